This design comes from an exercise in tuning for small area and a short achievable clock period on the open sky130 flow, not from production work.
Where RTL was checked, it was by simulation tests only, not by an equivalence proof against the original.
Order is by start time. A run may have started before the one above it ended, and the first run may already hold edits.
Not every run is shown, and edits may drop behaviour that the tests do not exercise.
Function not checked in runs 3 to 6 and 8 to 13: the RTL went through the layout flow alone.
No activity file was given, so power comes from the tool's default toggle rates.

<file path="flow/run.sh">
#!/bin/bash
# synth_recipe.tcl (not shown) runs the flow's synth.tcl, then flattens the netlist and writes it again
# the make line also repeats each setting of config.mk as NAME=value (left out here)
make -C /OpenROAD-flow-scripts/flow DESIGN_CONFIG=/design/flow/config.mk WORK_HOME=/design/flow/orfs CLKGATE_MAP_FILE= SYNTH_SCRIPT=/design/flow/synth_recipe.tcl finish
</file>
<file path="flow/config.mk">
export PLATFORM = sky130hd
export DESIGN_NAME = gshare_fetch_predictor
export DESIGN_NICKNAME = gshare_fetch_predictor
export VERILOG_FILES = /design/flow/design.v
export SDC_FILE = /design/flow/constraint.sdc
export NUM_CORES = 4
export LEC_CHECK = 0
export CAP_MARGIN = 20
export CORE_MARGIN = 2
export CORE_UTILIZATION = 40
export SLEW_MARGIN = 20
</file>
<file path="flow/constraint.sdc">
create_clock -name core_clock -period 6.5 [get_ports {clk}]
set_input_delay 1.3000 -clock core_clock [delete_from_list [all_inputs] [get_ports {clk}]]
set_output_delay 1.3000 -clock core_clock [all_outputs]
set_load 0.01 [all_outputs]
</file>
<file path="flow/design.v">
module gshare_fetch_predictor #(
    parameter int          HIST_BITS = 5,
    parameter logic [31:0] RESET_PC  = 32'h0000_0000
) (
    input  logic                 clk,
    input  logic                 Reset,
    input  logic                 PC_write,
    input  logic [31:0]          imem_inst,
    output logic [31:0]          pc_out,
    output logic [31:0]          IF_inst,
    output logic [31:0]          nextPC,
    output logic                 prediction,
    output logic [31:0]          branch_target,
    output logic [31:0]          updated_pc_IF,
    output logic [HIST_BITS-1:0] GHPT_index_IF,
    output logic [HIST_BITS-1:0] GHR_IF,
    output logic [HIST_BITS-1:0] G_BTB_index_IF,
    input  logic                 ex_valid,
    input  logic                 ex_taken,
    input  logic [31:0]          ex_target,
    input  logic [31:0]          ex_pc,
    input  logic [HIST_BITS-1:0] ex_GHPT_index,
    input  logic [HIST_BITS-1:0] ex_G_BTB_index,
    input  logic [HIST_BITS-1:0] ex_GHR,
    input  logic                 ex_mispredict,
    input  logic [31:0]          ex_correct_pc
);
    localparam int ENTRIES = 1 << HIST_BITS;
    localparam int TAG_LSB = HIST_BITS + 2;
    localparam int TAG_W   = 32 - TAG_LSB;
    logic [31:0]                     pc_q, pc_d;
    logic [HIST_BITS-1:0]            ghr_q, ghr_d;
    logic [ENTRIES-1:0][1:0]         pht_q, pht_d;
    logic [ENTRIES-1:0]              btb_vld_q, btb_vld_d;
    logic [ENTRIES-1:0][TAG_W-1:0]   btb_tag_q, btb_tag_d;
    logic [ENTRIES-1:0][31:0]        btb_tgt_q, btb_tgt_d;
    logic [HIST_BITS-1:0] btb_idx;
    logic [HIST_BITS-1:0] pht_idx;
    logic                 hit;
    logic [1:0]           ex_cnt;
    logic unused_ok;
    assign unused_ok = ^{ex_pc[TAG_LSB-1:0], ex_GHR[HIST_BITS-1]};
    assign btb_idx        = pc_q[TAG_LSB-1:2];
    assign pht_idx        = btb_idx ^ ghr_q;
    assign hit            = btb_vld_q[btb_idx] && (btb_tag_q[btb_idx] == pc_q[31:TAG_LSB]);
    assign prediction     = hit && pht_q[pht_idx][1];
    assign branch_target  = hit ? btb_tgt_q[btb_idx] : 32'd0;
    assign nextPC         = pc_q + 32'd4;
    assign updated_pc_IF  = prediction ? branch_target : nextPC;
    assign pc_out         = pc_q;
    assign IF_inst        = imem_inst;
    assign GHPT_index_IF  = pht_idx;
    assign GHR_IF         = ghr_q;
    assign G_BTB_index_IF = btb_idx;
    always_comb begin
        pc_d  = pc_q;
        ghr_d = ghr_q;
        if (ex_valid && ex_mispredict) begin
            pc_d  = ex_correct_pc;
            ghr_d = {ex_GHR[HIST_BITS-2:0], ex_taken};
        end else if (PC_write) begin
            pc_d = updated_pc_IF;
            if (hit) begin
                ghr_d = {ghr_q[HIST_BITS-2:0], prediction};
            end
        end
    end
    always_comb begin
        pht_d     = pht_q;
        btb_vld_d = btb_vld_q;
        btb_tag_d = btb_tag_q;
        btb_tgt_d = btb_tgt_q;
        ex_cnt    = pht_q[ex_GHPT_index];
        if (ex_valid) begin
            if (ex_taken) begin
                if (ex_cnt != 2'b11) pht_d[ex_GHPT_index] = ex_cnt + 2'd1;
                btb_vld_d[ex_G_BTB_index] = 1'b1;
                btb_tag_d[ex_G_BTB_index] = ex_pc[31:TAG_LSB];
                btb_tgt_d[ex_G_BTB_index] = ex_target;
            end else if (ex_cnt != 2'b00) begin
                pht_d[ex_GHPT_index] = ex_cnt - 2'd1;
            end
        end
    end
    always_ff @(posedge clk or posedge Reset) begin
        if (Reset) begin
            pc_q      <= RESET_PC;
            ghr_q     <= '0;
            pht_q     <= {ENTRIES{2'b01}};
            btb_vld_q <= '0;
        end else begin
            pc_q      <= pc_d;
            ghr_q     <= ghr_d;
            pht_q     <= pht_d;
            btb_vld_q <= btb_vld_d;
        end
    end
    always_ff @(posedge clk) begin
        btb_tag_q <= btb_tag_d;
        btb_tgt_q <= btb_tgt_d;
    end
endmodule
</file>
==> impl_metrics.csv, run 1 <==
group,metric,value,unit
logic_synthesis,syn_area,99600,um2
detailed_routing,drcViolationCount,0,
sta,fin_crit,6.414,ns
clocking,clkTransAtPathRegs,0.06,ns
finish,nets,6923,
logic_synthesis,ys_types,71,
critical_path,crit_start,"pc_q[5]",
logic_synthesis,ys_warn_count,1,
status,outcome,"complete, no violations",
logic_synthesis,synthCells,6520,
critical_path,slowest_delay,0.64,ns
critical_path,start_kind,"register",
placed_design,place_area,107300,um2
critical_path,cp_slowest_cell,"dfrtp_4",
critical_path,reg2reg_depth,16,
detailed_routing,via_per_inst,6.116,
logic_synthesis,synth_seq_cells,1957,
clocking,htree_levels,4,
finish,syn2layout_area_growth,15.68,%
sta,max-slew-margin-rel,0.1906,
finish,final_cells,10290,
critical_path,cp_common_cell,"buf_4",
logic_synthesis,synth_edf_count,1824,
sta,finalHoldViolations,0,
sta,skew,0.04620,ns
sta,holdWs,0.4518,ns
logic_synthesis,avgSynthCellArea,15.28,um2
pwr,irDropWorstVdd,0.3221,mV
sta,slew_viol_final,0,
global_routing,overflow,0,
floorplanning,dieHeight,503.0,um
placed_design,dp_cells,9827,
sta,fin_crit_sh,0.9868,
sta,max_freq,155.9,MHz
global_routing,grt_pass1_vias,62450,
clocking,cts.path.max_buffers,3,
finish,utilization,0.4642,
sta,rsz0062_at_grt,"no",
global_routing,grt_max_degree,98,
hold_path,min_from,"btb_vld_q[6]",
critical_path,worstSetupPathType,"register to output port",
sta,fin_tns_setup,0,ns
detailed_routing,vias,62930,
floorplanning,ios,325,
detailed_routing,dr.first_iter.drc_count,7505,
finish,final_area,115200,um2
hold_path,hold_depth,1,
finish,layout_common_cells,"1824 x edfxtp_1, 1458 x mux2_2, 595 x nand2_1",
floorplanning,rows,183,
clocking,cts-root-buf,"clkbuf_16",
critical_path,critPathArrivalTime,5.11,ns
logic_synthesis,synth-async-reset-ratio,0.06796,
placed_design,place.gp.congestion,0.8538,
logic_synthesis,synth_area_leaders,"edfxtp_1 55%, mux2_2 16%, mux4_2 11%",
finish,fillCellCount,21590,
critical_path,r2r-start,"pc_q[2]",
floorplanning,die_w,503.0,um
logic_synthesis,ys_seq_area_frac,0.5837,
detailed_routing,routedWlPerCell,31.56,um
floorplanning,start_util,0.4013,
critical_path,crit_chain,"buf_12 -> nand3b_1 -> buf_4 -> o221ai_1 -> a21oi_1 -> a21oi_2 -> xnor2_1 -> buf_4 -> nand4_1 -> nor4b_4 -> buf_12 -> buf_4 -> buf_8 -> and3_2 -> nor2_1 -> dlygate4sd2_1",
placed_design,dp_hpwl,190000,um
finish,drive_gt1_frac,0.4110,
critical_path,cp_top_family,"buffers and inverters",
clocking,cts_tree,"built",
logic_synthesis,yosys.area.top_type,"edfxtp_1",
floorplanning,dieArea,253000,um2
global_routing,grt_usage,0.2525,
global_routing,grt_pass1_wl,461400,um
clocking,cts.sinks,1957,
placed_design,portBuffers,252,
critical_path,cp.required,5.20,ns
critical_path,cp.depth,16,
pwr,leakagePower,39.90,nW
logic_synthesis,synth_ff_type,"edfxtp_1",
clocking,clk_latency,0.88,ns
pwr,powerDensity,326.4,nW/um2
detailed_routing,postRouteAntennaNets,0,
critical_path,cp_max_fo,23,
sta,worst_pin_slew,1.211,ns
flow_run,maxCapViolations,0,
finish,layout_commonest_cell,"edfxtp_1",
critical_path,endpoint_kind,"output port",
detailed_routing,routed_wl,324700,um
clocking,cts_made_buffers,214,
global_routing,antenna_found_initial,35,
logic_synthesis,yosysTopAreaCellShare,0.5499,
critical_path,cp_num_buf_inv,7,
hold_path,hold_path_class,"register to register",
sta,finalSetupViolations,0,
logic_synthesis,syn-num-nets,6676,
floorplanning,core-area,248200,um2
detailed_routing,drt-pass1-iter-count,7,
==> registers in the layout, indices dropped and copies added (netlist names) <==
signal and flops:
pht_q 64, btb_tag_q 800, btb_vld_q 32, pc_q 32, ghr_q 5, btb_tgt_q 1024
==> routing by layer <==
layer  vias up  routed length [um]  GRT usage
met5         -                  67          0
met4        10               15010     0.1026
met3       703               27170    0.05096
met2      2924              155500     0.4118
met1     33170              126900     0.3296
li1      26120                   -          -
==> worst register-to-register path: cells and delay by family, from the launching register on <==
| kind | cells | cell delay [ns] |
|---|---|---|
| buffers and inverters | 7 | 1.24 |
| AO/OA/AOI/OAI | 5 | 1.20 |
| AND/OR/NAND/NOR | 2 | 0.68 |
| multiplexers | 1 | 0.58 |
| flip-flops | 1 | 0.46 |
| XOR/XNOR | 1 | 0.18 |
==> layout make-up <==
type / instances / area (um2) / area share
flip-flops and latches: 1957 / 58160 / 0.5048
multi-input cells: 3920 / 39400 / 0.3420
repair buffers: 652 / 6716 / 0.05830
clock buffers: 286 / 5738 / 0.04980
well taps: 3330 / 4167 / 0.03616
clock inverters: 102 / 883.3 / 0.007667
inverters: 22 / 103.9 / 0.0009014
diodes: 19 / 47.55 / 0.0004127
==> synthesized netlist by cell type (all sizes together) (10+ instances only) <==
cell	number
edfxtp	1824
a21o	10
nand4	17
dfstp	32
and2	18
xor2	22
mux2i	201
and3	17
o31ai	14
mux4	474
xnor2	43
nor3	24
dfrtp	101
nor2b	12
mux2	1464
nor4	11
a221oi	17
nor3b	39
nand2	616
a211oi	13
a2111oi	11
a22oi	39
buf	239
a22o	14
nor2	107
o21bai	22
o221ai	21
inv	19
clkbuf	382
o21ai	449
o22ai	22
a21oi	107
a31o	18
nand3	41
==> repair_timing <==
action                     in CTS  in global routing
cloned                          9                  0
setup buffers                  37                  4
pin swaps                      15                  5
setup endpoints to repair      66                 32
resized for setup             135                 26
hold buffers                    0                  0
==> power breakdown <==
part | switching [mW] | total, mW | internal (mW) | leakage, nW
combinational | 5.75 | 10.6 | 4.81 | 17.9
sequential | 0.525 | 15.2 | 14.7 | 18.7
clock | 5.22 | 11.8 | 6.58 | 3.24
==> cells by family after synthesis <==
| family | count (synthesis) | share of synthesized area |
|---|---|---|
| AO/OA/AOI/OAI | 785 | 0.04765 |
| adder cells (fa/ha/maj) | 7 | 0.0008793 |
| flip-flops | 1957 | 0.5837 |
| XOR/XNOR | 65 | 0.005904 |
| AND/OR/NAND/NOR | 924 | 0.04021 |
| buffers and inverters | 643 | 0.02867 |
| multiplexers | 2139 | 0.2929 |
==> worst paths after layout <==
path | to | slack [ns]
worst max-delay path | updated_pc_IF[9] | 0.09
worst min-delay path | btb_vld_q[6] | 0.45
worst max register to register | pc_q[4] | 1.98
worst min register to register | btb_vld_q[6] | 0.45
max in group asynchronous | pc_q[6] | 4.01
min in group asynchronous | pht_q[17] | 1.14
==> per-stage QoR <==
stage               worst slack (ns)  total power, mW
floorplan                    0.06991            21.45
global placement              0.1038            25.28
detailed placement           0.05910            25.41
CTS                        -0.004222            37.75
global route                0.007471            38.77
finish                       0.08583            37.60
==> inputs of run 2 (changes only) <==
==> flow/design.v (replaced) <==
module gshare_fetch_predictor #(
    parameter int          HIST_BITS = 5,
    parameter logic [31:0] RESET_PC  = 32'h0000_0000
) (
    input  logic                 clk,
    input  logic                 Reset,
    input  logic                 PC_write,
    input  logic [31:0]          imem_inst,
    output logic [31:0]          pc_out,
    output logic [31:0]          IF_inst,
    output logic [31:0]          nextPC,
    output logic                 prediction,
    output logic [31:0]          branch_target,
    output logic [31:0]          updated_pc_IF,
    output logic [HIST_BITS-1:0] GHPT_index_IF,
    output logic [HIST_BITS-1:0] GHR_IF,
    output logic [HIST_BITS-1:0] G_BTB_index_IF,
    input  logic                 ex_valid,
    input  logic                 ex_taken,
    input  logic [31:0]          ex_target,
    input  logic [31:0]          ex_pc,
    input  logic [HIST_BITS-1:0] ex_GHPT_index,
    input  logic [HIST_BITS-1:0] ex_G_BTB_index,
    input  logic [HIST_BITS-1:0] ex_GHR,
    input  logic                 ex_mispredict,
    input  logic [31:0]          ex_correct_pc
);
    localparam int ENTRIES = 1 << HIST_BITS;
    localparam int TAG_LSB = HIST_BITS + 2;
    localparam int TAG_W   = 32 - TAG_LSB;
    logic [31:0]                     pc_q;
    logic [HIST_BITS-1:0]            ghr_q;
    logic [ENTRIES-1:0][1:0]         pht_q;
    logic [ENTRIES-1:0]              btb_vld_q;
    logic [ENTRIES-1:0][TAG_W-1:0]   btb_tag_q;
    logic [ENTRIES-1:0][31:0]        btb_tgt_q;
    logic [HIST_BITS-1:0] btb_idx;
    logic [HIST_BITS-1:0] pht_idx;
    logic [ENTRIES-1:0]   btb_sel, pht_sel, btb_we, pht_we;
    logic [TAG_W-1:0]     tag_rd;
    logic [31:0]          tgt_rd;
    logic                 vld_rd, ctr_rd;
    logic                 hit;
    logic unused_ok;
    assign unused_ok = ^{ex_pc[TAG_LSB-1:0], ex_GHR[HIST_BITS-1]};
    assign btb_idx = pc_q[TAG_LSB-1:2];
    assign pht_idx = btb_idx ^ ghr_q;
    always_comb begin
        for (int i = 0; i < ENTRIES; i++) begin
            btb_sel[i] = (btb_idx == HIST_BITS'(i));
            pht_sel[i] = (pht_idx == HIST_BITS'(i));
            btb_we[i]  = ex_valid && ex_taken && (ex_G_BTB_index == HIST_BITS'(i));
            pht_we[i]  = ex_valid && (ex_GHPT_index == HIST_BITS'(i));
        end
    end
    always_comb begin
        tag_rd = '0;
        tgt_rd = '0;
        vld_rd = 1'b0;
        ctr_rd = 1'b0;
        for (int i = 0; i < ENTRIES; i++) begin
            tag_rd = tag_rd | ({TAG_W{btb_sel[i]}} & btb_tag_q[i]);
            tgt_rd = tgt_rd | ({32{btb_sel[i]}} & btb_tgt_q[i]);
            vld_rd = vld_rd | (btb_sel[i] & btb_vld_q[i]);
            ctr_rd = ctr_rd | (pht_sel[i] & pht_q[i][1]);
        end
    end
    assign hit            = vld_rd && (tag_rd == pc_q[31:TAG_LSB]);
    assign prediction     = hit && ctr_rd;
    assign branch_target  = hit ? tgt_rd : 32'd0;
    assign nextPC         = pc_q + 32'd4;
    assign updated_pc_IF  = prediction ? tgt_rd : nextPC;
    assign pc_out         = pc_q;
    assign IF_inst        = imem_inst;
    assign GHPT_index_IF  = pht_idx;
    assign GHR_IF         = ghr_q;
    assign G_BTB_index_IF = btb_idx;
    always_ff @(posedge clk or posedge Reset) begin
        if (Reset) begin
            pc_q  <= RESET_PC;
            ghr_q <= '0;
        end else if (ex_valid && ex_mispredict) begin
            pc_q  <= ex_correct_pc;
            ghr_q <= {ex_GHR[HIST_BITS-2:0], ex_taken};
        end else if (PC_write) begin
            pc_q <= updated_pc_IF;
            if (hit) ghr_q <= {ghr_q[HIST_BITS-2:0], ctr_rd};
        end
    end
    always_ff @(posedge clk or posedge Reset) begin
        if (Reset) begin
            pht_q     <= {ENTRIES{2'b01}};
            btb_vld_q <= '0;
        end else begin
            for (int i = 0; i < ENTRIES; i++) begin
                if (pht_we[i]) begin
                    if (ex_taken) begin
                        if (pht_q[i] != 2'b11) pht_q[i] <= pht_q[i] + 2'd1;
                    end else if (pht_q[i] != 2'b00) begin
                        pht_q[i] <= pht_q[i] - 2'd1;
                    end
                end
                if (btb_we[i]) btb_vld_q[i] <= 1'b1;
            end
        end
    end
    always_ff @(posedge clk) begin
        for (int i = 0; i < ENTRIES; i++) begin
            if (btb_we[i]) begin
                btb_tag_q[i] <= ex_pc[31:TAG_LSB];
                btb_tgt_q[i] <= ex_target;
            end
        end
    end
endmodule
==> impl_metrics.csv, run 2 <==
group,metric,value,unit
placed_design,place.gp.congestion,0.8946,
logic_synthesis,synth_mux_area_frac,0.02912,
clocking,cts_hold_buf,0,
global_routing,grt_pass1_wl,389500,um
sta,finalHoldViolations,0,
finish,reg_top3,"btb_tgt_q (1024), btb_tag_q (800), pht_q (64)",
logic_synthesis,yosys.area.top_type,"edfxtp_1",
logic_synthesis,yosysTopAreaCellShare,0.7238,
logic_synthesis,synth_ff_type,"edfxtp_1",
placed_design,dp_hpwl,164800,um
global_routing,overflow,0,
detailed_routing,dr_wl_met3,35750,um
critical_path,worstSetupPathType,"register to output port",
critical_path,cp.required,5.20,ns
sta,fin_crit_sh,1.033,
logic_synthesis,avgSynthCellArea,16.59,um2
hold_path,hold_path_class,"register to register",
hold_path,hold_end,"btb_vld_q[23]",
sta,finalSetupViolations,64,
detailed_routing,wl_met1,103500,um
floorplanning,die_w,438.9,um
sta,max-slew-margin-rel,0.03434,
floorplanning,start_util,0.4029,
logic_synthesis,synth_seq_cells,1957,
logic_synthesis,synth_area_leaders,"edfxtp_1 72%, a22oi_1 4.7%, dfrtp_1 3.3%",
sta,holdWs,0.4649,ns
critical_path,cp_max_fo,9,
pwr,power.switching,8.880,mW
detailed_routing,dr.first_iter.drc_count,8376,
finish,layout_common_cells,"1824 x edfxtp_1, 465 x a22oi_1, 370 x buf_4",
logic_synthesis,synth_comb_area_leader,"compound AO/OA/AOI/OAI gates",
detailed_routing,routedWlPerCell,36.87,um
finish,syn2layout_area_growth,20.67,%
finish,top_register,"btb_tgt_q",
status,so_faults,"setup timing",
floorplanning,core-area,187800,um2
placed_design,place_ws,-0.4129,ns
logic_synthesis,ys_seq_area_frac,0.7684,
sta,fin_crit,6.711,ns
clocking,cts.sinks,1957,
critical_path,reg2reg_depth,21,
sta,slew_viol_final,0,
placed_design,dp_cells,7364,
floorplanning,dieArea,192700,um2
finish,nets,5291,
clocking,cts-root-buf,"clkbuf_16",
logic_synthesis,synth.most_common_cell,"edfxtp_1",
logic_synthesis,syn_area,75670,um2
logic_synthesis,synth_compound_area_frac,0.1128,
hold_path,hold_depth,1,
detailed_routing,via_per_inst,6.483,
global_routing,grt_pass1_vias,47780,
logic_synthesis,synth_fa_ha_area_frac,0.0009921,
logic_synthesis,synth_edf_count,1824,
pwr,p_sw_frac,0.2854,
critical_path,reg2reg_slack,1.63,ns
sta,worst_pin_slew,1.437,ns
clocking,cts_tree,"built",
sta,layout_setup_ws,-0.2115,ns
sta,skew,0.05315,ns
clocking,clk_latency,0.85,ns
clocking,htree_levels,4,
placed_design,portBuffers,252,
critical_path,r2r-end,"pc_q[21]",
detailed_routing,wl_met2,129200,um
pwr,leakagePower,29.92,nW
pwr,powerDensity,340.8,nW/um2
critical_path,crit_start,"pc_q[4]",
detailed_routing,topRoutingLayerUsed,"met5",
pwr,seq_power_share,0.455,
flow_run,maxCapViolations,0,
hold_path,min_from,"btb_vld_q[23]",
detailed_routing,routed_wl,287300,um
floorplanning,rows,159,
logic_synthesis,synthCells,4562,
finish,largest_reg_flops,1024,
finish,drive_gt1_frac,0.2226,
global_routing,antenna_found_initial,25,
status,outcome,"finished with violations",
logic_synthesis,yosys.area_share.simple,0.05767,
detailed_routing,vias,50530,
global_routing,grt_usage,0.2913,
finish,layout_commonest_cell,"edfxtp_1",
logic_synthesis,synthTopCellsByCount,"1824 x edfxtp_1, 470 x a22oi_1, 189 x clkbuf_1",
sta,max_freq,149.0,MHz
logic_synthesis,syn-num-nets,4717,
finish,utilization,0.4862,
pwr,irDropWorstVdd,0.2904,mV
critical_path,start_kind,"register",
critical_path,r2r-start,"pc_q[4]",
critical_path,endpoint_kind,"output port",
logic_synthesis,synth-async-reset-ratio,0.06796,
finish,final_cells,7794,
global_routing,grt_max_degree,130,
critical_path,critPathArrivalTime,5.41,ns
logic_synthesis,ys_warn_count,1,
clocking,cts_made_buffers,186,
clocking,cts.path.max_buffers,3,
pwr,cell_internal_pwr,22.23,mW
sta,rsz0062_at_grt,"yes",
detailed_routing,postRouteAntennaNets,0,
logic_synthesis,synth-xor-area-share,0.005672,
detailed_routing,drcViolationCount,0,
floorplanning,dieHeight,438.9,um
clocking,clkTransAtPathRegs,0.06,ns
detailed_routing,drt-pass1-iter-count,29,
logic_synthesis,ys_types,83,
pwr,pwr-share-comb,0.197,
floorplanning,ios,325,
pwr,p_clk_frac,0.348,
==> run 2: critical path: stages, from the launching register on <==
cell	delay, ns
dfrtp_4	0.44
buf_16	0.20
buf_8	0.22
nor2_2	0.08
buf_12	0.15
buf_4	0.16
a32o_1	0.26
a22oi_1	0.25
nand4_1	0.20
or3_4	0.39
a2111oi_4	0.46
buf_4	0.18
nand4_1	0.23
buf_4	0.24
nor4_4	0.19
buf_12	0.18
buf_12	0.12
buf_6	0.09
buf_6	0.10
mux2i_4	0.22
buf_2	0.17
==> run 2: through the flow <==
stage	setup TNS (ns)	power, mW	cell area [um2]
finish	-7.594	31.11	91310
global route	-11.20	31.70	91300
CTS	-2.843	30.81	90700
detailed placement	-16.81	19.84	83730
global placement	-14.94	19.81	83730
floorplan	0	16.66	75670
==> run 2: kinds of logic after synthesis <==
group           after synthesis
compound gates             1159
xor+xnor                     49
fa+ha+maj                     6
buf+inv                     421
flops                      1957
mux                         199
simple gates                771
==> run 2: repair_timing <==
action	4_1_cts	5_1_grt
setup buffers	58	16
cloned	6	4
gates resized for setup	425	128
pin swaps	31	41
setup endpoints to repair	65	65
==> run 2: layer usage <==
metal / GRT usage / up-vias
met2: 0.4493 / 3865
met3: 0.06445 / 819
met1: 0.3858 / 26020
li1: - / 19810
met4: 0.1549 / 12
met5: 0 / -
==> run 2: worst max path at each step <==
stage,end,slack (ns),depth (start not counted)
after global routing,updated_pc_IF[27],-0.30,20
final,updated_pc_IF[30],-0.21,20
after global placement,updated_pc_IF[24],-0.39,19
after floorplan,updated_pc_IF[19],0.46,17
after CTS,updated_pc_IF[14],-0.17,21
after detailed placement,updated_pc_IF[24],-0.41,19
==> run 2: layout make-up <==
type	count	area, um2
inverter	92	352.8
tap	2495	3122
clock inverter	106	983.4
antenna	8	20.02
multi-input combinational	2184	16880
fill	15700	96490
timing repair buffer	715	6827
sequential	1957	58150
clock buffer	237	4970
==> run 2: power groups by stage <==
| stage | clock network, mW | registers (mW) | logic (mW) |
|---|---|---|---|
| global placement | 0 | 14.4 | 5.41 |
| CTS | 10.8 | 14.1 | 5.82 |
| finish | 10.8 | 14.1 | 6.13 |
| floorplan | 0 | 14.4 | 2.30 |
| global route | 11.3 | 14.2 | 6.21 |
| detailed placement | 0 | 14.4 | 5.44 |
==> inputs of run 3 (changes only) <==
--- a/flow/design.v
+++ b/flow/design.v
@@ -34,9 +34,11 @@
     logic [ENTRIES-1:0]              btb_vld_q;
     logic [ENTRIES-1:0][TAG_W-1:0]   btb_tag_q;
     logic [ENTRIES-1:0][31:0]        btb_tgt_q;
+    logic [ENTRIES-1:0]              sel_q;      
+    logic [ENTRIES-1:0]              sel_d;
     logic [HIST_BITS-1:0] btb_idx;
     logic [HIST_BITS-1:0] pht_idx;
-    logic [ENTRIES-1:0]   btb_sel, pht_sel, btb_we, pht_we;
+    logic [ENTRIES-1:0]   btb_sel, pht_sel, btb_we, pht_we, cor_sel, tgt_sel;
     logic [TAG_W-1:0]     tag_rd;
     logic [31:0]          tgt_rd;
     logic                 vld_rd, ctr_rd;
@@ -47,7 +49,9 @@
     assign pht_idx = btb_idx ^ ghr_q;
     always_comb begin
         for (int i = 0; i < ENTRIES; i++) begin
-            btb_sel[i] = (btb_idx == HIST_BITS'(i));
+            btb_sel[i] = sel_q[i];
+            cor_sel[i] = (ex_correct_pc[TAG_LSB-1:2] == HIST_BITS'(i));
+            tgt_sel[i] = (tgt_rd[TAG_LSB-1:2] == HIST_BITS'(i));
             pht_sel[i] = (pht_idx == HIST_BITS'(i));
             btb_we[i]  = ex_valid && ex_taken && (ex_G_BTB_index == HIST_BITS'(i));
             pht_we[i]  = ex_valid && (ex_GHPT_index == HIST_BITS'(i));
@@ -65,7 +69,7 @@
             ctr_rd = ctr_rd | (pht_sel[i] & pht_q[i][1]);
         end
     end
-    assign hit            = vld_rd && (tag_rd == pc_q[31:TAG_LSB]);
+    assign hit            = vld_rd && !(|(tag_rd ^ pc_q[31:TAG_LSB]));
     assign prediction     = hit && ctr_rd;
     assign branch_target  = hit ? tgt_rd : 32'd0;
     assign nextPC         = pc_q + 32'd4;
@@ -86,6 +90,15 @@
             pc_q <= updated_pc_IF;
             if (hit) ghr_q <= {ghr_q[HIST_BITS-2:0], ctr_rd};
         end
+    end
+    always_comb begin
+        sel_d = sel_q;
+        if (ex_valid && ex_mispredict) sel_d = cor_sel;
+        else if (PC_write) sel_d = prediction ? tgt_sel : {sel_q[ENTRIES-2:0], sel_q[ENTRIES-1]};
+    end
+    always_ff @(posedge clk or posedge Reset) begin
+        if (Reset) sel_q <= ENTRIES'(1) << RESET_PC[TAG_LSB-1:2];
+        else       sel_q <= sel_d;
     end
     always_ff @(posedge clk or posedge Reset) begin
         if (Reset) begin
==> impl_metrics.csv, run 3 <==
group,metric,value,unit
finish,drive_gt1_frac,0.1305,
critical_path,cp.required,5.20,ns
sta,finalHoldViolations,0,
critical_path,r2r-start,"pc_q[5]",
finish,reg_top3,"btb_tgt_q (1024), btb_tag_q (800), pht_q (64)",
clocking,cts.sinks,1989,
detailed_routing,drcViolationCount,0,
critical_path,worstSetupPathType,"register to output port",
critical_path,cp_num_buf_inv,3,
logic_synthesis,synth_area_leaders,"edfxtp_1 72%, a22oi_1 7.4%, dfrtp_1 4.4%",
logic_synthesis,synth.most_common_cell,"edfxtp_1",
floorplanning,start_util,0.4033,
sta,max_freq,156.4,MHz
logic_synthesis,ys_seq_area_frac,0.7766,
detailed_routing,wl_met2,136900,um
logic_synthesis,synth-async-reset-ratio,0.08296,
detailed_routing,postRouteAntennaNets,0,
critical_path,cp_slowest_cell,"dfrtp_4",
floorplanning,dieHeight,439.6,um
critical_path,reg2reg_slack,2.20,ns
logic_synthesis,synth_ff_type,"edfxtp_1",
sta,rsz0062_at_grt,"no",
critical_path,slowest_delay,0.72,ns
detailed_routing,vias,50670,
floorplanning,core-area,188200,um2
critical_path,r2r-end,"pc_q[1]",
floorplanning,rows,159,
logic_synthesis,synth_seq_cells,1989,
sta,worst_pin_slew,1.218,ns
critical_path,endpoint_kind,"output port",
clocking,cts.path.max_buffers,3,
global_routing,grt_pass1_vias,46580,
clocking,cts_tree,"built",
logic_synthesis,synthTopCellsByCount,"1824 x edfxtp_1, 751 x a22oi_1, 216 x a21oi_1",
clocking,cts_made_buffers,196,
placed_design,portBuffers,252,
sta,slew_viol_final,0,
placed_design,place_area,82270,um2
logic_synthesis,yosys.area.top_type,"edfxtp_1",
global_routing,antenna_found_initial,36,
sta,max-slew-margin-rel,0.1879,
critical_path,start_kind,"register",
floorplanning,dieArea,193200,um2
detailed_routing,drt-pass1-iter-count,8,
flow_run,maxCapViolations,0,
logic_synthesis,ys_warn_count,1,
floorplanning,ios,325,
detailed_routing,topRoutingLayerUsed,"met5",
finish,final_cells,7721,
placed_design,place.gp.congestion,0.8768,
pwr,powerDensity,331.3,nW/um2
finish,utilization,0.4733,
placed_design,dp_cells,7333,
finish,final_area,89070,um2
finish,largest_reg_flops,1024,
global_routing,overflow,0,
global_routing,grt_usage,0.2932,
floorplanning,die_w,439.6,um
global_routing,grt_pass1_wl,390700,um
critical_path,reg2reg_depth,10,
finish,fillCellCount,15960,
clocking,clkTransAtPathRegs,0.06,ns
status,outcome,"complete, no violations",
finish,top_register,"btb_tgt_q",
finish,layout_commonest_cell,"edfxtp_1",
sta,skew,0.03242,ns
detailed_routing,dr.first_iter.drc_count,7868,
detailed_routing,wl_met1,104200,um
global_routing,grt_max_degree,121,
hold_path,hold_end,"btb_vld_q[5]",
logic_synthesis,avgSynthCellArea,16.05,um2
hold_path,min_from,"btb_vld_q[5]",
detailed_routing,routedWlPerCell,38.00,um
sta,fin_tns_setup,0,ns
sta,fin_crit,6.393,ns
hold_path,hold_depth,1,
critical_path,cp_common_cell,"buf_12",
critical_path,critPathArrivalTime,5.09,ns
sta,fin_crit_sh,0.9836,
clocking,cts-root-buf,"clkbuf_16",
pwr,irDropWorstVdd,0.2586,mV
logic_synthesis,syn-num-nets,4878,
pwr,leakagePower,28.42,nW
logic_synthesis,ys_types,63,
critical_path,cp_top_family,"simple AND/OR/NAND/NOR gates",
logic_synthesis,synth_edf_count,1824,
finish,syn2layout_area_growth,17.36,%
clocking,clk_latency,0.85,ns
finish,layout_common_cells,"1824 x edfxtp_1, 751 x a22oi_1, 242 x clkdlybuf4s50_1",
sta,finalSetupViolations,0,
detailed_routing,via_per_inst,6.563,
logic_synthesis,yosysTopAreaCellShare,0.7217,
logic_synthesis,syn_area,75900,um2
detailed_routing,dr_wl_met3,34150,um
logic_synthesis,synthCells,4728,
pwr,power,29.51,mW
critical_path,cp_max_fo,67,
clocking,htree_levels,4,
detailed_routing,routed_wl,293400,um
critical_path,crit_chain,"buf_12 -> a22oi_1 -> nand4_1 -> nor3_1 -> a21o_1 -> nand3_1 -> nor4_2 -> and4b_2 -> buf_12 -> a21oi_1 -> nor2_1 -> clkdlybuf4s50_1",
finish,nets,5197,
placed_design,dp_hpwl,165600,um
hold_path,hold_path_class,"register to register",
[run 3: layout make-up]
class / instances / area, um2 / share of cell area
antenna: 17 / 42.54 / 0.0004776
clock buffer: 247 / 5334 / 0.05988
clock inverter: 113 / 1132 / 0.01271
inverter: 34 / 132.6 / 0.001489
multi-input combinational: 2372 / 15640 / 0.1756
sequential: 1989 / 59060 / 0.6631
tap: 2495 / 3122 / 0.03505
timing repair buffer: 454 / 4602 / 0.05167
[run 3: metal layers]
layer,vias up,global-route usage
li1,19960,-
met1,26280,0.3780
met2,3758,0.4712
met3,674,0.05722
met4,10,0.1524
met5,-,0
[run 3: stage by stage]
| step | hold WS, ns | worst slack (ns) |
|---|---|---|
| 2_1_floorplan | 0.4396 | 0.7929 |
| 3_3_place_gp | 0.4515 | 0.8985 |
| 3_5_place_dp | 0.4539 | 0.8753 |
| 4_1_cts | 0.4693 | 0.03936 |
| 5_1_grt | 0.4824 | 0.001464 |
| 6_report | 0.4699 | 0.1068 |
[run 3: timing repair]
item                       in CTS  in global routing
setup buffers                   1                 10
hold buffers                    0                  0
resized for setup               0                 18
setup endpoints to repair       1                 35
[run 3: worst max-delay path by stage]
stage | endpoint | cells past startpoint | start
2_1_floorplan | btb_vld_q[0] | 1 | Reset
4_1_cts | updated_pc_IF[6] | 11 | sel_q[14]
3_3_place_gp | branch_target[6] | 12 | sel_q[27]
6_report | updated_pc_IF[6] | 12 | sel_q[24]
5_1_grt | updated_pc_IF[25] | 13 | sel_q[24]
3_5_place_dp | branch_target[6] | 12 | sel_q[27]
[run 3: power breakdown]
group | leakage [nW] | switching (mW) | internal [mW]
Clock | 3.17 | 4.91 | 6.62
Combinational | 6.85 | 2.20 | 1.02
Sequential | 18.4 | 0.564 | 14.2
Total | 28.4 | 7.67 | 21.8
[run 3: logic make-up (layout without fill, tap and decap cells)]
logic type	after synthesis	after routing	synth area share
compound gates	1414	1414	0.1324
xor+xnor	39	39	0.004698
fa+ha+maj	1	1	0.0001648
buf+inv	367	848	0.02170
flops	1989	1989	0.7766
mux	10	10	0.001368
other cells	0	17	0
simple gates	908	908	0.06304
==> inputs of run 4 (changes only) <==
--- a/flow/config.mk
+++ b/flow/config.mk
@@ -7,5 +7,9 @@
 export LEC_CHECK = 0
 export CAP_MARGIN = 20
 export CORE_MARGIN = 2
-export CORE_UTILIZATION = 40
+export CORE_UTILIZATION = 55
+export CTS_BUF_LIST = sky130_fd_sc_hd__clkbuf_8
+export CTS_CLUSTER_SIZE = 30
+export PLACE_DENSITY = 0.7
+export SETUP_SLACK_MARGIN = 0.8
 export SLEW_MARGIN = 20
==> impl_metrics.csv, run 4 <==
group,metric,value,unit
critical_path,cp_common_cell,"buf_6",
logic_synthesis,synth-async-reset-ratio,0.08296,
critical_path,r2r-end,"sel_q[29]",
floorplanning,ios,325,
critical_path,r2r-start,"sel_q[13]",
hold_path,hold_depth,1,
logic_synthesis,synthTopCellsByCount,"1824 x edfxtp_1, 751 x a22oi_1, 216 x a21oi_1",
critical_path,slowest_delay,0.53,ns
global_routing,grt_max_degree,166,
logic_synthesis,synth.most_common_cell,"edfxtp_1",
global_routing,grt_pass1_vias,50830,
floorplanning,dieHeight,375.5,um
sta,finalHoldViolations,0,
logic_synthesis,ys_seq_area_frac,0.7766,
sta,finalSetupViolations,0,
clocking,clk_latency,1.05,ns
sta,skew,0.07434,ns
sta,fin_crit,6.027,ns
floorplanning,start_util,0.5534,
clocking,cts.path.max_buffers,4,
pwr,leakagePower,30.76,nW
critical_path,worstSetupPathType,"register to output port",
finish,largest_reg_flops,1024,
flow_run,maxCapViolations,0,
global_routing,overflow,0,
logic_synthesis,ys_warn_count,1,
critical_path,cp.required,5.20,ns
critical_path,cp_num_buf_inv,5,
clocking,htree_levels,5,
finish,reg_top3,"btb_tgt_q (1024), btb_tag_q (800), pht_q (64)",
critical_path,start_kind,"register",
logic_synthesis,synth_seq_cells,1989,
global_routing,grt_usage,0.4172,
sta,fin_crit_sh,0.9272,
detailed_routing,postRouteAntennaNets,0,
critical_path,reg2reg_depth,15,
placed_design,portBuffers,252,
detailed_routing,vias,54940,
critical_path,crit_chain,"buf_12 -> buf_4 -> a22oi_1 -> nand2_1 -> nor3_1 -> a21oi_1 -> nor4_4 -> nand4_1 -> and4b_4 -> buf_6 -> buf_6 -> a21oi_4 -> nor2_4 -> buf_6",
finish,syn2layout_area_growth,20.57,%
critical_path,critPathArrivalTime,4.73,ns
sta,max-slew-margin-rel,0.1747,
critical_path,reg2reg_slack,2.25,ns
clocking,clkTransAtPathRegs,0.06,ns
logic_synthesis,synth_ff_type,"edfxtp_1",
global_routing,antenna_found_initial,32,
logic_synthesis,ys_types,63,
finish,drive_gt1_frac,0.2194,
logic_synthesis,synth_area_leaders,"edfxtp_1 72%, a22oi_1 7.4%, dfrtp_1 4.4%",
hold_path,hold_path_class,"register to register",
status,outcome,"complete, no violations",
clocking,cts-root-buf,"clkbuf_8",
detailed_routing,routedWlPerCell,40.34,um
detailed_routing,drt-pass1-iter-count,11,
global_routing,grt_pass1_wl,401700,um
detailed_routing,dr.first_iter.drc_count,10650,
sta,slew_viol_final,0,
critical_path,cp.depth,14,
clocking,cts_tree,"built",
sta,holdWs,0.4698,ns
critical_path,cp_max_fo,9,
floorplanning,die_w,375.5,um
sta,fin_tns_setup,0,ns
finish,layout_common_cells,"1824 x edfxtp_1, 736 x a22oi_1, 333 x clkbuf_8",
sta,worst_pin_slew,1.235,ns
detailed_routing,drcViolationCount,0,
detailed_routing,routed_wl,300000,um
pwr,powerDensity,315.9,nW/um2
logic_synthesis,syn-num-nets,4878,
finish,nets,5541,
floorplanning,core-area,137200,um2
critical_path,crit_start,"sel_q[13]",
logic_synthesis,synthCells,4728,
critical_path,cp_slowest_cell,"dfrtp_4",
clocking,cts_made_buffers,324,
detailed_routing,via_per_inst,7.388,
floorplanning,rows,136,
clocking,cts.sinks,1989,
critical_path,endpoint_kind,"output port",
hold_path,hold_end,"btb_vld_q[0]",
floorplanning,dieArea,141000,um2
logic_synthesis,yosysTopAreaCellShare,0.7217,
critical_path,cp_top_family,"simple AND/OR/NAND/NOR gates",
placed_design,dp_hpwl,146500,um
sta,rsz0062_at_grt,"yes",
pwr,irDropWorstVdd,0.2622,mV
logic_synthesis,syn_area,75900,um2
finish,top_register,"btb_tgt_q",
finish,fillCellCount,8876,
hold_path,min_from,"btb_vld_q[0]",
logic_synthesis,avgSynthCellArea,16.05,um2
logic_synthesis,yosys.area.top_type,"edfxtp_1",
placed_design,place.gp.congestion,0.9212,
logic_synthesis,synth_edf_count,1824,
finish,layout_commonest_cell,"edfxtp_1",
sta,max_freq,165.9,MHz
clocking,cts_hold_buf,0,
[run 4: cell counts after synthesis]
Identical to the previous run, type by type.
[run 4: metrics by stage]
step	utilization	power, mW	setup slack, ns	std cells	area [um2]
after floorplan	-	16.17	1.671	4728	75900
after global placement	0.5933	17.89	0.1484	6618	81370
after detailed placement	0.5936	17.93	0.1284	6620	81420
after CTS	0.6578	28.27	0.6245	7350	90220
after global routing	0.6668	29.38	0.4831	7413	91450
final	0.6672	28.91	0.4733	7436	91510
[run 4: cell type report]
class | instances | area [um2] | share of cell area
Sequential cell | 1989 | 59070 | 0.6455
Multi-Input combinational cell | 2373 | 16880 | 0.1845
Timing Repair Buffer | 669 | 7423 | 0.08112
Clock buffer | 333 | 4583 | 0.05008
Tap cell | 1794 | 2245 | 0.02453
Clock inverter | 214 | 1101 | 0.01203
Inverter | 34 | 131.4 | 0.001436
Antenna cell | 30 | 75.07 | 0.0008204
[run 4: repair_timing]
item	4_1_cts	5_1_grt
pin swaps	64	72
setup endpoints to repair	66	69
gates resized for setup	462	180
setup buffers	176	52
gates cloned	7	3
[run 4: worst register-to-register path: cells and delay by family, from the launching register on]
| kind | cells | cell delay [ns] |
|---|---|---|
| and+or+nand+nor | 5 | 1.46 |
| buffers and inverters | 6 | 1.21 |
| AOI/OAI and AO/OA | 4 | 0.91 |
| DFF | 1 | 0.53 |
[run 4: per-layer routing]
metal | GRT usage | routed length, um | up-vias
met1 | 0.5182 | 94270 | 26890
met4 | 0.2720 | 24130 | 34
met3 | 0.2023 | 56690 | 1507
met5 | 0 | 488 | -
met2 | 0.5816 | 124400 | 5843
li1 | - | - | 20670
[run 4: how the worst max path moves through the flow]
stage | slack (ns) | to
floorplan | 1.67 | btb_tag_q[450]
global placement | 0.15 | updated_pc_IF[2]
detailed placement | 0.13 | updated_pc_IF[2]
CTS | 0.62 | branch_target[15]
global route | 0.48 | branch_target[15]
finish | 0.47 | updated_pc_IF[5]
[run 4: cells by family (layout without fill, tap and decap cells)]
kind of cell / after synthesis / in the layout / synth area share
fa+ha+maj: 1 / 1 / 0.0001648
simple gates: 908 / 908 / 0.06304
flops: 1989 / 1989 / 0.7766
mux: 10 / 10 / 0.001368
compound gates: 1414 / 1415 / 0.1324
other cells: 0 / 30 / 0
buf+inv: 367 / 1250 / 0.02170
xor+xnor: 39 / 39 / 0.004698
[run 4: power breakdown]
part / leakage [nW] / switching [mW] / internal (mW)
sequential: 18.4 / 0.298 / 14.2
combinational: 9.09 / 2.94 / 1.47
clock: 3.28 / 4.92 / 5.08
total: 30.8 / 8.16 / 20.7
==> inputs of run 5 (changes only) <==
==> flow/design.v (replaced) <==
module gshare_fetch_predictor #(
    parameter int          HIST_BITS = 5,
    parameter logic [31:0] RESET_PC  = 32'h0000_0000
) (
    input  logic                 clk,
    input  logic                 Reset,
    input  logic                 PC_write,
    input  logic [31:0]          imem_inst,
    output logic [31:0]          pc_out,
    output logic [31:0]          IF_inst,
    output logic [31:0]          nextPC,
    output logic                 prediction,
    output logic [31:0]          branch_target,
    output logic [31:0]          updated_pc_IF,
    output logic [HIST_BITS-1:0] GHPT_index_IF,
    output logic [HIST_BITS-1:0] GHR_IF,
    output logic [HIST_BITS-1:0] G_BTB_index_IF,
    input  logic                 ex_valid,
    input  logic                 ex_taken,
    input  logic [31:0]          ex_target,
    input  logic [31:0]          ex_pc,
    input  logic [HIST_BITS-1:0] ex_GHPT_index,
    input  logic [HIST_BITS-1:0] ex_G_BTB_index,
    input  logic [HIST_BITS-1:0] ex_GHR,
    input  logic                 ex_mispredict,
    input  logic [31:0]          ex_correct_pc
);
    localparam int ENTRIES = 1 << HIST_BITS;
    localparam int TAG_LSB = HIST_BITS + 2;
    localparam int TAG_W   = 32 - TAG_LSB;
    logic [31:0]                     pc_q, pc_d;
    logic [HIST_BITS-1:0]            ghr_q, ghr_d;
    logic [ENTRIES-1:0][1:0]         pht_q;
    logic [ENTRIES-1:0]              btb_vld_q;
    logic [ENTRIES-1:0][TAG_W-1:0]   btb_tag_q;
    logic [ENTRIES-1:0][31:0]        btb_tgt_q;
    logic [31:2]                     npc_q, npc_d;
    logic [ENTRIES-1:0]              sel_q, sel_d;
    logic                            hit_q, hit_d;
    logic                            pred_q, pred_d;
    logic [31:0]                     bt_q, bt_d;
    logic unused_ok;
    assign unused_ok = ^{ex_pc[TAG_LSB-1:0], ex_GHR[HIST_BITS-1]};
    assign nextPC         = {npc_q, pc_q[1:0]};
    assign prediction     = pred_q;
    assign branch_target  = bt_q;
    assign updated_pc_IF  = pred_q ? bt_q : nextPC;
    assign pc_out         = pc_q;
    assign IF_inst        = imem_inst;
    assign GHPT_index_IF  = pc_q[TAG_LSB-1:2] ^ ghr_q;
    assign GHR_IF         = ghr_q;
    assign G_BTB_index_IF = pc_q[TAG_LSB-1:2];
    logic [31:0]        cor_inc, upd_inc;
    logic [ENTRIES-1:0] cor_sel, bt_sel, seq_sel;
    assign cor_inc = ex_correct_pc + 32'd4;
    assign upd_inc = updated_pc_IF + 32'd4;
    always_comb begin
        for (int i = 0; i < ENTRIES; i++) begin
            cor_sel[i] = (ex_correct_pc[TAG_LSB-1:2] == HIST_BITS'(i));
            bt_sel[i]  = (bt_q[TAG_LSB-1:2] == HIST_BITS'(i));
        end
        seq_sel = pred_q ? bt_sel : {sel_q[ENTRIES-2:0], sel_q[ENTRIES-1]};
    end
    always_comb begin
        pc_d  = pc_q;
        npc_d = npc_q;
        sel_d = sel_q;
        ghr_d = ghr_q;
        if (ex_valid && ex_mispredict) begin
            pc_d  = ex_correct_pc;
            npc_d = cor_inc[31:2];
            sel_d = cor_sel;
            ghr_d = {ex_GHR[HIST_BITS-2:0], ex_taken};
        end else if (PC_write) begin
            pc_d  = updated_pc_IF;
            npc_d = upd_inc[31:2];
            sel_d = seq_sel;
            if (hit_q) ghr_d = {ghr_q[HIST_BITS-2:0], pred_q};
        end
    end
    logic                 btb_wr, pht_wr;
    logic [1:0]           ex_cnt, ex_cnt_new;
    assign btb_wr = ex_valid && ex_taken;
    assign pht_wr = ex_valid;
    always_comb begin
        ex_cnt = '0;
        for (int i = 0; i < ENTRIES; i++)
            if (ex_GHPT_index == HIST_BITS'(i)) ex_cnt = pht_q[i];
        ex_cnt_new = ex_cnt;
        if (ex_taken) begin
            if (ex_cnt != 2'b11) ex_cnt_new = ex_cnt + 2'd1;
        end else if (ex_cnt != 2'b00) begin
            ex_cnt_new = ex_cnt - 2'd1;
        end
    end
    logic [HIST_BITS-1:0] nidx, npidx;
    logic [ENTRIES-1:0]   npsel;
    logic [TAG_W-1:0]     tag_rd;
    logic [31:0]          tgt_rd;
    logic                 vld_rd, ctr_rd;
    logic                 btb_byp, pht_byp;
    logic                 hit_rd, hit_ex, ctr_n;
    assign nidx  = pc_d[TAG_LSB-1:2];
    assign npidx = nidx ^ ghr_d;
    always_comb begin
        tag_rd = '0;
        tgt_rd = '0;
        vld_rd = 1'b0;
        ctr_rd = 1'b0;
        for (int i = 0; i < ENTRIES; i++) begin
            npsel[i] = (npidx == HIST_BITS'(i));
            tag_rd = tag_rd | ({TAG_W{sel_d[i]}} & btb_tag_q[i]);
            tgt_rd = tgt_rd | ({32{sel_d[i]}} & btb_tgt_q[i]);
            vld_rd = vld_rd | (sel_d[i] & btb_vld_q[i]);
            ctr_rd = ctr_rd | (npsel[i] & pht_q[i][1]);
        end
    end
    assign btb_byp = btb_wr && (ex_G_BTB_index == nidx);
    assign pht_byp = pht_wr && (ex_GHPT_index == npidx);
    assign hit_rd  = vld_rd && (tag_rd == pc_d[31:TAG_LSB]);
    assign hit_ex  = (ex_pc[31:TAG_LSB] == pc_d[31:TAG_LSB]);
    assign hit_d   = btb_byp ? hit_ex : hit_rd;
    assign ctr_n   = pht_byp ? ex_cnt_new[1] : ctr_rd;
    assign pred_d  = hit_d && ctr_n;
    assign bt_d    = hit_d ? (btb_byp ? ex_target : tgt_rd) : 32'd0;
    always_ff @(posedge clk or posedge Reset) begin
        if (Reset) begin
            pc_q   <= RESET_PC;
            npc_q  <= RESET_PC[31:2] + 30'd1;
            sel_q  <= ENTRIES'(1) << RESET_PC[TAG_LSB-1:2];
            ghr_q  <= '0;
            hit_q  <= 1'b0;
            pred_q <= 1'b0;
            bt_q   <= '0;
        end else begin
            pc_q   <= pc_d;
            npc_q  <= npc_d;
            sel_q  <= sel_d;
            ghr_q  <= ghr_d;
            hit_q  <= hit_d;
            pred_q <= pred_d;
            bt_q   <= bt_d;
        end
    end
    always_ff @(posedge clk or posedge Reset) begin
        if (Reset) begin
            pht_q     <= {ENTRIES{2'b01}};
            btb_vld_q <= '0;
        end else begin
            for (int i = 0; i < ENTRIES; i++) begin
                if (pht_wr && ex_GHPT_index == HIST_BITS'(i)) pht_q[i] <= ex_cnt_new;
                if (btb_wr && ex_G_BTB_index == HIST_BITS'(i)) btb_vld_q[i] <= 1'b1;
            end
        end
    end
    always_ff @(posedge clk) begin
        for (int i = 0; i < ENTRIES; i++) begin
            if (btb_wr && ex_G_BTB_index == HIST_BITS'(i)) begin
                btb_tag_q[i] <= ex_pc[31:TAG_LSB];
                btb_tgt_q[i] <= ex_target;
            end
        end
    end
endmodule
==> flow/config.mk (replaced) <==
export PLATFORM = sky130hd
export DESIGN_NAME = gshare_fetch_predictor
export DESIGN_NICKNAME = gshare_fetch_predictor
export VERILOG_FILES = /design/flow/design.v
export SDC_FILE = /design/flow/constraint.sdc
export NUM_CORES = 4
export LEC_CHECK = 0
export ABC_CLOCK_PERIOD_IN_PS = 3000
export CAP_MARGIN = 20
export CORE_MARGIN = 2
export CORE_UTILIZATION = 40
export SETUP_SLACK_MARGIN = 3.0
export SLEW_MARGIN = 20
==> impl_metrics.csv, run 5 <==
group,metric,value,unit
sta,finalSetupViolations,0,
critical_path,crit_chain,"bufbuf_16 -> a21boi_4 -> o221ai_4 -> buf_4 -> buf_6 -> nand3_1 -> nand4_1 -> nand3b_1 -> nor4_2 -> xnor2_1 -> a2111oi_4 -> nand4_1 -> o41ai_4 -> buf_12 -> buf_12 -> o211a_1",
pwr,power,31.09,mW
logic_synthesis,synth_seq_cells,2053,
critical_path,cp_slowest_cell,"nor4_2",
critical_path,reg2reg_depth,14,
detailed_routing,drcViolationCount,0,
finish,fillCellCount,16160,
logic_synthesis,synth_ff_type,"edfxtp_1",
clocking,cts-root-buf,"clkbuf_16",
critical_path,crit_start,"PC_write",
critical_path,cp_top_family,"simple AND/OR/NAND/NOR gates",
clocking,cts.sinks,2053,
sta,fin_tns_setup,0,ns
logic_synthesis,synth_compound_area_frac,0.1144,
logic_synthesis,ys_seq_area_frac,0.7670,
sta,finalHoldViolations,0,
floorplanning,dieHeight,448.2,um
placed_design,place_ws,0.2158,ns
global_routing,grt_usage,0.3028,
critical_path,cp_num_buf_inv,5,
global_routing,grt_pass1_wl,418000,um
logic_synthesis,yosys.area.top_type,"edfxtp_1",
finish,largest_reg_flops,1024,
finish,utilization,0.4980,
floorplanning,dieArea,200900,um2
floorplanning,rows,163,
critical_path,cp_max_fo,26,
critical_path,critPathArrivalTime,5.38,ns
pwr,leakagePower,33.48,nW
detailed_routing,dr.first_iter.drc_count,8474,
critical_path,slowest_delay,0.39,ns
sta,max-slew-margin-rel,0.1831,
sta,fin_crit,4.602,ns
critical_path,cp.required,7.28,ns
placed_design,dp_cells,7663,
logic_synthesis,ys_warn_count,1,
logic_synthesis,yosysTopAreaCellShare,0.6939,
critical_path,cp.depth,16,
status,outcome,"complete, no violations",
logic_synthesis,syn_area,78940,um2
logic_synthesis,synth_comb_area_leader,"compound AO/OA/AOI/OAI gates",
clocking,cts_hold_buf,0,
finish,layout_common_cells,"1824 x edfxtp_1, 766 x a22oi_1, 399 x buf_4",
floorplanning,ios,325,
logic_synthesis,synth-xor-area-share,0.01087,
sta,rsz0062_at_grt,"yes",
critical_path,r2r-end,"bt_q[27]",
detailed_routing,via_per_inst,6.393,
detailed_routing,postRouteAntennaNets,0,
logic_synthesis,synth_edf_count,1824,
hold_path,hold_path_class,"register to register",
logic_synthesis,synthCells,4843,
hold_path,hold_depth,1,
sta,fin_crit_sh,0.7080,
clocking,clk_latency,0.89,ns
detailed_routing,vias,53620,
clocking,cts_tree,"built",
placed_design,dp_hpwl,166500,um
logic_synthesis,yosys.area_share.simple,0.06310,
logic_synthesis,synth_area_leaders,"edfxtp_1 69%, a22oi_1 7.4%, dfrtp_1 6.2%",
sta,skew,0.04302,ns
finish,layout_commonest_cell,"edfxtp_1",
logic_synthesis,synth_fa_ha_area_frac,0.0004121,
placed_design,place.gp.congestion,0.9321,
floorplanning,core-area,196800,um2
critical_path,start_kind,"input port",
detailed_routing,routed_wl,310000,um
global_routing,overflow,0,
logic_synthesis,synth_mux_area_frac,0.02170,
critical_path,setup.worst_path.end,"bt_q[27]",
flow_run,maxCapViolations,0,
finish,nets,5709,
logic_synthesis,syn-num-nets,4993,
floorplanning,start_util,0.4011,
sta,worst_pin_slew,1.225,ns
clocking,cts.path.max_buffers,3,
clocking,htree_levels,4,
critical_path,worstSetupPathType,"input port to register",
global_routing,grt_pass1_vias,50090,
sta,slew_viol_final,0,
logic_synthesis,ys_types,83,
clocking,cts_made_buffers,202,
finish,reg_top3,"btb_tgt_q (1024), btb_tag_q (800), pht_q (64)",
pwr,powerDensity,317.3,nW/um2
finish,top_register,"btb_tgt_q",
detailed_routing,routedWlPerCell,36.97,um
finish,drive_gt1_frac,0.2521,
logic_synthesis,synth.most_common_cell,"edfxtp_1",
placed_design,portBuffers,252,
logic_synthesis,avgSynthCellArea,16.30,um2
sta,max_freq,217.3,MHz
finish,syn2layout_area_growth,24.15,%
logic_synthesis,synthTopCellsByCount,"1824 x edfxtp_1, 783 x a22oi_1, 231 x nand2_1",
global_routing,antenna_found_initial,26,
floorplanning,die_w,448.2,um
critical_path,r2r-start,"bt_q[2]",
global_routing,grt_max_degree,110,
detailed_routing,drt-pass1-iter-count,6,
pwr,irDropWorstVdd,0.2290,mV
clocking,clkTransAtPathRegs,0.06,ns
logic_synthesis,synth-async-reset-ratio,0.1115,
critical_path,endpoint_kind,"register",
finish,final_cells,8387,
critical_path,reg2reg_slack,1.93,ns
sta,layout_setup_ws,1.898,ns
## run 5: what timing repair did
action,4_1_cts,5_1_grt
cloned,19,4
setup endpoints to repair,465,293
setup buffers,226,82
pin swaps,97,71
hold endpoints to repair,0,0
gates resized for setup,396,204
## run 5: final cells by class
cell class	instances	area (um2)	share of cell area
Tap cell	2640	3303	0.03370
Clock inverter	102	938.4	0.009575
Clock buffer	279	5568	0.05681
Inverter	58	310.3	0.003166
Timing Repair Buffer	824	8404	0.08576
Sequential cell	2053	60580	0.6181
Multi-Input combinational cell	2420	18870	0.1926
Antenna cell	11	27.53	0.0002809
## run 5: cells by family after synthesis
kind of cell,after synthesis
compound gates,1198
xor+xnor,98
flops,2053
mux,156
fa+ha+maj,3
buf+inv,383
simple gates,952
## run 5: stage by stage
stage	hold WS, ns	instance area (um2)
after global placement	0.4517	86280
after detailed placement	0.4543	86330
final	0.4701	98000
after global routing	0.4742	98000
after CTS	0.4695	96680
after floorplan	0.4396	79730
## run 5: worst reg2reg max path, stage by stage, from the launching register on
cell and delay, ns:
dfrtp_4 0.60, nand4bb_2 0.44, nor4_2 0.54, or3_4 0.34, buf_6 0.48, a221oi_1 0.23, nand3_1 0.14, nor4_1 0.08
a211oi_2 0.17, buf_4 0.16, nand4_1 0.31, o41ai_4 0.39, buf_12 0.24, buf_12 0.20, o211a_1 0.18
## run 5: where the power goes
| part | total, mW | internal [mW] | leakage, nW | switching (mW) |
|---|---|---|---|---|
| registers | 15.0 | 14.7 | 19.3 | 0.242 |
| logic | 4.51 | 1.63 | 11.1 | 2.88 |
| clock network | 11.6 | 6.48 | 3.17 | 5.13 |
## run 5: worst min path at each step
| stage | from | to |
|---|---|---|
| global route | btb_vld_q[6] | btb_vld_q[6] |
| finish | btb_vld_q[23] | btb_vld_q[23] |
| detailed placement | btb_vld_q[6] | btb_vld_q[6] |
| global placement | btb_vld_q[10] | btb_vld_q[10] |
| CTS | btb_vld_q[6] | btb_vld_q[6] |
| floorplan | btb_vld_q[10] | btb_vld_q[10] |
## run 5: layer usage
layer,up-vias,share of wire,track usage,wire (um)
li1,21020,-,-,-
met1,27720,0.37,0.4115,113500
met2,4067,0.44,0.4514,136600
met3,791,0.13,0.06727,38960
met4,20,0.067,0.1697,20790
met5,-,0.00041,0,127
==> inputs of run 6 (changes only) <==
--- a/flow/design.v
+++ b/flow/design.v
@@ -38,13 +38,13 @@
     logic [ENTRIES-1:0]              sel_q, sel_d;
     logic                            hit_q, hit_d;
     logic                            pred_q, pred_d;
-    logic [31:0]                     bt_q, bt_d;
+    logic [31:0]                     tgt_q, tgt_d;    
     logic unused_ok;
     assign unused_ok = ^{ex_pc[TAG_LSB-1:0], ex_GHR[HIST_BITS-1]};
     assign nextPC         = {npc_q, pc_q[1:0]};
     assign prediction     = pred_q;
-    assign branch_target  = bt_q;
-    assign updated_pc_IF  = pred_q ? bt_q : nextPC;
+    assign branch_target  = hit_q ? tgt_q : 32'd0;
+    assign updated_pc_IF  = pred_q ? tgt_q : nextPC;
     assign pc_out         = pc_q;
     assign IF_inst        = imem_inst;
     assign GHPT_index_IF  = pc_q[TAG_LSB-1:2] ^ ghr_q;
@@ -57,7 +57,7 @@
     always_comb begin
         for (int i = 0; i < ENTRIES; i++) begin
             cor_sel[i] = (ex_correct_pc[TAG_LSB-1:2] == HIST_BITS'(i));
-            bt_sel[i]  = (bt_q[TAG_LSB-1:2] == HIST_BITS'(i));
+            bt_sel[i]  = (tgt_q[TAG_LSB-1:2] == HIST_BITS'(i));
         end
         seq_sel = pred_q ? bt_sel : {sel_q[ENTRIES-2:0], sel_q[ENTRIES-1]};
     end
@@ -122,7 +122,7 @@
     assign hit_d   = btb_byp ? hit_ex : hit_rd;
     assign ctr_n   = pht_byp ? ex_cnt_new[1] : ctr_rd;
     assign pred_d  = hit_d && ctr_n;
-    assign bt_d    = hit_d ? (btb_byp ? ex_target : tgt_rd) : 32'd0;
+    assign tgt_d   = btb_byp ? ex_target : tgt_rd;
     always_ff @(posedge clk or posedge Reset) begin
         if (Reset) begin
             pc_q   <= RESET_PC;
@@ -131,7 +131,6 @@
             ghr_q  <= '0;
             hit_q  <= 1'b0;
             pred_q <= 1'b0;
-            bt_q   <= '0;
         end else begin
             pc_q   <= pc_d;
             npc_q  <= npc_d;
@@ -139,9 +138,9 @@
             ghr_q  <= ghr_d;
             hit_q  <= hit_d;
             pred_q <= pred_d;
-            bt_q   <= bt_d;
         end
     end
+    always_ff @(posedge clk) tgt_q <= tgt_d;
     always_ff @(posedge clk or posedge Reset) begin
         if (Reset) begin
             pht_q     <= {ENTRIES{2'b01}};
--- a/flow/config.mk
+++ b/flow/config.mk
@@ -5,7 +5,6 @@
 export SDC_FILE = /design/flow/constraint.sdc
 export NUM_CORES = 4
 export LEC_CHECK = 0
-export ABC_CLOCK_PERIOD_IN_PS = 3000
 export CAP_MARGIN = 20
 export CORE_MARGIN = 2
 export CORE_UTILIZATION = 40
==> impl_metrics.csv, run 6 <==
group,metric,value,unit
status,outcome,"complete, no violations",
floorplanning,core-area,201900,um2
finish,drive_gt1_frac,0.2413,
clocking,cts.sinks,2053,
finish,utilization,0.4971,
sta,fin_crit_sh,0.6242,
pwr,pwr-share-comb,0.152,
critical_path,r2r-end,"pred_q",
detailed_routing,drcViolationCount,0,
logic_synthesis,yosys.area.top_type,"edfxtp_1",
logic_synthesis,avgSynthCellArea,15.49,um2
logic_synthesis,ys_warn_count,1,
floorplanning,start_util,0.4017,
finish,fillCellCount,16850,
pwr,seq_power_share,0.478,
floorplanning,dieArea,206400,um2
critical_path,cp_max_fo,8,
logic_synthesis,ys_seq_area_frac,0.7446,
sta,max_freq,246.5,MHz
detailed_routing,drt-pass1-iter-count,5,
hold_path,min_from,"btb_vld_q[11]",
critical_path,cp.required,7.23,ns
critical_path,reg2reg_slack,2.44,ns
flow_run,maxCapViolations,0,
sta,fin_crit,4.057,ns
finish,reg_top3,"btb_tgt_q (1024), btb_tag_q (800), pht_q (64)",
hold_path,hold_end,"btb_vld_q[11]",
finish,layout_common_cells,"1824 x edfxtp_1, 584 x a22oi_1, 390 x buf_4",
global_routing,grt.busiest_layer,"met2",
global_routing,grt_usage,0.3152,
finish,largest_reg_flops,1024,
logic_synthesis,synthTopCellsByCount,"1824 x edfxtp_1, 585 x a22oi_1, 288 x o31ai_1",
sta,fin_tns_setup,0,ns
logic_synthesis,syn_area,81100,um2
pwr,irDropWorstVdd,0.3092,mV
sta,rsz0062_at_grt,"yes",
critical_path,slowest_delay,0.60,ns
pwr,p_clk_frac,0.370,
clocking,clk_latency,0.90,ns
clocking,cts_made_buffers,205,
floorplanning,die_w,454.3,um
logic_synthesis,yosysTopAreaCellShare,0.6754,
sta,slew_viol_final,0,
critical_path,worstSetupPathType,"register to register",
pwr,p_sw_frac,0.2746,
floorplanning,rows,165,
placed_design,portBuffers,252,
floorplanning,dieHeight,454.3,um
clocking,cts_tree,"built",
detailed_routing,vias,57400,
global_routing,grt_max_degree,155,
pwr,power.switching,8.618,mW
global_routing,grt_pass1_wl,447600,um
logic_synthesis,synth_seq_cells,2053,
logic_synthesis,synth.most_common_cell,"edfxtp_1",
clocking,clkTransAtPathRegs,0.06,ns
critical_path,start_kind,"register",
placed_design,dp_hpwl,188800,um
sta,finalHoldViolations,0,
logic_synthesis,synth_edf_count,1824,
critical_path,endpoint_kind,"register",
hold_path,hold_depth,1,
pwr,leakagePower,34.43,nW
sta,max-slew-margin-rel,0.1943,
clocking,htree_levels,4,
critical_path,r2r-start,"pred_q",
logic_synthesis,ys_types,96,
logic_synthesis,synthCells,5235,
hold_path,hold_path_class,"register to register",
critical_path,cp_num_buf_inv,6,
critical_path,reg2reg_depth,16,
finish,syn2layout_area_growth,23.75,%
finish,layout_commonest_cell,"edfxtp_1",
finish,top_register,"btb_tgt_q",
global_routing,antenna_found_initial,34,
global_routing,grt_pass1_vias,54060,
detailed_routing,routed_wl,335600,um
placed_design,place.gp.congestion,0.9513,
finish,nets,6063,
pwr,powerDensity,312.6,nW/um2
clocking,cts-root-buf,"clkbuf_16",
pwr,cell_internal_pwr,22.76,mW
critical_path,critPathArrivalTime,4.79,ns
detailed_routing,routedWlPerCell,38.22,um
logic_synthesis,synth-async-reset-ratio,0.09596,
global_routing,overflow,0,
detailed_routing,via_per_inst,6.537,
sta,skew,0.05731,ns
critical_path,cp_top_family,"simple AND/OR/NAND/NOR gates",
detailed_routing,postRouteAntennaNets,0,
pwr,power,31.38,mW
global_routing,use_met3,0.07916,
logic_synthesis,synth_ff_type,"edfxtp_1",
logic_synthesis,synth_area_leaders,"edfxtp_1 68%, a22oi_1 5.4%, dfrtp_1 5.0%",
sta,worst_pin_slew,1.205,ns
sta,finalSetupViolations,0,
global_routing,grt_use_met2,0.4745,
global_routing,grtUsageMet1,0.3995,
clocking,cts.path.max_buffers,3,
detailed_routing,dr.first_iter.drc_count,9530,
clocking,cts_hold_buf,0,
floorplanning,ios,325,
critical_path,cp_slowest_cell,"or4_4",
critical_path,crit_chain,"buf_12 -> buf_12 -> buf_16 -> nand2b_4 -> a211oi_2 -> buf_6 -> nor3_4 -> buf_6 -> o2111ai_2 -> or4_4 -> o21a_1 -> o211ai_1 -> and4bb_1 -> nand4_1 -> buf_4 -> a22oi_2",
logic_synthesis,syn-num-nets,5385,
## run 6: changes by cell type in the layout (fill, tap and decap cells not counted), sizes merged, moves of 78 or more
cell and change:
o31ai +221, a22oi -197, nand3 +98, inv +81, o2111ai +78
## run 6: what timing repair did
action,CTS,global route
setup endpoints to repair,656,160
resized for setup,505,192
cloned,20,5
pin swaps,75,51
setup buffers,136,89
## run 6: logic make-up (layout without fill, tap and decap cells)
logic type | after synthesis | count (layout) | synth area share
simple gates | 1118 | 1125 | 0.07283
flops | 2053 | 2053 | 0.7446
fa+ha+maj | 2 | 2 | 0.0002777
xor+xnor | 76 | 77 | 0.008208
buf+inv | 503 | 1351 | 0.02885
compound gates | 1343 | 1343 | 0.1261
mux | 140 | 140 | 0.01911
other cells | 0 | 17 | 0
## run 6: worst max-delay path by stage
stage               slack, ns               end  cells after the start        startpoint
floorplan                2.50            pred_q                     15     ex_mispredict
global placement         0.19            pred_q                     13     ex_mispredict
detailed placement       0.12            pred_q                     13     ex_mispredict
CTS                      2.59  updated_pc_IF[5]                      3            pred_q
global route             2.51            pred_q                     16  ex_correct_pc[5]
finish                   2.44            pred_q                     16            pred_q
## run 6: final cells by class
| type | instances | area [um2] | area share |
|---|---|---|---|
| Sequential cell | 2053 | 60410 | 0.6019 |
| Multi-Input combinational cell | 2687 | 20940 | 0.2086 |
| Timing Repair Buffer | 825 | 8516 | 0.08485 |
| Inverter | 141 | 584.3 | 0.005822 |
| Antenna cell | 17 | 42.54 | 0.0004239 |
| Clock inverter | 103 | 957.2 | 0.009537 |
| Clock buffer | 282 | 5570 | 0.05550 |
| Tap cell | 2672 | 3343 | 0.03331 |
## run 6: stage by stage
| step | hold WS (ns) | worst slack (ns) | cell area, um2 | instances |
|---|---|---|---|---|
| after floorplan | 0.4400 | 2.499 | 81620 | 5235 |
| after global placement | 0.4514 | 0.1869 | 88870 | 8124 |
| after detailed placement | 0.4547 | 0.1175 | 88960 | 8128 |
| after global routing | 0.4841 | 2.508 | 100300 | 8769 |
| final | 0.4709 | 2.443 | 100400 | 8780 |
| after CTS | 0.4713 | 2.589 | 98740 | 8669 |
## run 6: metal layers
layer  part of all wire  vias up
li1                   -    22450
met1               0.35    29220
met2               0.44     4569
met3               0.13     1137
met4              0.085       24
met5            0.00044        -
## run 6: worst reg2reg max path, delay by kind of cell (launching register included)
family                 cells  cell delay (ns)
buffers and inverters      6             0.95
AO/OA/AOI/OAI              5             1.04
AND/OR/NAND/NOR            5             1.47
flip-flops                 1             0.47
## run 6: power by group through the flow
stage	clock network, mW	registers, mW	logic, mW
2_1_floorplan	0	15.2	1.90
3_3_place_gp	0	15.3	3.99
3_5_place_dp	0	15.3	4.02
4_1_cts	11.6	15.0	4.39
5_1_grt	12.1	15.0	4.84
6_report	11.6	15.0	4.77
==> inputs of run 7 (changes only) <==
--- a/flow/design.v
+++ b/flow/design.v
@@ -95,29 +95,41 @@
     end
     logic [HIST_BITS-1:0] nidx, npidx;
     logic [ENTRIES-1:0]   npsel;
-    logic [TAG_W-1:0]     tag_rd;
     logic [31:0]          tgt_rd;
-    logic                 vld_rd, ctr_rd;
+    logic                 ctr_rd;
     logic                 btb_byp, pht_byp;
     logic                 hit_rd, hit_ex, ctr_n;
     assign nidx  = pc_d[TAG_LSB-1:2];
     assign npidx = nidx ^ ghr_d;
     always_comb begin
-        tag_rd = '0;
-        tgt_rd = '0;
-        vld_rd = 1'b0;
         ctr_rd = 1'b0;
         for (int i = 0; i < ENTRIES; i++) begin
             npsel[i] = (npidx == HIST_BITS'(i));
-            tag_rd = tag_rd | ({TAG_W{sel_d[i]}} & btb_tag_q[i]);
-            tgt_rd = tgt_rd | ({32{sel_d[i]}} & btb_tgt_q[i]);
-            vld_rd = vld_rd | (sel_d[i] & btb_vld_q[i]);
             ctr_rd = ctr_rd | (npsel[i] & pht_q[i][1]);
         end
     end
+    logic [TAG_W-1:0] tag_rdn;
+    logic [31:0]      tgt_rdn;
+    logic             vld_rdn;
+    for (genvar b = 0; b < TAG_W; b++) begin : g_tag
+        logic [ENTRIES-1:0] col;
+        for (genvar i = 0; i < ENTRIES; i++) begin : g_e
+            assign col[i] = btb_tag_q[i][b];
+        end
+        btb_col_rd u_rd (.sel(sel_d), .d(col), .yn(tag_rdn[b]));
+    end
+    for (genvar b = 0; b < 32; b++) begin : g_tgt
+        logic [ENTRIES-1:0] col;
+        for (genvar i = 0; i < ENTRIES; i++) begin : g_e
+            assign col[i] = btb_tgt_q[i][b];
+        end
+        btb_col_rd u_rd (.sel(sel_d), .d(col), .yn(tgt_rdn[b]));
+    end
+    btb_col_rd u_vld_rd (.sel(sel_d), .d(btb_vld_q), .yn(vld_rdn));
+    assign tgt_rd = ~tgt_rdn;
+    tag_hit u_hit (.rdn(tag_rdn), .pc(pc_d[31:TAG_LSB]), .vldn(vld_rdn), .hit(hit_rd));
     assign btb_byp = btb_wr && (ex_G_BTB_index == nidx);
     assign pht_byp = pht_wr && (ex_GHPT_index == npidx);
-    assign hit_rd  = vld_rd && (tag_rd == pc_d[31:TAG_LSB]);
     assign hit_ex  = (ex_pc[31:TAG_LSB] == pc_d[31:TAG_LSB]);
     assign hit_d   = btb_byp ? hit_ex : hit_rd;
     assign ctr_n   = pht_byp ? ex_cnt_new[1] : ctr_rd;
@@ -161,3 +173,63 @@
         end
     end
 endmodule
+module btb_col_rd (
+    input  logic [31:0] sel,
+    input  logic [31:0] d,
+    output logic        yn
+);
+    logic [3:0]  g;
+    for (genvar m = 0; m < 4; m++) begin : g_g
+        rd8 u (.sel(sel[8*m +: 8]), .d(d[8*m +: 8]), .y(g[m]));
+    end
+    cell_nor4 u_o (.a(g[0]), .b(g[1]), .c(g[2]), .d(g[3]), .y(yn));
+endmodule
+module rd8 (
+    input  logic [7:0] sel,
+    input  logic [7:0] d,
+    output logic       y
+);
+    assign y = ~(~((sel[0] & d[0]) | (sel[1] & d[1])) & ~((sel[2] & d[2]) | (sel[3] & d[3])) &
+                 ~((sel[4] & d[4]) | (sel[5] & d[5])) & ~((sel[6] & d[6]) | (sel[7] & d[7])));
+endmodule
+module tag_hit (
+    input  logic [24:0] rdn,
+    input  logic [24:0] pc,
+    input  logic        vldn,
+    output logic        hit
+);
+    logic [27:0] miss;
+    logic [6:0]  ok;
+    logic [1:0]  bad;
+    for (genvar b = 0; b < 25; b++) begin : g_x
+        cell_xnor2 u (.a(rdn[b]), .b(pc[b]), .y(miss[b]));
+    end
+    assign miss[25] = vldn;
+    assign miss[26] = 1'b0;
+    assign miss[27] = 1'b0;
+    for (genvar m = 0; m < 6; m++) begin : g_o
+        cell_nor4 u (.a(miss[4*m]), .b(miss[4*m+1]), .c(miss[4*m+2]), .d(miss[4*m+3]), .y(ok[m]));
+    end
+    cell_nor2 u_o6 (.a(miss[24]), .b(miss[25]), .y(ok[6]));
+    cell_nand4 u_b0 (.a(ok[0]), .b(ok[1]), .c(ok[2]), .d(ok[3]), .y(bad[0]));
+    cell_nand3 u_b1 (.a(ok[4]), .b(ok[5]), .c(ok[6]), .y(bad[1]));
+    cell_nor2 u_h (.a(bad[0]), .b(bad[1]), .y(hit));
+endmodule
+module cell_aoi22 (input logic a1, a2, b1, b2, output logic y);
+    assign y = ~((a1 & a2) | (b1 & b2));
+endmodule
+module cell_nand4 (input logic a, b, c, d, output logic y);
+    assign y = ~(a & b & c & d);
+endmodule
+module cell_nand3 (input logic a, b, c, output logic y);
+    assign y = ~(a & b & c);
+endmodule
+module cell_nor4 (input logic a, b, c, d, output logic y);
+    assign y = ~(a | b | c | d);
+endmodule
+module cell_nor2 (input logic a, b, output logic y);
+    assign y = ~(a | b);
+endmodule
+module cell_xnor2 (input logic a, b, output logic y);
+    assign y = ~(a ^ b);
+endmodule
--- a/flow/config.mk
+++ b/flow/config.mk
@@ -10,3 +10,4 @@
 export CORE_UTILIZATION = 40
 export SETUP_SLACK_MARGIN = 3.0
 export SLEW_MARGIN = 20
+export SYNTH_HIERARCHICAL = 1
==> impl_metrics.csv, run 7 <==
group,metric,value,unit
finish,nets,5452,
floorplanning,dieArea,197300,um2
critical_path,cp.required,7.28,ns
floorplanning,core-area,192600,um2
pwr,leakagePower,31.66,nW
logic_synthesis,synth_comb_area_leader,"compound AO/OA/AOI/OAI gates",
hold_path,hold_path_class,"register to register",
sta,skew,0.02857,ns
detailed_routing,vias,49800,
clocking,cts_tree,"built",
detailed_routing,drcViolationCount,0,
logic_synthesis,yosys.area.top_type,"edfxtp_1",
clocking,cts-root-buf,"clkbuf_16",
finish,layout_common_cells,"1824 x edfxtp_1, 905 x a22oi_1, 290 x buf_4",
finish,syn2layout_area_growth,23.80,%
pwr,cell_internal_pwr,22.96,mW
finish,top_register,"btb_tgt_q",
critical_path,reg2reg_depth,16,
hold_path,hold_end,"btb_vld_q[17]",
detailed_routing,routedWlPerCell,34.26,um
logic_synthesis,synth_fa_ha_area_frac,0.0002906,
logic_synthesis,synthCells,4526,
sta,finalHoldViolations,0,
logic_synthesis,syn-num-nets,4676,
floorplanning,rows,161,
logic_synthesis,synth.most_common_cell,"edfxtp_1",
sta,fin_crit_sh,0.6403,
placed_design,portBuffers,252,
placed_design,dp_cells,7405,
critical_path,reg2reg_slack,2.37,ns
global_routing,grt_max_degree,104,
floorplanning,die_w,444.1,um
floorplanning,start_util,0.4024,
clocking,clk_latency,0.86,ns
pwr,powerDensity,322.1,nW/um2
floorplanning,dieHeight,444.1,um
clocking,cts.sinks,2053,
finish,final_cells,8012,
logic_synthesis,ys_warn_count,7,
clocking,htree_levels,4,
detailed_routing,via_per_inst,6.215,
logic_synthesis,ys_seq_area_frac,0.7793,
sta,max-slew-margin-rel,0.1914,
finish,fillCellCount,15840,
status,outcome,"complete, no violations",
critical_path,crit_start,"ex_correct_pc[4]",
clocking,cts.path.max_buffers,3,
logic_synthesis,synthTopCellsByCount,"1824 x edfxtp_1, 932 x a22oi_1, 241 x nand4_1",
critical_path,endpoint_kind,"register",
pwr,pwr-share-comb,0.137,
logic_synthesis,syn_area,77490,um2
detailed_routing,drt-pass1-iter-count,6,
logic_synthesis,synth_compound_area_frac,0.1164,
clocking,clkTransAtPathRegs,0.06,ns
logic_synthesis,yosysTopAreaCellShare,0.7068,
pwr,p_clk_frac,0.379,
sta,rsz0062_at_grt,"yes",
global_routing,antenna_found_initial,21,
sta,finalSetupViolations,0,
sta,holdWs,0.4704,ns
floorplanning,ios,325,
detailed_routing,routed_wl,274500,um
pwr,p_sw_frac,0.2571,
finish,layout_commonest_cell,"edfxtp_1",
logic_synthesis,synth-xor-area-share,0.01175,
logic_synthesis,yosys.area_share.simple,0.05861,
critical_path,cp_max_fo,23,
detailed_routing,postRouteAntennaNets,0,
logic_synthesis,synth-async-reset-ratio,0.09596,
logic_synthesis,ys_types,77,
sta,fin_crit,4.162,ns
detailed_routing,dr.first_iter.drc_count,7542,
flow_run,maxCapViolations,0,
critical_path,worstSetupPathType,"input port to register",
finish,drive_gt1_frac,0.2295,
sta,max_freq,240.3,MHz
sta,slew_viol_final,0,
global_routing,grt_pass1_vias,46980,
critical_path,start_kind,"input port",
logic_synthesis,synth_mux_area_frac,0.02146,
hold_path,hold_depth,1,
logic_synthesis,synth_seq_cells,2053,
placed_design,place.gp.congestion,0.8786,
finish,reg_top3,"btb_tgt_q (1024), btb_tag_q (800), pht_q (64)",
logic_synthesis,synth_edf_count,1824,
pwr,irDropWorstVdd,0.2955,mV
sta,fin_tns_setup,0,ns
global_routing,overflow,0,
critical_path,critPathArrivalTime,4.94,ns
finish,largest_reg_flops,1024,
sta,worst_pin_slew,1.205,ns
critical_path,r2r-end,"pred_q",
logic_synthesis,synth_area_leaders,"edfxtp_1 71%, a22oi_1 9.0%, dfrtp_1 5.3%",
global_routing,grt_pass1_wl,367100,um
hold_path,min_from,"btb_vld_q[17]",
global_routing,grt_usage,0.2649,
finish,multi_input_area,17850,um2
clocking,cts_hold_buf,0,
pwr,power.switching,7.947,mW
critical_path,r2r-start,"tgt_q[2]",
placed_design,dp_hpwl,154500,um
logic_synthesis,synth_ff_type,"edfxtp_1",
pwr,seq_power_share,0.484,
finish,register_area,60420,um2
clocking,cts_made_buffers,203,
logic_synthesis,avgSynthCellArea,17.12,um2
pwr,power,30.90,mW
-- run 7: changes by cell type after synthesis, sizes merged, moves of 83 or more --
cell     change
nand2      -140
o2111ai     -97
nor3        -83
o31ai      -286
nand4      +154
nand3      -167
clkbuf     -106
buf        -120
a22oi      +346
-- run 7: cell families after synthesis --
| family | count (synthesis) |
|---|---|
| AOI/OAI and AO/OA | 1255 |
| adders and majority gates | 2 |
| xor gates and xnor gates | 104 |
| DFF | 2053 |
| buffers and inverters | 200 |
| muxes | 152 |
| and+or+nand+nor | 760 |
-- run 7: repair_timing --
item | 4_1_cts | 5_1_grt
endpoints found under the setup margin | 839 | 474
setup buffers | 120 | 65
resized for setup | 372 | 185
cloned | 15 | 18
pin swaps | 66 | 88
-- run 7: cell type report --
class / instances / area share
diodes: 8 / 0.0002087
clock buffers: 270 / 0.05801
clock inverters: 111 / 0.01115
inverters: 64 / 0.002674
multi-input cells: 2280 / 0.1860
flip-flops and latches: 2053 / 0.6298
well taps: 2526 / 0.03295
repair buffers: 700 / 0.07917
-- run 7: per-stage QoR --
step / utilization / area, um2 / setup WS [ns]
floorplan: - / 78340 / 1.791
global placement: 0.4447 / 85640 / 0.5667
detailed placement: 0.4447 / 85640 / 0.5058
CTS: 0.4902 / 94410 / 2.493
global route: 0.4981 / 95920 / 2.372
finish: 0.4981 / 95930 / 2.338
-- run 7: metal layers --
metal / part of all wire / vias up / track usage
met5: 0.00011 / - / 0
met1: 0.37 / 25740 / 0.3482
met2: 0.46 / 3102 / 0.4169
met4: 0.063 / 6 / 0.1465
met3: 0.11 / 541 / 0.04912
li1: - / 20410 / -
-- run 7: worst max-delay path, stage by stage --
cell and delay, ns:
clkdlybuf4s18_2 0.41, or3b_4 0.44, o22ai_4 0.09, buf_12 0.17
buf_12 0.16, a22oi_1 0.21, nand4_1 0.22, nor4_4 0.41
xnor2_2 0.15, nor4_4 0.40, nand4_1 0.31, nor2_1 0.16
mux2_4 0.22, o2111a_1 0.19
-- run 7: Yosys stat by module (local to each module, per instance), excerpt --
module                  cell area (um2)  cells  flip-flops and latches
cell_nand4                        6.256      1                       0
cell_nor2                         3.754      1                       0
cell_nand3                        5.005      1                       0
cell_xnor2                        8.758      1                       0
rd8                               36.28      5                       0
gshare_fetch_predictor            68030   3273                    2053
cell_nor4                         12.51      1                       0
-- run 7: worst max-delay path by stage --
stage | to | slack, ns | cells past startpoint
final | pred_q | 2.34 | 14
after detailed placement | pred_q | 0.51 | 14
after global placement | pred_q | 0.57 | 14
after CTS | pred_q | 2.49 | 15
after floorplan | pred_q | 1.79 | 18
after global routing | npc_q[31] | 2.37 | 15
-- run 7: power groups by stage --
stage	Sequential, mW	Combinational (mW)	Clock [mW]
after floorplan	15.2	1.73	0
after global placement	15.2	3.62	0
after detailed placement	15.2	3.65	0
after CTS	15.0	3.91	11.8
after global routing	15.0	4.37	12.3
final	15.0	4.23	11.7
==> inputs of run 8 (changes only) <==
--- a/flow/design.v
+++ b/flow/design.v
@@ -38,43 +38,58 @@
     logic [ENTRIES-1:0]              sel_q, sel_d;
     logic                            hit_q, hit_d;
     logic                            pred_q, pred_d;
+    logic                            hit_o_q, hit_o_d;
+    logic                            pred_o_q, pred_o_d;
     logic [31:0]                     tgt_q, tgt_d;    
     logic unused_ok;
     assign unused_ok = ^{ex_pc[TAG_LSB-1:0], ex_GHR[HIST_BITS-1]};
     assign nextPC         = {npc_q, pc_q[1:0]};
-    assign prediction     = pred_q;
-    assign branch_target  = hit_q ? tgt_q : 32'd0;
-    assign updated_pc_IF  = pred_q ? tgt_q : nextPC;
+    assign prediction     = pred_o_q;
+    assign branch_target  = hit_o_q ? tgt_q : 32'd0;
+    assign updated_pc_IF  = pred_o_q ? tgt_q : nextPC;
     assign pc_out         = pc_q;
     assign IF_inst        = imem_inst;
     assign GHPT_index_IF  = pc_q[TAG_LSB-1:2] ^ ghr_q;
     assign GHR_IF         = ghr_q;
     assign G_BTB_index_IF = pc_q[TAG_LSB-1:2];
-    logic [31:0]        cor_inc, upd_inc;
-    logic [ENTRIES-1:0] cor_sel, bt_sel, seq_sel;
+    logic [31:0]        cor_inc, upd_inc, tgt_inc, npc_inc;
     assign cor_inc = ex_correct_pc + 32'd4;
-    assign upd_inc = updated_pc_IF + 32'd4;
-    always_comb begin
-        for (int i = 0; i < ENTRIES; i++) begin
-            cor_sel[i] = (ex_correct_pc[TAG_LSB-1:2] == HIST_BITS'(i));
-            bt_sel[i]  = (tgt_q[TAG_LSB-1:2] == HIST_BITS'(i));
-        end
-        seq_sel = pred_q ? bt_sel : {sel_q[ENTRIES-2:0], sel_q[ENTRIES-1]};
+    assign tgt_inc = tgt_q + 32'd4;
+    assign npc_inc = nextPC + 32'd4;
+    assign upd_inc = pred_q ? tgt_inc : npc_inc;
+    logic c_cor, c_bt, c_rot, c_hold;
+    logic [3:0] cor_lo, bt_lo;
+    logic [7:0] cor_hi, bt_hi;
+    assign c_cor  = ex_valid && ex_mispredict;
+    assign c_bt   = !c_cor && PC_write && pred_q;
+    assign c_rot  = !c_cor && PC_write && !pred_q;
+    assign c_hold = !c_cor && !PC_write;
+    always_comb begin
+        for (int j = 0; j < 4; j++) begin
+            cor_lo[j] = c_cor && (ex_correct_pc[3:2] == 2'(j));
+            bt_lo[j]  = c_bt && (tgt_q[3:2] == 2'(j));
+        end
+        for (int k = 0; k < 8; k++) begin
+            cor_hi[k] = (ex_correct_pc[TAG_LSB-1:4] == 3'(k));
+            bt_hi[k]  = (tgt_q[TAG_LSB-1:4] == 3'(k));
+        end
+    end
+    for (genvar i = 0; i < ENTRIES; i++) begin : g_sel
+        sel_mux4 u (.c0(cor_lo[i % 4]), .d0(cor_hi[i / 4]), .c1(bt_lo[i % 4]), .d1(bt_hi[i / 4]),
+                    .c2(c_rot), .d2(sel_q[(i + ENTRIES - 1) % ENTRIES]), .c3(c_hold), .d3(sel_q[i]),
+                    .y(sel_d[i]));
     end
     always_comb begin
         pc_d  = pc_q;
         npc_d = npc_q;
-        sel_d = sel_q;
         ghr_d = ghr_q;
         if (ex_valid && ex_mispredict) begin
             pc_d  = ex_correct_pc;
             npc_d = cor_inc[31:2];
-            sel_d = cor_sel;
             ghr_d = {ex_GHR[HIST_BITS-2:0], ex_taken};
         end else if (PC_write) begin
             pc_d  = updated_pc_IF;
             npc_d = upd_inc[31:2];
-            sel_d = seq_sel;
             if (hit_q) ghr_d = {ghr_q[HIST_BITS-2:0], pred_q};
         end
     end
@@ -108,32 +123,30 @@
             ctr_rd = ctr_rd | (npsel[i] & pht_q[i][1]);
         end
     end
-    logic [TAG_W-1:0] tag_rdn;
-    logic [31:0]      tgt_rdn;
-    logic             vld_rdn;
+    logic [TAG_W-1:0] tag_rd;
+    logic             vld_rd;
     for (genvar b = 0; b < TAG_W; b++) begin : g_tag
         logic [ENTRIES-1:0] col;
         for (genvar i = 0; i < ENTRIES; i++) begin : g_e
             assign col[i] = btb_tag_q[i][b];
         end
-        btb_col_rd u_rd (.sel(sel_d), .d(col), .yn(tag_rdn[b]));
+        btb_col_rd u_rd (.sel(sel_d), .d(col), .y(tag_rd[b]));
     end
     for (genvar b = 0; b < 32; b++) begin : g_tgt
         logic [ENTRIES-1:0] col;
         for (genvar i = 0; i < ENTRIES; i++) begin : g_e
             assign col[i] = btb_tgt_q[i][b];
         end
-        btb_col_rd u_rd (.sel(sel_d), .d(col), .yn(tgt_rdn[b]));
-    end
-    btb_col_rd u_vld_rd (.sel(sel_d), .d(btb_vld_q), .yn(vld_rdn));
-    assign tgt_rd = ~tgt_rdn;
-    tag_hit u_hit (.rdn(tag_rdn), .pc(pc_d[31:TAG_LSB]), .vldn(vld_rdn), .hit(hit_rd));
+        btb_col_rd u_rd (.sel(sel_d), .d(col), .y(tgt_rd[b]));
+    end
+    btb_col_rd u_vld_rd (.sel(sel_d), .d(btb_vld_q), .y(vld_rd));
+    tag_hit u_hit (.rd(tag_rd), .pc(pc_d[31:TAG_LSB]), .vld(vld_rd), .hit(hit_rd));
     assign btb_byp = btb_wr && (ex_G_BTB_index == nidx);
     assign pht_byp = pht_wr && (ex_GHPT_index == npidx);
     assign hit_ex  = (ex_pc[31:TAG_LSB] == pc_d[31:TAG_LSB]);
-    assign hit_d   = btb_byp ? hit_ex : hit_rd;
     assign ctr_n   = pht_byp ? ex_cnt_new[1] : ctr_rd;
-    assign pred_d  = hit_d && ctr_n;
+    hit_pred u_hp   (.byp(btb_byp), .hit_ex(hit_ex), .hit_rd(hit_rd), .ctr(ctr_n), .hit(hit_d), .pred(pred_d));
+    hit_pred u_hp_o (.byp(btb_byp), .hit_ex(hit_ex), .hit_rd(hit_rd), .ctr(ctr_n), .hit(hit_o_d), .pred(pred_o_d));
     assign tgt_d   = btb_byp ? ex_target : tgt_rd;
     always_ff @(posedge clk or posedge Reset) begin
         if (Reset) begin
@@ -141,15 +154,19 @@
             npc_q  <= RESET_PC[31:2] + 30'd1;
             sel_q  <= ENTRIES'(1) << RESET_PC[TAG_LSB-1:2];
             ghr_q  <= '0;
-            hit_q  <= 1'b0;
-            pred_q <= 1'b0;
+            hit_q    <= 1'b0;
+            pred_q   <= 1'b0;
+            hit_o_q  <= 1'b0;
+            pred_o_q <= 1'b0;
         end else begin
             pc_q   <= pc_d;
             npc_q  <= npc_d;
             sel_q  <= sel_d;
             ghr_q  <= ghr_d;
-            hit_q  <= hit_d;
-            pred_q <= pred_d;
+            hit_q    <= hit_d;
+            pred_q   <= pred_d;
+            hit_o_q  <= hit_o_d;
+            pred_o_q <= pred_o_d;
         end
     end
     always_ff @(posedge clk) tgt_q <= tgt_d;
@@ -173,16 +190,32 @@
         end
     end
 endmodule
+module hit_pred (
+    input  logic byp, hit_ex, hit_rd, ctr,
+    output logic hit, pred
+);
+    assign hit  = byp ? hit_ex : hit_rd;
+    assign pred = hit & ctr;
+endmodule
 module btb_col_rd (
     input  logic [31:0] sel,
     input  logic [31:0] d,
-    output logic        yn
+    output logic        y
 );
     logic [3:0]  g;
+    logic [1:0]  h;
     for (genvar m = 0; m < 4; m++) begin : g_g
         rd8 u (.sel(sel[8*m +: 8]), .d(d[8*m +: 8]), .y(g[m]));
     end
-    cell_nor4 u_o (.a(g[0]), .b(g[1]), .c(g[2]), .d(g[3]), .y(yn));
+    cell_nor2 u_h0 (.a(g[0]), .b(g[1]), .y(h[0]));
+    cell_nor2 u_h1 (.a(g[2]), .b(g[3]), .y(h[1]));
+    cell_nand2 u_o (.a(h[0]), .b(h[1]), .y(y));
+endmodule
+module sel_mux4 (
+    input  logic c0, d0, c1, d1, c2, d2, c3, d3,
+    output logic y
+);
+    assign y = ~(~((c0 & d0) | (c1 & d1)) & ~((c2 & d2) | (c3 & d3)));
 endmodule
 module rd8 (
     input  logic [7:0] sel,
@@ -193,43 +226,41 @@
                  ~((sel[4] & d[4]) | (sel[5] & d[5])) & ~((sel[6] & d[6]) | (sel[7] & d[7])));
 endmodule
 module tag_hit (
-    input  logic [24:0] rdn,
+    input  logic [24:0] rd,
     input  logic [24:0] pc,
-    input  logic        vldn,
+    input  logic        vld,
     output logic        hit
 );
-    logic [27:0] miss;
-    logic [6:0]  ok;
-    logic [1:0]  bad;
+    logic [24:0] miss;
+    logic [8:0]  ok;
+    logic [2:0]  bad;
     for (genvar b = 0; b < 25; b++) begin : g_x
-        cell_xnor2 u (.a(rdn[b]), .b(pc[b]), .y(miss[b]));
-    end
-    assign miss[25] = vldn;
-    assign miss[26] = 1'b0;
-    assign miss[27] = 1'b0;
-    for (genvar m = 0; m < 6; m++) begin : g_o
-        cell_nor4 u (.a(miss[4*m]), .b(miss[4*m+1]), .c(miss[4*m+2]), .d(miss[4*m+3]), .y(ok[m]));
-    end
-    cell_nor2 u_o6 (.a(miss[24]), .b(miss[25]), .y(ok[6]));
-    cell_nand4 u_b0 (.a(ok[0]), .b(ok[1]), .c(ok[2]), .d(ok[3]), .y(bad[0]));
-    cell_nand3 u_b1 (.a(ok[4]), .b(ok[5]), .c(ok[6]), .y(bad[1]));
-    cell_nor2 u_h (.a(bad[0]), .b(bad[1]), .y(hit));
-endmodule
-module cell_aoi22 (input logic a1, a2, b1, b2, output logic y);
-    assign y = ~((a1 & a2) | (b1 & b2));
-endmodule
-module cell_nand4 (input logic a, b, c, d, output logic y);
-    assign y = ~(a & b & c & d);
+        cell_xor2 u (.a(rd[b]), .b(pc[b]), .y(miss[b]));
+    end
+    for (genvar m = 0; m < 8; m++) begin : g_o
+        cell_nor3 u (.a(miss[3*m]), .b(miss[3*m+1]), .c(miss[3*m+2]), .y(ok[m]));
+    end
+    cell_and2b u_o8 (.a_n(miss[24]), .b(vld), .y(ok[8]));
+    for (genvar m = 0; m < 3; m++) begin : g_b
+        cell_nand3 u (.a(ok[3*m]), .b(ok[3*m+1]), .c(ok[3*m+2]), .y(bad[m]));
+    end
+    cell_nor3 u_h (.a(bad[0]), .b(bad[1]), .c(bad[2]), .y(hit));
 endmodule
 module cell_nand3 (input logic a, b, c, output logic y);
     assign y = ~(a & b & c);
 endmodule
-module cell_nor4 (input logic a, b, c, d, output logic y);
-    assign y = ~(a | b | c | d);
+module cell_nor3 (input logic a, b, c, output logic y);
+    assign y = ~(a | b | c);
+endmodule
+module cell_nand2 (input logic a, b, output logic y);
+    assign y = ~(a & b);
+endmodule
+module cell_and2b (input logic a_n, b, output logic y);
+    assign y = ~a_n & b;
 endmodule
 module cell_nor2 (input logic a, b, output logic y);
     assign y = ~(a | b);
 endmodule
-module cell_xnor2 (input logic a, b, output logic y);
-    assign y = ~(a ^ b);
-endmodule
+module cell_xor2 (input logic a, b, output logic y);
+    assign y = a ^ b;
+endmodule
--- a/flow/config.mk
+++ b/flow/config.mk
@@ -8,6 +8,8 @@
 export CAP_MARGIN = 20
 export CORE_MARGIN = 2
 export CORE_UTILIZATION = 40
+export CTS_CLUSTER_DIAMETER = 80
+export CTS_CLUSTER_SIZE = 24
 export SETUP_SLACK_MARGIN = 3.0
 export SLEW_MARGIN = 20
 export SYNTH_HIERARCHICAL = 1
==> impl_metrics.csv, run 8 <==
group,metric,value,unit
logic_synthesis,ys_types,82,
floorplanning,core-area,192800,um2
finish,nets,5482,
logic_synthesis,synth_edf_count,1824,
global_routing,antenna_found_initial,14,
sta,layout_setup_ws,2.377,ns
floorplanning,dieHeight,444.7,um
logic_synthesis,avgSynthCellArea,16.90,um2
sta,skew,0.07120,ns
logic_synthesis,synth_compound_area_frac,0.1135,
placed_design,portBuffers,252,
clocking,clkTransAtPathRegs,0.09,ns
pwr,irDropWorstVdd,0.2889,mV
logic_synthesis,synth_seq_cells,2055,
sta,fin_crit_sh,0.6343,
floorplanning,rows,161,
logic_synthesis,synth_fa_ha_area_frac,0.0001610,
finish,utilization,0.4832,
detailed_routing,postRouteAntennaNets,0,
sta,fin_crit,4.123,ns
detailed_routing,via_per_inst,6.309,
sta,finalHoldViolations,0,
finish,final_cells,7962,
floorplanning,dieArea,197800,um2
sta,max-slew-margin-rel,0.1934,
pwr,leakagePower,30.25,nW
global_routing,overflow,0,
placed_design,place_ws,0.3117,ns
logic_synthesis,synth_area_leaders,"edfxtp_1 70%, a22oi_1 9.6%, dfrtp_1 5.3%",
critical_path,cp.required,7.19,ns
floorplanning,die_w,444.7,um
clocking,cts.sinks,2055,
placed_design,dp_hpwl,153300,um
logic_synthesis,ys_seq_area_frac,0.7778,
clocking,htree_levels,3,
logic_synthesis,synth-xor-area-share,0.01105,
finish,drive_gt1_frac,0.2148,
global_routing,grt_usage,0.2731,
critical_path,cp_max_fo,9,
placed_design,place_area,85490,um2
detailed_routing,drt-pass1-iter-count,9,
clocking,cts_made_buffers,105,
logic_synthesis,yosys.area.top_type,"edfxtp_1",
finish,top_register,"btb_tgt_q",
logic_synthesis,syn-num-nets,4748,
logic_synthesis,ys_warn_count,7,
global_routing,grt_pass1_wl,379200,um
detailed_routing,routed_wl,280900,um
status,outcome,"complete, no violations",
finish,syn2layout_area_growth,19.88,%
logic_synthesis,synthTopCellsByCount,"1824 x edfxtp_1, 995 x a22oi_1, 240 x nand4_1",
critical_path,critPathArrivalTime,4.81,ns
logic_synthesis,yosys.area_share.simple,0.05995,
global_routing,grt_pass1_vias,47530,
sta,rsz0062_at_grt,"yes",
pwr,power,26.00,mW
logic_synthesis,synth_ff_type,"edfxtp_1",
finish,register_area,60460,um2
flow_run,maxCapViolations,0,
detailed_routing,routedWlPerCell,35.28,um
logic_synthesis,synth_mux_area_frac,0.02779,
sta,holdWs,0.4763,ns
logic_synthesis,syn_area,77700,um2
floorplanning,ios,325,
placed_design,place.gp.congestion,0.8725,
clocking,clk_latency,0.82,ns
logic_synthesis,synth_comb_area_leader,"compound AO/OA/AOI/OAI gates",
critical_path,endpoint_kind,"register",
clocking,cts_tree,"built",
sta,worst_pin_slew,1.202,ns
logic_synthesis,synth.most_common_cell,"edfxtp_1",
critical_path,worstSetupPathType,"input port to register",
logic_synthesis,synthCells,4598,
placed_design,dp_cells,7485,
detailed_routing,drcViolationCount,0,
finish,final_area,93150,um2
hold_path,hold_path_class,"register to register",
finish,layout_commonest_cell,"edfxtp_1",
detailed_routing,dr.first_iter.drc_count,7448,
sta,slew_viol_final,0,
clocking,cts.path.max_buffers,3,
sta,fin_tns_setup,0,ns
finish,layout_common_cells,"1824 x edfxtp_1, 910 x a22oi_1, 327 x buf_4",
logic_synthesis,synth-async-reset-ratio,0.09684,
finish,multi_input_area,18600,um2
pwr,powerDensity,279.1,nW/um2
finish,fillCellCount,16040,
critical_path,start_kind,"input port",
sta,max_freq,242.5,MHz
clocking,cts-root-buf,"clkbuf_16",
logic_synthesis,yosysTopAreaCellShare,0.7049,
floorplanning,start_util,0.4031,
sta,finalSetupViolations,0,
detailed_routing,vias,50230,
finish,reg_top3,"btb_tgt_q (1024), btb_tag_q (800), pht_q (64)",
finish,largest_reg_flops,1024,
global_routing,grt_max_degree,102,
[run 8: path summary, 6_finish.rpt]
check                         startpoint            end  slack (ns)  cells after the start
setup / recovery           ex_mispredict         pred_q        2.38                     18
hold / removal             btb_vld_q[27]  btb_vld_q[27]        0.48                      1
setup reg to reg                tgt_q[3]         pred_q        2.50                     17
hold reg to reg            btb_vld_q[27]  btb_vld_q[27]        0.48                      1
max in group asynchronous          Reset      sel_q[12]        4.65                      3
min in group asynchronous          Reset        pc_q[5]        1.11                      3
[run 8: critical path, stage by stage]
cell     delay (ns)
buf_12         0.12
buf_6          0.11
and2_4         0.20
and3_4         0.26
a22oi_2        0.31
nand2_8        0.17
buf_4          0.23
a22oi_2        0.30
nand4_1        0.21
nor2_1         0.15
nand2_1        0.10
xor2_1         0.21
nor3_2         0.21
nand3_2        0.13
nor3_4         0.36
buf_6          0.17
mux2_4         0.14
and2_4         0.13
[run 8: cells by family after synthesis]
family | after synthesis
flip-flops | 2055
AO/OA/AOI/OAI | 1211
AND/OR/NAND/NOR | 895
multiplexers | 198
buffers and inverters | 140
XOR/XNOR | 98
adder cells (fa/ha/maj) | 1
[run 8: report_power, final]
group          switching, mW  internal [mW]  total [mW]
clock network           4.37           3.36        7.73
logic                   1.92           1.17        3.09
registers              0.417           14.8        15.2
[run 8: what timing repair did]
item	4_1_cts	5_1_grt
resized for setup	316	167
pin swaps	113	69
cloned	28	12
hold buffers	0	0
setup buffers	156	70
endpoints found under the setup margin	614	352
[run 8: routing by layer]
layer | track usage | wire [um] | vias to the layer above
met2 | 0.4227 | 127100 | 3205
met5 | 0 | 31 | -
met1 | 0.3512 | 101800 | 25990
met4 | 0.1574 | 19370 | 4
met3 | 0.06714 | 32660 | 662
li1 | - | - | 20370
[run 8: final cells by class]
class / instances / share of cell area
repair inverters: 1 / 0.0001209
clock buffers: 157 / 0.03107
diodes: 18 / 0.0004836
well taps: 2526 / 0.03393
flip-flops and latches: 2055 / 0.6490
repair buffers: 718 / 0.07913
multi-input cells: 2430 / 0.1996
clock inverters: 36 / 0.005467
inverters: 21 / 0.001101
[run 8: per-module statistics from Yosys, one instance, submodules excluded, a selection]
| module | times used | cells |
|---|---|---|
| sel_mux4 | 32 | 3 |
| hit_pred | 2 | 2 |
| cell_and2b | 1 | 1 |
| cell_nand3 | 3 | 1 |
| cell_nor2 | 116 | 1 |
| cell_nand2 | 58 | 1 |
| rd8 | 232 | 5 |
| gshare_fetch_predictor | 1 | 3126 |
| cell_nor3 | 9 | 1 |
| cell_xor2 | 25 | 1 |
==> inputs of run 9 (changes only) <==
==> flow/flow/run.sh (new file) <==
#!/bin/bash
# Standard layout, with the port buffers made from buf_2 instead of the
# default delay-buffer cell. Each make step logs under orfs/logs; the make
# output as a whole goes to standard.log in the work folder.
set -euo pipefail
export BUFFER_PORTS_ARGS="-buffer_cell sky130_fd_sc_hd__buf_2"
bash standard.sh > standard.log 2>&1
==> flow/standard.sh (new file) <==
#!/bin/bash
# synth_recipe.tcl (not shown) runs the flow's synth.tcl, then flattens the netlist and writes it again
# the make line also repeats each setting of config.mk as NAME=value (left out here)
make -C /OpenROAD-flow-scripts/flow DESIGN_CONFIG=/design/flow/config.mk WORK_HOME=/design/flow/orfs CLKGATE_MAP_FILE= SYNTH_SCRIPT=/design/flow/synth_recipe.tcl "${@:-finish}"
removed: flow/run.sh
==> impl_metrics.csv, run 9 <==
group,metric,value,unit
status,outcome,"complete, no violations",
placed_design,dp_hpwl,152400,um
floorplanning,start_util,0.4031,
floorplanning,ios,325,
finish,utilization,0.4701,
global_routing,grt_usage,0.2688,
placed_design,place.gp.congestion,0.8711,
hold_path,hold_path_class,"register to register",
critical_path,cp_max_fo,21,
critical_path,critPathArrivalTime,4.79,ns
critical_path,endpoint_kind,"register",
clocking,cts-root-buf,"clkbuf_16",
detailed_routing,dr.first_iter.drc_count,7460,
logic_synthesis,ys_seq_area_frac,0.7778,
logic_synthesis,synth_ff_type,"edfxtp_1",
sta,fin_crit_sh,0.6237,
finish,fillCellCount,16200,
logic_synthesis,synth_seq_cells,2055,
global_routing,grt_max_degree,68,
global_routing,grt_pass1_vias,46710,
logic_synthesis,synth_edf_count,1824,
logic_synthesis,syn_area,77700,um2
floorplanning,dieHeight,444.7,um
finish,top_register,"btb_tgt_q",
logic_synthesis,ys_warn_count,7,
flow_run,maxCapViolations,0,
logic_synthesis,ys_types,82,
sta,skew,0.05373,ns
logic_synthesis,syn-num-nets,4748,
clocking,cts_made_buffers,107,
clocking,htree_levels,3,
detailed_routing,routedWlPerCell,34.93,um
detailed_routing,vias,49430,
detailed_routing,drcViolationCount,0,
global_routing,grt_pass1_wl,373000,um
sta,finalSetupViolations,0,
finish,largest_reg_flops,1024,
logic_synthesis,synthTopCellsByCount,"1824 x edfxtp_1, 995 x a22oi_1, 240 x nand4_1",
clocking,cts_tree,"built",
hold_path,min_from,"btb_vld_q[24]",
clocking,cts.path.max_buffers,3,
logic_synthesis,synth-async-reset-ratio,0.09684,
sta,max-slew-margin-rel,0.1811,
sta,max_freq,246.7,MHz
sta,finalHoldViolations,0,
detailed_routing,drt-pass1-iter-count,6,
finish,drive_gt1_frac,0.2285,
critical_path,cp.required,7.23,ns
clocking,clkTransAtPathRegs,0.10,ns
sta,rsz0062_at_grt,"yes",
logic_synthesis,synth.most_common_cell,"edfxtp_1",
clocking,cts_hold_buf,0,
logic_synthesis,avgSynthCellArea,16.90,um2
detailed_routing,via_per_inst,6.285,
critical_path,crit_start,"ex_mispredict",
global_routing,antenna_found_initial,23,
logic_synthesis,yosys.area.top_type,"edfxtp_1",
floorplanning,rows,161,
finish,nets,5381,
floorplanning,die_w,444.7,um
sta,fin_tns_setup,0,ns
floorplanning,dieArea,197800,um2
finish,layout_common_cells,"1824 x edfxtp_1, 921 x a22oi_1, 268 x buf_4",
critical_path,start_kind,"input port",
global_routing,overflow,0,
pwr,powerDensity,285.9,nW/um2
clocking,clk_latency,0.83,ns
finish,syn2layout_area_growth,16.63,%
detailed_routing,routed_wl,274700,um
detailed_routing,postRouteAntennaNets,0,
logic_synthesis,synth_area_leaders,"edfxtp_1 70%, a22oi_1 9.6%, dfrtp_1 5.3%",
sta,worst_pin_slew,1.220,ns
finish,layout_commonest_cell,"edfxtp_1",
pwr,irDropWorstVdd,0.2389,mV
sta,fin_crit,4.054,ns
critical_path,worstSetupPathType,"input port to register",
sta,slew_viol_final,0,
logic_synthesis,synthCells,4598,
pwr,leakagePower,29.57,nW
critical_path,r2r-start,"pred_q",
clocking,cts.sinks,2055,
finish,reg_top3,"btb_tgt_q (1024), btb_tag_q (800), pht_q (64)",
logic_synthesis,yosysTopAreaCellShare,0.7049,
placed_design,portBuffers,252,
floorplanning,core-area,192800,um2
-- run 9: cell counts after synthesis --
Identical to the previous run, type by type.
-- run 9: kinds of logic (layout without fill, tap and decap cells) --
logic type,count (synthesis),count (layout),synth area share
AND/OR/NAND/NOR,895,922,0.05995
flip-flops,2055,2055,0.7778
multiplexers,198,198,0.02779
XOR/XNOR,98,98,0.01105
buffers and inverters,140,833,0.009774
adder cells (fa/ha/maj),1,1,0.0001610
AO/OA/AOI/OAI,1211,1211,0.1135
other,0,20,0
-- run 9: cell type report --
| type | count | area, um2 | share of cell area |
|---|---|---|---|
| Sequential cell | 2055 | 60450 | 0.6670 |
| Multi-Input combinational cell | 2430 | 18290 | 0.2018 |
| Timing Repair Buffer | 615 | 5036 | 0.05557 |
| Tap cell | 2526 | 3161 | 0.03488 |
| Clock buffer | 161 | 3018 | 0.03330 |
| Clock inverter | 35 | 515.5 | 0.005688 |
| Inverter | 21 | 98.84 | 0.001091 |
| Antenna cell | 20 | 50.05 | 0.0005523 |
| Timing Repair inverter | 1 | 8.758 | 0.00009665 |
-- run 9: final timing paths --
check                           slack (ns)             to  depth (start not counted)
min in group asynchronous             0.68       ghr_q[0]                          3
worst max-delay path                  2.45         pred_q                         19
max in group asynchronous             4.33       pc_q[30]                          4
worst min-delay path                  0.48  btb_vld_q[24]                          1
worst min register to register        0.48  btb_vld_q[24]                          1
worst max register to register        2.53         pred_q                         16
-- run 9: metrics by stage --
step | instance area (um2) | hold slack, ns | setup slack (ns) | power [mW] | cells
after detailed placement | 83920 | 0.4549 | 0.5547 | 18.01 | 7455
after CTS | 89810 | 0.4775 | 2.659 | 25.84 | 7804
final | 90620 | 0.4758 | 2.446 | 25.91 | 7864
after floorplan | 78310 | 0.4400 | 1.990 | 16.66 | 4598
after global routing | 90600 | 0.4931 | 2.469 | 26.55 | 7856
after global placement | 83900 | 0.4517 | 0.6900 | 17.98 | 7454
-- run 9: report_power, final --
| part | total [mW] | internal (mW) | switching [mW] | leakage, nW |
|---|---|---|---|---|
| combinational | 2.82 | 0.955 | 1.87 | 8.73 |
| sequential | 15.2 | 14.8 | 0.400 | 19.1 |
| clock | 7.92 | 3.48 | 4.44 | 1.70 |
| total | 25.9 | 19.2 | 6.71 | 29.6 |
-- run 9: what timing repair did --
| item | 4_1_cts | 5_1_grt |
|---|---|---|
| endpoints found under the setup margin | 346 | 213 |
| cloned | 25 | 5 |
| pin swaps | 104 | 46 |
| setup buffers | 128 | 34 |
| gates resized for setup | 164 | 63 |
-- run 9: critical path, cell delays in order --
cell and delay, ns:
buf_12 0.11, buf_12 0.11, and2_4 0.19, and3_4 0.27, buf_4 0.15, a22oi_2 0.23, buf_12 0.20, nand2_8 0.20
a22oi_1 0.25, nand4_1 0.19, nor2_1 0.20, nand2_1 0.08, xor2_1 0.16, nor3_2 0.31, nand3_2 0.14, nor3_4 0.23
buf_12 0.14, mux2_4 0.15, and2_4 0.13
-- run 9: layer usage --
| layer | wire length, um | GRT usage |
|---|---|---|
| met1 | 100800 | 0.3471 |
| met4 | 18180 | 0.1517 |
| met5 | 43 | 0 |
| met3 | 29910 | 0.06246 |
| met2 | 125700 | 0.4188 |
-- run 9: modules after synthesis, one instance, submodules excluded, excerpt --
module / copies in the design / cells inside / area, um2 / flip-flops and latches
cell_nor2: 116 / 1 / 3.754 / 0
sel_mux4: 32 / 3 / 18.77 / 0
rd8: 232 / 5 / 36.28 / 0
cell_nand3: 3 / 1 / 5.005 / 0
hit_pred: 2 / 2 / 23.77 / 0
cell_nand2: 58 / 1 / 3.754 / 0
gshare_fetch_predictor: 1 / 3126 / 67640 / 2055
cell_and2b: 1 / 1 / 13.76 / 0
cell_nor3: 9 / 1 / 10.01 / 0
cell_xor2: 25 / 1 / 8.758 / 0
==> inputs of run 10 (changes only) <==
--- a/flow/design.v
+++ b/flow/design.v
@@ -123,24 +123,20 @@
             ctr_rd = ctr_rd | (npsel[i] & pht_q[i][1]);
         end
     end
-    logic [TAG_W-1:0] tag_rd;
-    logic             vld_rd;
-    for (genvar b = 0; b < TAG_W; b++) begin : g_tag
-        logic [ENTRIES-1:0] col;
-        for (genvar i = 0; i < ENTRIES; i++) begin : g_e
-            assign col[i] = btb_tag_q[i][b];
-        end
-        btb_col_rd u_rd (.sel(sel_d), .d(col), .y(tag_rd[b]));
-    end
+    logic [ENTRIES-1:0] ent_hit;
+    for (genvar i = 0; i < ENTRIES; i++) begin : g_eq
+        tag_eq u_eq (.tag(btb_tag_q[i]), .pc(pc_d[31:TAG_LSB]), .vld(btb_vld_q[i]), .hit(ent_hit[i]));
+    end
+    btb_col_rd u_hit_rd (.sel(sel_d), .d(ent_hit), .y(hit_rd));
+    logic [31:0] tgt_rdn;
     for (genvar b = 0; b < 32; b++) begin : g_tgt
         logic [ENTRIES-1:0] col;
         for (genvar i = 0; i < ENTRIES; i++) begin : g_e
             assign col[i] = btb_tgt_q[i][b];
         end
-        btb_col_rd u_rd (.sel(sel_d), .d(col), .y(tgt_rd[b]));
-    end
-    btb_col_rd u_vld_rd (.sel(sel_d), .d(btb_vld_q), .y(vld_rd));
-    tag_hit u_hit (.rd(tag_rd), .pc(pc_d[31:TAG_LSB]), .vld(vld_rd), .hit(hit_rd));
+        btb_col_rd_s u_rd (.sel(sel_d), .d(col), .yn(tgt_rdn[b]));
+    end
+    assign tgt_rd = ~tgt_rdn;
     assign btb_byp = btb_wr && (ex_G_BTB_index == nidx);
     assign pht_byp = pht_wr && (ex_GHPT_index == npidx);
     assign hit_ex  = (ex_pc[31:TAG_LSB] == pc_d[31:TAG_LSB]);
@@ -190,6 +186,29 @@
         end
     end
 endmodule
+module btb_col_rd_s (
+    input  logic [31:0] sel,
+    input  logic [31:0] d,
+    output logic        yn
+);
+    logic [2:0] g;
+    rd12 u_g0 (.sel(sel[11:0]),  .d(d[11:0]),  .y(g[0]));
+    rd12 u_g1 (.sel(sel[23:12]), .d(d[23:12]), .y(g[1]));
+    rd8  u_g2 (.sel(sel[31:24]), .d(d[31:24]), .y(g[2]));
+    cell_nor3 u_o (.a(g[0]), .b(g[1]), .c(g[2]), .y(yn));
+endmodule
+module rd12 (
+    input  logic [11:0] sel,
+    input  logic [11:0] d,
+    output logic        y
+);
+    logic [3:0] p;
+    for (genvar k = 0; k < 4; k++) begin : g_p
+        cell_aoi222 u (.a1(sel[3*k]), .a2(d[3*k]), .b1(sel[3*k+1]), .b2(d[3*k+1]),
+                       .c1(sel[3*k+2]), .c2(d[3*k+2]), .y(p[k]));
+    end
+    cell_nand4 u_n (.a(p[0]), .b(p[1]), .c(p[2]), .d(p[3]), .y(y));
+endmodule
 module hit_pred (
     input  logic byp, hit_ex, hit_rd, ctr,
     output logic hit, pred
@@ -225,42 +244,26 @@
     assign y = ~(~((sel[0] & d[0]) | (sel[1] & d[1])) & ~((sel[2] & d[2]) | (sel[3] & d[3])) &
                  ~((sel[4] & d[4]) | (sel[5] & d[5])) & ~((sel[6] & d[6]) | (sel[7] & d[7])));
 endmodule
-module tag_hit (
-    input  logic [24:0] rd,
+module tag_eq (
+    input  logic [24:0] tag,
     input  logic [24:0] pc,
     input  logic        vld,
     output logic        hit
 );
-    logic [24:0] miss;
-    logic [8:0]  ok;
-    logic [2:0]  bad;
-    for (genvar b = 0; b < 25; b++) begin : g_x
-        cell_xor2 u (.a(rd[b]), .b(pc[b]), .y(miss[b]));
-    end
-    for (genvar m = 0; m < 8; m++) begin : g_o
-        cell_nor3 u (.a(miss[3*m]), .b(miss[3*m+1]), .c(miss[3*m+2]), .y(ok[m]));
-    end
-    cell_and2b u_o8 (.a_n(miss[24]), .b(vld), .y(ok[8]));
-    for (genvar m = 0; m < 3; m++) begin : g_b
-        cell_nand3 u (.a(ok[3*m]), .b(ok[3*m+1]), .c(ok[3*m+2]), .y(bad[m]));
-    end
-    cell_nor3 u_h (.a(bad[0]), .b(bad[1]), .c(bad[2]), .y(hit));
-endmodule
-module cell_nand3 (input logic a, b, c, output logic y);
-    assign y = ~(a & b & c);
+    assign hit = vld & (tag == pc);
+endmodule
+module cell_nand2 (input logic a, b, output logic y);
+    assign y = ~(a & b);
+endmodule
+module cell_nor2 (input logic a, b, output logic y);
+    assign y = ~(a | b);
+endmodule
+module cell_aoi222 (input logic a1, a2, b1, b2, c1, c2, output logic y);
+    assign y = ~((a1 & a2) | (b1 & b2) | (c1 & c2));
+endmodule
+module cell_nand4 (input logic a, b, c, d, output logic y);
+    assign y = ~(a & b & c & d);
 endmodule
 module cell_nor3 (input logic a, b, c, output logic y);
     assign y = ~(a | b | c);
 endmodule
-module cell_nand2 (input logic a, b, output logic y);
-    assign y = ~(a & b);
-endmodule
-module cell_and2b (input logic a_n, b, output logic y);
-    assign y = ~a_n & b;
-endmodule
-module cell_nor2 (input logic a, b, output logic y);
-    assign y = ~(a | b);
-endmodule
-module cell_xor2 (input logic a, b, output logic y);
-    assign y = a ^ b;
-endmodule
==> flow/run.sh (new file) <==
#!/bin/bash
# synth_recipe.tcl (not shown) runs the flow's synth.tcl, then flattens the netlist and writes it again
# the make line also repeats each setting of config.mk as NAME=value (left out here)
make -C /OpenROAD-flow-scripts/flow DESIGN_CONFIG=/design/flow/config.mk WORK_HOME=/design/flow/orfs CLKGATE_MAP_FILE= SYNTH_SCRIPT=/design/flow/synth_recipe.tcl finish
removed: flow/flow/run.sh
removed: flow/standard.sh
==> impl_metrics.csv, run 10 <==
group,metric,value,unit
status,outcome,"complete, no violations",
sta,max_freq,257.7,MHz
logic_synthesis,yosys.area.top_type,"edfxtp_1",
logic_synthesis,syn-num-nets,5034,
global_routing,antenna_found_initial,21,
logic_synthesis,synth_seq_cells,2055,
critical_path,r2r-start,"pred_o_q",
logic_synthesis,synth-async-reset-ratio,0.09684,
finish,drive_gt1_frac,0.2218,
clocking,clkTransAtPathRegs,0.09,ns
finish,syn2layout_area_growth,21.12,%
clocking,cts.path.max_buffers,3,
pwr,leakagePower,33.10,nW
global_routing,overflow,0,
logic_synthesis,ys_types,83,
finish,reg_top3,"btb_tgt_q (1024), btb_tag_q (800), pht_q (64)",
sta,fin_crit,3.881,ns
critical_path,critPathArrivalTime,4.35,ns
sta,worst_pin_slew,1.155,ns
pwr,cell_internal_pwr,20.31,mW
sta,layout_setup_ws,2.619,ns
floorplanning,rows,165,
global_routing,grt_pass1_vias,48720,
pwr,p_clk_frac,0.297,
critical_path,cp.required,6.97,ns
finish,final_area,99040,um2
logic_synthesis,ys_warn_count,7,
sta,skew,0.05669,ns
clocking,cts-root-buf,"clkbuf_16",
critical_path,setup.worst_path.end,"btb_tgt_q[383]",
logic_synthesis,yosysTopAreaCellShare,0.6698,
pwr,power,28.10,mW
pwr,seq_power_share,0.541,
critical_path,endpoint_kind,"register",
floorplanning,dieArea,208100,um2
detailed_routing,drcViolationCount,0,
detailed_routing,postRouteAntennaNets,0,
sta,max-slew-margin-rel,0.2299,
pwr,irDropWorstVdd,0.2519,mV
critical_path,r2r-end,"pred_q",
global_routing,grt_pass1_wl,378100,um
sta,fin_tns_setup,0,ns
placed_design,place_ws,0.5673,ns
clocking,cts_hold_buf,0,
pwr,p_sw_frac,0.2774,
finish,fillCellCount,17010,
detailed_routing,routedWlPerCell,32.32,um
finish,top_register,"btb_tgt_q",
hold_path,hold_path_class,"register to register",
finish,largest_reg_flops,1024,
floorplanning,die_w,456.1,um
critical_path,start_kind,"input port",
finish,layout_common_cells,"1824 x edfxtp_1, 540 x xor2_1, 390 x buf_4",
finish,layout_commonest_cell,"edfxtp_1",
logic_synthesis,synth_area_leaders,"edfxtp_1 67%, xor2_1 5.9%, dfrtp_1 5.0%",
critical_path,cp_max_fo,31,
pwr,pwr-share-comb,0.162,
clocking,cts_tree,"built",
placed_design,dp_hpwl,160200,um
logic_synthesis,synthCells,4884,
placed_design,portBuffers,252,
critical_path,crit_start,"ex_taken",
clocking,clk_latency,0.82,ns
detailed_routing,vias,50540,
logic_synthesis,ys_seq_area_frac,0.7391,
clocking,cts.sinks,2055,
sta,rsz0062_at_grt,"yes",
pwr,powerDensity,283.7,nW/um2
clocking,htree_levels,3,
placed_design,place.gp.congestion,0.8615,
sta,fin_crit_sh,0.5971,
finish,nets,5866,
clocking,cts_made_buffers,114,
global_routing,grt_max_degree,142,
detailed_routing,via_per_inst,5.951,
placed_design,dp_cells,7943,
logic_synthesis,synth_ff_type,"edfxtp_1",
sta,slew_viol_final,0,
global_routing,grt_usage,0.2551,
sta,finalSetupViolations,0,
floorplanning,dieHeight,456.1,um
detailed_routing,dr.first_iter.drc_count,7257,
sta,finalHoldViolations,0,
floorplanning,start_util,0.4033,
logic_synthesis,synthTopCellsByCount,"1824 x edfxtp_1, 547 x xor2_1, 326 x xnor2_1",
logic_synthesis,avgSynthCellArea,16.74,um2
floorplanning,ios,325,
finish,final_cells,8494,
logic_synthesis,synth.most_common_cell,"edfxtp_1",
critical_path,worstSetupPathType,"input port to register",
logic_synthesis,syn_area,81770,um2
detailed_routing,drt-pass1-iter-count,9,
flow_run,maxCapViolations,0,
critical_path,reg2reg_depth,16,
detailed_routing,routed_wl,274500,um
pwr,power.switching,7.794,mW
floorplanning,core-area,202700,um2
logic_synthesis,synth_edf_count,1824,
critical_path,reg2reg_slack,2.65,ns
placed_design,place_area,90030,um2
==> run 10: modules after synthesis, one instance, submodules excluded, excerpt <==
| module | flip-flops and latches | cell area (um2) | cells inside |
|---|---|---|---|
| rd8 | 0 | 36.28 | 5 |
| sel_mux4 | 0 | 18.77 | 3 |
| cell_nor3 | 0 | 10.01 | 1 |
| cell_aoi222 | 0 | 10.01 | 1 |
| cell_nand4 | 0 | 6.256 | 1 |
| gshare_fetch_predictor | 2055 | 67590 | 3161 |
| hit_pred | 0 | 23.77 | 2 |
| cell_nand2 | 0 | 3.754 | 1 |
| tag_eq | 0 | 279.0 | 34 |
==> run 10: critical path, cell delays in order <==
cell and delay (ns):
clkdlybuf4s50_1 0.78, and3_1 0.40, nand2_1 0.46, nor2_4 1.01, buf_12 0.36
==> run 10: stage by stage <==
stage	utilization	hold slack (ns)
3_3_place_gp	0.4437	0.4507
3_5_place_dp	0.4441	0.4517
2_1_floorplan	-	0.4392
6_report	0.4885	0.4726
5_1_grt	0.4885	0.4868
4_1_cts	0.4816	0.4737
==> run 10: how the worst min path moves through the flow <==
stage,from,end,slack [ns],depth (start not counted)
finish,btb_vld_q[15],btb_vld_q[15],0.47,1
global route,btb_vld_q[30],btb_vld_q[30],0.49,1
CTS,btb_vld_q[23],btb_vld_q[23],0.47,1
detailed placement,btb_vld_q[11],btb_vld_q[11],0.45,1
global placement,btb_vld_q[6],btb_vld_q[6],0.45,1
floorplan,btb_vld_q[0],btb_vld_q[0],0.44,1
==> run 10: power by group through the flow <==
stage	Clock, mW	Sequential [mW]	Combinational (mW)
after floorplan	0	15.3	2.07
after global placement	0	15.5	3.81
after detailed placement	0	15.5	3.84
after CTS	8.44	15.2	4.37
after global routing	8.89	15.2	4.75
final	8.35	15.2	4.54
==> run 10: what timing repair did <==
| item | 4_1_cts | 5_1_grt |
|---|---|---|
| setup buffers | 211 | 87 |
| cloned | 25 | 5 |
| endpoints found under the hold margin | 0 | 0 |
| gates resized for setup | 454 | 130 |
| endpoints found under the setup margin | 691 | 634 |
| pin swaps | 131 | 104 |
==> run 10: metal layers <==
layer	routed length, um	vias up	global-route usage	part of all wire
li1	-	21140	-	-
met5	51	-	0	0.00019
met2	132000	2525	0.4233	0.48
met4	14510	8	0.1176	0.053
met3	22890	551	0.04097	0.083
met1	105000	26320	0.3291	0.38
==> run 10: cell families (layout without fill, tap and decap cells) <==
family / after synthesis / count (layout) / synth area share
xor+xnor: 873 / 873 / 0.09351
simple gates: 930 / 942 / 0.06632
flops: 2055 / 2055 / 0.7391
buf+inv: 143 / 1063 / 0.009624
mux: 166 / 166 / 0.02200
compound gates: 716 / 716 / 0.06932
fa+ha+maj: 1 / 1 / 0.0001530
other cells: 0 / 6 / 0
==> run 10: cell type report <==
cell class | instances | area [um2] | share of cell area
Sequential cell | 2055 | 60450 | 0.6104
Multi-Input combinational cell | 2698 | 22590 | 0.2281
Timing Repair Buffer | 826 | 8688 | 0.08773
Tap cell | 2672 | 3343 | 0.03376
Clock buffer | 164 | 3103 | 0.03133
Clock inverter | 52 | 763.2 | 0.007706
Inverter | 21 | 88.84 | 0.0008970
Antenna cell | 6 | 15.01 | 0.0001516
==> inputs of run 11 (changes only) <==
==> flow/flow/run.sh (new file) <==
#!/bin/bash
# Standard layout, with the port buffers made from buf_2 instead of the
# default delay-buffer cell. Each make step logs under orfs/logs; the make
# output as a whole goes to standard.log in the work folder.
set -euo pipefail
export BUFFER_PORTS_ARGS="-buffer_cell sky130_fd_sc_hd__buf_2"
bash standard.sh > standard.log 2>&1
==> flow/standard.sh (new file) <==
#!/bin/bash
# synth_recipe.tcl (not shown) runs the flow's synth.tcl, then flattens the netlist and writes it again
# the make line also repeats each setting of config.mk as NAME=value (left out here)
make -C /OpenROAD-flow-scripts/flow DESIGN_CONFIG=/design/flow/config.mk WORK_HOME=/design/flow/orfs CLKGATE_MAP_FILE= SYNTH_SCRIPT=/design/flow/synth_recipe.tcl "${@:-finish}"
removed: flow/run.sh
==> impl_metrics.csv, run 11 <==
group,metric,value,unit
detailed_routing,routedWlPerCell,32.61,um
clocking,cts-root-buf,"clkbuf_16",
status,outcome,"complete, no violations",
logic_synthesis,synth_area_leaders,"edfxtp_1 67%, xor2_1 5.9%, dfrtp_1 5.0%",
clocking,cts.sinks,2055,
global_routing,grt_pass1_wl,373100,um
floorplanning,die_w,456.1,um
logic_synthesis,ys_warn_count,7,
clocking,cts.path.max_buffers,3,
logic_synthesis,synthCells,4884,
pwr,leakagePower,32.57,nW
clocking,htree_levels,3,
sta,max-slew-margin-rel,0.2600,
critical_path,endpoint_kind,"register",
logic_synthesis,avgSynthCellArea,16.74,um2
detailed_routing,via_per_inst,5.994,
logic_synthesis,synth_edf_count,1824,
logic_synthesis,syn-num-nets,5034,
sta,finalHoldViolations,0,
logic_synthesis,synthTopCellsByCount,"1824 x edfxtp_1, 547 x xor2_1, 326 x xnor2_1",
sta,rsz0062_at_grt,"yes",
critical_path,r2r-start,"pred_o_q",
finish,layout_common_cells,"1824 x edfxtp_1, 547 x xor2_1, 326 x xnor2_1",
detailed_routing,routed_wl,274000,um
sta,worst_pin_slew,1.110,ns
logic_synthesis,ys_seq_area_frac,0.7391,
logic_synthesis,synth-async-reset-ratio,0.09684,
placed_design,portBuffers,252,
logic_synthesis,ys_types,83,
critical_path,slowest_delay,0.47,ns
detailed_routing,drcViolationCount,0,
sta,fin_tns_setup,0,ns
floorplanning,core-area,202700,um2
clocking,cts_tree,"built",
placed_design,dp_hpwl,152400,um
global_routing,antenna_found_initial,30,
global_routing,grt_pass1_vias,47730,
hold_path,hold_end,"btb_vld_q[8]",
floorplanning,ios,325,
finish,drive_gt1_frac,0.2439,
finish,reg_top3,"btb_tgt_q (1024), btb_tag_q (800), pht_q (64)",
logic_synthesis,yosysTopAreaCellShare,0.6698,
finish,nets,5775,
global_routing,overflow,0,
logic_synthesis,yosys.area.top_type,"edfxtp_1",
critical_path,cp_max_fo,12,
clocking,clk_latency,0.81,ns
logic_synthesis,synth_ff_type,"edfxtp_1",
logic_synthesis,syn_area,81770,um2
sta,skew,0.04327,ns
pwr,irDropWorstVdd,0.2726,mV
critical_path,reg2reg_depth,17,
critical_path,cp.required,7.23,ns
detailed_routing,dr.first_iter.drc_count,7388,
placed_design,place.gp.congestion,0.8657,
global_routing,grt_usage,0.2523,
detailed_routing,vias,50360,
critical_path,worstSetupPathType,"register to register",
critical_path,reg2reg_slack,2.66,ns
critical_path,r2r-end,"pred_o_q",
critical_path,start_kind,"register",
sta,fin_crit_sh,0.5900,
detailed_routing,postRouteAntennaNets,0,
critical_path,cp_common_cell,"buf_12",
critical_path,cp_num_buf_inv,4,
logic_synthesis,synth_seq_cells,2055,
hold_path,hold_depth,1,
hold_path,min_from,"btb_vld_q[8]",
floorplanning,start_util,0.4033,
sta,finalSetupViolations,0,
detailed_routing,drt-pass1-iter-count,9,
critical_path,crit_chain,"buf_12 -> buf_4 -> mux2_2 -> mux2i_4 -> o21ai_4 -> buf_12 -> bufbuf_16 -> xor2_1 -> nor4_2 -> nand3_2 -> nor4_4 -> a22oi_2 -> nand4_1 -> nor2_1 -> nand2_4 -> mux2_4 -> and2_4",
sta,max_freq,260.7,MHz
critical_path,cp_slowest_cell,"dfrtp_4",
finish,layout_commonest_cell,"edfxtp_1",
finish,syn2layout_area_growth,18.70,%
floorplanning,dieArea,208100,um2
clocking,clkTransAtPathRegs,0.09,ns
sta,slew_viol_final,0,
floorplanning,rows,165,
pwr,power,27.46,mW
global_routing,grt_max_degree,108,
logic_synthesis,synth.most_common_cell,"edfxtp_1",
sta,fin_crit,3.835,ns
finish,top_register,"btb_tgt_q",
critical_path,cp.depth,17,
floorplanning,dieHeight,456.1,um
finish,largest_reg_flops,1024,
clocking,cts_made_buffers,107,
critical_path,cp_top_family,"simple AND/OR/NAND/NOR gates",
pwr,powerDensity,283.0,nW/um2
critical_path,critPathArrivalTime,4.56,ns
hold_path,hold_path_class,"register to register",
flow_run,maxCapViolations,0,
## run 11: cell counts after synthesis
Identical to the previous run, type by type.
## run 11: power breakdown
group          total (mW)  leakage, nW  switching [mW]  internal [mW]
Combinational        4.49         11.8            2.72           1.76
Sequential           15.2         19.1           0.424           14.8
Clock                7.79         1.66            4.41           3.38
Total                27.5         32.6            7.56           19.9
## run 11: metal layers
layer	global-route usage	vias to the layer above	wire [um]
met2	0.4071	2570	129300
met1	0.3287	26260	104400
met4	0.1321	12	16270
met3	0.04128	540	23960
met5	0	-	73
li1	-	20980	-
## run 11: cell families after synthesis
group           count (synthesis)  share of synthesized area
xor+xnor                      873                    0.09351
simple gates                  930                    0.06632
buf+inv                       143                   0.009624
compound gates                716                    0.06932
mux                           166                    0.02200
fa+ha+maj                       1                  0.0001530
flops                        2055                     0.7391
## run 11: per-stage QoR
step,utilization,hold WS [ns],worst slack (ns),std cells,cell area [um2]
2_1_floorplan,-,0.4392,2.048,4884,82350
3_3_place_gp,0.4356,0.4508,0.7618,7889,88320
3_5_place_dp,0.4358,0.4509,0.7462,7890,88350
4_1_cts,0.4710,0.4769,2.734,8296,95500
5_1_grt,0.4787,0.4862,2.617,8396,97040
6_report,0.4788,0.4756,2.665,8402,97060
## run 11: worst reg2reg max path, delay by kind of cell (launching register included)
kind	cells	cell delay, ns
buffers and inverters	4	0.87
multiplexers	3	0.74
flip-flops	1	0.47
AO/OA/AOI/OAI	2	0.25
AND/OR/NAND/NOR	7	1.31
XOR/XNOR	1	0.18
## run 11: Yosys stat by module, one instance, submodules excluded, excerpt
module | cells inside | flops+latches | cell area, um2 | copies in the design
cell_aoi222 | 1 | 0 | 10.01 | 256
cell_nand2 | 1 | 0 | 3.754 | 1
cell_nand4 | 1 | 0 | 6.256 | 64
cell_nor2 | 1 | 0 | 3.754 | 2
cell_nor3 | 1 | 0 | 10.01 | 32
gshare_fetch_predictor | 3161 | 2055 | 67590 | 1
hit_pred | 2 | 0 | 23.77 | 2
rd8 | 5 | 0 | 36.28 | 36
sel_mux4 | 3 | 0 | 18.77 | 32
tag_eq | 34 | 0 | 279.0 | 32
## run 11: area by class of cell
class                           count  area [um2]
Fill cell                       17080      105700
Multi-Input combinational cell   2710       22870
Clock buffer                      162        2980
Clock inverter                     38       479.2
Antenna cell                       14       35.03
Inverter                           21       95.09
Sequential cell                  2055       60440
Timing Repair Buffer              730        6810
Tap cell                         2672        3343
## run 11: what timing repair did
| action | 4_1_cts | 5_1_grt |
|---|---|---|
| setup endpoints to repair | 233 | 106 |
| pin swaps | 151 | 179 |
| hold buffers | 0 | 0 |
| cloned | 33 | 9 |
| gates resized for setup | 240 | 143 |
| setup buffers | 173 | 82 |
## run 11: worst max path at each step
stage,start,slack [ns],endpoint
finish,pred_o_q,2.66,pred_o_q
global route,pred_o_q,2.62,pred_o_q
CTS,pred_o_q,2.73,pred_o_q
global placement,PC_write,0.76,pred_o_q
floorplan,ex_mispredict,2.05,pred_o_q
detailed placement,PC_write,0.75,pred_o_q
==> inputs of run 12 (changes only) <==
--- a/flow/design.v
+++ b/flow/design.v
@@ -123,12 +123,16 @@
             ctr_rd = ctr_rd | (npsel[i] & pht_q[i][1]);
         end
     end
-    logic [ENTRIES-1:0] ent_hit;
-    for (genvar i = 0; i < ENTRIES; i++) begin : g_eq
-        tag_eq u_eq (.tag(btb_tag_q[i]), .pc(pc_d[31:TAG_LSB]), .vld(btb_vld_q[i]), .hit(ent_hit[i]));
-    end
-    btb_col_rd u_hit_rd (.sel(sel_d), .d(ent_hit), .y(hit_rd));
-    logic [31:0] tgt_rdn;
+    logic [TAG_W-1:0] tag_rd;
+    logic [31:0]      tgt_rdn;
+    logic             vld_rd;
+    for (genvar b = 0; b < TAG_W; b++) begin : g_tag
+        logic [ENTRIES-1:0] col;
+        for (genvar i = 0; i < ENTRIES; i++) begin : g_e
+            assign col[i] = btb_tag_q[i][b];
+        end
+        btb_col_rd u_rd (.sel(sel_d), .d(col), .y(tag_rd[b]));
+    end
     for (genvar b = 0; b < 32; b++) begin : g_tgt
         logic [ENTRIES-1:0] col;
         for (genvar i = 0; i < ENTRIES; i++) begin : g_e
@@ -136,7 +140,9 @@
         end
         btb_col_rd_s u_rd (.sel(sel_d), .d(col), .yn(tgt_rdn[b]));
     end
+    btb_col_rd u_vld_rd (.sel(sel_d), .d(btb_vld_q), .y(vld_rd));
     assign tgt_rd = ~tgt_rdn;
+    tag_hit u_hit (.rd(tag_rd), .pc(pc_d[31:TAG_LSB]), .vld(vld_rd), .hit(hit_rd));
     assign btb_byp = btb_wr && (ex_G_BTB_index == nidx);
     assign pht_byp = pht_wr && (ex_GHPT_index == npidx);
     assign hit_ex  = (ex_pc[31:TAG_LSB] == pc_d[31:TAG_LSB]);
@@ -244,26 +250,48 @@
     assign y = ~(~((sel[0] & d[0]) | (sel[1] & d[1])) & ~((sel[2] & d[2]) | (sel[3] & d[3])) &
                  ~((sel[4] & d[4]) | (sel[5] & d[5])) & ~((sel[6] & d[6]) | (sel[7] & d[7])));
 endmodule
-module tag_eq (
-    input  logic [24:0] tag,
+module tag_hit (
+    input  logic [24:0] rd,
     input  logic [24:0] pc,
     input  logic        vld,
     output logic        hit
 );
-    assign hit = vld & (tag == pc);
+    logic [24:0] miss;
+    logic [8:0]  ok;
+    logic [2:0]  bad;
+    for (genvar b = 0; b < 25; b++) begin : g_x
+        cell_xor2 u (.a(rd[b]), .b(pc[b]), .y(miss[b]));
+    end
+    for (genvar m = 0; m < 8; m++) begin : g_o
+        cell_nor3 u (.a(miss[3*m]), .b(miss[3*m+1]), .c(miss[3*m+2]), .y(ok[m]));
+    end
+    cell_and2b u_o8 (.a_n(miss[24]), .b(vld), .y(ok[8]));
+    for (genvar m = 0; m < 3; m++) begin : g_b
+        cell_nand3 u (.a(ok[3*m]), .b(ok[3*m+1]), .c(ok[3*m+2]), .y(bad[m]));
+    end
+    cell_nor3 u_h (.a(bad[0]), .b(bad[1]), .c(bad[2]), .y(hit));
+endmodule
+module cell_nand3 (input logic a, b, c, output logic y);
+    assign y = ~(a & b & c);
+endmodule
+module cell_aoi222 (input logic a1, a2, b1, b2, c1, c2, output logic y);
+    assign y = ~((a1 & a2) | (b1 & b2) | (c1 & c2));
+endmodule
+module cell_nand4 (input logic a, b, c, d, output logic y);
+    assign y = ~(a & b & c & d);
+endmodule
+module cell_nor3 (input logic a, b, c, output logic y);
+    assign y = ~(a | b | c);
 endmodule
 module cell_nand2 (input logic a, b, output logic y);
     assign y = ~(a & b);
 endmodule
+module cell_and2b (input logic a_n, b, output logic y);
+    assign y = ~a_n & b;
+endmodule
 module cell_nor2 (input logic a, b, output logic y);
     assign y = ~(a | b);
 endmodule
-module cell_aoi222 (input logic a1, a2, b1, b2, c1, c2, output logic y);
-    assign y = ~((a1 & a2) | (b1 & b2) | (c1 & c2));
-endmodule
-module cell_nand4 (input logic a, b, c, d, output logic y);
-    assign y = ~(a & b & c & d);
-endmodule
-module cell_nor3 (input logic a, b, c, output logic y);
-    assign y = ~(a | b | c);
-endmodule
+module cell_xor2 (input logic a, b, output logic y);
+    assign y = a ^ b;
+endmodule
==> impl_metrics.csv, run 12 <==
group,metric,value,unit
pwr,p_sw_frac,0.2650,
critical_path,critPathArrivalTime,4.79,ns
sta,max-slew-margin-rel,0.2101,
hold_path,hold_path_class,"input port to asynchronous set/reset pin",
detailed_routing,drt-pass1-iter-count,9,
logic_synthesis,yosysTopAreaCellShare,0.7105,
detailed_routing,routed_wl,296200,um
floorplanning,dieArea,196300,um2
detailed_routing,dr.first_iter.drc_count,8747,
finish,register_area,60450,um2
clocking,cts-root-buf,"clkbuf_16",
finish,largest_reg_flops,1024,
clocking,clk_latency,0.82,ns
logic_synthesis,syn_area,77090,um2
status,outcome,"complete, no violations",
floorplanning,die_w,443.0,um
sta,fin_crit_sh,0.6238,
floorplanning,start_util,0.4016,
clocking,htree_levels,3,
floorplanning,dieHeight,443.0,um
sta,worst_pin_slew,1.177,ns
pwr,power.switching,6.882,mW
flow_run,maxCapViolations,0,
pwr,powerDensity,280.9,nW/um2
floorplanning,ios,325,
critical_path,endpoint_kind,"register",
finish,multi_input_area,18630,um2
logic_synthesis,synth_area_leaders,"edfxtp_1 71%, a22oi_1 6.0%, dfrtp_1 5.4%",
logic_synthesis,ys_types,84,
finish,top_register,"btb_tgt_q",
pwr,power,25.97,mW
clocking,cts_made_buffers,106,
finish,layout_common_cells,"1824 x edfxtp_1, 504 x a22oi_1, 286 x buf_4",
finish,final_area,92430,um2
critical_path,r2r-end,"pred_o_q",
finish,syn2layout_area_growth,19.90,%
logic_synthesis,ys_seq_area_frac,0.7840,
finish,fillCellCount,15840,
global_routing,antenna_found_initial,30,
pwr,p_clk_frac,0.296,
pwr,irDropWorstVdd,0.2491,mV
pwr,cell_internal_pwr,19.08,mW
global_routing,grt_pass1_wl,397800,um
clocking,clkTransAtPathRegs,0.09,ns
critical_path,reg2reg_slack,2.60,ns
sta,layout_setup_ws,2.445,ns
critical_path,reg2reg_depth,18,
pwr,pwr-share-comb,0.116,
logic_synthesis,synthCells,4409,
placed_design,place.gp.congestion,0.8685,
critical_path,cp.required,7.24,ns
global_routing,grt_pass1_vias,47290,
logic_synthesis,synth-async-reset-ratio,0.09684,
clocking,cts.sinks,2055,
logic_synthesis,yosys.area.top_type,"edfxtp_1",
logic_synthesis,synth.most_common_cell,"edfxtp_1",
detailed_routing,vias,50700,
critical_path,worstSetupPathType,"input port to register",
clocking,cts_tree,"built",
global_routing,grt_usage,0.2940,
logic_synthesis,synth_seq_cells,2055,
floorplanning,core-area,192000,um2
placed_design,dp_hpwl,144700,um
global_routing,grt_max_degree,128,
sta,finalHoldViolations,0,
global_routing,overflow,0,
sta,holdWs,0.4649,ns
pwr,leakagePower,30.34,nW
clocking,cts.path.max_buffers,3,
logic_synthesis,syn-num-nets,4559,
finish,final_cells,7798,
finish,drive_gt1_frac,0.2626,
critical_path,start_kind,"input port",
sta,rsz0062_at_grt,"yes",
sta,skew,0.03793,ns
placed_design,dp_cells,7224,
detailed_routing,postRouteAntennaNets,0,
logic_synthesis,synth_ff_type,"edfxtp_1",
logic_synthesis,avgSynthCellArea,17.48,um2
sta,max_freq,246.6,MHz
logic_synthesis,synth_edf_count,1824,
critical_path,r2r-start,"pred_q",
finish,reg_top3,"btb_tgt_q (1024), btb_tag_q (800), pht_q (64)",
pwr,seq_power_share,0.588,
logic_synthesis,synthTopCellsByCount,"1824 x edfxtp_1, 611 x a22oi_1, 256 x a222oi_1",
finish,layout_commonest_cell,"edfxtp_1",
placed_design,place_ws,0.5218,ns
detailed_routing,via_per_inst,6.502,
detailed_routing,drcViolationCount,0,
floorplanning,rows,161,
finish,nets,5314,
sta,finalSetupViolations,0,
sta,fin_tns_setup,0,ns
sta,slew_viol_final,0,
placed_design,portBuffers,252,
detailed_routing,routedWlPerCell,37.99,um
critical_path,cp_max_fo,10,
logic_synthesis,ys_warn_count,7,
finish,utilization,0.4815,
sta,fin_crit,4.055,ns
placed_design,place_area,83010,um2
run 12: logic make-up (layout without fill, tap and decap cells):
group                      Yosys count  in the layout  synth area share
other                                0             16                 0
buffers and inverters              143            933           0.01021
muxes                              166            166           0.02334
and+or+nand+nor                    830            887           0.05872
DFF                               2055           2055            0.7840
adders and majority gates            1              1         0.0001623
xor gates and xnor gates            98             98           0.01113
AOI/OAI and AO/OA                 1116           1116            0.1125
run 12: worst max-delay path, stage by stage:
cell and delay, ns:
buf_12 0.10, nand2_8 0.08, buf_6 0.16, nand2_8 0.14, buf_12 0.15, clkinv_8 0.08, a22oi_2 0.21, buf_12 0.15
buf_4 0.28, nand2_8 0.24, a22oi_1 0.26, nand4_1 0.19, nor2_2 0.19, nand2_1 0.10, xor2_1 0.17, nor3_2 0.19
nand3_2 0.16, nor3_4 0.23, mux2_4 0.21, and2_4 0.14
run 12: power groups by stage:
stage          clock (mW)  combinational (mW)  sequential [mW]
2_1_floorplan           0                1.39             15.3
6_report             7.70                3.01             15.3
5_1_grt              8.15                3.11             15.3
3_3_place_gp            0                2.48             15.5
3_5_place_dp            0                2.51             15.5
4_1_cts              7.71                2.83             15.2
run 12: how the worst max path moves through the flow:
stage	start	end	slack, ns	depth (start not counted)
3_3_place_gp	ex_mispredict	pred_q	0.58	16
3_5_place_dp	ex_valid	pred_q	0.52	18
2_1_floorplan	ex_valid	pred_o_q	1.97	18
4_1_cts	ex_valid	pred_q	2.79	21
5_1_grt	ex_valid	pred_q	2.48	20
6_report	ex_valid	pred_o_q	2.45	20
run 12: final cells by class:
| class | count | area share |
|---|---|---|
| diodes | 16 | 0.0004332 |
| well taps | 2526 | 0.03419 |
| clock inverters | 34 | 0.005049 |
| flip-flops and latches | 2055 | 0.6540 |
| multi-input cells | 2268 | 0.2016 |
| clock buffers | 166 | 0.03180 |
| repair inverters | 3 | 0.0006769 |
| inverters | 21 | 0.001218 |
| repair buffers | 709 | 0.07104 |
run 12: layer usage:
metal  track usage  part of all wire
met1        0.3575              0.34
met2        0.4356              0.43
met3       0.09362              0.13
met4        0.2255             0.098
met5      0.003907           0.00055
run 12: timing repair:
action | in CTS | in global routing
gates resized for setup | 264 | 89
pin swaps | 172 | 123
cloned | 59 | 5
setup endpoints to repair | 692 | 141
hold buffers | 0 | 0
setup buffers | 235 | 59
run 12: Yosys stat by module (local to each module, per instance), a selection:
module	cells inside	flops+latches	cell area, um2
sel_mux4	3	0	18.77
gshare_fetch_predictor	3161	2055	67590
cell_nor3	1	0	10.01
rd8	5	0	36.28
cell_nand3	1	0	5.005
cell_nand4	1	0	6.256
cell_xor2	1	0	8.758
cell_and2b	1	0	13.76
cell_aoi222	1	0	10.01
hit_pred	2	0	23.77
cell_nor2	1	0	3.754
cell_nand2	1	0	3.754
==> inputs of run 13 (changes only) <==
--- a/flow/config.mk
+++ b/flow/config.mk
@@ -13,3 +13,4 @@
 export SETUP_SLACK_MARGIN = 3.0
 export SLEW_MARGIN = 20
 export SYNTH_HIERARCHICAL = 1
+export TNS_END_PERCENT = 5
==> impl_metrics.csv, run 13 <==
group,metric,value,unit
clocking,clkTransAtPathRegs,0.09,ns
global_routing,grt_max_degree,139,
sta,worst_pin_slew,1.189,ns
logic_synthesis,synth.most_common_cell,"edfxtp_1",
sta,layout_setup_ws,2.513,ns
detailed_routing,dr_wl_met3,34360,um
logic_synthesis,synth_ff_type,"edfxtp_1",
detailed_routing,wl_met1,98950,um
finish,reg_top3,"btb_tgt_q (1024), btb_tag_q (800), pht_q (64)",
finish,fillCellCount,16120,
critical_path,crit_chain,"buf_12 -> nand2_8 -> buf_12 -> nor3b_1 -> buf_4 -> a22oi_2 -> buf_4 -> nand2_4 -> a22oi_2 -> nand4_1 -> nor2_1 -> nand2_1 -> xor2_1 -> nor3_2 -> nand3_2 -> nor3_4 -> mux2_4 -> and2_4",
logic_synthesis,syn-num-nets,4559,
sta,skew,0.06713,ns
pwr,leakagePower,29.63,nW
logic_synthesis,synthTopCellsByCount,"1824 x edfxtp_1, 611 x a22oi_1, 256 x a222oi_1",
logic_synthesis,synth-async-reset-ratio,0.09684,
placed_design,dp_hpwl,146800,um
finish,syn2layout_area_growth,17.71,%
logic_synthesis,syn_area,77090,um2
clocking,cts.path.max_buffers,3,
logic_synthesis,avgSynthCellArea,17.48,um2
global_routing,antenna_found_initial,21,
pwr,powerDensity,287.9,nW/um2
logic_synthesis,yosys.area.top_type,"edfxtp_1",
logic_synthesis,synth_seq_cells,2055,
placed_design,place.gp.congestion,0.9283,
critical_path,start_kind,"input port",
clocking,clk_latency,0.80,ns
finish,layout_common_cells,"1824 x edfxtp_1, 533 x a22oi_1, 273 x buf_4",
clocking,cts-root-buf,"clkbuf_16",
detailed_routing,via_per_inst,6.474,
global_routing,grt_pass1_wl,368400,um
global_routing,overflow,0,
clocking,cts.sinks,2055,
global_routing,grt_pass1_vias,46160,
finish,drive_gt1_frac,0.2423,
sta,holdWs,0.4557,ns
logic_synthesis,synth_edf_count,1824,
floorplanning,dieHeight,443.0,um
logic_synthesis,synth_area_leaders,"edfxtp_1 71%, a22oi_1 6.0%, dfrtp_1 5.4%",
detailed_routing,vias,49850,
detailed_routing,postRouteAntennaNets,0,
logic_synthesis,ys_warn_count,7,
sta,fin_tns_setup,0,ns
logic_synthesis,ys_seq_area_frac,0.7840,
status,outcome,"complete, no violations",
floorplanning,rows,161,
detailed_routing,routedWlPerCell,36.76,um
critical_path,worstSetupPathType,"input port to register",
detailed_routing,dr.first_iter.drc_count,8247,
flow_run,maxCapViolations,0,
critical_path,cp_num_buf_inv,4,
finish,final_area,90740,um2
critical_path,slowest_delay,0.42,ns
finish,largest_reg_flops,1024,
clocking,cts_made_buffers,108,
finish,nets,5221,
sta,fin_crit,3.987,ns
detailed_routing,wl_met2,126900,um
detailed_routing,topRoutingLayerUsed,"met5",
floorplanning,core-area,192000,um2
logic_synthesis,ys_types,84,
logic_synthesis,synthCells,4409,
logic_synthesis,yosysTopAreaCellShare,0.7105,
critical_path,cp.required,7.24,ns
finish,top_register,"btb_tgt_q",
placed_design,place_area,83200,um2
sta,slew_viol_final,0,
critical_path,cp_slowest_cell,"nand2_4",
sta,finalHoldViolations,0,
detailed_routing,drt-pass1-iter-count,8,
placed_design,portBuffers,252,
critical_path,endpoint_kind,"register",
critical_path,cp_max_fo,15,
pwr,irDropWorstVdd,0.2261,mV
critical_path,cp_top_family,"simple AND/OR/NAND/NOR gates",
global_routing,grt_usage,0.2658,
placed_design,place_ws,0.7754,ns
clocking,cts_tree,"built",
floorplanning,die_w,443.0,um
critical_path,critPathArrivalTime,4.73,ns
detailed_routing,routed_wl,283000,um
sta,fin_crit_sh,0.6135,
hold_path,hold_path_class,"input port to asynchronous set/reset pin",
finish,layout_commonest_cell,"edfxtp_1",
clocking,htree_levels,3,
sta,rsz0062_at_grt,"yes",
sta,max_freq,250.8,MHz
floorplanning,dieArea,196300,um2
sta,finalSetupViolations,0,
sta,max-slew-margin-rel,0.2054,
floorplanning,start_util,0.4016,
detailed_routing,drcViolationCount,0,
floorplanning,ios,325,
## run 13: cell type report
cell class / count / area [um2] / share of cell area
Antenna cell: 19 / 47.55 / 0.0005240
Clock buffer: 152 / 3003 / 0.03309
Clock inverter: 42 / 621.8 / 0.006853
Inverter: 21 / 95.09 / 0.001048
Multi-Input combinational cell: 2252 / 18000 / 0.1984
Sequential cell: 2055 / 60450 / 0.6662
Tap cell: 2526 / 3161 / 0.03483
Timing Repair Buffer: 632 / 5345 / 0.05891
Timing Repair inverter: 1 / 16.27 / 0.0001793
## run 13: routing by layer
layer	track usage	vias up
met2	0.4115	3426
met4	0.1706	10
met1	0.3439	25790
li1	-	19910
met5	0	-
met3	0.05112	719
## run 13: timing repair
action                     in CTS  in global routing
hold buffers                    0                  0
setup endpoints to repair     432                182
cloned                         25                 18
pin swaps                      60                104
gates resized for setup       116                114
setup buffers                  97                115
## run 13: final timing paths
kind,startpoint,to,slack (ns),depth (start not counted)
worst max-delay path,ex_valid,pred_q,2.51,18
worst min-delay path,Reset,pht_q[17],0.46,2
min in group core_clock,btb_vld_q[13],btb_vld_q[13],0.47,1
worst min register to register,btb_vld_q[13],btb_vld_q[13],0.47,1
max in group asynchronous,Reset,npc_q[20],4.74,3
worst max register to register,tgt_q[6],pred_q,2.64,14
## run 13: where the power goes
| group | leakage, nW | total [mW] | switching [mW] | internal [mW] |
|---|---|---|---|---|
| Combinational | 8.75 | 2.91 | 1.94 | 0.967 |
| Clock | 1.74 | 8.00 | 4.41 | 3.59 |
| Sequential | 19.1 | 15.2 | 0.451 | 14.8 |
| Total | 29.6 | 26.1 | 6.81 | 19.3 |
## run 13: cells by family after synthesis
family                   share of synthesized area
buffers and inverters                      0.01021
flip-flops                                  0.7840
AND/OR/NAND/NOR                            0.05872
AO/OA/AOI/OAI                               0.1125
XOR/XNOR                                   0.01113
adder cells (fa/ha/maj)                  0.0001623
multiplexers                               0.02334
## run 13: per-module statistics from Yosys (local to each module, per instance), excerpt
| module | times used | cells | flip-flops and latches | cell area, um2 |
|---|---|---|---|---|
| cell_nand4 | 64 | 1 | 0 | 6.256 |
| cell_aoi222 | 256 | 1 | 0 | 10.01 |
| hit_pred | 2 | 2 | 0 | 23.77 |
| cell_xor2 | 25 | 1 | 0 | 8.758 |
| cell_nand3 | 3 | 1 | 0 | 5.005 |
| cell_nor2 | 52 | 1 | 0 | 3.754 |
| cell_nand2 | 26 | 1 | 0 | 3.754 |
| cell_and2b | 1 | 1 | 0 | 13.76 |
| sel_mux4 | 32 | 3 | 0 | 18.77 |
| cell_nor3 | 41 | 1 | 0 | 10.01 |
| rd8 | 136 | 5 | 0 | 36.28 |
| gshare_fetch_predictor | 1 | 3161 | 2055 | 67590 |
## run 13: through the flow
step           total power, mW  utilization  instances
6_report                 26.13       0.4727       7700
4_1_cts                  25.95       0.4624       7548
2_1_floorplan            16.65            -       4409
5_1_grt                  26.75       0.4725       7691
3_3_place_gp             18.04       0.4329       7228
3_5_place_dp             18.07       0.4334       7232
==> inputs of run 14 (changes only) <==
--- a/flow/design.v
+++ b/flow/design.v
@@ -113,7 +113,8 @@
     logic [31:0]          tgt_rd;
     logic                 ctr_rd;
     logic                 btb_byp, pht_byp;
-    logic                 hit_rd, hit_ex, ctr_n;
+    logic                 hit_rd_n, hit_ex, ctr_n;
+    logic                 k_hit_rd, k_hit_ex, k_pred_rd, k_pred_ex;
     assign nidx  = pc_d[TAG_LSB-1:2];
     assign npidx = nidx ^ ghr_d;
     always_comb begin
@@ -142,13 +143,19 @@
     end
     btb_col_rd u_vld_rd (.sel(sel_d), .d(btb_vld_q), .y(vld_rd));
     assign tgt_rd = ~tgt_rdn;
-    tag_hit u_hit (.rd(tag_rd), .pc(pc_d[31:TAG_LSB]), .vld(vld_rd), .hit(hit_rd));
+    tag_hit u_hit (.rd(tag_rd), .pc(pc_d[31:TAG_LSB]), .vld(vld_rd), .hit_n(hit_rd_n));
     assign btb_byp = btb_wr && (ex_G_BTB_index == nidx);
     assign pht_byp = pht_wr && (ex_GHPT_index == npidx);
     assign hit_ex  = (ex_pc[31:TAG_LSB] == pc_d[31:TAG_LSB]);
     assign ctr_n   = pht_byp ? ex_cnt_new[1] : ctr_rd;
-    hit_pred u_hp   (.byp(btb_byp), .hit_ex(hit_ex), .hit_rd(hit_rd), .ctr(ctr_n), .hit(hit_d), .pred(pred_d));
-    hit_pred u_hp_o (.byp(btb_byp), .hit_ex(hit_ex), .hit_rd(hit_rd), .ctr(ctr_n), .hit(hit_o_d), .pred(pred_o_d));
+    assign k_hit_rd  = !btb_byp;
+    assign k_hit_ex  = btb_byp && hit_ex;
+    assign k_pred_rd = !btb_byp && ctr_n;
+    assign k_pred_ex = btb_byp && hit_ex && ctr_n;
+    hit_pred u_hp   (.hit_rd_n(hit_rd_n), .kh_rd(k_hit_rd), .kh_ex(k_hit_ex), .kp_rd(k_pred_rd), .kp_ex(k_pred_ex),
+                     .hit(hit_d), .pred(pred_d));
+    hit_pred u_hp_o (.hit_rd_n(hit_rd_n), .kh_rd(k_hit_rd), .kh_ex(k_hit_ex), .kp_rd(k_pred_rd), .kp_ex(k_pred_ex),
+                     .hit(hit_o_d), .pred(pred_o_d));
     assign tgt_d   = btb_byp ? ex_target : tgt_rd;
     always_ff @(posedge clk or posedge Reset) begin
         if (Reset) begin
@@ -216,11 +223,11 @@
     cell_nand4 u_n (.a(p[0]), .b(p[1]), .c(p[2]), .d(p[3]), .y(y));
 endmodule
 module hit_pred (
-    input  logic byp, hit_ex, hit_rd, ctr,
+    input  logic hit_rd_n, kh_rd, kh_ex, kp_rd, kp_ex,
     output logic hit, pred
 );
-    assign hit  = byp ? hit_ex : hit_rd;
-    assign pred = hit & ctr;
+    assign hit  = (~hit_rd_n & kh_rd) | kh_ex;
+    assign pred = (~hit_rd_n & kp_rd) | kp_ex;
 endmodule
 module btb_col_rd (
     input  logic [31:0] sel,
@@ -254,22 +261,23 @@
     input  logic [24:0] rd,
     input  logic [24:0] pc,
     input  logic        vld,
-    output logic        hit
-);
-    logic [24:0] miss;
-    logic [8:0]  ok;
-    logic [2:0]  bad;
+    output logic        hit_n
+);
+    logic [25:0] eq;
+    logic [8:0]  bad;
+    logic [2:0]  good;
     for (genvar b = 0; b < 25; b++) begin : g_x
-        cell_xor2 u (.a(rd[b]), .b(pc[b]), .y(miss[b]));
-    end
-    for (genvar m = 0; m < 8; m++) begin : g_o
-        cell_nor3 u (.a(miss[3*m]), .b(miss[3*m+1]), .c(miss[3*m+2]), .y(ok[m]));
-    end
-    cell_and2b u_o8 (.a_n(miss[24]), .b(vld), .y(ok[8]));
-    for (genvar m = 0; m < 3; m++) begin : g_b
-        cell_nand3 u (.a(ok[3*m]), .b(ok[3*m+1]), .c(ok[3*m+2]), .y(bad[m]));
-    end
-    cell_nor3 u_h (.a(bad[0]), .b(bad[1]), .c(bad[2]), .y(hit));
+        cell_xnor2 u (.a(rd[b]), .b(pc[b]), .y(eq[b]));
+    end
+    assign eq[25] = vld;
+    for (genvar m = 0; m < 8; m++) begin : g_b
+        cell_nand3 u (.a(eq[3*m]), .b(eq[3*m+1]), .c(eq[3*m+2]), .y(bad[m]));
+    end
+    cell_nand2 u_b8 (.a(eq[24]), .b(eq[25]), .y(bad[8]));
+    for (genvar m = 0; m < 3; m++) begin : g_g
+        cell_nor3 u (.a(bad[3*m]), .b(bad[3*m+1]), .c(bad[3*m+2]), .y(good[m]));
+    end
+    cell_nand3 u_h (.a(good[0]), .b(good[1]), .c(good[2]), .y(hit_n));
 endmodule
 module cell_nand3 (input logic a, b, c, output logic y);
     assign y = ~(a & b & c);
@@ -286,12 +294,9 @@
 module cell_nand2 (input logic a, b, output logic y);
     assign y = ~(a & b);
 endmodule
-module cell_and2b (input logic a_n, b, output logic y);
-    assign y = ~a_n & b;
+module cell_xnor2 (input logic a, b, output logic y);
+    assign y = ~(a ^ b);
 endmodule
 module cell_nor2 (input logic a, b, output logic y);
     assign y = ~(a | b);
 endmodule
-module cell_xor2 (input logic a, b, output logic y);
-    assign y = a ^ b;
-endmodule
==> impl_metrics.csv, run 14 <==
group,metric,value,unit
status,outcome,"complete, no violations",
sta,max_freq,264.2,MHz
finish,nets,5156,
finish,drive_gt1_frac,0.2349,
finish,largest_reg_flops,1024,
logic_synthesis,ys_seq_area_frac,0.7832,
floorplanning,rows,161,
critical_path,crit_start,"PC_write",
detailed_routing,vias,49120,
pwr,p_clk_frac,0.299,
finish,final_area,89630,um2
critical_path,cp_max_fo,15,
pwr,p_sw_frac,0.2596,
placed_design,dp_hpwl,148400,um
sta,rsz0062_at_grt,"yes",
logic_synthesis,synth_seq_cells,2055,
clocking,clk_latency,0.81,ns
clocking,clkTransAtPathRegs,0.10,ns
critical_path,r2r-end,"tgt_q[4]",
placed_design,place_area,82950,um2
logic_synthesis,syn_area,77170,um2
clocking,cts-root-buf,"clkbuf_16",
critical_path,critPathArrivalTime,4.52,ns
sta,fin_crit_sh,0.5824,
pwr,cell_internal_pwr,19.20,mW
critical_path,reg2reg_depth,11,
sta,max-slew-margin-rel,0.2166,
finish,reg_top3,"btb_tgt_q (1024), btb_tag_q (800), pht_q (64)",
pwr,leakagePower,29.22,nW
detailed_routing,dr.first_iter.drc_count,8240,
global_routing,grt.busiest_layer,"met2",
detailed_routing,via_per_inst,6.438,
sta,skew,0.04464,ns
pwr,powerDensity,289.3,nW/um2
logic_synthesis,syn-num-nets,4573,
sta,finalHoldViolations,0,
critical_path,endpoint_kind,"register",
hold_path,hold_end,"btb_vld_q[21]",
hold_path,hold_path_class,"register to register",
global_routing,grt_pass1_wl,376200,um
logic_synthesis,synth_ff_type,"edfxtp_1",
logic_synthesis,ys_warn_count,7,
placed_design,portBuffers,252,
detailed_routing,routedWlPerCell,35.99,um
clocking,cts_made_buffers,107,
sta,fin_tns_setup,0,ns
finish,layout_commonest_cell,"edfxtp_1",
sta,worst_pin_slew,1.163,ns
finish,fillCellCount,16320,
critical_path,start_kind,"input port",
detailed_routing,drt-pass1-iter-count,7,
detailed_routing,routed_wl,274600,um
floorplanning,start_util,0.4015,
pwr,power.switching,6.731,mW
logic_synthesis,synthTopCellsByCount,"1824 x edfxtp_1, 612 x a22oi_1, 256 x a222oi_1",
sta,holdWs,0.4767,ns
logic_synthesis,synth.most_common_cell,"edfxtp_1",
pwr,pwr-share-comb,0.114,
clocking,htree_levels,3,
flow_run,maxCapViolations,0,
clocking,cts.sinks,2055,
logic_synthesis,synth_edf_count,1824,
placed_design,place.gp.congestion,0.8861,
finish,top_register,"btb_tgt_q",
clocking,cts.path.max_buffers,3,
global_routing,use_met3,0.05111,
sta,slew_viol_final,0,
critical_path,worstSetupPathType,"input port to register",
pwr,seq_power_share,0.586,
sta,finalSetupViolations,0,
logic_synthesis,avgSynthCellArea,17.45,um2
pwr,irDropWorstVdd,0.2194,mV
logic_synthesis,synthCells,4423,
critical_path,r2r-start,"pred_o_q",
finish,utilization,0.4664,
logic_synthesis,ys_types,81,
global_routing,grt_usage,0.2732,
sta,fin_crit,3.785,ns
global_routing,grtUsageMet1,0.3478,
clocking,cts_tree,"built",
global_routing,grt_use_met2,0.4360,
logic_synthesis,yosysTopAreaCellShare,0.7098,
hold_path,min_from,"btb_vld_q[21]",
global_routing,grt_max_degree,108,
floorplanning,dieArea,196400,um2
finish,layout_common_cells,"1824 x edfxtp_1, 545 x a22oi_1, 256 x a222oi_1",
logic_synthesis,synth_area_leaders,"edfxtp_1 71%, a22oi_1 6.0%, dfrtp_1 5.4%",
floorplanning,core-area,192200,um2
floorplanning,die_w,443.2,um
hold_path,hold_depth,1,
logic_synthesis,yosys.area.top_type,"edfxtp_1",
global_routing,overflow,0,
global_routing,grt_pass1_vias,46120,
finish,syn2layout_area_growth,16.15,%
detailed_routing,postRouteAntennaNets,0,
critical_path,reg2reg_slack,2.83,ns
detailed_routing,drcViolationCount,0,
floorplanning,dieHeight,443.2,um
logic_synthesis,synth-async-reset-ratio,0.09684,
floorplanning,ios,325,
critical_path,cp.required,7.23,ns
global_routing,antenna_found_initial,29,
-- run 14: changes by cell type in the layout (fill, tap and decap cells not counted), sizes merged, moves of 15 or more --
cell / change
a21o: +15
buf: -73
inv: +17
nand3: -20
o21ai: -37
xnor2: +25
xor2: -26
-- run 14: worst max path at each step --
| stage | endpoint | slack (ns) | cells past startpoint |
|---|---|---|---|
| global route | pred_q | 2.76 | 17 |
| finish | pred_o_q | 2.71 | 16 |
| CTS | updated_pc_IF[20] | 2.85 | 5 |
| detailed placement | pred_o_q | 0.70 | 16 |
| global placement | hit_q | 0.75 | 16 |
| floorplan | hit_o_q | 2.17 | 18 |
-- run 14: modules after synthesis (local to each module, per instance), a selection --
module,area (um2),times used
cell_xnor2,8.758,25
cell_aoi222,10.01,256
rd8,36.28,136
cell_nor2,3.754,52
cell_nand3,5.005,9
cell_nand2,3.754,27
hit_pred,18.77,2
-- run 14: logic make-up after synthesis --
logic type | count (synthesis) | synth area share
DFF | 2055 | 0.7832
AOI/OAI and AO/OA | 1097 | 0.1115
and+or+nand+nor | 844 | 0.05845
muxes | 173 | 0.02490
buffers and inverters | 155 | 0.01038
xor gates and xnor gates | 98 | 0.01140
adders and majority gates | 1 | 0.0001621
-- run 14: worst max-delay path: stages --
cell and delay [ns]:
buf_6 0.25, nand2_8 0.17, nor2_2 0.54, a22oi_2 0.23, nand2_4 0.38, buf_4 0.31
a22oi_1 0.10, nand4_1 0.09, nor2_1 0.07, nand2_1 0.12, xnor2_1 0.14, nand3_1 0.11
nor3_2 0.16, nand3_2 0.23, inv_2 0.11, a21o_1 0.12
-- run 14: final cells by class --
type | instances | area (um2) | area share
inverter | 32 | 123.9 | 0.001382
tap | 2526 | 3161 | 0.03526
sequential | 2055 | 60450 | 0.6744
antenna | 16 | 40.04 | 0.0004467
clock buffer | 156 | 3044 | 0.03396
clock inverter | 35 | 410.4 | 0.004579
multi-input combinational | 2254 | 18080 | 0.2017
timing repair buffer | 556 | 4327 | 0.04827
-- run 14: power by group through the flow --
stage | clock (mW) | sequential, mW | combinational (mW)
finish | 7.76 | 15.2 | 2.97
global route | 8.25 | 15.2 | 3.09
CTS | 7.81 | 15.2 | 2.89
detailed placement | 0 | 15.5 | 2.61
global placement | 0 | 15.5 | 2.59
floorplan | 0 | 15.3 | 1.45
-- run 14: timing repair --
item                       4_1_cts  5_1_grt
cloned                          41        0
setup endpoints to repair      158      178
resized for setup              241       20
hold buffers                     0        0
pin swaps                      134       19
setup buffers                  143       19
-- run 14: per-layer routing --
layer / up-vias / routed length [um]
met2: 3094 / 127500
met3: 701 / 27440
met4: 14 / 20190
li1: 19760 / -
met1: 25550 / 99390
met5: - / 96
-- run 14: stage by stage --
step                total power [mW]  instances  worst slack [ns]
CTS                            25.89       7595             2.847
global route                   26.56       7619             2.764
global placement               18.05       7220            0.7520
finish                         25.93       7630             2.715
detailed placement             18.09       7220            0.7038
floorplan                      16.72       4423             2.168
==> inputs of run 15 (changes only) <==
--- a/flow/design.v
+++ b/flow/design.v
@@ -35,7 +35,8 @@
     logic [ENTRIES-1:0][TAG_W-1:0]   btb_tag_q;
     logic [ENTRIES-1:0][31:0]        btb_tgt_q;
     logic [31:2]                     npc_q, npc_d;
-    logic [ENTRIES-1:0]              sel_q, sel_d;
+    logic [ENTRIES-1:0]              sel_d, sel_d2;    
+    logic [ENTRIES-1:0]              sel_q;            
     logic                            hit_q, hit_d;
     logic                            pred_q, pred_d;
     logic                            hit_o_q, hit_o_d;
@@ -74,10 +75,13 @@
             bt_hi[k]  = (tgt_q[TAG_LSB-1:4] == 3'(k));
         end
     end
+    always_comb begin
+        for (int i = 0; i < ENTRIES; i++) sel_q[i] = (pc_q[TAG_LSB-1:2] == HIST_BITS'(i));
+    end
     for (genvar i = 0; i < ENTRIES; i++) begin : g_sel
         sel_mux4 u (.c0(cor_lo[i % 4]), .d0(cor_hi[i / 4]), .c1(bt_lo[i % 4]), .d1(bt_hi[i / 4]),
                     .c2(c_rot), .d2(sel_q[(i + ENTRIES - 1) % ENTRIES]), .c3(c_hold), .d3(sel_q[i]),
-                    .y(sel_d[i]));
+                    .y(sel_d[i]), .y2(sel_d2[i]));
     end
     always_comb begin
         pc_d  = pc_q;
@@ -139,7 +143,7 @@
         for (genvar i = 0; i < ENTRIES; i++) begin : g_e
             assign col[i] = btb_tgt_q[i][b];
         end
-        btb_col_rd_s u_rd (.sel(sel_d), .d(col), .yn(tgt_rdn[b]));
+        btb_col_rd_s u_rd (.sel(sel_d2), .d(col), .yn(tgt_rdn[b]));
     end
     btb_col_rd u_vld_rd (.sel(sel_d), .d(btb_vld_q), .y(vld_rd));
     assign tgt_rd = ~tgt_rdn;
@@ -161,7 +165,6 @@
         if (Reset) begin
             pc_q   <= RESET_PC;
             npc_q  <= RESET_PC[31:2] + 30'd1;
-            sel_q  <= ENTRIES'(1) << RESET_PC[TAG_LSB-1:2];
             ghr_q  <= '0;
             hit_q    <= 1'b0;
             pred_q   <= 1'b0;
@@ -170,7 +173,6 @@
         end else begin
             pc_q   <= pc_d;
             npc_q  <= npc_d;
-            sel_q  <= sel_d;
             ghr_q  <= ghr_d;
             hit_q    <= hit_d;
             pred_q   <= pred_d;
@@ -245,9 +247,13 @@
 endmodule
 module sel_mux4 (
     input  logic c0, d0, c1, d1, c2, d2, c3, d3,
-    output logic y
+    output logic y, y2
 );
-    assign y = ~(~((c0 & d0) | (c1 & d1)) & ~((c2 & d2) | (c3 & d3)));
+    logic p, q;
+    assign p  = ~((c0 & d0) | (c1 & d1));
+    assign q  = ~((c2 & d2) | (c3 & d3));
+    assign y  = ~(p & q);
+    cell_nand2 u_y2 (.a(p), .b(q), .y(y2));
 endmodule
 module rd8 (
     input  logic [7:0] sel,
--- a/flow/config.mk
+++ b/flow/config.mk
@@ -10,6 +10,7 @@
 export CORE_UTILIZATION = 40
 export CTS_CLUSTER_DIAMETER = 80
 export CTS_CLUSTER_SIZE = 24
+export PLACE_DENSITY = 0.72
 export SETUP_SLACK_MARGIN = 3.0
 export SLEW_MARGIN = 20
 export SYNTH_HIERARCHICAL = 1
==> impl_metrics.csv, run 15 <==
group,metric,value,unit
status,outcome,"complete, no violations",
floorplanning,rows,160,
finish,layout_common_cells,"1824 x edfxtp_1, 543 x a22oi_1, 256 x a222oi_1",
global_routing,grt_max_degree,68,
finish,drive_gt1_frac,0.2141,
finish,reg_top3,"btb_tgt_q (1024), btb_tag_q (800), pht_q (64)",
finish,syn2layout_area_growth,14.96,%
pwr,leakagePower,28.38,nW
logic_synthesis,synth_edf_count,1824,
clocking,cts_tree,"built",
logic_synthesis,synth.most_common_cell,"edfxtp_1",
clocking,clk_latency,0.82,ns
logic_synthesis,syn_area,76680,um2
sta,fin_crit_sh,0.5825,
sta,holdWs,0.4508,ns
finish,layout_commonest_cell,"edfxtp_1",
finish,top_register,"btb_tgt_q",
logic_synthesis,ys_seq_area_frac,0.7777,
critical_path,cp_max_fo,22,
logic_synthesis,synthTopCellsByCount,"1824 x edfxtp_1, 550 x a22oi_1, 293 x nand2_1",
sta,fin_crit,3.786,ns
sta,slew_viol_final,0,
clocking,htree_levels,3,
logic_synthesis,synth_seq_cells,2023,
placed_design,place_ws,1.099,ns
floorplanning,die_w,441.8,um
sta,max-slew-margin-rel,0.1797,
pwr,p_clk_frac,0.271,
pwr,power.switching,7.589,mW
sta,finalHoldViolations,0,
logic_synthesis,ys_types,90,
pwr,p_sw_frac,0.2854,
clocking,cts_made_buffers,100,
logic_synthesis,syn-num-nets,4652,
global_routing,grt_pass1_vias,46480,
detailed_routing,drcViolationCount,0,
pwr,cell_internal_pwr,19.00,mW
detailed_routing,via_per_inst,6.455,
sta,finalSetupViolations,0,
pwr,pwr-share-comb,0.160,
flow_run,maxCapViolations,0,
global_routing,grt_usage,0.2508,
critical_path,endpoint_kind,"register",
finish,nets,5177,
sta,skew,0.09297,ns
floorplanning,core-area,190400,um2
detailed_routing,vias,49400,
logic_synthesis,yosys.area.top_type,"edfxtp_1",
clocking,clkTransAtPathRegs,0.09,ns
global_routing,grt_pass1_wl,350300,um
detailed_routing,dr.first_iter.drc_count,8138,
global_routing,overflow,0,
logic_synthesis,synth_area_leaders,"edfxtp_1 71%, a22oi_1 5.4%, dfrtp_1 4.4%",
logic_synthesis,synth_ff_type,"edfxtp_1",
clocking,cts-root-buf,"clkbuf_16",
placed_design,place.gp.congestion,0.9139,
floorplanning,dieHeight,441.8,um
sta,fin_tns_setup,0,ns
logic_synthesis,synthCells,4502,
floorplanning,ios,325,
logic_synthesis,yosysTopAreaCellShare,0.7143,
critical_path,start_kind,"input port",
global_routing,antenna_found_initial,46,
clocking,cts.path.max_buffers,3,
placed_design,portBuffers,252,
hold_path,hold_path_class,"input port to asynchronous set/reset pin",
critical_path,worstSetupPathType,"input port to register",
placed_design,dp_hpwl,144000,um
floorplanning,start_util,0.4027,
detailed_routing,drt-pass1-iter-count,10,
finish,fillCellCount,15680,
sta,rsz0062_at_grt,"yes",
detailed_routing,routedWlPerCell,33.13,um
detailed_routing,postRouteAntennaNets,0,
critical_path,cp.required,7.19,ns
critical_path,reg2reg_slack,2.75,ns
sta,max_freq,264.1,MHz
floorplanning,dieArea,195200,um2
logic_synthesis,synth-async-reset-ratio,0.08255,
pwr,irDropWorstVdd,0.2288,mV
clocking,cts.sinks,2023,
pwr,power,26.59,mW
finish,largest_reg_flops,1024,
sta,worst_pin_slew,1.218,ns
clocking,cts_hold_buf,0,
pwr,seq_power_share,0.569,
pwr,powerDensity,301.6,nW/um2
critical_path,critPathArrivalTime,4.48,ns
sta,layout_setup_ws,2.714,ns
logic_synthesis,avgSynthCellArea,17.03,um2
detailed_routing,routed_wl,253600,um
logic_synthesis,ys_warn_count,7,
## run 15: changes by cell type in the layout (fill, tap and decap cells not counted), sizes merged, moves of 15 or more
cell | previous run | this run
nand2 | 205 | 316
buf | 556 | 528
dfrtp | 165 | 134
o21ai | 69 | 134
clkbuf | 156 | 171
mux2 | 98 | 30
nor3 | 73 | 56
## run 15: cells by family after synthesis
group                    count (synthesis)  synth area share
AO/OA/AOI/OAI                         1152            0.1198
multiplexers                           106           0.01524
flip-flops                            2023            0.7777
adder cells (fa/ha/maj)                  3         0.0004243
buffers and inverters                  164           0.01111
XOR/XNOR                                97           0.01126
AND/OR/NAND/NOR                        957           0.06447
## run 15: worst max-delay path: stages
cell	delay (ns)
buf_12	0.12
and2_4	0.16
buf_4	0.19
nor2_4	0.61
a22oi_2	0.11
buf_4	0.20
nand2_2	0.57
buf_4	0.39
a222oi_1	0.14
nand4_1	0.22
nor3_2	0.07
a21oi_1	0.31
## run 15: final timing paths
path | cells past startpoint | to | startpoint
worst max register to register | 13 | hit_o_q | tgt_q[6]
max in group asynchronous | 3 | npc_q[22] | Reset
worst min-delay path | 2 | ghr_q[4] | Reset
worst max-delay path | 12 | tgt_q[30] | ex_mispredict
min in group core_clock | 1 | btb_vld_q[14] | btb_vld_q[14]
worst min register to register | 1 | btb_vld_q[14] | btb_vld_q[14]
## run 15: final cells by class
cell class | instances | area (um2) | area share
repair buffers | 531 | 4085 | 0.04634
multi-input cells | 2340 | 17910 | 0.2032
clock buffers | 168 | 2789 | 0.03164
clock inverters | 21 | 377.9 | 0.004287
flip-flops and latches | 2023 | 59650 | 0.6767
well taps | 2511 | 3142 | 0.03564
inverters | 31 | 121.4 | 0.001377
diodes | 29 | 72.57 | 0.0008233
## run 15: stage by stage
stage	utilization	area, um2	cells
final	0.4630	88150	7654
after global routing	0.4629	88130	7647
after CTS	0.4603	87630	7598
after detailed placement	0.4307	82000	7252
after global placement	0.4307	82000	7252
after floorplan	-	76960	4502
## run 15: layer usage
layer,vias up,global-route usage,part of all wire
li1,19830,-,-
met1,24840,0.3035,0.33
met2,3841,0.3840,0.45
met3,873,0.06932,0.13
met4,24,0.1888,0.089
met5,-,0.0002442,0.00058
## run 15: power by group through the flow
stage / Combinational [mW] / Sequential [mW] / Clock, mW
3_3_place_gp: 3.65 / 15.3 / 0
3_5_place_dp: 3.70 / 15.4 / 0
6_report: 4.24 / 15.1 / 7.22
5_1_grt: 4.36 / 15.1 / 7.67
4_1_cts: 4.00 / 15.1 / 7.25
2_1_floorplan: 2.01 / 15.1 / 0
## run 15: Yosys stat by module, one instance, submodules excluded, excerpt
| module | copies in the design | cell area (um2) | cells | flops+latches |
|---|---|---|---|---|
| cell_nand2 | 59 | 3.754 | 1 | 0 |
| cell_nor3 | 35 | 10.01 | 1 | 0 |
| hit_pred | 2 | 18.77 | 3 | 0 |
| cell_nor2 | 52 | 3.754 | 1 | 0 |
| cell_xnor2 | 25 | 8.758 | 1 | 0 |
| cell_nand3 | 9 | 5.005 | 1 | 0 |
| cell_aoi222 | 256 | 10.01 | 1 | 0 |
## run 15: what timing repair did
action | 4_1_cts | 5_1_grt
pin swaps | 124 | 12
gates resized for setup | 189 | 23
setup buffers | 132 | 22
gates cloned | 25 | 3
endpoints found under the setup margin | 177 | 149
==> inputs of run 16 (changes only) <==
--- a/flow/config.mk
+++ b/flow/config.mk
@@ -10,7 +10,6 @@
 export CORE_UTILIZATION = 40
 export CTS_CLUSTER_DIAMETER = 80
 export CTS_CLUSTER_SIZE = 24
-export PLACE_DENSITY = 0.72
 export SETUP_SLACK_MARGIN = 3.0
 export SLEW_MARGIN = 20
 export SYNTH_HIERARCHICAL = 1
==> impl_metrics.csv, run 16 <==
group,metric,value,unit
sta,slew_viol_final,0,
placed_design,portBuffers,252,
logic_synthesis,synth_edf_count,1824,
critical_path,worstSetupPathType,"input port to register",
pwr,power,27.22,mW
hold_path,hold_path_class,"input port to asynchronous set/reset pin",
floorplanning,dieHeight,441.8,um
global_routing,grt_usage,0.2598,
floorplanning,dieArea,195200,um2
sta,fin_tns_setup,0,ns
finish,nets,5220,
clocking,cts.path.max_buffers,3,
critical_path,critPathArrivalTime,4.37,ns
finish,largest_reg_flops,1024,
sta,fin_crit,3.693,ns
logic_synthesis,synthCells,4502,
floorplanning,start_util,0.4027,
finish,syn2layout_area_growth,16.07,%
critical_path,cp_max_fo,21,
logic_synthesis,syn_area,76680,um2
sta,layout_setup_ws,2.807,ns
logic_synthesis,yosysTopAreaCellShare,0.7143,
logic_synthesis,ys_warn_count,7,
clocking,cts-root-buf,"clkbuf_16",
critical_path,endpoint_kind,"register",
detailed_routing,postRouteAntennaNets,0,
clocking,clkTransAtPathRegs,0.09,ns
sta,holdWs,0.3807,ns
finish,fillCellCount,16060,
sta,worst_pin_slew,1.170,ns
detailed_routing,routed_wl,261600,um
logic_synthesis,avgSynthCellArea,17.03,um2
floorplanning,die_w,441.8,um
placed_design,dp_hpwl,154100,um
detailed_routing,dr.first_iter.drc_count,7470,
finish,layout_commonest_cell,"edfxtp_1",
logic_synthesis,synth-async-reset-ratio,0.08255,
sta,skew,0.05676,ns
clocking,cts_hold_buf,0,
finish,top_register,"btb_tgt_q",
flow_run,maxCapViolations,0,
logic_synthesis,ys_types,90,
global_routing,grt_pass1_vias,45910,
finish,utilization,0.4675,
clocking,htree_levels,3,
sta,max-slew-margin-rel,0.2199,
detailed_routing,routedWlPerCell,34.02,um
sta,fin_crit_sh,0.5681,
clocking,cts_tree,"built",
pwr,irDropWorstVdd,0.2310,mV
placed_design,dp_cells,7291,
logic_synthesis,synth_area_leaders,"edfxtp_1 71%, a22oi_1 5.4%, dfrtp_1 4.4%",
logic_synthesis,ys_seq_area_frac,0.7777,
pwr,leakagePower,28.87,nW
sta,max_freq,270.8,MHz
sta,finalSetupViolations,0,
detailed_routing,vias,48360,
finish,final_cells,7691,
finish,reg_top3,"btb_tgt_q (1024), btb_tag_q (800), pht_q (64)",
clocking,clk_latency,0.84,ns
floorplanning,rows,160,
sta,finalHoldViolations,0,
detailed_routing,via_per_inst,6.287,
logic_synthesis,synth_seq_cells,2023,
detailed_routing,drt-pass1-iter-count,10,
logic_synthesis,synth.most_common_cell,"edfxtp_1",
floorplanning,core-area,190400,um2
logic_synthesis,yosys.area.top_type,"edfxtp_1",
clocking,cts_made_buffers,105,
sta,rsz0062_at_grt,"yes",
pwr,powerDensity,305.8,nW/um2
finish,register_area,59650,um2
finish,final_area,89000,um2
critical_path,cp.required,7.18,ns
placed_design,place_ws,0.9679,ns
logic_synthesis,syn-num-nets,4652,
global_routing,grt_max_degree,163,
status,outcome,"complete, no violations",
critical_path,start_kind,"input port",
critical_path,reg2reg_slack,2.88,ns
placed_design,place_area,82310,um2
floorplanning,ios,325,
finish,drive_gt1_frac,0.2336,
finish,layout_common_cells,"1824 x edfxtp_1, 510 x a22oi_1, 256 x a222oi_1",
global_routing,antenna_found_initial,30,
global_routing,overflow,0,
logic_synthesis,synthTopCellsByCount,"1824 x edfxtp_1, 550 x a22oi_1, 293 x nand2_1",
detailed_routing,drcViolationCount,0,
logic_synthesis,synth_ff_type,"edfxtp_1",
clocking,cts.sinks,2023,
global_routing,grt_pass1_wl,359100,um
placed_design,place.gp.congestion,0.8970,
finish,multi_input_area,18010,um2
## run 16: cell counts after synthesis
No cell type changed its count.
## run 16: what timing repair did
action                                  in CTS  in global routing
resized for setup                          166                111
pin swaps                                  110                100
setup buffers                              135                 23
gates cloned                                19                  4
endpoints found under the setup margin     178                123
## run 16: path summary, 6_finish.rpt
path / startpoint / endpoint / cells past startpoint
max in group asynchronous: Reset / pc_q[20] / 4
worst min register to register: btb_vld_q[29] / btb_vld_q[29] / 1
worst min-delay path: Reset / btb_vld_q[27] / 2
worst max register to register: pred_o_q / pred_o_q / 10
min in group core_clock: btb_vld_q[29] / btb_vld_q[29] / 1
worst max-delay path: ex_valid / tgt_q[12] / 13
## run 16: critical path, stage by stage
cell      delay, ns
buf_16         0.14
and2_4         0.27
nor2_4         0.10
buf_12         0.17
a22oi_2        0.31
buf_4          0.18
buf_4          0.12
nand2_8        0.19
buf_4          0.29
a222oi_1       0.41
nand4_1        0.32
nor3_2         0.39
a21oi_1        0.12
## run 16: area by class of cell
cell class / count / area share
sequential: 2023 / 0.6703
multi-input combinational: 2334 / 0.2023
timing repair buffer: 575 / 0.05155
tap: 2511 / 0.03530
clock buffer: 165 / 0.03335
clock inverter: 35 / 0.005342
inverter: 31 / 0.001392
antenna: 17 / 0.0004780
## run 16: kinds of logic after synthesis
group,Yosys count,synth area share
and+or+nand+nor,957,0.06447
muxes,106,0.01524
xor gates and xnor gates,97,0.01126
AOI/OAI and AO/OA,1152,0.1198
DFF,2023,0.7777
buffers and inverters,164,0.01111
adders and majority gates,3,0.0004243
## run 16: layer usage
| layer | routed length (um) | up-vias | share of wire | track usage |
|---|---|---|---|---|
| li1 | - | 19900 | - | - |
| met5 | 150 | - | 0.00057 | 0 |
| met4 | 19040 | 22 | 0.073 | 0.1685 |
| met2 | 118400 | 3114 | 0.45 | 0.4001 |
| met3 | 28860 | 592 | 0.11 | 0.05713 |
| met1 | 95120 | 24730 | 0.36 | 0.3331 |
## run 16: per-module statistics from Yosys, one instance, submodules excluded, excerpt
| module | flip-flops and latches | copies in the design |
|---|---|---|
| hit_pred | 0 | 2 |
| cell_nor3 | 0 | 35 |
| cell_nand3 | 0 | 9 |
| sel_mux4 | 0 | 32 |
| cell_xnor2 | 0 | 25 |
| cell_nand2 | 0 | 59 |
| gshare_fetch_predictor | 2023 | 1 |
| cell_aoi222 | 0 | 256 |
| cell_nor2 | 0 | 52 |
| rd8 | 0 | 136 |
## run 16: power breakdown
part           switching [mW]  internal (mW)
clock network            4.33           3.40
logic                    2.89           1.47
registers               0.567           14.6
total                    7.78           19.4
==> inputs of run 17 (changes only) <==
--- a/flow/design.v
+++ b/flow/design.v
@@ -129,7 +129,6 @@
         end
     end
     logic [TAG_W-1:0] tag_rd;
-    logic [31:0]      tgt_rdn;
     logic             vld_rd;
     for (genvar b = 0; b < TAG_W; b++) begin : g_tag
         logic [ENTRIES-1:0] col;
@@ -143,19 +142,18 @@
         for (genvar i = 0; i < ENTRIES; i++) begin : g_e
             assign col[i] = btb_tgt_q[i][b];
         end
-        btb_col_rd_s u_rd (.sel(sel_d2), .d(col), .yn(tgt_rdn[b]));
+        btb_col_rd u_rd (.sel(sel_d2), .d(col), .y(tgt_rd[b]));
     end
     btb_col_rd u_vld_rd (.sel(sel_d), .d(btb_vld_q), .y(vld_rd));
-    assign tgt_rd = ~tgt_rdn;
     tag_hit u_hit (.rd(tag_rd), .pc(pc_d[31:TAG_LSB]), .vld(vld_rd), .hit_n(hit_rd_n));
     assign btb_byp = btb_wr && (ex_G_BTB_index == nidx);
     assign pht_byp = pht_wr && (ex_GHPT_index == npidx);
     assign hit_ex  = (ex_pc[31:TAG_LSB] == pc_d[31:TAG_LSB]);
     assign ctr_n   = pht_byp ? ex_cnt_new[1] : ctr_rd;
-    assign k_hit_rd  = !btb_byp;
-    assign k_hit_ex  = btb_byp && hit_ex;
-    assign k_pred_rd = !btb_byp && ctr_n;
-    assign k_pred_ex = btb_byp && hit_ex && ctr_n;
+    assign k_hit_rd  = btb_byp;                       
+    assign k_hit_ex  = !(btb_byp && hit_ex);
+    assign k_pred_rd = !(!btb_byp && ctr_n);
+    assign k_pred_ex = !(btb_byp && hit_ex && ctr_n);
     hit_pred u_hp   (.hit_rd_n(hit_rd_n), .kh_rd(k_hit_rd), .kh_ex(k_hit_ex), .kp_rd(k_pred_rd), .kp_ex(k_pred_ex),
                      .hit(hit_d), .pred(pred_d));
     hit_pred u_hp_o (.hit_rd_n(hit_rd_n), .kh_rd(k_hit_rd), .kh_ex(k_hit_ex), .kp_rd(k_pred_rd), .kp_ex(k_pred_ex),
@@ -201,35 +199,12 @@
         end
     end
 endmodule
-module btb_col_rd_s (
-    input  logic [31:0] sel,
-    input  logic [31:0] d,
-    output logic        yn
-);
-    logic [2:0] g;
-    rd12 u_g0 (.sel(sel[11:0]),  .d(d[11:0]),  .y(g[0]));
-    rd12 u_g1 (.sel(sel[23:12]), .d(d[23:12]), .y(g[1]));
-    rd8  u_g2 (.sel(sel[31:24]), .d(d[31:24]), .y(g[2]));
-    cell_nor3 u_o (.a(g[0]), .b(g[1]), .c(g[2]), .y(yn));
-endmodule
-module rd12 (
-    input  logic [11:0] sel,
-    input  logic [11:0] d,
-    output logic        y
-);
-    logic [3:0] p;
-    for (genvar k = 0; k < 4; k++) begin : g_p
-        cell_aoi222 u (.a1(sel[3*k]), .a2(d[3*k]), .b1(sel[3*k+1]), .b2(d[3*k+1]),
-                       .c1(sel[3*k+2]), .c2(d[3*k+2]), .y(p[k]));
-    end
-    cell_nand4 u_n (.a(p[0]), .b(p[1]), .c(p[2]), .d(p[3]), .y(y));
-endmodule
 module hit_pred (
     input  logic hit_rd_n, kh_rd, kh_ex, kp_rd, kp_ex,
     output logic hit, pred
 );
-    assign hit  = (~hit_rd_n & kh_rd) | kh_ex;
-    assign pred = (~hit_rd_n & kp_rd) | kp_ex;
+    assign hit  = ~((hit_rd_n | kh_rd) & kh_ex);
+    assign pred = ~((hit_rd_n | kp_rd) & kp_ex);
 endmodule
 module btb_col_rd (
     input  logic [31:0] sel,
@@ -288,9 +263,6 @@
 module cell_nand3 (input logic a, b, c, output logic y);
     assign y = ~(a & b & c);
 endmodule
-module cell_aoi222 (input logic a1, a2, b1, b2, c1, c2, output logic y);
-    assign y = ~((a1 & a2) | (b1 & b2) | (c1 & c2));
-endmodule
 module cell_nand4 (input logic a, b, c, d, output logic y);
     assign y = ~(a & b & c & d);
 endmodule
==> impl_metrics.csv, run 17 <==
group,metric,value,unit
critical_path,worstSetupPathType,"input port to register",
critical_path,critPathArrivalTime,4.41,ns
clocking,htree_levels,3,
floorplanning,core-area,192800,um2
placed_design,place_ws,0.7228,ns
floorplanning,start_util,0.4029,
global_routing,grt_usage,0.2424,
sta,slew_viol_final,0,
finish,drive_gt1_frac,0.2057,
pwr,leakagePower,28.46,nW
detailed_routing,vias,47270,
logic_synthesis,synth_mux_area_frac,0.02607,
critical_path,start_kind,"input port",
global_routing,use_met3,0.03500,
detailed_routing,drt-pass1-iter-count,5,
pwr,powerDensity,301.3,nW/um2
sta,layout_setup_ws,2.801,ns
detailed_routing,drcViolationCount,0,
detailed_routing,dr.first_iter.drc_count,5708,
sta,rsz0062_at_grt,"yes",
logic_synthesis,synth_seq_cells,2023,
sta,finalSetupViolations,0,
logic_synthesis,synth-xor-area-share,0.01115,
critical_path,cp_top_family,"simple AND/OR/NAND/NOR gates",
finish,reg_top3,"btb_tgt_q (1024), btb_tag_q (800), pht_q (64)",
logic_synthesis,synthCells,4686,
clocking,cts_made_buffers,100,
clocking,cts_hold_buf,0,
logic_synthesis,ys_seq_area_frac,0.7678,
detailed_routing,routedWlPerCell,31.64,um
critical_path,setup.worst_path.end,"hit_q",
hold_path,min_from,"btb_vld_q[1]",
finish,layout_commonest_cell,"edfxtp_1",
floorplanning,dieArea,197700,um2
logic_synthesis,syn-num-nets,4836,
critical_path,r2r-end,"hit_q",
logic_synthesis,yosys.area.top_type,"edfxtp_1",
critical_path,reg2reg_depth,13,
clocking,cts_tree,"built",
pwr,power,26.63,mW
critical_path,slowest_delay,0.32,ns
critical_path,cp_max_fo,8,
logic_synthesis,synth_area_leaders,"edfxtp_1 71%, a22oi_1 9.1%, dfrtp_1 4.3%",
floorplanning,dieHeight,444.6,um
logic_synthesis,synthTopCellsByCount,"1824 x edfxtp_1, 937 x a22oi_1, 249 x nand2_1, 249 x nor2_1, 243 x nand4_1",
logic_synthesis,ys_types,83,
global_routing,grt_use_met2,0.3807,
global_routing,antenna_found_initial,42,
critical_path,crit_chain,"buf_12 -> buf_12 -> and2_4 -> nand2_4 -> nor2_4 -> buf_8 -> a22oi_2 -> nand2_4 -> buf_12 -> buf_4 -> a22oi_1 -> nand4_1 -> nor2_4 -> nand2_1 -> xnor2_1 -> nand3_1 -> nor3_2 -> nand3_4 -> o21ai_1",
clocking,cts.sinks,2023,
logic_synthesis,avgSynthCellArea,16.57,um2
placed_design,portBuffers,252,
critical_path,reg2reg_slack,2.86,ns
critical_path,endpoint_kind,"register",
critical_path,cp.depth,19,
logic_synthesis,yosys.area_share.simple,0.06378,
finish,nets,5282,
finish,syn2layout_area_growth,13.83,%
critical_path,cp_slowest_cell,"a22oi_2",
sta,fin_tns_setup,0,ns
logic_synthesis,synth_compound_area_frac,0.1198,
logic_synthesis,synth_fa_ha_area_frac,0.0002900,
critical_path,cp_common_cell,"buf_12",
finish,layout_common_cells,"1824 x edfxtp_1, 917 x a22oi_1, 245 x buf_2",
critical_path,r2r-start,"pc_q[2]",
sta,max_freq,270.3,MHz
logic_synthesis,synth_ff_type,"edfxtp_1",
logic_synthesis,yosysTopAreaCellShare,0.7052,
hold_path,hold_path_class,"register to register",
global_routing,overflow,0,
pwr,irDropWorstVdd,0.2010,mV
logic_synthesis,synth_edf_count,1824,
status,outcome,"complete, no violations",
global_routing,grt.busiest_layer,"met2",
finish,largest_reg_flops,1024,
logic_synthesis,synth_comb_area_leader,"compound AO/OA/AOI/OAI gates",
logic_synthesis,synth-async-reset-ratio,0.08255,
detailed_routing,postRouteAntennaNets,0,
finish,top_register,"btb_tgt_q",
clocking,clk_latency,0.77,ns
floorplanning,die_w,444.6,um
sta,finalHoldViolations,0,
critical_path,crit_start,"ex_mispredict",
clocking,cts.path.max_buffers,3,
floorplanning,ios,325,
critical_path,cp_num_buf_inv,5,
detailed_routing,routed_wl,245300,um
sta,fin_crit,3.699,ns
clocking,cts-root-buf,"clkbuf_16",
logic_synthesis,synth.most_common_cell,"edfxtp_1",
placed_design,dp_hpwl,151900,um
logic_synthesis,syn_area,77660,um2
finish,fillCellCount,16460,
sta,worst_pin_slew,1.204,ns
finish,utilization,0.4586,
global_routing,grt_max_degree,120,
detailed_routing,via_per_inst,6.098,
placed_design,place.gp.congestion,0.9131,
global_routing,grt_pass1_vias,45320,
sta,fin_crit_sh,0.5691,
global_routing,grt_pass1_wl,342400,um
logic_synthesis,ys_warn_count,7,
clocking,clkTransAtPathRegs,0.10,ns
critical_path,cp.required,7.21,ns
flow_run,maxCapViolations,0,
floorplanning,rows,161,
global_routing,grtUsageMet1,0.3226,
sta,skew,0.05038,ns
sta,max-slew-margin-rel,0.1888,
-- run 17: cell types whose count changed in the layout (fill, tap and decap cells not counted), sizes merged, moves of 42 or more --
cell and delta:
a22oi +387, o21ai -49, mux2 +74, buf -105, nor2 +42, nand2 -59
a222oi -256
-- run 17: layout make-up --
cell class / count / area [um2] / area share
repair buffers: 468 / 3834 / 0.04337
flip-flops and latches: 2023 / 59660 / 0.6748
multi-input cells: 2502 / 18410 / 0.2083
well taps: 2526 / 3161 / 0.03575
clock inverters: 21 / 339.1 / 0.003836
inverters: 37 / 173.9 / 0.001967
clock buffers: 161 / 2789 / 0.03155
diodes: 15 / 37.54 / 0.0004246
-- run 17: per-module statistics from Yosys, one instance, submodules excluded, excerpt --
module                  flip-flops and latches  cell area (um2)
gshare_fetch_predictor                    2023            67230
rd8                                          0            36.28
sel_mux4                                     0            28.78
cell_nor3                                    0            10.01
hit_pred                                     0            10.01
cell_xnor2                                   0            8.758
cell_nand3                                   0            5.005
cell_nand2                                   0            3.754
cell_nor2                                    0            3.754
-- run 17: worst min path at each step --
stage	endpoint	slack (ns)	cells past startpoint
floorplan	btb_vld_q[2]	0.44	1
global placement	btb_vld_q[3]	0.45	1
CTS	btb_vld_q[1]	0.47	1
finish	btb_vld_q[1]	0.47	1
global route	btb_vld_q[1]	0.49	1
detailed placement	btb_vld_q[3]	0.45	1
-- run 17: what timing repair did --
action,4_1_cts,5_1_grt
hold endpoints to repair,0,0
pin swaps,89,26
setup buffers,50,5
cloned,9,1
endpoints found under the setup margin,181,140
resized for setup,267,30
-- run 17: stage by stage --
step	instances	instance area (um2)	hold WS (ns)
finish	7753	88400	0.4735
floorplan	4686	77930	0.4373
global placement	7485	83180	0.4510
CTS	7732	88180	0.4728
detailed placement	7491	83330	0.4497
global route	7749	88390	0.4885
-- run 17: routing by layer --
metal | up-vias | wire length, um
met5 | - | 189
met4 | 34 | 15960
met3 | 484 | 20090
met2 | 2323 | 113300
met1 | 24400 | 95800
li1 | 20030 | -
-- run 17: cell families after synthesis --
logic type | Yosys count
DFF | 2023
AOI/OAI and AO/OA | 1224
and+or+nand+nor | 990
muxes | 184
buffers and inverters | 165
xor gates and xnor gates | 98
adders and majority gates | 2
-- run 17: worst reg2reg max path, delay by kind of cell, from the launching register on --
family,cells,cell delay [ns]
AND/OR/NAND/NOR,9,1.91
AO/OA/AOI/OAI,3,0.82
XOR/XNOR,1,0.20
flip-flops,1,0.64
-- run 17: report_power, final --
part | switching [mW] | total, mW | internal [mW]
Sequential | 0.642 | 15.2 | 14.6
Clock | 4.10 | 7.30 | 3.20
Combinational | 2.69 | 4.10 | 1.41
Total | 7.43 | 26.6 | 19.2
==> inputs of run 18 (changes only) <==
--- a/flow/config.mk
+++ b/flow/config.mk
@@ -7,10 +7,10 @@
 export LEC_CHECK = 0
 export CAP_MARGIN = 20
 export CORE_MARGIN = 2
-export CORE_UTILIZATION = 40
+export CORE_UTILIZATION = 45
 export CTS_CLUSTER_DIAMETER = 80
 export CTS_CLUSTER_SIZE = 24
-export SETUP_SLACK_MARGIN = 3.0
+export SETUP_SLACK_MARGIN = 3.3
 export SLEW_MARGIN = 20
 export SYNTH_HIERARCHICAL = 1
 export TNS_END_PERCENT = 5
==> impl_metrics.csv, run 18 <==
group,metric,value,unit
status,outcome,"complete, no violations",
sta,fin_crit_sh,0.5554,
sta,fin_crit,3.610,ns
global_routing,antenna_found_initial,22,
clocking,clk_latency,0.78,ns
floorplanning,start_util,0.4527,
sta,rsz0062_at_grt,"yes",
floorplanning,dieHeight,419.4,um
pwr,irDropWorstVdd,0.2023,mV
sta,skew,0.03361,ns
hold_path,hold_path_class,"register to register",
finish,drive_gt1_frac,0.2289,
floorplanning,core-area,171500,um2
detailed_routing,routedWlPerCell,33.80,um
sta,max_freq,277.0,MHz
pwr,powerDensity,296.7,nW/um2
clocking,htree_levels,3,
finish,layout_common_cells,"1824 x edfxtp_1, 911 x a22oi_1, 243 x nand4_1",
logic_synthesis,synthCells,4686,
detailed_routing,via_per_inst,6.402,
critical_path,slowest_delay,0.29,ns
critical_path,worstSetupPathType,"input port to register",
critical_path,start_kind,"input port",
critical_path,reg2reg_slack,2.90,ns
global_routing,grt_pass1_vias,46130,
detailed_routing,vias,48790,
critical_path,crit_chain,"buf_12 -> clkinvlp_4 -> nand2_8 -> clkinv_16 -> a22oi_2 -> buf_12 -> nand2_8 -> buf_4 -> a22oi_1 -> nand4_1 -> nor2_4 -> nand2_1 -> xnor2_1 -> nand3_1 -> nor3_4 -> nand3_4 -> o21ai_2",
clocking,cts-root-buf,"clkbuf_16",
clocking,cts_tree,"built",
critical_path,cp_top_family,"simple AND/OR/NAND/NOR gates",
floorplanning,ios,325,
logic_synthesis,yosysTopAreaCellShare,0.7052,
clocking,cts.path.max_buffers,3,
pwr,leakagePower,29.27,nW
detailed_routing,drcViolationCount,0,
logic_synthesis,syn-num-nets,4836,
critical_path,cp.depth,17,
sta,finalHoldViolations,0,
detailed_routing,postRouteAntennaNets,0,
floorplanning,rows,152,
floorplanning,dieArea,175900,um2
clocking,clkTransAtPathRegs,0.10,ns
placed_design,portBuffers,252,
flow_run,maxCapViolations,0,
sta,slew_viol_final,0,
placed_design,place.gp.congestion,0.8888,
global_routing,grt_max_degree,123,
logic_synthesis,syn_area,77660,um2
logic_synthesis,avgSynthCellArea,16.57,um2
critical_path,crit_start,"PC_write",
sta,worst_pin_slew,1.138,ns
critical_path,r2r-start,"pc_q[2]",
sta,finalSetupViolations,0,
global_routing,grt_pass1_wl,353900,um
critical_path,setup.worst_path.end,"pred_o_q",
finish,final_cells,7621,
finish,reg_top3,"btb_tgt_q (1024), btb_tag_q (800), pht_q (64)",
placed_design,dp_hpwl,142600,um
detailed_routing,dr.first_iter.drc_count,6587,
logic_synthesis,ys_types,83,
detailed_routing,routed_wl,257600,um
sta,fin_tns_setup,0,ns
critical_path,endpoint_kind,"register",
finish,fillCellCount,13860,
critical_path,cp_slowest_cell,"nor3_4",
finish,syn2layout_area_growth,16.09,%
clocking,cts_made_buffers,100,
logic_synthesis,synth.most_common_cell,"edfxtp_1",
global_routing,overflow,0,
finish,top_register,"btb_tgt_q",
logic_synthesis,ys_warn_count,7,
critical_path,critPathArrivalTime,4.32,ns
clocking,cts.sinks,2023,
finish,largest_reg_flops,1024,
logic_synthesis,synth_seq_cells,2023,
global_routing,grt_usage,0.2857,
logic_synthesis,ys_seq_area_frac,0.7678,
placed_design,dp_cells,7209,
critical_path,cp_num_buf_inv,5,
finish,layout_commonest_cell,"edfxtp_1",
logic_synthesis,synth-async-reset-ratio,0.08255,
logic_synthesis,synth_edf_count,1824,
finish,nets,5369,
logic_synthesis,synth_ff_type,"edfxtp_1",
critical_path,cp_max_fo,18,
floorplanning,die_w,419.4,um
detailed_routing,drt-pass1-iter-count,6,
logic_synthesis,synth_area_leaders,"edfxtp_1 71%, a22oi_1 9.1%, dfrtp_1 4.3%",
logic_synthesis,yosys.area.top_type,"edfxtp_1",
logic_synthesis,synthTopCellsByCount,"1824 x edfxtp_1, 937 x a22oi_1, 249 x nand2_1, 249 x nor2_1, 243 x nand4_1",
critical_path,cp.required,7.21,ns
sta,max-slew-margin-rel,0.2395,
critical_path,r2r-end,"pred_o_q",
critical_path,reg2reg_depth,15,
[run 18: area by class of cell]
type / instances / area (um2) / share of cell area
tap: 2310 / 2890 / 0.03206
inverter: 37 / 177.7 / 0.001971
multi-input combinational: 2528 / 19700 / 0.2185
timing repair buffer: 528 / 4583 / 0.05083
timing repair inverter: 1 / 11.26 / 0.0001249
clock buffer: 161 / 2836 / 0.03146
sequential: 2023 / 59650 / 0.6616
clock inverter: 21 / 280.3 / 0.003109
antenna: 12 / 30.03 / 0.0003331
[run 18: Yosys stat by module (local to each module, per instance), a selection]
module / cell area (um2) / copies in the design / cells / flip-flops and latches
cell_nor3: 10.01 / 3 / 1 / 0
cell_nand2: 3.754 / 91 / 1 / 0
cell_nand3: 5.005 / 9 / 1 / 0
hit_pred: 10.01 / 2 / 2 / 0
sel_mux4: 28.78 / 32 / 3 / 0
rd8: 36.28 / 232 / 5 / 0
cell_nor2: 3.754 / 116 / 1 / 0
[run 18: worst reg2reg max path: stages, from the launching register on]
cell and delay, ns:
dfrtp_2 0.59, or2_2 0.36, nor2_1 0.17, a22oi_2 0.31, buf_12 0.21, nand2_8 0.11
buf_4 0.19, a22oi_1 0.16, nand4_1 0.18, nor2_4 0.23, nand2_1 0.10, xnor2_1 0.15
nand3_1 0.14, nor3_4 0.29, nand3_4 0.17, o21ai_2 0.17
[run 18: worst min-delay path by stage]
| stage | depth (start not counted) | startpoint | to |
|---|---|---|---|
| 6_report | 1 | btb_vld_q[28] | btb_vld_q[28] |
| 5_1_grt | 1 | btb_vld_q[28] | btb_vld_q[28] |
| 4_1_cts | 1 | btb_vld_q[28] | btb_vld_q[28] |
| 3_5_place_dp | 1 | btb_vld_q[28] | btb_vld_q[28] |
| 3_3_place_gp | 1 | btb_vld_q[2] | btb_vld_q[2] |
| 2_1_floorplan | 1 | btb_vld_q[2] | btb_vld_q[2] |
[run 18: power breakdown]
group          switching (mW)  internal (mW)  total [mW]
clock                    4.16           3.09        7.26
combinational            2.79           1.47        4.26
sequential              0.646           14.6        15.2
total                    7.60           19.2        26.8
[run 18: stage by stage]
stage / instance area (um2) / setup slack, ns / utilization / total power [mW] / hold WS (ns)
floorplan: 78510 / 2.472 / - / 17.13 / 0.4373
global placement: 82680 / 0.7818 / 0.4820 / 19.06 / 0.4512
detailed placement: 82820 / 0.7707 / 0.4828 / 19.11 / 0.4530
CTS: 89080 / 2.995 / 0.5193 / 26.51 / 0.4737
global route: 90150 / 2.881 / 0.5255 / 27.43 / 0.4801
finish: 90160 / 2.890 / 0.5256 / 26.75 / 0.4724
[run 18: repair_timing]
item | CTS | global route
setup endpoints to repair | 669 | 577
setup buffers | 138 | 38
gates cloned | 33 | 6
hold buffers | 0 | 0
resized for setup | 273 | 130
pin swaps | 114 | 77
[run 18: kinds of logic (layout without fill, tap and decap cells)]
logic type / count (synthesis) / after routing / share of synthesized area
AO/OA/AOI/OAI: 1224 / 1224 / 0.1198
XOR/XNOR: 98 / 98 / 0.01115
adder cells (fa/ha/maj): 2 / 2 / 0.0002900
buffers and inverters: 165 / 748 / 0.01104
flip-flops: 2023 / 2023 / 0.7678
multiplexers: 184 / 184 / 0.02607
other: 0 / 12 / 0
AND/OR/NAND/NOR: 990 / 1020 / 0.06378
[run 18: per-layer routing]
| layer | global-route usage | routed length [um] | part of all wire | vias up |
|---|---|---|---|---|
| li1 | - | - | - | 20240 |
| met1 | 0.3778 | 96630 | 0.38 | 25350 |
| met2 | 0.4477 | 120100 | 0.47 | 2666 |
| met3 | 0.05229 | 25100 | 0.097 | 521 |
| met4 | 0.1589 | 15640 | 0.061 | 10 |
| met5 | 0.001111 | 56 | 0.00022 | - |
==> inputs of run 19 (changes only) <==
--- a/flow/config.mk
+++ b/flow/config.mk
@@ -10,7 +10,7 @@
 export CORE_UTILIZATION = 45
 export CTS_CLUSTER_DIAMETER = 80
 export CTS_CLUSTER_SIZE = 24
-export SETUP_SLACK_MARGIN = 3.3
+export SETUP_SLACK_MARGIN = 3.0
 export SLEW_MARGIN = 20
 export SYNTH_HIERARCHICAL = 1
 export TNS_END_PERCENT = 5
==> impl_metrics.csv, run 19 <==
group,metric,value,unit
detailed_routing,drcViolationCount,0,
logic_synthesis,synth.most_common_cell,"edfxtp_1",
detailed_routing,postRouteAntennaNets,0,
detailed_routing,routed_wl,244700,um
detailed_routing,via_per_inst,6.289,
pwr,powerDensity,301.2,nW/um2
sta,fin_tns_setup,0,ns
floorplanning,ios,325,
floorplanning,rows,152,
sta,fin_crit_sh,0.5843,
placed_design,place_area,83100,um2
logic_synthesis,ys_types,83,
sta,worst_pin_slew,1.130,ns
critical_path,critPathArrivalTime,4.44,ns
floorplanning,core-area,171500,um2
critical_path,start_kind,"input port",
finish,largest_reg_flops,1024,
global_routing,grt_max_degree,81,
clocking,clk_latency,0.76,ns
sta,max_freq,263.3,MHz
finish,layout_commonest_cell,"edfxtp_1",
finish,layout_common_cells,"1824 x edfxtp_1, 924 x a22oi_1, 246 x buf_2",
placed_design,place.gp.congestion,0.9093,
logic_synthesis,ys_seq_area_frac,0.7678,
global_routing,antenna_found_initial,31,
finish,reg_top3,"btb_tgt_q (1024), btb_tag_q (800), pht_q (64)",
hold_path,hold_path_class,"register to register",
clocking,cts-root-buf,"clkbuf_16",
floorplanning,start_util,0.4527,
detailed_routing,drt-pass1-iter-count,6,
sta,skew,0.02972,ns
clocking,clkTransAtPathRegs,0.10,ns
detailed_routing,dr.first_iter.drc_count,6672,
finish,fillCellCount,14240,
floorplanning,dieArea,175900,um2
logic_synthesis,yosysTopAreaCellShare,0.7052,
clocking,htree_levels,3,
sta,rsz0062_at_grt,"yes",
finish,final_area,87860,um2
finish,nets,5289,
critical_path,reg2reg_slack,2.78,ns
sta,fin_crit,3.798,ns
detailed_routing,vias,47500,
finish,drive_gt1_frac,0.2009,
pwr,irDropWorstVdd,0.2239,mV
pwr,leakagePower,28.41,nW
logic_synthesis,synth_ff_type,"edfxtp_1",
global_routing,overflow,0,
status,outcome,"complete, no violations",
logic_synthesis,synth_edf_count,1824,
logic_synthesis,avgSynthCellArea,16.57,um2
critical_path,worstSetupPathType,"input port to register",
clocking,cts.path.max_buffers,3,
logic_synthesis,ys_warn_count,7,
logic_synthesis,synthTopCellsByCount,"1824 x edfxtp_1, 937 x a22oi_1, 249 x nand2_1, 249 x nor2_1, 243 x nand4_1",
logic_synthesis,yosys.area.top_type,"edfxtp_1",
sta,finalHoldViolations,0,
logic_synthesis,syn_area,77660,um2
global_routing,grt_usage,0.2729,
clocking,cts_made_buffers,99,
logic_synthesis,synthCells,4686,
clocking,cts.sinks,2023,
logic_synthesis,synth_seq_cells,2023,
critical_path,cp.required,7.15,ns
clocking,cts_tree,"built",
logic_synthesis,syn-num-nets,4836,
sta,max-slew-margin-rel,0.2389,
sta,slew_viol_final,0,
floorplanning,dieHeight,419.4,um
finish,syn2layout_area_growth,13.12,%
sta,finalSetupViolations,0,
floorplanning,die_w,419.4,um
global_routing,grt_pass1_vias,44990,
detailed_routing,routedWlPerCell,32.40,um
critical_path,cp_max_fo,8,
finish,top_register,"btb_tgt_q",
placed_design,portBuffers,252,
flow_run,maxCapViolations,0,
logic_synthesis,synth_area_leaders,"edfxtp_1 71%, a22oi_1 9.1%, dfrtp_1 4.3%",
placed_design,dp_hpwl,149200,um
global_routing,grt_pass1_wl,340000,um
logic_synthesis,synth-async-reset-ratio,0.08255,
critical_path,endpoint_kind,"register",
[run 19: cell counts after synthesis]
Identical to the previous run, type by type.
[run 19: what timing repair did]
item	4_1_cts	5_1_grt
setup endpoints to repair	169	125
gates cloned	7	2
hold buffers	0	0
gates resized for setup	194	62
setup buffers	29	21
pin swaps	48	43
[run 19: logic make-up (layout without fill, tap and decap cells)]
family / after synthesis / count (layout) / share of synthesized area
AO/OA/AOI/OAI: 1224 / 1225 / 0.1198
XOR/XNOR: 98 / 98 / 0.01115
adder cells (fa/ha/maj): 2 / 2 / 0.0002900
buffers and inverters: 165 / 703 / 0.01104
flip-flops: 2023 / 2023 / 0.7678
multiplexers: 184 / 184 / 0.02607
other: 0 / 17 / 0
AND/OR/NAND/NOR: 990 / 991 / 0.06378
[run 19: modules after synthesis (local to each module, per instance), excerpt]
| module | cell area [um2] | flip-flops and latches | cells inside | copies in the design |
|---|---|---|---|---|
| sel_mux4 | 28.78 | 0 | 3 | 32 |
| cell_nor2 | 3.754 | 0 | 1 | 116 |
| cell_nand2 | 3.754 | 0 | 1 | 91 |
| rd8 | 36.28 | 0 | 5 | 232 |
| cell_nand3 | 5.005 | 0 | 1 | 9 |
| cell_xnor2 | 8.758 | 0 | 1 | 25 |
| hit_pred | 10.01 | 0 | 2 | 2 |
| cell_nor3 | 10.01 | 0 | 1 | 3 |
| gshare_fetch_predictor | 67230 | 2023 | 3182 | 1 |
[run 19: cell type report]
type	instances	area, um2	share of cell area
sequential	2023	59650	0.6789
multi-input combinational	2500	18230	0.2075
timing repair buffer	478	3815	0.04342
tap	2310	2890	0.03290
clock buffer	167	2764	0.03146
clock inverter	21	301.5	0.003432
inverter	37	162.7	0.001851
antenna	17	42.54	0.0004842
[run 19: metal layers]
layer  track usage  routed length (um)  up-vias  share of wire
met5             0                 103        -        0.00042
met1        0.3656               95090    24630           0.39
met3       0.04736               22070      429          0.090
met4        0.1383               13280       18          0.054
li1              -                   -    20050              -
met2        0.4307              114200     2379           0.47
[run 19: through the flow]
stage	cells	total power, mW	utilization	setup WS, ns	hold slack, ns
3_5_place_dp	7289	19.19	0.4844	0.8462	0.4520
2_1_floorplan	4686	17.10	-	1.202	0.4373
4_1_cts	7513	26.35	0.5092	2.866	0.4754
3_3_place_gp	7286	19.16	0.4841	0.8991	0.4509
6_report	7553	26.47	0.5122	2.702	0.4739
5_1_grt	7546	27.18	0.5120	2.696	0.4885
[run 19: path summary, 6_finish.rpt]
path	depth (start not counted)	from	to
max reg2reg	10	npc_q[2]	pred_q
max	20	ex_mispredict	pred_q
min in group asynchronous	2	Reset	pht_q[17]
max in group asynchronous	3	Reset	npc_q[28]
min	1	btb_vld_q[0]	btb_vld_q[0]
min reg2reg	1	btb_vld_q[0]	btb_vld_q[0]
[run 19: power breakdown]
group	internal (mW)	switching (mW)
registers	14.6	0.572
clock network	3.04	4.13
logic	1.40	2.73
total	19.0	7.43
[run 19: worst max-delay path, cell delays in order]
cell,delay [ns]
buf_8,0.11
buf_12,0.12
and2_4,0.20
nand2_4,0.08
nor2_4,0.04
buf_8,0.16
a22oi_2,0.26
nand2_4,0.11
buf_12,0.15
buf_16,0.16
buf_12,0.15
buf_4,0.14
a22oi_1,0.15
nand4_1,0.16
nor2_1,0.48
nand2_1,0.22
nand2_1,0.12
nor3_2,0.06
nand3_4,0.14
o21ai_1,0.09
==> inputs of run 20 (changes only) <==
--- a/flow/config.mk
+++ b/flow/config.mk
@@ -5,12 +5,12 @@
 export SDC_FILE = /design/flow/constraint.sdc
 export NUM_CORES = 4
 export LEC_CHECK = 0
-export CAP_MARGIN = 20
+export CAP_MARGIN = 10
 export CORE_MARGIN = 2
-export CORE_UTILIZATION = 45
+export CORE_UTILIZATION = 40
 export CTS_CLUSTER_DIAMETER = 80
 export CTS_CLUSTER_SIZE = 24
 export SETUP_SLACK_MARGIN = 3.0
-export SLEW_MARGIN = 20
+export SLEW_MARGIN = 10
 export SYNTH_HIERARCHICAL = 1
 export TNS_END_PERCENT = 5
==> impl_metrics.csv, run 20 <==
group,metric,value,unit
logic_synthesis,syn_area,77660,um2
critical_path,worstSetupPathType,"input port to register",
finish,top_register,"btb_tgt_q",
logic_synthesis,synth_compound_area_frac,0.1198,
logic_synthesis,synth_area_leaders,"edfxtp_1 71%, a22oi_1 9.1%, dfrtp_1 4.3%",
critical_path,crit_start,"ex_mispredict",
sta,worst_pin_slew,1.201,ns
finish,layout_common_cells,"1824 x edfxtp_1, 919 x a22oi_1, 245 x buf_2",
clocking,cts.sinks,2023,
finish,fillCellCount,16570,
logic_synthesis,yosysTopAreaCellShare,0.7052,
logic_synthesis,yosys.area_share.simple,0.06378,
detailed_routing,dr.first_iter.drc_count,6237,
logic_synthesis,synth-async-reset-ratio,0.08255,
logic_synthesis,synthTopCellsByCount,"1824 x edfxtp_1, 937 x a22oi_1, 249 x nand2_1, 249 x nor2_1, 243 x nand4_1",
placed_design,place_ws,0.7168,ns
floorplanning,die_w,444.6,um
hold_path,hold_path_class,"register to register",
logic_synthesis,synth_fa_ha_area_frac,0.0002900,
detailed_routing,vias,47210,
detailed_routing,routed_wl,245300,um
logic_synthesis,synth_seq_cells,2023,
critical_path,cp_max_fo,8,
global_routing,grt_pass1_wl,341400,um
status,outcome,"complete, no violations",
clocking,cts-root-buf,"clkbuf_16",
pwr,irDropWorstVdd,0.2203,mV
pwr,powerDensity,302.2,nW/um2
sta,fin_crit,3.706,ns
placed_design,portBuffers,252,
logic_synthesis,syn-num-nets,4836,
global_routing,grt_max_degree,120,
detailed_routing,via_per_inst,6.102,
logic_synthesis,avgSynthCellArea,16.57,um2
floorplanning,rows,161,
logic_synthesis,synth.most_common_cell,"edfxtp_1",
logic_synthesis,yosys.area.top_type,"edfxtp_1",
detailed_routing,drcViolationCount,0,
clocking,cts.path.max_buffers,3,
floorplanning,dieArea,197700,um2
sta,max-slew-margin-rel,0.1968,
sta,slew_viol_final,0,
floorplanning,core-area,192800,um2
finish,register_area,59650,um2
sta,fin_tns_setup,0,ns
finish,syn2layout_area_growth,13.46,%
floorplanning,ios,325,
placed_design,place.gp.congestion,0.9131,
finish,layout_commonest_cell,"edfxtp_1",
logic_synthesis,ys_warn_count,7,
finish,multi_input_area,18370,um2
critical_path,setup.worst_path.end,"pred_o_q",
critical_path,reg2reg_depth,12,
logic_synthesis,synth_comb_area_leader,"compound AO/OA/AOI/OAI gates",
critical_path,start_kind,"input port",
floorplanning,dieHeight,444.6,um
logic_synthesis,synthCells,4686,
critical_path,endpoint_kind,"register",
clocking,cts_tree,"built",
clocking,htree_levels,3,
sta,rsz0062_at_grt,"yes",
flow_run,maxCapViolations,0,
clocking,clkTransAtPathRegs,0.10,ns
floorplanning,start_util,0.4029,
finish,nets,5263,
global_routing,overflow,0,
logic_synthesis,ys_seq_area_frac,0.7678,
placed_design,dp_hpwl,150700,um
logic_synthesis,synth_mux_area_frac,0.02607,
logic_synthesis,synth_edf_count,1824,
global_routing,grt_usage,0.2418,
sta,finalHoldViolations,0,
finish,largest_reg_flops,1024,
sta,fin_crit_sh,0.5701,
clocking,clk_latency,0.77,ns
detailed_routing,drt-pass1-iter-count,6,
critical_path,r2r-start,"pred_o_q",
clocking,cts_made_buffers,102,
critical_path,cp.required,7.19,ns
detailed_routing,postRouteAntennaNets,0,
global_routing,antenna_found_initial,40,
global_routing,grt_pass1_vias,45230,
pwr,leakagePower,28.30,nW
sta,finalSetupViolations,0,
sta,layout_setup_ws,2.794,ns
sta,skew,0.04515,ns
finish,drive_gt1_frac,0.2021,
critical_path,critPathArrivalTime,4.40,ns
sta,max_freq,269.9,MHz
critical_path,reg2reg_slack,2.85,ns
finish,reg_top3,"btb_tgt_q (1024), btb_tag_q (800), pht_q (64)",
logic_synthesis,synth-xor-area-share,0.01115,
critical_path,r2r-end,"pred_q",
detailed_routing,routedWlPerCell,31.71,um
logic_synthesis,ys_types,83,
logic_synthesis,synth_ff_type,"edfxtp_1",
==> run 20: cell counts after synthesis <==
No cell type changed its count.
==> run 20: what timing repair did <==
item,CTS,global route
gates cloned,6,1
pin swaps,95,29
setup buffers,38,4
gates resized for setup,276,25
setup endpoints to repair,226,118
hold buffers,0,0
==> run 20: worst min-delay path by stage <==
stage / slack, ns / cells after the start / start / endpoint
after floorplan: 0.44 / 1 / btb_vld_q[2] / btb_vld_q[2]
after global placement: 0.45 / 1 / btb_vld_q[3] / btb_vld_q[3]
after detailed placement: 0.45 / 1 / btb_vld_q[3] / btb_vld_q[3]
after CTS: 0.48 / 1 / btb_vld_q[2] / btb_vld_q[2]
after global routing: 0.49 / 1 / btb_vld_q[7] / btb_vld_q[7]
final: 0.48 / 1 / btb_vld_q[28] / btb_vld_q[28]
==> run 20: area by class of cell <==
cell class / count / area share
Clock inverter: 29 / 0.004004
Multi-Input combinational cell: 2501 / 0.2085
Tap cell: 2526 / 0.03587
Antenna cell: 16 / 0.0004544
Sequential cell: 2023 / 0.6769
Timing Repair Buffer: 448 / 0.04041
Clock buffer: 157 / 0.03206
Inverter: 37 / 0.001817
==> run 20: power breakdown <==
| part | total, mW | switching, mW | internal [mW] | leakage, nW |
|---|---|---|---|---|
| logic | 4.04 | 2.67 | 1.38 | 8.07 |
| registers | 15.2 | 0.646 | 14.6 | 18.7 |
| clock network | 7.35 | 4.17 | 3.18 | 1.54 |
==> run 20: stage by stage <==
stage	utilization	area [um2]	hold slack [ns]	power, mW	std cells
5_1_grt	0.4570	88100	0.4906	27.31	7730
2_1_floorplan	-	77930	0.4373	17.10	4686
4_1_cts	0.4559	87900	0.4786	26.60	7715
6_report	0.4571	88120	0.4773	26.63	7737
3_3_place_gp	0.4315	83180	0.4510	19.15	7485
3_5_place_dp	0.4315	83180	0.4497	19.20	7485
==> run 20: per-module statistics from Yosys (local to each module, per instance), a selection <==
module / cells / times used / flip-flops and latches
cell_xnor2: 1 / 25 / 0
cell_nor2: 1 / 116 / 0
hit_pred: 2 / 2 / 0
rd8: 5 / 232 / 0
sel_mux4: 3 / 32 / 0
cell_nand3: 1 / 9 / 0
gshare_fetch_predictor: 3182 / 1 / 2023
cell_nand2: 1 / 91 / 0
==> run 20: cell families (layout without fill, tap and decap cells) <==
| kind of cell | after synthesis | count (layout) |
|---|---|---|
| AO/OA/AOI/OAI | 1224 | 1224 |
| adder cells (fa/ha/maj) | 2 | 2 |
| flip-flops | 2023 | 2023 |
| buffers and inverters | 165 | 671 |
| XOR/XNOR | 98 | 98 |
| multiplexers | 184 | 184 |
| other | 0 | 16 |
| AND/OR/NAND/NOR | 990 | 993 |
==> run 20: worst max-delay path, stage by stage <==
cell and delay [ns]:
buf_12 0.13, buf_12 0.12, and2_4 0.17, nand2_4 0.08, nor2_4 0.04, buf_8 0.15, a22oi_2 0.32, nand2_4 0.20
buf_12 0.21, a22oi_2 0.15, nand4_1 0.18, nor2_4 0.31, nand2_4 0.12, xnor2_2 0.18, nand3_1 0.12, nor3_2 0.25
nand3_4 0.18, o21ai_2 0.17
==> run 20: metal layers <==
layer / track usage / up-vias / part of all wire
met1: 0.3202 / 24460 / 0.39
met2: 0.3861 / 2297 / 0.47
met5: 0 / - / 0.00056
li1: - / 20010 / -
met3: 0.03513 / 416 / 0.082
met4: 0.1309 / 26 / 0.060
==> inputs of run 21 (changes only) <==
--- a/flow/config.mk
+++ b/flow/config.mk
@@ -13,4 +13,4 @@
 export SETUP_SLACK_MARGIN = 3.0
 export SLEW_MARGIN = 10
 export SYNTH_HIERARCHICAL = 1
-export TNS_END_PERCENT = 5
+export TNS_END_PERCENT = 15
==> impl_metrics.csv, run 21 <==
group,metric,value,unit
pwr,p_clk_frac,0.276,
pwr,cell_internal_pwr,19.15,mW
sta,slew_viol_final,0,
sta,skew,0.04515,ns
placed_design,place_area,83180,um2
logic_synthesis,synth_ff_type,"edfxtp_1",
logic_synthesis,yosys.area.top_type,"edfxtp_1",
critical_path,worstSetupPathType,"input port to register",
logic_synthesis,ys_warn_count,7,
global_routing,grt_pass1_wl,341400,um
global_routing,grt_pass1_vias,45230,
floorplanning,dieArea,197700,um2
logic_synthesis,synth-async-reset-ratio,0.08255,
pwr,seq_power_share,0.572,
sta,holdWs,0.4773,ns
critical_path,endpoint_kind,"register",
critical_path,crit_start,"ex_mispredict",
pwr,power,26.63,mW
sta,finalSetupViolations,0,
sta,max_freq,269.9,MHz
sta,max-slew-margin-rel,0.1968,
finish,syn2layout_area_growth,13.46,%
finish,layout_common_cells,"1824 x edfxtp_1, 919 x a22oi_1, 245 x buf_2",
floorplanning,dieHeight,444.6,um
logic_synthesis,ys_types,83,
sta,fin_crit_sh,0.5701,
logic_synthesis,synth_area_leaders,"edfxtp_1 71%, a22oi_1 9.1%, dfrtp_1 4.3%",
detailed_routing,routed_wl,245300,um
pwr,power.switching,7.482,mW
finish,final_area,88120,um2
detailed_routing,vias,47210,
critical_path,cp_slowest_cell,"a22oi_2",
clocking,cts_hold_buf,0,
placed_design,portBuffers,252,
logic_synthesis,synth_edf_count,1824,
clocking,clk_latency,0.77,ns
finish,nets,5263,
logic_synthesis,ys_seq_area_frac,0.7678,
clocking,cts.path.max_buffers,3,
critical_path,cp_top_family,"simple AND/OR/NAND/NOR gates",
pwr,leakagePower,28.30,nW
sta,fin_tns_setup,0,ns
logic_synthesis,synth_seq_cells,2023,
floorplanning,rows,161,
sta,rsz0062_at_grt,"yes",
status,outcome,"complete, no violations",
critical_path,crit_chain,"buf_12 -> buf_12 -> and2_4 -> nand2_4 -> nor2_4 -> buf_8 -> a22oi_2 -> nand2_4 -> buf_12 -> a22oi_2 -> nand4_1 -> nor2_4 -> nand2_4 -> xnor2_2 -> nand3_1 -> nor3_2 -> nand3_4 -> o21ai_2",
finish,reg_top3,"btb_tgt_q (1024), btb_tag_q (800), pht_q (64)",
logic_synthesis,yosysTopAreaCellShare,0.7052,
critical_path,r2r-start,"pred_o_q",
floorplanning,start_util,0.4029,
clocking,cts_made_buffers,102,
critical_path,cp_max_fo,8,
sta,worst_pin_slew,1.201,ns
logic_synthesis,synth.most_common_cell,"edfxtp_1",
global_routing,antenna_found_initial,40,
hold_path,hold_path_class,"register to register",
critical_path,slowest_delay,0.32,ns
critical_path,critPathArrivalTime,4.40,ns
critical_path,start_kind,"input port",
pwr,powerDensity,302.2,nW/um2
detailed_routing,drt-pass1-iter-count,6,
detailed_routing,dr.first_iter.drc_count,6237,
floorplanning,ios,325,
finish,largest_reg_flops,1024,
clocking,cts.sinks,2023,
clocking,cts-root-buf,"clkbuf_16",
detailed_routing,postRouteAntennaNets,0,
clocking,clkTransAtPathRegs,0.10,ns
pwr,p_sw_frac,0.2810,
critical_path,cp.required,7.19,ns
logic_synthesis,synthTopCellsByCount,"1824 x edfxtp_1, 937 x a22oi_1, 249 x nand2_1, 249 x nor2_1, 243 x nand4_1",
pwr,irDropWorstVdd,0.2203,mV
critical_path,reg2reg_slack,2.85,ns
detailed_routing,drcViolationCount,0,
global_routing,grt_max_degree,120,
detailed_routing,routedWlPerCell,31.71,um
global_routing,overflow,0,
pwr,pwr-share-comb,0.152,
flow_run,maxCapViolations,0,
sta,fin_crit,3.706,ns
finish,layout_commonest_cell,"edfxtp_1",
global_routing,grt_usage,0.2418,
finish,top_register,"btb_tgt_q",
sta,finalHoldViolations,0,
placed_design,place.gp.congestion,0.9131,
clocking,cts_tree,"built",
floorplanning,core-area,192800,um2
floorplanning,die_w,444.6,um
hold_path,min_from,"btb_vld_q[28]",
logic_synthesis,avgSynthCellArea,16.57,um2
finish,drive_gt1_frac,0.2021,
placed_design,dp_hpwl,150700,um
logic_synthesis,syn_area,77660,um2
detailed_routing,via_per_inst,6.102,
critical_path,cp_num_buf_inv,4,
logic_synthesis,syn-num-nets,4836,
clocking,htree_levels,3,
logic_synthesis,synthCells,4686,
## run 21: cell counts in the layout (fill, tap and decap cells not counted)
Identical to the previous run, type by type.
## run 21: metrics by stage
stage,worst slack (ns),util,cells
6_report,2.794,0.4571,7737
2_1_floorplan,1.202,-,4686
3_3_place_gp,0.7562,0.4315,7485
3_5_place_dp,0.7168,0.4315,7485
5_1_grt,2.753,0.4570,7730
4_1_cts,2.809,0.4559,7715
## run 21: modules after synthesis, one instance, submodules excluded, excerpt
module	flip-flops and latches	cell area [um2]	cells inside	times used
rd8	0	36.28	5	232
cell_nand3	0	5.005	1	9
cell_nor2	0	3.754	1	116
cell_xnor2	0	8.758	1	25
gshare_fetch_predictor	2023	67230	3182	1
cell_nand2	0	3.754	1	91
sel_mux4	0	28.78	3	32
hit_pred	0	10.01	2	2
## run 21: cell families after synthesis
group,count (synthesis),share of synthesized area
DFF,2023,0.7678
AOI/OAI and AO/OA,1224,0.1198
and+or+nand+nor,990,0.06378
muxes,184,0.02607
buffers and inverters,165,0.01104
xor gates and xnor gates,98,0.01115
adders and majority gates,2,0.0002900
## run 21: path summary, 6_finish.rpt
check | endpoint | cells after the start
setup / recovery | pred_o_q | 18
hold / removal | btb_vld_q[28] | 1
setup reg to reg | pred_q | 12
hold reg to reg | btb_vld_q[28] | 1
max in group asynchronous | pc_q[2] | 4
min in group asynchronous | pc_q[10] | 3
## run 21: layout make-up
cell class	instances	area, um2
Clock buffer	157	2825
Fill cell	16570	104700
Antenna cell	16	40.04
Inverter	37	160.2
Timing Repair Buffer	448	3561
Sequential cell	2023	59650
Tap cell	2526	3161
Clock inverter	29	352.8
Multi-Input combinational cell	2501	18370
## run 21: power by group through the flow
stage | sequential [mW] | combinational, mW | clock (mW)
after floorplan | 15.1 | 2.01 | 0
after global placement | 15.5 | 3.66 | 0
after detailed placement | 15.5 | 3.69 | 0
after CTS | 15.2 | 3.95 | 7.43
after global routing | 15.2 | 4.23 | 7.85
final | 15.2 | 4.04 | 7.35
## run 21: worst reg2reg max path, cell delays in order (launching register included)
cell and delay, ns:
dfrtp_4 0.52, buf_12 0.16, buf_4 0.17, mux2_4 0.40, a2111oi_4 0.55, o31a_2 0.35
a21oi_1 0.15, a22o_1 0.29, a22oi_1 0.19, o22ai_1 0.10, o211a_1 0.30, o21ai_1 0.26
o21ai_1 0.11
## run 21: per-layer routing
metal  up-vias  share of wire  routed length, um  track usage
li1      20010              -                  -            -
met1     24460           0.39              95840       0.3202
met2      2297           0.47             114700       0.3861
met3       416          0.082              20000      0.03513
met4        26          0.060              14620       0.1309
met5         -        0.00056                138            0
## run 21: what timing repair did
action	in CTS	in global routing
setup buffers	38	4
endpoints found under the hold margin	0	0
cloned	6	1
pin swaps	95	29
setup endpoints to repair	226	118
gates resized for setup	276	25
==> inputs of run 22 (changes only) <==
--- a/flow/config.mk
+++ b/flow/config.mk
@@ -10,7 +10,8 @@
 export CORE_UTILIZATION = 40
 export CTS_CLUSTER_DIAMETER = 80
 export CTS_CLUSTER_SIZE = 24
+export GPL_ROUTABILITY_DRIVEN = 0
 export SETUP_SLACK_MARGIN = 3.0
 export SLEW_MARGIN = 10
 export SYNTH_HIERARCHICAL = 1
-export TNS_END_PERCENT = 15
+export TNS_END_PERCENT = 5
==> impl_metrics.csv, run 22 <==
group,metric,value,unit
logic_synthesis,ys_warn_count,7,
finish,nets,5263,
sta,finalHoldViolations,0,
clocking,clkTransAtPathRegs,0.10,ns
detailed_routing,postRouteAntennaNets,0,
pwr,seq_power_share,0.572,
logic_synthesis,yosysTopAreaCellShare,0.7052,
clocking,cts_hold_buf,0,
logic_synthesis,synth_edf_count,1824,
logic_synthesis,syn-num-nets,4836,
detailed_routing,vias,47210,
logic_synthesis,synthTopCellsByCount,"1824 x edfxtp_1, 937 x a22oi_1, 249 x nand2_1, 249 x nor2_1, 243 x nand4_1",
flow_run,maxCapViolations,0,
critical_path,critPathArrivalTime,4.40,ns
logic_synthesis,syn_area,77660,um2
detailed_routing,routed_wl,245300,um
critical_path,endpoint_kind,"register",
floorplanning,dieArea,197700,um2
clocking,cts_tree,"built",
critical_path,reg2reg_depth,12,
placed_design,place_ws,0.7168,ns
finish,final_area,88120,um2
critical_path,cp_slowest_cell,"a22oi_2",
placed_design,place_area,83180,um2
global_routing,antenna_found_initial,40,
critical_path,crit_chain,"buf_12 -> buf_12 -> and2_4 -> nand2_4 -> nor2_4 -> buf_8 -> a22oi_2 -> nand2_4 -> buf_12 -> a22oi_2 -> nand4_1 -> nor2_4 -> nand2_4 -> xnor2_2 -> nand3_1 -> nor3_2 -> nand3_4 -> o21ai_2",
floorplanning,die_w,444.6,um
clocking,cts.path.max_buffers,3,
pwr,cell_internal_pwr,19.15,mW
hold_path,hold_depth,1,
placed_design,dp_hpwl,150700,um
hold_path,hold_end,"btb_vld_q[28]",
logic_synthesis,synth.most_common_cell,"edfxtp_1",
logic_synthesis,synthCells,4686,
sta,rsz0062_at_grt,"yes",
global_routing,grt_pass1_wl,341400,um
logic_synthesis,synth_ff_type,"edfxtp_1",
critical_path,cp_max_fo,8,
critical_path,worstSetupPathType,"input port to register",
global_routing,grt_usage,0.2418,
logic_synthesis,ys_types,83,
detailed_routing,routedWlPerCell,31.71,um
floorplanning,dieHeight,444.6,um
pwr,power.switching,7.482,mW
sta,fin_crit,3.706,ns
clocking,clk_latency,0.77,ns
finish,multi_input_area,18370,um2
critical_path,r2r-end,"pred_q",
finish,layout_common_cells,"1824 x edfxtp_1, 919 x a22oi_1, 245 x buf_2",
finish,layout_commonest_cell,"edfxtp_1",
clocking,htree_levels,3,
critical_path,slowest_delay,0.32,ns
sta,max-slew-margin-rel,0.1968,
logic_synthesis,synth_seq_cells,2023,
sta,worst_pin_slew,1.201,ns
placed_design,portBuffers,252,
sta,max_freq,269.9,MHz
sta,skew,0.04515,ns
finish,largest_reg_flops,1024,
clocking,cts_made_buffers,102,
logic_synthesis,synth-async-reset-ratio,0.08255,
detailed_routing,drcViolationCount,0,
floorplanning,core-area,192800,um2
finish,top_register,"btb_tgt_q",
critical_path,reg2reg_slack,2.85,ns
critical_path,start_kind,"input port",
floorplanning,ios,325,
logic_synthesis,synth_area_leaders,"edfxtp_1 71%, a22oi_1 9.1%, dfrtp_1 4.3%",
critical_path,r2r-start,"pred_o_q",
sta,layout_setup_ws,2.794,ns
finish,fillCellCount,16570,
finish,syn2layout_area_growth,13.46,%
hold_path,min_from,"btb_vld_q[28]",
sta,slew_viol_final,0,
pwr,leakagePower,28.30,nW
floorplanning,start_util,0.4029,
finish,register_area,59650,um2
logic_synthesis,yosys.area.top_type,"edfxtp_1",
global_routing,overflow,0,
logic_synthesis,ys_seq_area_frac,0.7678,
global_routing,grt_pass1_vias,45230,
finish,drive_gt1_frac,0.2021,
sta,fin_tns_setup,0,ns
finish,reg_top3,"btb_tgt_q (1024), btb_tag_q (800), pht_q (64)",
detailed_routing,dr.first_iter.drc_count,6237,
clocking,cts.sinks,2023,
detailed_routing,drt-pass1-iter-count,6,
hold_path,hold_path_class,"register to register",
detailed_routing,via_per_inst,6.102,
pwr,powerDensity,302.2,nW/um2
pwr,p_clk_frac,0.276,
logic_synthesis,avgSynthCellArea,16.57,um2
pwr,irDropWorstVdd,0.2203,mV
critical_path,cp.required,7.19,ns
pwr,pwr-share-comb,0.152,
floorplanning,rows,161,
status,outcome,"complete, no violations",
global_routing,grt_max_degree,120,
pwr,p_sw_frac,0.2810,
sta,fin_crit_sh,0.5701,
sta,finalSetupViolations,0,
clocking,cts-root-buf,"clkbuf_16",
[run 22: modules after synthesis, one instance, submodules excluded, a selection]
module,flip-flops and latches,cells inside,area (um2)
cell_xnor2,0,1,8.758
cell_nand3,0,1,5.005
hit_pred,0,2,10.01
cell_nor3,0,1,10.01
sel_mux4,0,3,28.78
gshare_fetch_predictor,2023,3182,67230
cell_nor2,0,1,3.754
rd8,0,5,36.28
cell_nand2,0,1,3.754
[run 22: metrics by stage]
stage | instances | util | power (mW) | hold WS [ns]
2_1_floorplan | 4686 | - | 17.10 | 0.4373
3_3_place_gp | 7485 | 0.4315 | 19.15 | 0.4510
3_5_place_dp | 7485 | 0.4315 | 19.20 | 0.4497
4_1_cts | 7715 | 0.4559 | 26.60 | 0.4786
5_1_grt | 7730 | 0.4570 | 27.31 | 0.4906
6_report | 7737 | 0.4571 | 26.63 | 0.4773
[run 22: cell type report]
| class | instances | area share |
|---|---|---|
| diodes | 16 | 0.0004544 |
| clock buffers | 157 | 0.03206 |
| clock inverters | 29 | 0.004004 |
| inverters | 37 | 0.001817 |
| multi-input cells | 2501 | 0.2085 |
| flip-flops and latches | 2023 | 0.6769 |
| well taps | 2526 | 0.03587 |
| repair buffers | 448 | 0.04041 |
[run 22: worst max path at each step]
stage	slack, ns	depth (start not counted)	to	from
3_5_place_dp	0.72	15	pred_q	PC_write
6_report	2.79	18	pred_o_q	ex_mispredict
3_3_place_gp	0.76	15	pred_o_q	PC_write
2_1_floorplan	1.20	17	pred_o_q	PC_write
5_1_grt	2.75	18	pred_o_q	ex_mispredict
4_1_cts	2.81	2	GHPT_index_IF[2]	pc_q[4]
[run 22: kinds of logic after synthesis]
kind of cell	Yosys count	synth area share
xor+xnor	98	0.01115
flops	2023	0.7678
compound gates	1224	0.1198
fa+ha+maj	2	0.0002900
buf+inv	165	0.01104
simple gates	990	0.06378
mux	184	0.02607
[run 22: worst max-delay path: cells and delay by family]
kind	cells	cell delay, ns
and+or+nand+nor	10	1.65
xor gates and xnor gates	1	0.18
AOI/OAI and AO/OA	3	0.64
buffers and inverters	4	0.61
[run 22: timing repair]
item,4_1_cts,5_1_grt
setup buffers,38,4
resized for setup,276,25
cloned,6,1
setup endpoints to repair,226,118
pin swaps,95,29
[run 22: power by group through the flow]
| stage | clock network, mW | registers (mW) | logic [mW] |
|---|---|---|---|
| 2_1_floorplan | 0 | 15.1 | 2.01 |
| 3_3_place_gp | 0 | 15.5 | 3.66 |
| 3_5_place_dp | 0 | 15.5 | 3.69 |
| 4_1_cts | 7.43 | 15.2 | 3.95 |
| 5_1_grt | 7.85 | 15.2 | 4.23 |
| 6_report | 7.35 | 15.2 | 4.04 |
[run 22: metal layers]
metal | vias to the layer above | wire length [um] | global-route usage
met5 | - | 138 | 0
met4 | 26 | 14620 | 0.1309
li1 | 20010 | - | -
met1 | 24460 | 95840 | 0.3202
met3 | 416 | 20000 | 0.03513
met2 | 2297 | 114700 | 0.3861
==> inputs of run 23 (changes only) <==
--- a/flow/config.mk
+++ b/flow/config.mk
@@ -5,13 +5,12 @@
 export SDC_FILE = /design/flow/constraint.sdc
 export NUM_CORES = 4
 export LEC_CHECK = 0
-export CAP_MARGIN = 10
+export CAP_MARGIN = 0
 export CORE_MARGIN = 2
 export CORE_UTILIZATION = 40
 export CTS_CLUSTER_DIAMETER = 80
 export CTS_CLUSTER_SIZE = 24
-export GPL_ROUTABILITY_DRIVEN = 0
 export SETUP_SLACK_MARGIN = 3.0
-export SLEW_MARGIN = 10
+export SLEW_MARGIN = 0
 export SYNTH_HIERARCHICAL = 1
 export TNS_END_PERCENT = 5
==> impl_metrics.csv, run 23 <==
group,metric,value,unit
pwr,powerDensity,302.2,nW/um2
pwr,leakagePower,28.31,nW
clocking,cts_tree,"built",
sta,finalHoldViolations,0,
detailed_routing,via_per_inst,6.097,
sta,worst_pin_slew,1.181,ns
clocking,cts.sinks,2023,
floorplanning,ios,325,
logic_synthesis,synth_ff_type,"edfxtp_1",
sta,fin_crit_sh,0.5726,
global_routing,grt_pass1_vias,45230,
logic_synthesis,syn_area,77660,um2
logic_synthesis,synth_area_leaders,"edfxtp_1 71%, a22oi_1 9.1%, dfrtp_1 4.3%",
finish,layout_common_cells,"1824 x edfxtp_1, 919 x a22oi_1, 245 x buf_2",
sta,fin_crit,3.722,ns
flow_run,maxCapViolations,0,
global_routing,grt_pass1_wl,341400,um
logic_synthesis,syn-num-nets,4836,
floorplanning,core-area,192800,um2
detailed_routing,postRouteAntennaNets,0,
logic_synthesis,ys_seq_area_frac,0.7678,
sta,finalSetupViolations,0,
finish,drive_gt1_frac,0.2021,
detailed_routing,drcViolationCount,0,
clocking,htree_levels,3,
status,outcome,"complete, no violations",
detailed_routing,routedWlPerCell,31.73,um
logic_synthesis,yosysTopAreaCellShare,0.7052,
logic_synthesis,synth.most_common_cell,"edfxtp_1",
global_routing,grt_max_degree,120,
logic_synthesis,synthCells,4686,
logic_synthesis,synth_seq_cells,2023,
critical_path,cp_max_fo,8,
placed_design,dp_hpwl,150700,um
sta,layout_setup_ws,2.778,ns
logic_synthesis,ys_warn_count,7,
logic_synthesis,yosys.area.top_type,"edfxtp_1",
critical_path,worstSetupPathType,"input port to register",
finish,layout_commonest_cell,"edfxtp_1",
clocking,cts_made_buffers,102,
global_routing,antenna_found_initial,40,
finish,syn2layout_area_growth,13.47,%
global_routing,grt_usage,0.2418,
global_routing,overflow,0,
floorplanning,start_util,0.4029,
clocking,clkTransAtPathRegs,0.10,ns
logic_synthesis,synthTopCellsByCount,"1824 x edfxtp_1, 937 x a22oi_1, 249 x nand2_1, 249 x nor2_1, 243 x nand4_1",
critical_path,start_kind,"input port",
logic_synthesis,synth-async-reset-ratio,0.08255,
finish,nets,5263,
finish,final_cells,7735,
finish,top_register,"btb_tgt_q",
placed_design,place_ws,0.7168,ns
placed_design,dp_cells,7485,
floorplanning,dieArea,197700,um2
floorplanning,dieHeight,444.6,um
placed_design,portBuffers,252,
hold_path,hold_path_class,"register to register",
critical_path,cp.required,7.19,ns
finish,reg_top3,"btb_tgt_q (1024), btb_tag_q (800), pht_q (64)",
clocking,cts.path.max_buffers,3,
floorplanning,rows,161,
detailed_routing,drt-pass1-iter-count,6,
sta,slew_viol_final,0,
logic_synthesis,avgSynthCellArea,16.57,um2
logic_synthesis,synth_edf_count,1824,
placed_design,place.gp.congestion,0.9131,
logic_synthesis,ys_types,83,
critical_path,endpoint_kind,"register",
finish,largest_reg_flops,1024,
sta,fin_tns_setup,0,ns
pwr,irDropWorstVdd,0.2203,mV
sta,max_freq,268.7,MHz
detailed_routing,dr.first_iter.drc_count,6244,
sta,skew,0.04507,ns
detailed_routing,vias,47160,
critical_path,critPathArrivalTime,4.41,ns
floorplanning,die_w,444.6,um
detailed_routing,routed_wl,245400,um
sta,max-slew-margin-rel,0.2101,
clocking,clk_latency,0.77,ns
sta,rsz0062_at_grt,"yes",
clocking,cts-root-buf,"clkbuf_16",
==> run 23: metal layers <==
metal | global-route usage | wire (um) | vias up
li1 | - | - | 20010
met4 | 0.1309 | 14570 | 26
met3 | 0.03513 | 19950 | 436
met2 | 0.3861 | 115100 | 2352
met1 | 0.3202 | 95680 | 24340
met5 | 0 | 141 | -
==> run 23: what timing repair did <==
item	4_1_cts	5_1_grt
pin swaps	95	29
gates cloned	6	1
hold buffers	0	0
resized for setup	276	25
endpoints found under the setup margin	226	118
setup buffers	38	4
==> run 23: cell type report <==
class | count | area, um2
multi-input cells | 2501 | 18370
repair buffers | 448 | 3573
clock buffers | 157 | 2825
fillers | 16570 | 104700
flip-flops and latches | 2023 | 59650
clock inverters | 29 | 352.8
diodes | 14 | 35.03
inverters | 37 | 160.2
well taps | 2526 | 3161
==> run 23: worst paths after layout <==
check / from / to / slack [ns] / depth (start not counted)
worst min-delay path: btb_vld_q[28] / btb_vld_q[28] / 0.48 / 1
worst max register to register: pred_o_q / pred_q / 2.83 / 12
worst min register to register: btb_vld_q[28] / btb_vld_q[28] / 0.48 / 1
max in group asynchronous: Reset / pc_q[2] / 4.51 / 4
min in group asynchronous: Reset / pc_q[10] / 0.80 / 3
worst max-delay path: ex_mispredict / pred_o_q / 2.78 / 18
==> run 23: cells by family (layout without fill, tap and decap cells) <==
logic type                 after synthesis  in the layout  synth area share
DFF                                   2023           2023            0.7678
AOI/OAI and AO/OA                     1224           1224            0.1198
and+or+nand+nor                        990            993           0.06378
muxes                                  184            184           0.02607
buffers and inverters                  165            671           0.01104
xor gates and xnor gates                98             98           0.01115
adders and majority gates                2              2         0.0002900
other                                    0             14                 0
==> run 23: report_power, final <==
group          internal, mW  switching, mW  total [mW]
Combinational          1.38           2.68        4.06
Clock                  3.18           4.16        7.34
Sequential             14.6          0.646        15.2
Total                  19.1           7.48        26.6
==> run 23: per-module statistics from Yosys, one instance, submodules excluded, a selection <==
module	area, um2	copies in the design	cells inside	flip-flops and latches
cell_nand2	3.754	91	1	0
cell_nand3	5.005	9	1	0
cell_nor2	3.754	116	1	0
cell_nor3	10.01	3	1	0
cell_xnor2	8.758	25	1	0
gshare_fetch_predictor	67230	1	3182	2023
hit_pred	10.01	2	2	0
rd8	36.28	232	5	0
sel_mux4	28.78	32	3	0
==> run 23: critical path, stage by stage <==
cell and delay (ns):
buf_12 0.13, buf_12 0.12, and2_4 0.17, nand2_4 0.08, nor2_4 0.04, buf_8 0.15, a22oi_2 0.32, nand2_4 0.20
buf_12 0.21, a22oi_2 0.15, nand4_1 0.19, nor2_4 0.32, nand2_4 0.12, xnor2_2 0.18, nand3_1 0.11, nor3_2 0.25
nand3_4 0.17, o21ai_2 0.17
==> run 23: through the flow <==
stage               total power, mW  hold WS (ns)  area, um2    util
finish                        26.63        0.4765      88130  0.4571
global route                  27.31        0.4906      88120  0.4571
CTS                           26.60        0.4786      87900  0.4559
detailed placement            19.20        0.4497      83180  0.4315
global placement              19.15        0.4510      83180  0.4315
floorplan                     17.10        0.4373      77930       -

[re-timing with driven ports]
How much do the figures lean on ideal ports? The routed layouts below were timed once more, with nothing changed but the port constraints.
Step 1, drivers: a clkbuf_16 drives clk and a buf_2 each remaining input, both assumed.
Step 2 times the ports against the registers' clock, not the clock port: input delays grow and output delays shrink by t, the midpoint of the rising clock arrivals with the driver on.
Three values: ideal, step 1, step 2; two values: the first two.
run | t (ns) | setup WS [ns] | cell pins on the clock port's net
run 1 | 0.951 | 0.086 / -0.004 / 0.766 | 1
run 2 | 0.911 | -0.211 / -0.296 / 0.615 | 1
run 3 | 0.928 | 0.107 / 0.013 / 0.941 | 1
run 4 | 1.095 | 0.473 / 0.397 / 1.493 | 1
run 5 | 0.942 | 1.898 / 1.842 / 0.900 | 1
run 6 | 0.948 | 2.443 / 2.283 / 1.335 | 1
run 7 | 0.933 | 2.338 / 2.371 / 1.464 | 1
run 8 | 0.873 | 2.377 / 2.425 / 1.552 | 1
run 9 | 0.893 | 2.446 / 2.495 / 1.602 | 1
run 10 | 0.877 | 2.619 / 2.655 / 1.807 | 1
run 11 | 0.874 | 2.665 / 2.665 / 1.814 | 1
run 12 | 0.886 | 2.445 / 2.467 / 1.581 | 1
run 13 | 0.855 | 2.513 / 2.532 / 1.676 | 1
run 14 | 0.877 | 2.715 / 2.688 / 1.811 | 1
run 15 | 0.873 | 2.714 / 2.703 / 1.829 | 1
run 16 | 0.885 | 2.807 / 2.758 / 1.873 | 1
run 17 | 0.838 | 2.801 / 2.756 / 1.982 | 1
run 18 | 0.843 | 2.890 / 2.812 / 1.968 | 1
run 19 | 0.835 | 2.702 / 2.668 / 1.833 | 1
run 20 | 0.835 | 2.794 / 2.753 / 1.918 | 1
run 21 | 0.835 | 2.794 / 2.753 / 1.918 | 1
run 22 | 0.835 | 2.794 / 2.753 / 1.918 | 1
run 23 | 0.830 | 2.778 / 2.758 / 1.928 | 1
For run 6, which loses most, drivers alone change the setup slack by -0.160 ns; drivers and shift together by -1.108 ns.
